What follows belongs to an exercise in optimizing a design on an open flow for small area; a production flow would make more cautious choices. In this exercise RTL edits were held to simulation tests only and were not proved equivalent to the original. Runs are listed by start time; runs that overlapped did not see each other's results, and the first one shown may already differ from the original design. The series may have gaps, and a smaller design here may also do less where the tests do not look. Power is estimated from default activity; no workload was simulated.

File: flow/design.v
package hce_pkg;
    localparam int FREQ_W            = 23;
    localparam int BINW_W            = 24;
    localparam int MAG_W             = 24;
    localparam int ENERGY_W          = 35;
    localparam int CFG_IDX_W         = 1;
    localparam int CFG_DATA_W        = 24;
    localparam int S_TDATA_W         = 24;
    localparam int M_TDATA_W         = 40;
    localparam int DEF_NUM_HARMONICS = 30;
    localparam int DEF_MAX_BINS      = 2048;
    typedef enum logic [CFG_IDX_W-1:0] {
        CFG_FUND = 1'b0,
        CFG_BINW = 1'b1
    } t_cfg_idx;
endpackage
module hce_match #(
    parameter int NUM_HARMONICS = hce_pkg::DEF_NUM_HARMONICS,
    parameter int HW            = 29,
    parameter int CW            = 36
) (
    input  logic [NUM_HARMONICS-1:0][HW-1:0] i_harm,
    input  logic [CW-1:0]                 i_c2,
    input  logic [hce_pkg::BINW_W-1:0]    i_bw,
    output logic                          o_sel
);
    localparam int CMPW = ((CW > HW) ? CW : HW) + 1;
    logic [CMPW-1:0]          c2_ext;
    logic [CMPW-1:0]          hi_edge;
    logic [NUM_HARMONICS-1:0] hit;
    assign c2_ext  = CMPW'(i_c2);
    assign hi_edge = c2_ext + CMPW'(i_bw);
    always_comb begin
        for (int h = 0; h < NUM_HARMONICS; h++) begin
            hit[h] = ((CMPW'(i_harm[h]) + CMPW'(i_bw)) >= c2_ext) &&
                     (CMPW'(i_harm[h]) <= hi_edge);
        end
    end
    assign o_sel = |hit;
endmodule
module harmonic_comb_energy #(
    parameter int NUM_HARMONICS = hce_pkg::DEF_NUM_HARMONICS,
    parameter int MAX_BINS      = hce_pkg::DEF_MAX_BINS
) (
    input  logic                              i_clk,
    input  logic                              i_rst_n,
    input  logic                              i_s_tvalid,
    output logic                              o_s_tready,
    input  logic [hce_pkg::S_TDATA_W-1:0]     i_s_tdata,    
    input  logic                              i_s_tlast,    
    output logic                              o_m_tvalid,
    input  logic                              i_m_tready,
    output logic [hce_pkg::M_TDATA_W-1:0]     o_m_tdata,    
    input  logic                              i_cfg_we,
    input  logic [hce_pkg::CFG_IDX_W-1:0]     i_cfg_idx,
    input  logic [hce_pkg::CFG_DATA_W-1:0]    i_cfg_data
);
    localparam int KW = (MAX_BINS > 2) ? $clog2(MAX_BINS) : 1;
    localparam int HW = hce_pkg::FREQ_W + 1 + $clog2(NUM_HARMONICS + 1);
    localparam int CW = hce_pkg::BINW_W + KW + 1;
    localparam int PW = hce_pkg::BINW_W + KW;
    localparam int EW = hce_pkg::ENERGY_W;
    localparam int MW = hce_pkg::MAG_W;
    localparam logic [KW-1:0] CNT_MAX = KW'(MAX_BINS - 1);
    logic [NUM_HARMONICS-1:0][HW-1:0] r_harm;
    logic [hce_pkg::BINW_W-1:0]   r_bw;
    logic [KW-1:0]  r_bin_cnt;
    logic           r_v1, r_v2, r_v3;
    logic [KW-1:0]  r_k1;
    logic [MW-1:0]  r_mag1, r_mag2, r_mag3;
    logic           r_last1, r_last2, r_last3;
    logic [CW-1:0]  r_c2;
    logic           r_sel3;
    logic           n_sel;
    logic [EW-1:0]  r_sum;
    logic [EW-1:0]  n_sum;
    logic [EW:0]    sum_wide;
    logic [EW-1:0]  r_out_data;
    logic           r_out_valid;
    logic           advance;
    logic           s_acc;
    assign advance    = !(r_v3 && r_last3 && r_out_valid && !i_m_tready);
    assign o_s_tready = advance;
    assign s_acc      = i_s_tvalid && advance;
    always_ff @(posedge i_clk) begin
        if (!i_rst_n) begin
            r_bw <= '0;
            for (int h = 0; h < NUM_HARMONICS; h++) begin
                r_harm[h] <= '0;
            end
        end else if (i_cfg_we) begin
            if (i_cfg_idx == hce_pkg::CFG_FUND) begin
                for (int h = 0; h < NUM_HARMONICS; h++) begin
                    r_harm[h] <= HW'((HW'(h + 1) *
                                      HW'(i_cfg_data[hce_pkg::FREQ_W-1:0])) << 1);
                end
            end else if (i_cfg_idx == hce_pkg::CFG_BINW) begin
                r_bw <= i_cfg_data[hce_pkg::BINW_W-1:0];
            end
        end
    end
    always_ff @(posedge i_clk) begin
        if (!i_rst_n) begin
            r_bin_cnt <= '0;
        end else if (s_acc) begin
            if (i_s_tlast) begin
                r_bin_cnt <= '0;
            end else if (r_bin_cnt < CNT_MAX) begin
                r_bin_cnt <= r_bin_cnt + 1'b1;
            end
        end
    end
    always_ff @(posedge i_clk) begin
        if (!i_rst_n) begin
            r_v1 <= 1'b0;
            r_v2 <= 1'b0;
            r_v3 <= 1'b0;
        end else if (advance) begin
            r_v1 <= s_acc;
            r_v2 <= r_v1;
            r_v3 <= r_v2;
        end
    end
    hce_match #(
        .NUM_HARMONICS (NUM_HARMONICS),
        .HW            (HW),
        .CW            (CW)
    ) u_match (
        .i_harm (r_harm),
        .i_c2   (r_c2),
        .i_bw   (r_bw),
        .o_sel  (n_sel)
    );
    always_ff @(posedge i_clk) begin
        if (advance) begin
            r_k1    <= r_bin_cnt;
            r_mag1  <= i_s_tdata[MW-1:0];
            r_last1 <= i_s_tlast;
            r_c2    <= {PW'(PW'(r_k1) * PW'(r_bw)), 1'b0};
            r_mag2  <= r_mag1;
            r_last2 <= r_last1;
            r_sel3  <= n_sel;
            r_mag3  <= r_mag2;
            r_last3 <= r_last2;
        end
    end
    always_comb begin
        sum_wide = {1'b0, r_sum} + (EW + 1)'(r_sel3 ? r_mag3 : '0);
        n_sum    = sum_wide[EW] ? {EW{1'b1}} : sum_wide[EW-1:0];
    end
    always_ff @(posedge i_clk) begin
        if (!i_rst_n) begin
            r_sum       <= '0;
            r_out_valid <= 1'b0;
        end else begin
            if (advance && r_v3) begin
                r_sum <= r_last3 ? '0 : n_sum;
            end
            if (advance && r_v3 && r_last3) begin
                r_out_valid <= 1'b1;
            end else if (i_m_tready) begin
                r_out_valid <= 1'b0;
            end
        end
    end
    always_ff @(posedge i_clk) begin
        if (advance && r_v3 && r_last3) begin
            r_out_data <= n_sum;
        end
    end
    assign o_m_tvalid = r_out_valid;
    assign o_m_tdata  = hce_pkg::M_TDATA_W'(r_out_data);
endmodule
File: flow/config.mk
export PLATFORM = sky130hd
export DESIGN_NAME = harmonic_comb_energy
export DESIGN_NICKNAME = harmonic_comb_energy
export VERILOG_FILES = /design/flow/design.v
export SDC_FILE = /design/flow/constraint.sdc
export NUM_CORES = 4
export LEC_CHECK = 0
export CAP_MARGIN = 20
export CORE_MARGIN = 2
export CORE_UTILIZATION = 40
export SLEW_MARGIN = 20
File: flow/constraint.sdc
create_clock -name core_clock -period 10.0 [get_ports {i_clk}]
set_input_delay 2.0000 -clock core_clock [delete_from_list [all_inputs] [get_ports {i_clk}]]
set_output_delay 2.0000 -clock core_clock [all_outputs]
set_load 0.01 [all_outputs]
File: flow/run.sh
#!/bin/bash
# synth_recipe.tcl (not shown) runs the flow's synth.tcl, then flattens the netlist and writes it again
# the make line also repeats each setting of config.mk as NAME=value (left out here)
make -C /OpenROAD-flow-scripts/flow DESIGN_CONFIG=/design/flow/config.mk WORK_HOME=/design/flow/orfs CLKGATE_MAP_FILE= SYNTH_SCRIPT=/design/flow/synth_recipe.tcl finish
==> metrics.md, run 1 <==
| Metric | Value |
|---|---|
| Status | `complete, no violations` |
| Max Clock Freq | `104.5 MHz` |
| Number of setup buffers added after CTS | `0` |
| Hold-critical path depth | `0` |
| RSZ-0062 raised after global routing | `no` |
| Reg-to-Reg End | `r_sel3$_DFFE_PN_` |
| Average wire per standard cell | `about 28 microns` |
| Netlist cell types | `a little under 100` |
| Post-DP HPWL | `approximately 380 mm` |
| VDD IR max | `0.0001363 V` |
| Cts hold-fix bufs | `0` |
| Post-Route Setup TNS | `0 ns` |
| Max Cap Viol | `0` |
| Actual slew at the worst max-slew pin | `around 1.3 ns` |
| Routed wire length | `a little under 500 mm` |
| Worst R2R Start | `r_bw[5]$_SDFFE_PN0P_` |
| Worst Hold Path EP | `r_mag3[7]$_DFFE_PN_` |
| Clock root cell | `clkbuf_16` |
| Pleak | `59.61 nW` |
| Worst hold start | `r_mag2[7]$_DFFE_PN_` |
| CP dominant cell by count | `o21ai_0` |
| H-tree depth | `3` |
| Vias | `between 100k and 150k` |
| Worst EP arrival | `around 10 ns` |
| Final nets | `about 17000` |
| CP Data Required Time | `around 11 ns` |
| Share of layout cells above drive strength 1 | `4.662%` |
| CTS tree | `built` |
| Final hold slack | `0.4145 ns` |
| Setup Viol. Count Final | `0` |
| Most frequent cells in the layout | `ha_1 (2594), nand2_1 (1248), a21oi_1 (1070)` |
| Die height | `532.8 microns` |
| Post-route ant nets | `0` |
| Pwr Density | `136.4 nW/um^2` |
| Worst slack at placement | `about 1.3 ns` |
| Area of the core | `~280000 sq um` |
| Final Critical Period | `9.568 ns` |
| Pre-antenna DRT Iters | `6` |
| Number of remaining DRC errors | `0` |
| Post-synth ARST share | `0%` |
| Vias per cell | `~6` |
| Starting Density | `40.14%` |
| Most used flip-flop cell after synthesis | `dfxtp_1` |
| Tcrit/Tclk final | `a little over nine tenths` |
| Filler instances | `about 28000` |
| Initial DRC Count | `between 10000 and 15000` |
| Mean post-synth cell area | `just over 8 sq um` |
| Num CTS Buffers | `84` |
| Reg2Reg Depth | `26` |
| Endpoints failing hold | `0` |
| Mux share of post-synthesis cell area | `less than 1%` |
| EDFF count, synth | `around 160` |
| Worst-Skew Late Latency | `0.84 ns` |
| GPL Wtd Cong | `between 1 and 1.5` |
| Setup WS post-layout | `0.4325 ns` |
| Initial antenna violation count | `between 40 and 50` |
| Number of global-route vias before repair | `about 99000` |
| Max Clock Skew | `approximately 0.073 ns` |
| Worst path bufs/invs | `1` |
| Reg2reg setup slack | `0.43 ns` |
| Xor/xnor share of the synthesized area | `about 7.6%` |
| Simple-gate share of the synthesized area | `between 15 and 20%` |
| FF+latch count, synth | `slightly below 600` |
| Post_cts resized | `0` |
| Hold crit path type | `flop to flop` |
| WS Path Type | `flop to flop` |
| CP max FO | `26` |
| CTS sink cnt | `592` |
| PortBufs | `91` |
| Sequential area share after synthesis | `12.00%` |
| Total congestion overflow | `0` |
| CP max stage delay | `~0.8 ns` |
| Ys Warns | `2` |
| CP top delay family | `compound AO/OA/AOI/OAI gates` |
| First-pass GRT wire length | `roughly 690 mm` |
| FP Rows | `between 150 and 200` |
| I/O Pins | `between 90 and 100` |
| Max Transition Viols Final | `0` |
| Clock Path Buffers | `4` |
| Synth Instances | `around 14000` |
| Die footprint | `283900 sq um` |
| Syn-to-layout area delta | `9.219%` |
| Largest net degree at the start of global routing | `between 150 and 200` |
| Clk pin slew, worst setup/hold paths | `around 0.06 ns` |
| GR Util All Layers | `around 33%` |
| Largest family of logic cells by synthesized area | `adder cells` |
| Adder-cell share of the synthesized area | `approximately 38%` |
| Syn Std Cell Area | `roughly 110000 sq um` |
| Commonest non-fill, non-tap cell in the layout | `ha_1` |
| Startpoint Class | `flop` |
| Worst relative slew slack | `between 10% and 20%` |
| Die span in x | `around 530 microns` |
| Area fraction in compound gates after synthesis | `21.32%` |
| Type of destination of the critical path | `flop` |
| Slowest-stage cell, CP | `o311ai_0` |
==> flip-flops by register name (all words and copies together) (netlist names), 11 cells and up <==
signal / count
r_harm: 361
r_mag2: 24
r_mag3: 24
r_sum: 35
r_k1: 11
r_c2: 35
r_mag1: 24
r_bin_cnt: 11
r_out_data: 35
r_bw: 24
==> kinds of logic (layout without fill, tap and decap cells) <==
kind of cell    after synthesis  after routing
flops                       592            592
buf+inv                    1194           1494
xor+xnor                    974            974
simple gates               3969           3969
fa+ha+maj                  3071           3071
mux                          13             13
other cells                   1             38
compound gates             3716           3716
==> power by group <==
group | leakage (nW) | internal, mW | switching [mW]
registers | 5.27 | 2.68 | 0.501
clock network | 1.42 | 1.96 | 1.33
logic | 52.9 | 3.88 | 6.32
==> cells in the mapped netlist (25+ instances only) <==
cell type / n / area (sq um)
o21a_1: 159 / 1194
nor4_1: 48 / 300.3
a2111oi_0: 39 / 341.6
clkbuf_1: 194 / 728.2
a41oi_1: 35 / 306.5
nor3_1: 275 / 1376
a221oi_1: 35 / 306.5
xnor2_1: 675 / 5912
and4_1: 28 / 245.2
o31ai_1: 61 / 457.9
nand3b_1: 33 / 247.7
edfxtp_1: 157 / 4715
ha_1: 2594 / 32460
a31o_2: 32 / 280.3
a211o_1: 38 / 332.8
or2_2: 79 / 494.2
o21bai_1: 111 / 833.3
a21oi_1: 1070 / 5355
o31a_1: 25 / 219.0
a21o_1: 485 / 3641
o2111ai_1: 30 / 262.8
nand4_1: 293 / 1833
a211oi_1: 162 / 1216
o21ai_0: 815 / 4079
dfxtp_1: 435 / 8708
or3_1: 96 / 600.6
nor2b_1: 141 / 882.1
nand2b_1: 127 / 794.5
and3_1: 120 / 750.7
a21boi_0: 168 / 1261
o211a_1: 43 / 430.4
o211ai_1: 78 / 585.6
nand3_1: 303 / 1516
inv_1: 969 / 3637
and2_1: 356 / 2227
xor2_1: 299 / 2619
nand2_1: 1250 / 4692
a22o_1: 27 / 236.5
fa_1: 477 / 9549
a31oi_1: 107 / 669.4
nor2_1: 738 / 2770
==> how the worst max path moves through the flow <==
stage | slack (ns) | start | cells past startpoint | endpoint
final | 0.43 | r_bw[5]$_SDFFE_PN0P_ | 26 | r_sel3$_DFFE_PN_
after global routing | 0.43 | r_bw[5]$_SDFFE_PN0P_ | 26 | r_sel3$_DFFE_PN_
after CTS | 1.18 | r_bw[5]$_SDFFE_PN0P_ | 26 | r_sel3$_DFFE_PN_
after detailed placement | 1.28 | r_bw[5]$_SDFFE_PN0P_ | 26 | r_sel3$_DFFE_PN_
after global placement | 1.25 | r_bw[5]$_SDFFE_PN0P_ | 26 | r_sel3$_DFFE_PN_
after floorplan | 3.30 | r_bw[6]$_SDFFE_PN0P_ | 21 | r_c2[33]$_DFFE_PN_
==> cell type report <==
| cell class | instances | area [sq um] | share of cell area (%) |
|---|---|---|---|
| clock buffers | 112 | 2379 | 1.947 |
| well taps | 3724 | 4659 | 3.814 |
| repair buffers | 373 | 3143 | 2.573 |
| flip-flops and latches | 592 | 13450 | 11.01 |
| multi-input cells | 11750 | 94260 | 77.16 |
| diodes | 33 | 82.58 | 0.06760 |
| inverters | 971 | 3650 | 2.988 |
| clock inverters | 38 | 534.3 | 0.4374 |
==> layer usage <==
metal  GRT usage, %  wire [microns]  up-vias
li1               -               -    49860
met1          41.89          195300    50420
met2          48.09          193400     5364
met3          8.357           51240     1436
met4          25.54           45400       10
met5              0              63        -
==> through the flow <==
| stage | utilization, % | power, mW | area, sq um | cells |
|---|---|---|---|---|
| finish | 43.84 | 16.66 | 122200 | 17590 |
| global route | 43.82 | 17.64 | 122100 | 17570 |
| CTS | 43.81 | 16.33 | 122100 | 17560 |
| detailed placement | 42.76 | 13.00 | 119200 | 17410 |
| global placement | 42.76 | 12.98 | 119200 | 17410 |
| floorplan | - | 9.540 | 111900 | 13530 |
==> inputs of run 2 (changes only) <==
==> flow/design.v (replaced) <==
package hce_pkg;
    localparam int FREQ_W            = 23;
    localparam int BINW_W            = 24;
    localparam int MAG_W             = 24;
    localparam int ENERGY_W          = 35;
    localparam int CFG_IDX_W         = 1;
    localparam int CFG_DATA_W        = 24;
    localparam int S_TDATA_W         = 24;
    localparam int M_TDATA_W         = 40;
    localparam int DEF_NUM_HARMONICS = 30;
    localparam int DEF_MAX_BINS      = 2048;
    typedef enum logic [CFG_IDX_W-1:0] {
        CFG_FUND = 1'b0,
        CFG_BINW = 1'b1
    } t_cfg_idx;
endpackage
module hce_match (
    input  logic i_unused,
    output logic o_unused
);
    assign o_unused = i_unused;
endmodule
module harmonic_comb_energy #(
    parameter int NUM_HARMONICS = hce_pkg::DEF_NUM_HARMONICS,
    parameter int MAX_BINS      = hce_pkg::DEF_MAX_BINS
) (
    input  logic                              i_clk,
    input  logic                              i_rst_n,
    input  logic                              i_s_tvalid,
    output logic                              o_s_tready,
    input  logic [hce_pkg::S_TDATA_W-1:0]     i_s_tdata,
    input  logic                              i_s_tlast,
    output logic                              o_m_tvalid,
    input  logic                              i_m_tready,
    output logic [hce_pkg::M_TDATA_W-1:0]     o_m_tdata,
    input  logic                              i_cfg_we,
    input  logic [hce_pkg::CFG_IDX_W-1:0]     i_cfg_idx,
    input  logic [hce_pkg::CFG_DATA_W-1:0]    i_cfg_data
);
    localparam int R  = 7;     
    localparam int XW = 36;    
    localparam int EW = 35;
    logic [22:0] r_f;
    logic [23:0] r_w;
    logic [R-1:0]       r_v, r_l, r_d, r_s;
    logic [R-1:0][23:0] r_m;
    logic signed [XW-1:0] r_x;
    logic [4:0]           r_h;
    logic [10:0]          r_k;
    logic [2:0]           r_ec;    
    logic [EW-1:0] r_sum;
    logic          r_ov;
    logic stall, consume;
    assign stall      = r_ov && !i_m_tready;
    assign o_s_tready = !stall;
    assign consume    = r_v[R-1] && !stall;
    logic mode_l, w_ge_2f;
    assign mode_l  = ({1'b0, r_f} > r_w);
    assign w_ge_2f = ({1'b0, r_w} >= {r_f, 1'b0});
    logic signed [XW-1:0] f2, f4, f64, w1, w2;
    assign f2  = XW'({r_f, 1'b0});
    assign f4  = XW'({r_f, 2'b0});
    assign f64 = XW'({r_f, 6'b0});
    assign w1  = XW'(r_w);
    assign w2  = XW'({r_w, 1'b0});
    logic x_neg, x_zero;
    assign x_neg  = r_x[XW-1];
    assign x_zero = (r_x == '0);
    logic         jv;        
    logic [R-1:0] jsel;      
    logic         jlast;
    always_comb begin
        jsel = '0; jlast = 1'b0; jv = 1'b0;
        for (int i = 0; i < R; i++) begin
            if (r_v[i] && !r_d[i]) begin
                jsel  = '0;
                jsel[i] = 1'b1;
                jlast = r_l[i];
                jv    = 1'b1;
            end
        end
        if (r_ec != 3'd0) begin jv = 1'b0; jsel = '0; end
    end
    logic sel;
    always_comb begin
        if (r_k == '0)  sel = w_ge_2f;
        else if (mode_l) sel = (x_neg || x_zero) && (r_h != 5'd31);
        else             sel = !x_neg;
    end
    logic [11:0] k_odd;
    logic [35:0] prod;
    logic [XW-1:0] p_sat;
    assign k_odd = {r_k, 1'b1} - 12'd2;        
    assign prod  = k_odd * r_w;
    assign p_sat = (prod[35:29] != '0) ? XW'(36'h20000000) : XW'(prod[28:0]);
    logic signed [XW-1:0] op_a, op_b, op_c, row;
    logic signed [XW-1:0] x_next;
    logic [4:0]           h_next;
    logic [2:0]           ec_next;
    always_comb begin
        op_a = r_x; op_b = -w2; op_c = '0;
        row = '0;
        x_next = r_x; h_next = r_h; ec_next = r_ec;
        if (r_ec != 3'd0) begin
            ec_next = r_ec + 3'd1;
            if (r_ec == 3'd1) begin
                if (r_k == '0) ec_next = 3'd0;
                x_next = p_sat;
            end else if (!mode_l) begin
                ec_next = 3'd0;
                op_a = f64; op_b = -f4; op_c = -r_x;
                x_next = op_a + op_b + op_c;
            end else if (r_ec != 3'd7) begin
                op_a = r_x <<< 1; op_b = -f64; op_c = '0;
                row = op_a + op_b + op_c;
                x_next = row[XW-1] ? op_a : row;
                h_next = {r_h[3:0], !row[XW-1]};
            end else begin
                ec_next = 3'd0;
                if (!x_zero) begin
                    op_a = f2; op_b = -w2; op_c = -(r_x >>> 5);
                    x_next = op_a + op_b + op_c;
                    h_next = (r_h == 5'd31) ? 5'd31 : r_h + 5'd1;
                end else begin
                    x_next = -w2;
                    h_next = (r_h == 5'd0) ? 5'd31 : r_h;
                end
            end
        end else if (jv && !jlast) begin
            if (r_k == '0) begin
                h_next = 5'd1;
                if (mode_l) begin op_a = f2;  op_b = -w2; op_c = -w1; end
                else        begin op_a = f64; op_b = -f4; op_c = -w1; end
                x_next = op_a + op_b + op_c;
            end else if (r_k != 11'd2047) begin
                if (mode_l) begin
                    op_a = r_x; op_b = -w2; op_c = x_neg ? f2 : '0;
                    x_next = op_a + op_b + op_c;
                    if (x_neg && r_h != 5'd31) h_next = r_h + 5'd1;
                end else if (!x_neg) begin
                    op_a = r_x; op_b = -w2; op_c = '0;
                    x_next = op_a + op_b + op_c;
                end
            end
        end
    end
    always_ff @(posedge i_clk) begin
        if (!i_rst_n) begin
            r_f  <= '0;
            r_w  <= '0;
            r_ec <= 3'd0;
            r_x  <= '0;
            r_h  <= 5'd1;
        end else begin
            r_x  <= x_next;
            r_h  <= h_next;
            r_ec <= ec_next;
            if (i_cfg_we) begin
                r_ec <= 3'd1;
                if (i_cfg_idx == 1'b0) r_f <= i_cfg_data[22:0];
                else                   r_w <= i_cfg_data;
            end
        end
    end
    always_ff @(posedge i_clk) begin
        if (!i_rst_n) begin
            r_k <= '0;
        end else if (jv) begin
            if (jlast)                  r_k <= '0;
            else if (r_k != 11'd2047)   r_k <= r_k + 11'd1;
        end
    end
    logic [R-1:0] d_now, s_now;
    always_comb begin
        for (int i = 0; i < R; i++) begin
            d_now[i] = r_d[i] || jsel[i];
            s_now[i] = jsel[i] ? sel : r_s[i];
        end
    end
    always_ff @(posedge i_clk) begin
        if (!i_rst_n) begin
            r_v <= '0;
        end else if (!stall) begin
            r_v <= {r_v[R-2:0], i_s_tvalid};
        end
    end
    always_ff @(posedge i_clk) begin
        if (!stall) begin
            r_m <= {r_m[R-2:0], i_s_tdata};
            r_l <= {r_l[R-2:0], i_s_tlast};
            r_d <= {d_now[R-2:0], 1'b0};
            r_s <= {s_now[R-2:0], 1'b0};
        end else begin
            r_d <= d_now;
            r_s <= s_now;
        end
    end
    logic [EW:0] sum_wide;
    assign sum_wide = {1'b0, (r_ov ? {EW{1'b0}} : r_sum)} + (EW+1)'(s_now[R-1] ? r_m[R-1] : 24'd0);
    always_ff @(posedge i_clk) begin
        if (!i_rst_n) begin
            r_sum <= '0;
            r_ov  <= 1'b0;
        end else if (consume) begin
            r_sum <= sum_wide[EW] ? {EW{1'b1}} : sum_wide[EW-1:0];
            r_ov  <= r_l[R-1];
        end else if (r_ov && i_m_tready) begin
            r_sum <= '0;
            r_ov  <= 1'b0;
        end
    end
    assign o_m_tvalid = r_ov;
    assign o_m_tdata  = {5'd0, r_sum};
endmodule
==> run 2 against run 1 <==
Compared with the run above:
- via count is 67% lower
- area after synthesis is 65% lower
- synthesized cell count is 66% lower
- sequential power is 46% lower
- critical path depth stayed put
- clock-buffer cell count is 65 lower
- first-iteration DRC count is 67% lower
- flip-flop and latch count is 258 lower
- sequential share of layout area is 8.8 points higher
- global-route usage is 6.9 points lower
- critical path type unchanged
==> metrics.md, run 2 <==
| Metric | Value |
|---|---|
| FF+latch count, synth | `between 300 and 400` |
| Max Transition Viols Final | `0` |
| Synth Instances | `4646` |
| Tcrit/Tclk final | `~90%` |
| Tot Pwr | `about 12 mW` |
| Die footprint | `a little under 100000 sq um` |
| Worst EP arrival | `9.62 ns` |
| Post-Route Setup TNS | `0 ns` |
| N_diodes | `0` |
| Num CTS Buffers | `39` |
| Clock root cell | `clkbuf_16` |
| Pleak | `18.37 nW` |
| Max Clock Freq | `roughly 110 MHz` |
| Status | `complete, no violations` |
| Most used flip-flop cell after synthesis | `edfxtp_1` |
| CP max FO | `13` |
| Combinational share of power | `73.5%` |
| Post-route ant nets | `0` |
| PortBufs | `91` |
| Pwr Density | `approximately 290 nW/um^2` |
| Worst path bufs/invs | `4` |
| Max Clock Skew | `between 0.03 and 0.04 ns` |
| RSZ-0062 raised after global routing | `no` |
| Post-route cell area | `between 40000 and 50000 sq um` |
| Commonest non-fill, non-tap cell in the layout | `nand2_1` |
| Seq pwr share | `around 14%` |
| FP Rows | `approximately 110` |
| Post-Layout Cell Count | `between 5000 and 6000` |
| Number of global-route vias before repair | `between 30000 and 40000` |
| Final nets | `roughly 5400` |
| CP dominant cell by count | `fa_1` |
| WS Path Type | `flop to flop` |
| Placed cell area | `around 41000 sq um` |
| Average wire per standard cell | `between 20 and 25 microns` |
| Routed wire length | `around 130 mm` |
| CP top delay family | `adder cells` |
| Worst relative slew slack | `20.41%` |
| Number of setup buffers added after CTS | `0` |
| Ys Warns | `1` |
| EDFF count, synth | `between 150 and 200` |
| Vias per cell | `between 5 and 6` |
| Top cell type's share of synthesized area | `about 15%` |
| Net switching power of the design | `~6.3 mW` |
| Sw frac | `51.94%` |
| Slowest-stage cell, CP | `nor4_4` |
| Post_cts resized | `0` |
| Hold crit path type | `flop to flop` |
| Number of remaining DRC errors | `0` |
| Endpoints failing hold | `0` |
| Syn-to-layout area delta | `9.934%` |
| Share of layout cells above drive strength 1 | `4.659%` |
| Post-synth ARST share | `0%` |
| Largest net degree at the start of global routing | `86` |
| Reg2reg setup slack | `0.87 ns` |
| CP Data Required Time | `roughly 10 ns` |
| Pre-antenna DRT Iters | `6` |
| Die height | `315.3 microns` |
| Filler instances | `about 9700` |
| GPL Wtd Cong | `0.9793` |
| Die span in x | `between 300 and 400 microns` |
| Syn Std Cell Area | `a little under 40000 sq um` |
| P_int | `~6 mW` |
| Area of the core | `96420 sq um` |
| Vias | `35050` |
| Yosys top cell by area | `fa_1` |
| Sequential area share after synthesis | `between 20% and 30%` |
| Starting Density | `between 40% and 50%` |
| Clk pin slew, worst setup/hold paths | `about 0.07 ns` |
| Count leader, synth | `nand2_1` |
| Placed Cells | `5909` |
| Post-DP HPWL | `approximately 100 mm` |
| Clk pwr share | `12.3%` |
| Type of destination of the critical path | `flop` |
| Startpoint Class | `flop` |
| Most frequent cells in the layout | `nand2_1 (630), inv_1 (440), a21oi_1 (394)` |
| GR Util All Layers | `roughly a quarter` |
| CTS sink cnt | `~330` |
| VDD IR max | `around 0.00016 V` |
| Setup Viol. Count Final | `0` |
| I/O Pins | `a little under 100` |
| Max Cap Viol | `0` |
| Cts hold-fix bufs | `0` |
| Max reg flops | `168` |
| Mean post-synth cell area | `8.342 sq um` |
| CP max stage delay | `1.00 ns` |
| Final Util | `~44%` |
| Final Critical Period | `between 9 and 10 ns` |
| H-tree depth | `2` |
| Initial antenna violation count | `1` |
| Actual slew at the worst max-slew pin | `about 1.2 ns` |
| Largest reg by FF count | `r_m` |
| Synth top area cells | `fa_1 (15%), edfxtp_1 (14%), ha_1 (12%)` |
| Worst-Skew Late Latency | `0.61 ns` |
| Initial DRC Count | `around 3800` |
| Clock Path Buffers | `3` |
| CTS tree | `built` |
| Total congestion overflow | `0` |
| Synth top cells by count | `nand2_1 (631), inv_1 (441), a21oi_1 (394)` |
| Netlist cell types | `93` |
| First-pass GRT wire length | `202.1 mm` |
| Regs by FF count | `r_m: 168 flops, r_x: 36 flops, r_sum: 35 flops` |
run 2: cell count changes after synthesis, sizes merged, moves of 224 or more:
cell   previous run  this run
inv             970       442
dfxtp           435       159
xor2            299        75
o21ai           833       259
a21o            485        99
a21oi          1072       394
and2            358        55
nor2            738       310
ha             2594       365
nand4           293        36
nand2          1251       631
xnor2           675       179
run 2: worst register-to-register path, delay by kind of cell, from the launching register on:
family / cells / cell delay, ns
compound gates: 8 / 2.05
flops: 1 / 0.38
fa+ha+maj: 7 / 3.23
simple gates: 5 / 2.01
xor+xnor: 2 / 0.82
buf+inv: 4 / 0.55
run 2: logic make-up (layout without fill, tap and decap cells):
group / after synthesis / count (layout) / synth area share [%]
AOI/OAI and AO/OA: 1227 / 1227 / 20.06
xor gates and xnor gates: 254 / 254 / 5.760
adders and majority gates: 665 / 665 / 27.28
buffers and inverters: 635 / 686 / 6.205
DFF: 334 / 334 / 21.77
muxes: 36 / 36 / 1.004
other: 1 / 5 / 0.009676
and+or+nand+nor: 1494 / 1494 / 17.90
run 2: area by class of cell:
class	count	area, sq um	area share [%]
clock inverter	21	310.3	0.7283
clock buffer	47	1006	2.361
tap	1276	1597	3.747
timing repair buffer	174	1529	3.589
inverter	444	1677	3.935
multi-input combinational	3681	28050	65.83
sequential	334	8438	19.80
run 2: path summary, 6_finish.rpt:
kind                  startpoint                  end  cells after the start
min            r_m[98]$_DFFE_PN_   r_m[122]$_DFFE_PN_                      0
max          r_k[0]$_SDFFE_PN0P_  r_x[9]$_SDFFE_PN0P_                     26
max reg2reg  r_k[0]$_SDFFE_PN0P_  r_x[9]$_SDFFE_PN0P_                     26
min reg2reg    r_m[98]$_DFFE_PN_   r_m[122]$_DFFE_PN_                      0
run 2: routing by layer:
| layer | share of wire, % | up-vias | global-route usage (%) |
|---|---|---|---|
| met2 | 44 | 1574 | 40.59 |
| met1 | 44 | 17040 | 37.77 |
| met5 | 0.0099 | - | 0 |
| met3 | 9.5 | 192 | 4.526 |
| met4 | 2.6 | 2 | 7.087 |
| li1 | - | 16240 | - |
run 2: power by group through the flow:
| stage | Clock (mW) | Sequential, mW | Combinational (mW) |
|---|---|---|---|
| after floorplan | 0 | 1.66 | 6.43 |
| after global placement | 0 | 1.74 | 8.61 |
| after detailed placement | 0 | 1.74 | 8.64 |
| after CTS | 1.54 | 1.71 | 8.70 |
| after global routing | 1.58 | 1.73 | 9.78 |
| final | 1.50 | 1.72 | 8.96 |
run 2: per-stage QoR:
step           hold slack, ns  setup WS [ns]
2_1_floorplan          0.4003         0.5525
3_3_place_gp           0.4005          1.183
3_5_place_dp           0.4045         0.9304
4_1_cts                0.4189         0.9127
5_1_grt                0.4226         0.4299
6_report               0.4106         0.8676
==> inputs of run 3 (changes only) <==
--- a/flow/design.v
+++ b/flow/design.v
@@ -21,2 +21,41 @@
     assign o_unused = i_unused;
+endmodule
+module hce_csel #(parameter int N = 36, parameter int B = 12) (
+    input  logic [N-1:0] a,
+    input  logic [N-1:0] b,
+    input  logic         cin,
+    output logic [N-1:0] s,
+    output logic         cout
+);
+    localparam int NB = (N + B - 1) / B;
+    logic [NB:0] bc;
+    assign bc[0] = cin;
+    for (genvar j = 0; j < NB; j++) begin : g_blk
+        localparam int LO = j * B;
+        localparam int HI = (LO + B > N) ? N : LO + B;
+        localparam int W  = HI - LO;
+        logic [W:0]   c0, c1;
+        logic [W-1:0] s0, s1;
+        assign c0[0] = 1'b0;
+        assign c1[0] = 1'b1;
+        for (genvar i = 0; i < W; i++) begin : g_bit
+            assign s0[i]   = a[LO+i] ^ b[LO+i] ^ c0[i];
+            assign c0[i+1] = (a[LO+i] & b[LO+i]) | (c0[i] & (a[LO+i] ^ b[LO+i]));
+            assign s1[i]   = a[LO+i] ^ b[LO+i] ^ c1[i];
+            assign c1[i+1] = (a[LO+i] & b[LO+i]) | (c1[i] & (a[LO+i] ^ b[LO+i]));
+        end
+        if (j == 0) begin : g_first
+            logic [W:0] cr;
+            assign cr[0] = cin;
+            for (genvar i = 0; i < W; i++) begin : g_r
+                assign s[LO+i]  = a[LO+i] ^ b[LO+i] ^ cr[i];
+                assign cr[i+1]  = (a[LO+i] & b[LO+i]) | (cr[i] & (a[LO+i] ^ b[LO+i]));
+            end
+            assign bc[1] = cr[W];
+        end else begin : g_sel
+            assign s[HI-1:LO] = (s1 & {W{bc[j]}}) | (s0 & {W{~bc[j]}});
+            assign bc[j+1]    = (c1[W] & bc[j]) | (c0[W] & ~bc[j]);
+        end
+    end
+    assign cout = bc[NB];
 endmodule
@@ -44,8 +83,10 @@
     logic [23:0] r_w;
+    logic        r_mode;       
+    logic        r_wge;        
     logic [R-1:0]       r_v, r_l, r_d, r_s;
     logic [R-1:0][23:0] r_m;
-    logic signed [XW-1:0] r_x;
-    logic [4:0]           r_h;
-    logic [10:0]          r_k;
-    logic [2:0]           r_ec;    
+    logic [XW-1:0] r_x;
+    logic [4:0]    r_h;
+    logic [10:0]   r_k;
+    logic [2:0]    r_ec;       
     logic [EW-1:0] r_sum;
@@ -56,6 +97,17 @@
     assign consume    = r_v[R-1] && !stall;
-    logic mode_l, w_ge_2f;
-    assign mode_l  = ({1'b0, r_f} > r_w);
-    assign w_ge_2f = ({1'b0, r_w} >= {r_f, 1'b0});
-    logic signed [XW-1:0] f2, f4, f64, w1, w2;
+    logic [24:0] cm, cg;
+    assign cm[0] = 1'b1;
+    assign cg[0] = 1'b1;
+    for (genvar i = 0; i < 24; i++) begin : g_cmp
+        logic fi, f2i;
+        assign fi  = (i < 23) ? r_f[i] : 1'b0;
+        assign f2i = (i == 0) ? 1'b0 : r_f[i-1];
+        assign cm[i+1] = (r_w[i] & ~fi)  | (cm[i] & (r_w[i] | ~fi));
+        assign cg[i+1] = (r_w[i] & ~f2i) | (cg[i] & (r_w[i] | ~f2i));
+    end
+    always_ff @(posedge i_clk) begin
+        r_mode <= !cm[24];
+        r_wge  <= cg[24];
+    end
+    logic [XW-1:0] f2, f4, f64, w1, w2;
     assign f2  = XW'({r_f, 1'b0});
@@ -68,4 +120,4 @@
     assign x_zero = (r_x == '0);
-    logic         jv;        
-    logic [R-1:0] jsel;      
+    logic         jv;
+    logic [R-1:0] jsel;
     logic         jlast;
@@ -75,6 +127,6 @@
             if (r_v[i] && !r_d[i]) begin
-                jsel  = '0;
+                jsel    = '0;
                 jsel[i] = 1'b1;
-                jlast = r_l[i];
-                jv    = 1'b1;
+                jlast   = r_l[i];
+                jv      = 1'b1;
             end
@@ -85,19 +137,42 @@
     always_comb begin
-        if (r_k == '0)  sel = w_ge_2f;
-        else if (mode_l) sel = (x_neg || x_zero) && (r_h != 5'd31);
+        if (r_k == '0)  sel = r_wge;
+        else if (r_mode) sel = (x_neg || x_zero) && (r_h != 5'd31);
         else             sel = !x_neg;
     end
-    logic [11:0] k_odd;
-    logic [35:0] prod;
-    logic [XW-1:0] p_sat;
-    assign k_odd = {r_k, 1'b1} - 12'd2;        
-    assign prod  = k_odd * r_w;
-    assign p_sat = (prod[35:29] != '0) ? XW'(36'h20000000) : XW'(prod[28:0]);
-    logic signed [XW-1:0] op_a, op_b, op_c, row;
-    logic signed [XW-1:0] x_next;
-    logic [4:0]           h_next;
-    logic [2:0]           ec_next;
-    always_comb begin
-        op_a = r_x; op_b = -w2; op_c = '0;
-        row = '0;
+    logic [XW-1:0] pp [11];
+    for (genvar i = 0; i < 11; i++) begin : g_pp
+        assign pp[i] = r_k[i] ? (XW'(r_w) << i) : '0;
+    end
+    function automatic logic [2*XW-1:0] csa(input logic [XW-1:0] x, input logic [XW-1:0] y, input logic [XW-1:0] z);
+        logic [XW-1:0] s, c;
+        s = x ^ y ^ z;
+        c = ((x & y) | (x & z) | (y & z)) << 1;
+        csa = {c, s};
+    endfunction
+    logic [XW-1:0] t1s, t1c, t2s, t2c, t3s, t3c, t4s, t4c, t5s, t5c, t6s, t6c, t7s, t7c, t8s, t8c, t9s, t9c;
+    assign {t1c, t1s} = csa(pp[0], pp[1], pp[2]);
+    assign {t2c, t2s} = csa(pp[3], pp[4], pp[5]);
+    assign {t3c, t3s} = csa(pp[6], pp[7], pp[8]);
+    assign {t4c, t4s} = csa(pp[9], pp[10], t1s);
+    assign {t5c, t5s} = csa(t1c, t2s, t2c);
+    assign {t6c, t6s} = csa(t3s, t3c, t4s);
+    assign {t7c, t7s} = csa(t4c, t5s, t5c);
+    assign {t8c, t8s} = csa(t6s, t6c, t7s);
+    assign {t9c, t9s} = csa(t8s, t8c, t7c);
+    logic p_big;
+    assign p_big = (t9s[XW-1:28] != '0) || (t9c[XW-1:28] != '0);
+    logic [XW-1:0] op_a, op_b, op_c;
+    logic          ci_b, ci_c;      
+    logic [XW-1:0] rs, rc, row;
+    always_comb begin
+        rs = op_a ^ op_b ^ op_c;
+        rc = ((op_a & op_b) | (op_a & op_c) | (op_b & op_c)) << 1;
+        rc[0] = ci_b;
+    end
+    hce_csel #(.N(XW), .B(9)) u_row (.a(rs), .b(rc), .cin(ci_c), .s(row), .cout());
+    logic [XW-1:0] x_next;
+    logic [4:0]    h_next;
+    logic [2:0]    ec_next;
+    always_comb begin
+        op_a = r_x; op_b = ~w2; ci_b = 1'b1; op_c = '0; ci_c = 1'b0;
         x_next = r_x; h_next = r_h; ec_next = r_ec;
@@ -107,10 +182,10 @@
                 if (r_k == '0) ec_next = 3'd0;
-                x_next = p_sat;
-            end else if (!mode_l) begin
+                op_a = t9s << 1; op_b = t9c << 1; ci_b = 1'b0; op_c = ~w1; ci_c = 1'b1;
+                x_next = p_big ? XW'(36'h20000000) : row;
+            end else if (!r_mode) begin
                 ec_next = 3'd0;
-                op_a = f64; op_b = -f4; op_c = -r_x;
-                x_next = op_a + op_b + op_c;
+                op_a = f64; op_b = ~f4; ci_b = 1'b1; op_c = ~r_x; ci_c = 1'b1;
+                x_next = row;
             end else if (r_ec != 3'd7) begin
-                op_a = r_x <<< 1; op_b = -f64; op_c = '0;
-                row = op_a + op_b + op_c;
+                op_a = r_x << 1; op_b = ~f64; ci_b = 1'b1; op_c = '0; ci_c = 1'b0;
                 x_next = row[XW-1] ? op_a : row;
@@ -119,8 +194,8 @@
                 ec_next = 3'd0;
+                op_a = f2; op_b = ~w2; ci_b = 1'b1; op_c = ~{{5{r_x[XW-1]}}, r_x[XW-1:5]}; ci_c = 1'b1;
                 if (!x_zero) begin
-                    op_a = f2; op_b = -w2; op_c = -(r_x >>> 5);
-                    x_next = op_a + op_b + op_c;
+                    x_next = row;
                     h_next = (r_h == 5'd31) ? 5'd31 : r_h + 5'd1;
                 end else begin
-                    x_next = -w2;
+                    x_next = ~w2 + 1'b1;
                     h_next = (r_h == 5'd0) ? 5'd31 : r_h;
@@ -131,13 +206,13 @@
                 h_next = 5'd1;
-                if (mode_l) begin op_a = f2;  op_b = -w2; op_c = -w1; end
-                else        begin op_a = f64; op_b = -f4; op_c = -w1; end
-                x_next = op_a + op_b + op_c;
+                if (r_mode) begin op_a = f2;  op_b = ~w2; ci_b = 1'b1; op_c = ~w1; ci_c = 1'b1; end
+                else        begin op_a = f64; op_b = ~f4; ci_b = 1'b1; op_c = ~w1; ci_c = 1'b1; end
+                x_next = row;
             end else if (r_k != 11'd2047) begin
-                if (mode_l) begin
-                    op_a = r_x; op_b = -w2; op_c = x_neg ? f2 : '0;
-                    x_next = op_a + op_b + op_c;
+                if (r_mode) begin
+                    op_a = r_x; op_b = ~w2; ci_b = 1'b1; op_c = x_neg ? f2 : '0; ci_c = 1'b0;
+                    x_next = row;
                     if (x_neg && r_h != 5'd31) h_next = r_h + 5'd1;
                 end else if (!x_neg) begin
-                    op_a = r_x; op_b = -w2; op_c = '0;
-                    x_next = op_a + op_b + op_c;
+                    op_a = r_x; op_b = ~w2; ci_b = 1'b1; op_c = '0; ci_c = 1'b0;
+                    x_next = row;
                 end
@@ -197,4 +272,17 @@
     end
-    logic [EW:0] sum_wide;
-    assign sum_wide = {1'b0, (r_ov ? {EW{1'b0}} : r_sum)} + (EW+1)'(s_now[R-1] ? r_m[R-1] : 24'd0);
+    logic [EW-1:0] base;
+    logic [23:0]   addend;
+    logic [23:0]   lo_sum;
+    logic          lo_cy;
+    logic [10:0]   hi_inc;
+    logic [EW-1:0] n_sum;
+    assign base   = r_ov ? '0 : r_sum;
+    assign addend = s_now[R-1] ? r_m[R-1] : 24'd0;
+    hce_csel #(.N(24), .B(12)) u_acc (.a(base[23:0]), .b(addend), .cin(1'b0), .s(lo_sum), .cout(lo_cy));
+    assign hi_inc = base[34:24] + 11'd1;
+    always_comb begin
+        if (!lo_cy)                  n_sum = {base[34:24], lo_sum};
+        else if (base[34:24] == '1)  n_sum = '1;
+        else                         n_sum = {hi_inc, lo_sum};
+    end
     always_ff @(posedge i_clk) begin
@@ -204,3 +292,3 @@
         end else if (consume) begin
-            r_sum <= sum_wide[EW] ? {EW{1'b1}} : sum_wide[EW-1:0];
+            r_sum <= n_sum;
             r_ov  <= r_l[R-1];
==> run 3 against run 2 <==
Compared with the run above:
- wire length shrank 32%
- total power shrank 42%
- die area shrank 25%
- critical path type unchanged
- highest routed layer is now met4
==> metrics.md, run 3 <==
| Metric | Value |
|---|---|
| Hold crit path type | `flop to flop` |
| Final nets | `roughly 3600` |
| Max Transition Viols Final | `0` |
| Vias per cell | `~5.7` |
| Multi-input gate area | `18310 sq um` |
| WS Path Type | `flop to flop` |
| Reg-to-Reg End | `r_x[30]$_SDFFE_PN0P_` |
| CP max FO | `10` |
| Worst Hold Path EP | `r_m[155]$_DFFE_PN_` |
| Mean post-synth cell area | `about 9 sq um` |
| CP max stage delay | `around 0.58 ns` |
| Pleak | `around 13 nW` |
| First-pass GRT wire length | `approximately 140 mm` |
| Setup Viol. Count Final | `0` |
| Reg2Reg Depth | `28` |
| Initial DRC Count | `2565` |
| Syn Std Cell Area | `28920 sq um` |
| Max Clock Freq | `104.4 MHz` |
| Die span in x | `272.9 microns` |
| Largest net degree at the start of global routing | `roughly 110` |
| Pwr Density | `around 220 nW/um^2` |
| Endpoints failing hold | `0` |
| Worst-Skew Late Latency | `0.59 ns` |
| Worst EP arrival | `approximately 10 ns` |
| Max reg flops | `roughly 170` |
| FF+latch count, synth | `roughly 340` |
| Die footprint | `approximately 74000 sq um` |
| Top cell type's share of synthesized area | `22.15%` |
| Number of global-route vias before repair | `between 20000 and 25000` |
| Synth top cells by count | `fa_1 (320), inv_1 (316), nand2_1 (303)` |
| Reg2reg setup slack | `between 0.4 and 0.5 ns` |
| VDD IR max | `about 0.00016 V` |
| Count leader, synth | `fa_1` |
| Post-Layout Cell Count | `4165` |
| Synth Instances | `3144` |
| Number of remaining DRC errors | `0` |
| Die height | `roughly 270 microns` |
| Register area | `~8500 sq um` |
| Cts hold-fix bufs | `0` |
| Yosys top cell by area | `fa_1` |
| Final Critical Period | `about 9.6 ns` |
| Routed wire length | `approximately 90 mm` |
| Post-Route Setup TNS | `0 ns` |
| Clock root cell | `clkbuf_16` |
| CTS sink cnt | `between 300 and 400` |
| Num CTS Buffers | `38` |
| N_diodes | `0` |
| CP Data Required Time | `about 10 ns` |
| Initial antenna violation count | `0` |
| Clock Path Buffers | `3` |
| CP dominant cell by count | `fa_1` |
| Clk pin slew, worst setup/hold paths | `around 0.07 ns` |
| Sequential area share after synthesis | `29.32%` |
| Max Cap Viol | `0` |
| Area of the core | `71490 sq um` |
| Setup WS post-layout | `roughly 0.42 ns` |
| Vias | `around 24000` |
| PortBufs | `just over 90` |
| Status | `complete, no violations` |
| Largest reg by FF count | `r_m` |
| Most frequent cells in the layout | `inv_1 (315), fa_1 (312), nand2_1 (302)` |
| Total congestion overflow | `0` |
| FP Rows | `98` |
| CTS tree | `built` |
| Max Clock Skew | `between 0.03 and 0.04 ns` |
| GPL Wtd Cong | `0.9166` |
| Commonest non-fill, non-tap cell in the layout | `inv_1` |
| Type of destination of the critical path | `flop` |
| Share of layout cells above drive strength 1 | `between 9 and 10%` |
| Filler instances | `~7000` |
| Startpoint Class | `flop` |
| Regs by FF count | `r_m: 168 flops, r_x: 36 flops, r_sum: 35 flops` |
| Worst relative slew slack | `approximately a quarter` |
| Post-synth ARST share | `0%` |
| Synth top area cells | `fa_1 (22%), edfxtp_1 (18%), dfxtp_1 (11%)` |
| Ys Warns | `2` |
| Tcrit/Tclk final | `between 90% and 100%` |
| Slowest-stage cell, CP | `fa_1` |
| Final Util | `45.88%` |
| H-tree depth | `2` |
| GR Util All Layers | `roughly a quarter` |
| Worst slack at placement | `roughly 0.13 ns` |
| Worst R2R Start | `r_k[0]$_SDFFE_PN0P_` |
| Netlist cell types | `92` |
| Hold-critical path depth | `0` |
| Placed Cells | `~4000` |
| Starting Density | `between 40% and 50%` |
| Most used flip-flop cell after synthesis | `edfxtp_1` |
| Actual slew at the worst max-slew pin | `between 1 and 1.5 ns` |
| Worst hold start | `r_m[131]$_DFFE_PN_` |
| Average wire per standard cell | `between 20 and 25 microns` |
| Syn-to-layout area delta | `13.43%` |
| Post-route ant nets | `0` |
| I/O Pins | `97` |
| EDFF count, synth | `between 150 and 200` |
| Post-DP HPWL | `approximately 66 mm` |
| Pre-antenna DRT Iters | `6` |
run 3: cell count changes after synthesis, moves of 125 or more:
cell	change
a21oi_1	-182
and2_1	+145
ha_1	-305
inv_1	-125
nand2_1	-328
o21ai_0	-138
xnor2_1	-150
run 3: layout make-up:
class | instances | share of cell area (%)
Sequential cell | 336 | 25.90
Tap cell | 950 | 3.624
Timing Repair Buffer | 256 | 6.790
Clock inverter | 25 | 1.011
Multi-Input combinational cell | 2225 | 55.83
Inverter | 328 | 3.803
Clock buffer | 45 | 3.040
run 3: through the flow:
stage | power, mW | cell area (sq um) | hold WS [ns]
after floorplan | 4.389 | 28930 | 0.4003
after global placement | 5.464 | 31370 | 0.4005
after detailed placement | 5.498 | 31370 | 0.4045
after CTS | 7.007 | 32700 | 0.4129
after global routing | 7.571 | 32800 | 0.4184
final | 7.094 | 32800 | 0.4045
run 3: cells by family after synthesis:
group                    count (synthesis)  share of synthesized area (%)
buffers and inverters                  587                          7.914
other                                    1                        0.01297
flip-flops                             336                          29.32
AO/OA/AOI/OAI                          715                          16.67
adder cells (fa/ha/maj)                398                          25.37
multiplexers                            83                          2.899
AND/OR/NAND/NOR                        987                          16.69
XOR/XNOR                                37                          1.121
run 3: worst max-delay path: cells and delay by family, from the launching register on:
family / cells / cell delay [ns]
compound gates: 6 / 1.38
buf+inv: 4 / 0.62
fa+ha+maj: 13 / 6.22
flops: 1 / 0.31
simple gates: 5 / 0.95
run 3: what timing repair did:
action,4_1_cts,5_1_grt
setup endpoints to repair,0,41
gates resized for setup,0,35
setup buffers,0,1
endpoints found under the hold margin,0,0
run 3: how the worst max path moves through the flow:
| stage | endpoint | startpoint | slack [ns] |
|---|---|---|---|
| finish | r_x[30]$_SDFFE_PN0P_ | r_k[0]$_SDFFE_PN0P_ | 0.42 |
| global route | r_x[30]$_SDFFE_PN0P_ | r_k[1]$_SDFFE_PN0P_ | -0.02 |
| CTS | r_x[30]$_SDFFE_PN0P_ | r_k[4]$_SDFFE_PN0P_ | 0.09 |
| detailed placement | r_x[30]$_SDFFE_PN0P_ | r_k[4]$_SDFFE_PN0P_ | 0.13 |
| global placement | r_x[30]$_SDFFE_PN0P_ | r_k[4]$_SDFFE_PN0P_ | 0.22 |
| floorplan | r_x[31]$_SDFFE_PN0P_ | r_k[1]$_SDFFE_PN0P_ | 0.10 |
run 3: per-layer routing:
layer,vias up,global-route usage [%],part of all wire [%]
met5,-,0,0
met4,0,9.283,3.7
met3,213,4.007,8.1
met2,1033,37.63,45
met1,11840,34.12,44
li1,10810,-,-
run 3: where the power goes:
group	internal (mW)	switching [mW]	leakage [nW]	total, mW
clock network	0.860	0.623	0.640	1.48
logic	1.60	2.28	8.77	3.88
registers	1.57	0.164	3.17	1.73
==> inputs of run 4 (changes only) <==
--- a/flow/design.v
+++ b/flow/design.v
@@ -79,3 +79,3 @@
     localparam int R  = 7;     
-    localparam int XW = 36;    
+    localparam int XW = 32;    
     localparam int EW = 35;
@@ -91,2 +91,3 @@
     logic [2:0]    r_ec;       
+    logic          r_ovf;      
     logic [EW-1:0] r_sum;
@@ -141,6 +142,2 @@
     end
-    logic [XW-1:0] pp [11];
-    for (genvar i = 0; i < 11; i++) begin : g_pp
-        assign pp[i] = r_k[i] ? (XW'(r_w) << i) : '0;
-    end
     function automatic logic [2*XW-1:0] csa(input logic [XW-1:0] x, input logic [XW-1:0] y, input logic [XW-1:0] z);
@@ -151,14 +148,37 @@
     endfunction
-    logic [XW-1:0] t1s, t1c, t2s, t2c, t3s, t3c, t4s, t4c, t5s, t5c, t6s, t6c, t7s, t7c, t8s, t8c, t9s, t9c;
-    assign {t1c, t1s} = csa(pp[0], pp[1], pp[2]);
-    assign {t2c, t2s} = csa(pp[3], pp[4], pp[5]);
-    assign {t3c, t3s} = csa(pp[6], pp[7], pp[8]);
-    assign {t4c, t4s} = csa(pp[9], pp[10], t1s);
-    assign {t5c, t5s} = csa(t1c, t2s, t2c);
-    assign {t6c, t6s} = csa(t3s, t3c, t4s);
-    assign {t7c, t7s} = csa(t4c, t5s, t5c);
-    assign {t8c, t8s} = csa(t6s, t6c, t7s);
-    assign {t9c, t9s} = csa(t8s, t8c, t7c);
+    logic [12:0]   kx;           
+    logic [5:0]    bneg, bone, btwo;
+    logic [XW-1:0] bp [6];
+    logic [XW-1:0] bk;           
+    assign kx = {1'b0, r_k, 1'b0};
+    for (genvar i = 0; i < 6; i++) begin : g_booth
+        logic b2, b1, b0;
+        logic [24:0] m;
+        assign b2 = kx[2*i+2];
+        assign b1 = kx[2*i+1];
+        assign b0 = kx[2*i];
+        assign bneg[i] = b2 & ~(b1 & b0);
+        assign bone[i] = b1 ^ b0;
+        assign btwo[i] = b2 ? (~b1 & ~b0) : (b1 & b0);
+        assign m = ({25{bone[i]}} & {1'b0, r_w}) | ({25{btwo[i]}} & {r_w, 1'b0});
+        if (i == 0) begin : g_r0
+            assign bp[i] = XW'({~bneg[i], m ^ {25{bneg[i]}}});
+        end else begin : g_ri
+            assign bp[i] = XW'({~bneg[i], m ^ {25{bneg[i]}}, 1'b0, bneg[i-1]}) << (2*i - 2);
+        end
+    end
+    assign bk = XW'({11'd683, 25'd0}) | (XW'(bneg[5]) << 10);    
+    logic [XW-1:0] t1s, t1c, t2s, t2c, t3s, t3c, t4s, t4c, t5s, t5c;
+    assign {t1c, t1s} = csa(bp[0], bp[1], bp[2]);
+    assign {t2c, t2s} = csa(bp[3], bp[4], bp[5]);
+    assign {t3c, t3s} = csa(bk, t1s, t1c);
+    assign {t4c, t4s} = csa(t2s, t2c, t3s);
+    assign {t5c, t5s} = csa(t4s, t4c, t3c);
+    logic [XW-1:0] t9s, t9c;
+    assign t9s = t5s;
+    assign t9c = t5c;
     logic p_big;
-    assign p_big = (t9s[XW-1:28] != '0) || (t9c[XW-1:28] != '0);
+    assign p_big = (r_k[5]  & r_w[23])          | (r_k[6]  & (|r_w[23:22])) |
+                   (r_k[7]  & (|r_w[23:21]))    | (r_k[8]  & (|r_w[23:20])) |
+                   (r_k[9]  & (|r_w[23:19]))    | (r_k[10] & (|r_w[23:18]));
     logic [XW-1:0] op_a, op_b, op_c;
@@ -171,3 +191,3 @@
     end
-    hce_csel #(.N(XW), .B(9)) u_row (.a(rs), .b(rc), .cin(ci_c), .s(row), .cout());
+    hce_csel #(.N(XW), .B(8)) u_row (.a(rs), .b(rc), .cin(ci_c), .s(row), .cout());
     logic [XW-1:0] x_next;
@@ -175,5 +195,6 @@
     logic [2:0]    ec_next;
+    logic          ovf_next;
     always_comb begin
         op_a = r_x; op_b = ~w2; ci_b = 1'b1; op_c = '0; ci_c = 1'b0;
-        x_next = r_x; h_next = r_h; ec_next = r_ec;
+        x_next = r_x; h_next = r_h; ec_next = r_ec; ovf_next = r_ovf;
         if (r_ec != 3'd0) begin
@@ -182,4 +203,5 @@
                 if (r_k == '0) ec_next = 3'd0;
+                ovf_next = 1'b0;
                 op_a = t9s << 1; op_b = t9c << 1; ci_b = 1'b0; op_c = ~w1; ci_c = 1'b1;
-                x_next = p_big ? XW'(36'h20000000) : row;
+                x_next = p_big ? XW'(36'h20000000) : {2'b00, row[XW-3:0]};
             end else if (!r_mode) begin
@@ -192,2 +214,3 @@
                 h_next = {r_h[3:0], !row[XW-1]};
+                ovf_next = r_ovf | r_x[XW-2];
             end else begin
@@ -195,3 +218,5 @@
                 op_a = f2; op_b = ~w2; ci_b = 1'b1; op_c = ~{{5{r_x[XW-1]}}, r_x[XW-1:5]}; ci_c = 1'b1;
-                if (!x_zero) begin
+                if (r_ovf) begin
+                    h_next = 5'd31;
+                end else if (!x_zero) begin
                     x_next = row;
@@ -228,2 +253,3 @@
             r_h  <= 5'd1;
+            r_ovf <= 1'b0;
         end else begin
@@ -231,2 +257,3 @@
             r_h  <= h_next;
+            r_ovf <= ovf_next;
             r_ec <= ec_next;
==> run 4 against run 3 <==
Compared with the run above:
- still clean on timing, DRC and antenna
- critical path depth up 6
- total power decreased by 4.3%
- synthesized cell count fell by 6.4%
- first-iteration DRC count grew 5.1%
- largest power group unchanged
==> metrics.md, run 4 <==
| Metric | Value |
|---|---|
| FF+latch count, synth | `roughly 330` |
| Worst hold start | `r_m[92]$_DFFE_PN_` |
| FP Rows | `between 90 and 100` |
| Clock Path Buffers | `3` |
| Post-DP HPWL | `64.09 mm` |
| Initial antenna violation count | `0` |
| Die span in x | `around 260 microns` |
| Initial DRC Count | `between 2000 and 3000` |
| Top cell type's share of synthesized area | `between 10% and 20%` |
| Total congestion overflow | `0` |
| Largest reg by FF count | `r_m` |
| Number of remaining DRC errors | `0` |
| Worst relative slew slack | `between 20% and 30%` |
| Final nets | `3256` |
| Tot Pwr | `6.787 mW` |
| Crit path from | `r_k[7]$_SDFFE_PN0P_` |
| Average wire per standard cell | `23.40 microns` |
| H-tree depth | `2` |
| Status | `complete, no violations` |
| Post-route ant nets | `0` |
| GR Util All Layers | `~25%` |
| Filler instances | `a little over 6000` |
| Pwr Density | `roughly 220 nW/um^2` |
| Ys Warns | `2` |
| Worst EP arrival | `just over 10 ns` |
| Vias per cell | `about 6` |
| CP top delay family | `adder cells` |
| Most frequent cells in the layout | `nand2_1 (289), inv_1 (250), fa_1 (195)` |
| Die footprint | `a little under 70000 sq um` |
| N_diodes | `0` |
| Hold crit path type | `flop to flop` |
| Worst path bufs/invs | `9` |
| Slowest-stage cell, CP | `ha_1` |
| Share of layout cells above drive strength 1 | `8.680%` |
| CP Data Required Time | `10.48 ns` |
| Synth top cells by count | `nand2_1 (289), inv_1 (252), clkbuf_1 (220)` |
| VDD IR max | `0.0002209 V` |
| CP dominant cell by count | `fa_1` |
| Regs by FF count | `r_m: 168 flops, r_sum: 35 flops, r_x: 32 flops` |
| Sequential area share after synthesis | `between 30% and 40%` |
| WS Path Type | `flop to flop` |
| CTS sink cnt | `between 300 and 400` |
| Routed wire length | `between 80 and 90 mm` |
| Post-Route Setup TNS | `0 ns` |
| Synth top area cells | `edfxtp_1 (20%), fa_1 (15%), dfxtp_1 (12%)` |
| Netlist cell types | `80` |
| EDFF count, synth | `between 150 and 200` |
| Clk pin slew, worst setup/hold paths | `about 0.070 ns` |
| Vias | `22990` |
| Max Clock Freq | `103.3 MHz` |
| Pleak | `11.18 nW` |
| Largest net degree at the start of global routing | `around 140` |
| Mean post-synth cell area | `approximately 9.1 sq um` |
| Max Clock Skew | `0.03672 ns` |
| First-pass GRT wire length | `137.0 mm` |
| Setup Viol. Count Final | `0` |
| Number of global-route vias before repair | `22500` |
| PortBufs | `91` |
| Tcrit/Tclk final | `96.82%` |
| Pre-antenna DRT Iters | `8` |
| CP max FO | `20` |
| GPL Wtd Cong | `between 0.9 and 1` |
| I/O Pins | `slightly below 100` |
| Synth Instances | `just under 3000` |
| Count leader, synth | `nand2_1` |
| Max reg flops | `approximately 170` |
| Endpoints failing hold | `0` |
| Syn Std Cell Area | `around 27000 sq um` |
| CTS tree | `built` |
| Startpoint Class | `flop` |
| Most used flip-flop cell after synthesis | `edfxtp_1` |
| Yosys top cell by area | `edfxtp_1` |
| Cts hold-fix bufs | `0` |
| Final Critical Period | `between 9 and 10 ns` |
| Worst-Skew Late Latency | `approximately 0.6 ns` |
| RSZ-0062 raised after global routing | `no` |
| Syn-to-layout area delta | `12.79%` |
| Actual slew at the worst max-slew pin | `roughly 1.1 ns` |
| Max Transition Viols Final | `0` |
| Type of destination of the critical path | `flop` |
| Clock root cell | `clkbuf_16` |
| Starting Density | `a little over 40%` |
| Commonest non-fill, non-tap cell in the layout | `nand2_1` |
| Max Cap Viol | `0` |
| Area of the core | `around 66000 sq um` |
| Post-synth ARST share | `0%` |
| Num CTS Buffers | `38` |
| CP max stage delay | `around 0.65 ns` |
| Worst R2R Start | `r_k[7]$_SDFFE_PN0P_` |
| Die height | `262.7 microns` |
run 4: cell types whose count changed in the layout (fill, tap and decap cells not counted), moves of 26 or more:
cell      delta
and2_1     -185
fa_1       -117
xnor2_1    +117
a22oi_1     +96
nor2_1      -94
a21boi_0    +73
inv_1       -65
buf_4       -41
a21oi_1     -29
o21ai_0     +29
a221oi_1    -26
run 4: power by group:
group / internal (mW) / switching (mW) / total, mW
clock network: 0.831 / 0.612 / 1.44
registers: 1.54 / 0.150 / 1.69
logic: 1.58 / 2.08 / 3.65
run 4: final cells by class:
| type | count | area (sq um) | share of cell area [%] |
|---|---|---|---|
| Clock buffer | 46 | 1005 | 3.328 |
| Clock inverter | 22 | 274.0 | 0.9075 |
| Inverter | 255 | 964.7 | 3.195 |
| Multi-Input combinational cell | 2091 | 16510 | 54.67 |
| Sequential cell | 333 | 8431 | 27.92 |
| Tap cell | 864 | 1081 | 3.580 |
| Timing Repair Buffer | 214 | 1933 | 6.402 |
run 4: cells by family (layout without fill, tap and decap cells):
group | count (synthesis) | count (layout) | synth area share, %
buf+inv | 522 | 537 | 7.506
compound gates | 813 | 813 | 20.20
simple gates | 709 | 709 | 12.24
flops | 333 | 333 | 31.45
xor+xnor | 160 | 160 | 5.286
mux | 121 | 121 | 4.623
fa+ha+maj | 283 | 283 | 18.68
other cells | 1 | 5 | 0.01401
run 4: path summary, 6_finish.rpt:
kind                          end  slack [ns]  cells past startpoint
max reg2reg  r_x[15]$_SDFFE_PN0P_        0.32                     34
max          r_x[15]$_SDFFE_PN0P_        0.32                     34
min            r_m[116]$_DFFE_PN_        0.39                      0
min reg2reg    r_m[116]$_DFFE_PN_        0.39                      0
run 4: layer usage:
metal  track usage [%]  vias up  part of all wire (%)
li1                  -    10260                     -
met1             34.22    11300                    42
met2             40.57     1179                    45
met3             4.376      248                   9.2
met4             9.599        0                   3.8
met5                 0        -                     0
run 4: through the flow:
step | setup WS (ns) | cells | utilization [%] | area [sq um] | hold WS, ns
global placement | 0.2453 | 3752 | 43.56 | 28740 | 0.4006
detailed placement | 0.1531 | 3752 | 43.56 | 28740 | 0.4045
finish | 0.3184 | 3825 | 45.76 | 30190 | 0.3920
CTS | 0.1334 | 3820 | 45.50 | 30020 | 0.4097
global route | 0.008747 | 3825 | 45.76 | 30190 | 0.4157
floorplan | 0.06827 | 2946 | - | 26790 | 0.4003
run 4: timing repair:
action / CTS / global route
setup buffers: 0 / 3
endpoints found under the setup margin: 0 / 63
resized for setup: 0 / 26
==> inputs of run 5 (changes only) <==
--- a/flow/design.v
+++ b/flow/design.v
@@ -92,2 +92,3 @@
     logic          r_ovf;      
+    logic          r_z;        
     logic [EW-1:0] r_sum;
@@ -142,4 +143,5 @@
     end
-    function automatic logic [2*XW-1:0] csa(input logic [XW-1:0] x, input logic [XW-1:0] y, input logic [XW-1:0] z);
-        logic [XW-1:0] s, c;
+    localparam int TW = 29;
+    function automatic logic [2*TW-1:0] csa(input logic [TW-1:0] x, input logic [TW-1:0] y, input logic [TW-1:0] z);
+        logic [TW-1:0] s, c;
         s = x ^ y ^ z;
@@ -150,4 +152,4 @@
     logic [5:0]    bneg, bone, btwo;
-    logic [XW-1:0] bp [6];
-    logic [XW-1:0] bk;           
+    logic [TW-1:0] bp [6];
+    logic [TW-1:0] bk;           
     assign kx = {1'b0, r_k, 1'b0};
@@ -164,9 +166,9 @@
         if (i == 0) begin : g_r0
-            assign bp[i] = XW'({~bneg[i], m ^ {25{bneg[i]}}});
+            assign bp[i] = TW'({~bneg[i], m ^ {25{bneg[i]}}});
         end else begin : g_ri
-            assign bp[i] = XW'({~bneg[i], m ^ {25{bneg[i]}}, 1'b0, bneg[i-1]}) << (2*i - 2);
+            assign bp[i] = TW'(XW'({~bneg[i], m ^ {25{bneg[i]}}, 1'b0, bneg[i-1]}) << (2*i - 2));
         end
     end
-    assign bk = XW'({11'd683, 25'd0}) | (XW'(bneg[5]) << 10);    
-    logic [XW-1:0] t1s, t1c, t2s, t2c, t3s, t3c, t4s, t4c, t5s, t5c;
+    assign bk = TW'({11'd683, 25'd0}) | (TW'(bneg[5]) << 10);    
+    logic [TW-1:0] t1s, t1c, t2s, t2c, t3s, t3c, t4s, t4c, t5s, t5c;
     assign {t1c, t1s} = csa(bp[0], bp[1], bp[2]);
@@ -177,4 +179,4 @@
     logic [XW-1:0] t9s, t9c;
-    assign t9s = t5s;
-    assign t9c = t5c;
+    assign t9s = XW'(t5s);
+    assign t9c = XW'(t5c);
     logic p_big;
@@ -195,6 +197,6 @@
     logic [2:0]    ec_next;
-    logic          ovf_next;
+    logic          ovf_next, z_next;
     always_comb begin
         op_a = r_x; op_b = ~w2; ci_b = 1'b1; op_c = '0; ci_c = 1'b0;
-        x_next = r_x; h_next = r_h; ec_next = r_ec; ovf_next = r_ovf;
+        x_next = r_x; h_next = r_h; ec_next = r_ec; ovf_next = r_ovf; z_next = r_z;
         if (r_ec != 3'd0) begin
@@ -204,2 +206,3 @@
                 ovf_next = 1'b0;
+                z_next   = 1'b0;
                 op_a = t9s << 1; op_b = t9c << 1; ci_b = 1'b0; op_c = ~w1; ci_c = 1'b1;
@@ -211,12 +214,15 @@
             end else if (r_ec != 3'd7) begin
-                op_a = r_x << 1; op_b = ~f64; ci_b = 1'b1; op_c = '0; ci_c = 1'b0;
-                x_next = row[XW-1] ? op_a : row;
+                op_a = r_x << 1; op_c = '0; ci_c = 1'b0;
+                if (x_neg) begin op_b = f64;  ci_b = 1'b0; end
+                else       begin op_b = ~f64; ci_b = 1'b1; end
+                x_next = row;
                 h_next = {r_h[3:0], !row[XW-1]};
-                ovf_next = r_ovf | r_x[XW-2];
+                ovf_next = r_ovf | (r_x[XW-1] != r_x[XW-2]);
+                z_next   = r_z | (row == '0);
             end else begin
                 ec_next = 3'd0;
-                op_a = f2; op_b = ~w2; ci_b = 1'b1; op_c = ~{{5{r_x[XW-1]}}, r_x[XW-1:5]}; ci_c = 1'b1;
+                op_a = x_neg ? '0 : f2; op_b = ~w2; ci_b = 1'b1; op_c = ~{{5{r_x[XW-1]}}, r_x[XW-1:5]}; ci_c = 1'b1;
                 if (r_ovf) begin
                     h_next = 5'd31;
-                end else if (!x_zero) begin
+                end else if (!x_zero && !r_z) begin
                     x_next = row;
@@ -254,2 +260,3 @@
             r_ovf <= 1'b0;
+            r_z   <= 1'b0;
         end else begin
@@ -258,2 +265,3 @@
             r_ovf <= ovf_next;
+            r_z   <= z_next;
             r_ec <= ec_next;
==> run 5 against run 4 <==
Compared with the run above:
- worst hold slack lost 0.00054 ns
- die area decreased by 1.5%
- total power down 9.0%
- synthesized cell count decreased by 1.1%
- critical path depth decreased by 7
- via count is 2.0% lower
- final cell count down 0.81%
- wire length down 0.34%
- combinational power fell by 19%
- area after synthesis shrank 1.5%
- largest cell class unchanged
- largest power group unchanged
==> metrics.md, run 5 <==
| Metric | Value |
|---|---|
| First-pass GRT wire length | `136.4 mm` |
| Hold crit path type | `flop to flop` |
| Num CTS Buffers | `41` |
| Regs by FF count | `r_m: 168 flops, r_sum: 35 flops, r_x: 32 flops` |
| Mean post-synth cell area | `slightly above 9 sq um` |
| Worst Hold Path EP | `r_m[120]$_DFFE_PN_` |
| CP Depth | `27` |
| Die footprint | `68000 sq um` |
| H-tree depth | `2` |
| Register area | `between 8000 and 9000 sq um` |
| Simple-gate share of the synthesized area | `about 13%` |
| Post-Route Setup TNS | `0 ns` |
| Netlist cell types | `84` |
| Most frequent cells in the layout | `nand2_1 (325), inv_1 (219), o21ai_0 (201)` |
| Post-route ant nets | `0` |
| Post-synth ARST share | `0%` |
| VDD IR max | `roughly 0.00015 V` |
| Die span in x | `between 200 and 300 microns` |
| Pleak | `approximately 11 nW` |
| Reg-to-Reg End | `r_sum[31]$_SDFFE_PN0P_` |
| Multi-input gate area | `~16000 sq um` |
| Tot Pwr | `roughly 6 mW` |
| Final Critical Period | `9.556 ns` |
| FF+latch count, synth | `about 330` |
| Final nets | `3259` |
| CP max stage delay | `0.67 ns` |
| Total congestion overflow | `0` |
| Actual slew at the worst max-slew pin | `approximately 1.1 ns` |
| Setup Viol. Count Final | `0` |
| Adder-cell share of the synthesized area | `approximately a fifth` |
| RSZ-0062 raised after global routing | `no` |
| Top cell type's share of synthesized area | `19.93%` |
| Filler instances | `approximately 6300` |
| Max Cap Viol | `0` |
| Initial DRC Count | `2687` |
| Starting Density | `40.26%` |
| Number of global-route vias before repair | `22300` |
| Die height | `260.8 microns` |
| CTS tree | `built` |
| Max Clock Skew | `around 0.034 ns` |
| Ys Warns | `2` |
| Endpoints failing hold | `0` |
| Synth top cells by count | `nand2_1 (326), inv_1 (220), o21ai_0 (201)` |
| Share of layout cells above drive strength 1 | `7.340%` |
| Area fraction in compound gates after synthesis | `about a fifth` |
| Cts hold-fix bufs | `0` |
| Tcrit/Tclk final | `around 96%` |
| Number of remaining DRC errors | `0` |
| CP dominant cell by count | `fa_1` |
| Initial antenna violation count | `3` |
| Max Clock Freq | `roughly 100 MHz` |
| Yosys top cell by area | `edfxtp_1` |
| GPL Wtd Cong | `between 0.9 and 1` |
| Clk pin slew, worst setup/hold paths | `~0.060 ns` |
| Clock root cell | `clkbuf_16` |
| GR Util All Layers | `approximately a quarter` |
| Pre-antenna DRT Iters | `8` |
| Mux share of post-synthesis cell area | `~2.7%` |
| WS Path Type | `flop to flop` |
| I/O Pins | `97` |
| Xor/xnor share of the synthesized area | `under 10%` |
| Startpoint Class | `flop` |
| Vias per cell | `between 5 and 6` |
| Largest family of logic cells by synthesized area | `adder cells` |
| Placed Cells | `roughly 3700` |
| Max Transition Viols Final | `0` |
| Post-DP HPWL | `roughly 64 mm` |
| CTS sink cnt | `around 330` |
| Hold-critical path depth | `0` |
| Syn-to-layout area delta | `12.20%` |
| CP max FO | `12` |
| Placed cell area | `between 20000 and 30000 sq um` |
| Synth top area cells | `edfxtp_1 (20%), fa_1 (15%), dfxtp_1 (12%)` |
| Area of the core | `about 66000 sq um` |
| Pwr Density | `208.8 nW/um^2` |
| Status | `complete, no violations` |
| Slowest-stage cell, CP | `and4b_1` |
| Max reg flops | `around 170` |
| Post-Layout Cell Count | `~3800` |
| Worst relative slew slack | `24.84%` |
| Worst R2R Start | `r_k[10]$_SDFFE_PN0P_` |
| Syn Std Cell Area | `roughly 26000 sq um` |
| Clock Path Buffers | `3` |
| Count leader, synth | `nand2_1` |
| Sequential area share after synthesis | `roughly a third` |
| Worst path bufs/invs | `5` |
| Worst hold start | `r_m[96]$_DFFE_PN_` |
| Type of destination of the critical path | `flop` |
| Vias | `22540` |
| FP Rows | `between 90 and 100` |
| Largest net degree at the start of global routing | `between 100 and 150` |
| EDFF count, synth | `~180` |
| Average wire per standard cell | `23.51 microns` |
| Most used flip-flop cell after synthesis | `edfxtp_1` |
| Final hold slack | `approximately 0.39 ns` |
| Synth Instances | `slightly below 3000` |
| Commonest non-fill, non-tap cell in the layout | `nand2_1` |
| Worst EP arrival | `10.02 ns` |
| Reg2reg setup slack | `~0.44 ns` |
| PortBufs | `91` |
| Routed wire length | `roughly 89 mm` |
| Largest reg by FF count | `r_m` |
| Reg2Reg Depth | `27` |
| CP top delay family | `adder cells` |
| CP Data Required Time | `10.46 ns` |
| Post-route cell area | `roughly 30000 sq um` |
| Worst-Skew Late Latency | `slightly below 0.6 ns` |
run 5: changes by cell type in the layout (fill, tap and decap cells not counted), sizes merged, moves of 29 or more:
cell,before,now
a21boi,74,1
o21ai,146,205
mux2i,103,53
ha,69,115
nor2,152,197
nand2,289,326
o22ai,59,25
buf,122,90
inv,255,226
run 5: worst max-delay path by stage:
stage / slack [ns] / from / end
2_1_floorplan: 0.1 / r_k[1]$_SDFFE_PN0P_ / r_h[0]$_SDFFE_PN1P_
3_3_place_gp: 0.63 / r_k[10]$_SDFFE_PN0P_ / r_sum[31]$_SDFFE_PN0P_
3_5_place_dp: 0.47 / r_k[10]$_SDFFE_PN0P_ / r_sum[31]$_SDFFE_PN0P_
4_1_cts: 0.47 / r_x[5]$_SDFFE_PN0P_ / r_sum[31]$_SDFFE_PN0P_
5_1_grt: 0.0007 / r_x[30]$_SDFFE_PN0P_ / r_sum[31]$_SDFFE_PN0P_
6_report: 0.44 / r_k[10]$_SDFFE_PN0P_ / r_sum[31]$_SDFFE_PN0P_
run 5: what timing repair did:
action / in CTS / in global routing
setup buffers: 0 / 0
gates resized for setup: 0 / 2
endpoints found under the setup margin: 0 / 1
run 5: layout make-up:
| class | instances | share of cell area [%] |
|---|---|---|
| repair buffers | 181 | 5.404 |
| clock inverters | 28 | 1.011 |
| diodes | 1 | 0.008457 |
| multi-input cells | 2113 | 54.85 |
| inverters | 225 | 2.884 |
| flip-flops and latches | 334 | 28.53 |
| well taps | 864 | 3.653 |
| clock buffers | 48 | 3.662 |
run 5: report_power, final:
part / switching, mW / leakage, nW / internal [mW]
clock network: 0.657 / 0.651 / 0.871
registers: 0.156 / 3.15 / 1.56
logic: 1.72 / 7.14 / 1.22
run 5: cell families (layout without fill, tap and decap cells):
group	Yosys count	in the layout
xor+xnor	165	165
simple gates	770	770
other cells	1	6
mux	69	69
compound gates	781	781
buf+inv	467	482
flops	334	334
fa+ha+maj	323	323
run 5: metal layers:
metal	share of wire, %	wire length [microns]	global-route usage (%)	vias to the layer above
li1	-	-	-	10120
met1	43	38230	36.52	11070
met2	44	39470	39.85	1125
met3	9.2	8232	5.332	214
met4	3.6	3252	9.206	2
met5	0.013	12	0	-
run 5: stage by stage:
stage | utilization (%) | worst slack (ns)
final | 45.17 | 0.4439
after global routing | 45.17 | 0.0006519
after CTS | 45.13 | 0.4703
after detailed placement | 43.02 | 0.4733
after global placement | 43.02 | 0.6297
after floorplan | - | 0.09935
==> inputs of run 6 (changes only) <==
--- a/flow/design.v
+++ b/flow/design.v
@@ -78,3 +78,3 @@
 );
-    localparam int R  = 7;     
+    localparam int R  = 4;     
     localparam int XW = 32;    
@@ -193,3 +193,9 @@
     end
-    hce_csel #(.N(XW), .B(8)) u_row (.a(rs), .b(rc), .cin(ci_c), .s(row), .cout());
+    hce_csel #(.N(XW), .B(6)) u_row (.a(rs), .b(rc), .cin(ci_c), .s(row), .cout());
+    logic [XW-1:0] drow, d_b;
+    logic          y_neg, y_zero;
+    assign d_b = x_neg ? f64 : ~f64;
+    hce_csel #(.N(XW), .B(6)) u_drow (.a(r_x << 1), .b(d_b), .cin(!x_neg), .s(drow), .cout());
+    assign y_neg  = drow[XW-1];
+    assign y_zero = (drow == '0);
     logic [XW-1:0] x_next;
@@ -213,21 +219,21 @@
                 x_next = row;
-            end else if (r_ec != 3'd7) begin
-                op_a = r_x << 1; op_c = '0; ci_c = 1'b0;
-                if (x_neg) begin op_b = f64;  ci_b = 1'b0; end
+            end else if (r_ec != 3'd4) begin
+                op_a = drow << 1; op_c = '0; ci_c = 1'b0;
+                if (y_neg) begin op_b = f64;  ci_b = 1'b0; end
                 else       begin op_b = ~f64; ci_b = 1'b1; end
                 x_next = row;
-                h_next = {r_h[3:0], !row[XW-1]};
-                ovf_next = r_ovf | (r_x[XW-1] != r_x[XW-2]);
-                z_next   = r_z | (row == '0);
+                h_next = {r_h[2:0], !y_neg, !row[XW-1]};
+                ovf_next = r_ovf | (r_x[XW-1] != r_x[XW-2]) | (drow[XW-1] != drow[XW-2]);
+                z_next   = r_z | y_zero | ((r_ec == 3'd3) && x_zero);
             end else begin
                 ec_next = 3'd0;
-                op_a = x_neg ? '0 : f2; op_b = ~w2; ci_b = 1'b1; op_c = ~{{5{r_x[XW-1]}}, r_x[XW-1:5]}; ci_c = 1'b1;
-                if (r_ovf) begin
+                op_a = y_neg ? '0 : f2; op_b = ~w2; ci_b = 1'b1; op_c = ~{{5{drow[XW-1]}}, drow[XW-1:5]}; ci_c = 1'b1;
+                if (r_ovf || (r_x[XW-1] != r_x[XW-2])) begin
                     h_next = 5'd31;
-                end else if (!x_zero && !r_z) begin
+                end else if (!y_zero && !r_z && !x_zero) begin
                     x_next = row;
-                    h_next = (r_h == 5'd31) ? 5'd31 : r_h + 5'd1;
+                    h_next = ({r_h[3:0], !y_neg} == 5'd31) ? 5'd31 : {r_h[3:0], !y_neg} + 5'd1;
                 end else begin
                     x_next = ~w2 + 1'b1;
-                    h_next = (r_h == 5'd0) ? 5'd31 : r_h;
+                    h_next = ({r_h[3:0], !y_neg} == 5'd0) ? 5'd31 : {r_h[3:0], !y_neg};
                 end
==> run 6 against run 5 <==
Compared with the run above:
- critical endpoint is now r_x[31]$_SDFFE_PN0P_
- still clean
- sequential power down 24%
- clock skew down 0.017 ns
- global-route usage is 3.8 points higher
- utilization grew 0.36 points
- wire length up 12%
==> metrics.md, run 6 <==
| Metric | Value |
|---|---|
| Starting Density | `40.45%` |
| Max Transition Viols Final | `0` |
| Final nets | `approximately 3400` |
| Final hold slack | `about 0.42 ns` |
| I/O Pins | `97` |
| Number of global-route vias before repair | `about 23000` |
| Startpoint Class | `flop` |
| Max Cap Viol | `0` |
| Setup WS post-layout | `between 0.4 and 0.5 ns` |
| Ys Warns | `2` |
| Largest reg by FF count | `r_m` |
| Max Clock Freq | `~100 MHz` |
| Post-route ant nets | `0` |
| Largest net degree at the start of global routing | `86` |
| Count leader, synth | `nand2_1` |
| Initial antenna violation count | `2` |
| Setup Viol. Count Final | `0` |
| EDFF count, synth | `100` |
| Average wire per standard cell | `25.94 microns` |
| Vias | `~23000` |
| Syn-to-layout area delta | `12.56%` |
| Regs by FF count | `r_m: 96 flops, r_sum: 35 flops, r_x: 32 flops` |
| Number of setup buffers added after CTS | `0` |
| Synth top area cells | `fa_1 (18%), dfxtp_1 (12%), edfxtp_1 (12%)` |
| CTS tree | `built` |
| First-pass GRT wire length | `~150 mm` |
| CP max FO | `17` |
| Die footprint | `between 60000 and 70000 sq um` |
| Pre-antenna DRT Iters | `6` |
| Die span in x | `between 200 and 300 microns` |
| FF+latch count, synth | `250` |
| Cts hold-fix bufs | `0` |
| Commonest non-fill, non-tap cell in the layout | `nand2_1` |
| Clock root cell | `clkbuf_16` |
| DR top layer | `met4` |
| Routed wire length | `between 100 and 150 mm` |
| GR Util All Layers | `29.84%` |
| Synth top cells by count | `nand2_1 (323), inv_1 (321), fa_1 (235)` |
| Worst slack at placement | `-0.01970 ns` |
| WS Path Type | `flop to flop` |
| Endpoints failing hold | `0` |
| FP Rows | `between 90 and 100` |
| Hold crit path type | `flop to flop` |
| Vias per cell | `a little over 6` |
| VDD IR max | `0.0004022 V` |
| Clock Path Buffers | `3` |
| Worst EP arrival | `a little over 10 ns` |
| CP dominant cell by count | `fa_1` |
| GPL Wtd Cong | `1.030` |
| Area of the core | `between 60000 and 70000 sq um` |
| Post-DP HPWL | `approximately 75 mm` |
| Max reg flops | `96` |
| Worst relative slew slack | `between 20% and 30%` |
| N_diodes | `0` |
| Most used flip-flop cell after synthesis | `dfxtp_1` |
| Max Clock Skew | `approximately 0.017 ns` |
| Syn Std Cell Area | `25470 sq um` |
| PortBufs | `approximately 90` |
| Tcrit/Tclk final | `approximately 96%` |
| Top cell type's share of synthesized area | `a little under a fifth` |
| Clk pin slew, worst setup/hold paths | `0.06 ns` |
| Worst-Skew Late Latency | `just over 0.6 ns` |
| H-tree depth | `1` |
| Share of layout cells above drive strength 1 | `8.035%` |
| Number of remaining DRC errors | `0` |
| Mean post-synth cell area | `8.579 sq um` |
| Post-Route Setup TNS | `0 ns` |
| Post-synth ARST share | `0%` |
| Pleak | `10.96 nW` |
| Sequential area share after synthesis | `23.58%` |
| Netlist cell types | `88` |
| Yosys top cell by area | `fa_1` |
| Type of destination of the critical path | `flop` |
| Slowest-stage cell, CP | `fa_1` |
| DR WL met3 | `between 10 and 15 mm` |
| Status | `complete, no violations` |
| Metal-1 WL | `41.21 mm` |
| Most frequent cells in the layout | `nand2_1 (321), inv_1 (320), fa_1 (227)` |
| CP Data Required Time | `10.53 ns` |
| DR WL met2 | `between 40 and 50 mm` |
| CP max stage delay | `0.49 ns` |
| Num CTS Buffers | `31` |
| Initial DRC Count | `2776` |
| Final Critical Period | `9.552 ns` |
| Actual slew at the worst max-slew pin | `between 1 and 1.5 ns` |
| Pwr Density | `~290 nW/um^2` |
| Synth Instances | `2969` |
| Total congestion overflow | `0` |
| Die height | `approximately 260 microns` |
| CTS sink cnt | `between 200 and 300` |
[run 6: cell types whose count changed after synthesis, sizes merged, moves of 28 or more]
cell	before	now
nor2	197	126
edfxtp	175	100
fa	193	235
xnor2	138	172
inv	224	322
nor2b	25	53
o21ai	205	177
a21boi	1	75
[run 6: logic make-up (layout without fill, tap and decap cells)]
group	Yosys count	in the layout	synth area share (%)
compound gates	807	807	21.11
buf+inv	563	602	8.439
flops	250	250	23.58
xor+xnor	187	187	6.430
other cells	1	5	0.01472
fa+ha+maj	361	361	24.48
mux	54	54	2.157
simple gates	746	746	13.78
[run 6: what timing repair did]
action	4_1_cts	5_1_grt
gates resized for setup	1	29
pin swaps	0	3
setup endpoints to repair	2	28
gates cloned	0	1
[run 6: final timing paths]
kind / endpoint / startpoint / depth (start not counted) / slack, ns
max: r_x[31]$_SDFFE_PN0P_ / r_x[31]$_SDFFE_PN0P_ / 36 / 0.45
min: r_m[40]$_DFFE_PN_ / r_m[16]$_DFFE_PN_ / 0 / 0.42
min reg2reg: r_m[40]$_DFFE_PN_ / r_m[16]$_DFFE_PN_ / 0 / 0.42
max reg2reg: r_x[31]$_SDFFE_PN0P_ / r_x[31]$_SDFFE_PN0P_ / 36 / 0.45
[run 6: layer usage]
layer  global-route usage (%)  vias up
met1                    40.43    11600
met4                    11.26        0
met5                        0        -
met3                    8.561      291
met2                    45.03     1335
li1                         -    10250
[run 6: critical path, delay by kind of cell (launching register included)]
kind            cells  cell delay, ns
xor+xnor            1            0.13
fa+ha+maj          14            5.41
flops               1            0.38
buf+inv             5            0.61
compound gates      9            1.91
simple gates        7            0.98
[run 6: report_power, final]
part	total (mW)	switching (mW)	leakage (nW)	internal [mW]
logic	5.76	3.46	8.19	2.30
clock network	1.13	0.502	0.482	0.627
registers	1.30	0.147	2.28	1.15
[run 6: layout make-up]
type / instances / area, sq um
Clock buffer: 34 / 787.0
Tap cell: 846 / 1059
Inverter: 326 / 1230
Fill cell: 6140 / 34300
Clock inverter: 24 / 214.0
Sequential cell: 250 / 6008
Multi-Input combinational cell: 2160 / 17460
Timing Repair Buffer: 218 / 1908
[run 6: stage by stage]
step	instances	area [sq um]	util [%]	total power [mW]
global route	3858	28670	45.53	8.705
finish	3858	28670	45.53	8.189
detailed placement	3799	27550	43.75	6.684
CTS	3857	28550	45.35	7.846
global placement	3799	27550	43.75	6.596
floorplan	2973	25490	-	4.926
==> inputs of run 7 (changes only) <==
--- a/flow/config.mk
+++ b/flow/config.mk
@@ -7,2 +7,3 @@
 export LEC_CHECK = 0
+export ABC_AREA = 1
 export CAP_MARGIN = 20
==> run 7 against run 6 <==
Compared with the run above:
- combinational power down 6.6%
- global-route usage down 0.61 points
- critical endpoint is now r_h[0]$_SDFFE_PN1P_
- critical path depth up 9
- final area fell by 2.3%
- total power down 5.0%
- register-to-register slack gained 0.04 ns
- largest cell class unchanged
- flip-flop and latch count is the same
- area after synthesis shrank 2.3%
==> metrics.md, run 7 <==
| Metric | Value |
|---|---|
| Status | `complete, no violations` |
| CP Data Required Time | `around 10 ns` |
| Hold crit path type | `flop to flop` |
| Placed Cells | `roughly 4000` |
| Pre-antenna DRT Iters | `6` |
| Largest net degree at the start of global routing | `64` |
| Syn-to-layout area delta | `12.49%` |
| Actual slew at the worst max-slew pin | `approximately 1.1 ns` |
| Slowest-stage cell, CP | `fa_1` |
| Syn Std Cell Area | `~25000 sq um` |
| Max Clock Freq | `about 110 MHz` |
| EDFF count, synth | `100` |
| Startpoint Class | `flop` |
| Reg2Reg Depth | `45` |
| Netlist cell types | `67` |
| CTS sink cnt | `250` |
| Largest reg by FF count | `r_m` |
| GR Util met2 | `43.69%` |
| Die height | `roughly 250 microns` |
| Die span in x | `around 250 microns` |
| Clk pin slew, worst setup/hold paths | `0.07 ns` |
| Tcrit/Tclk final | `95.16%` |
| Vias | `about 24000` |
| Initial DRC Count | `a little over 3000` |
| Top cell type's share of synthesized area | `between 10% and 20%` |
| First-pass GRT wire length | `about 140 mm` |
| N_diodes | `0` |
| Synth top cells by count | `inv_1 (479), nand2_1 (479), o21ai_0 (292)` |
| Routed wire length | `94.71 mm` |
| Final Critical Period | `~9.5 ns` |
| Final hold slack | `0.3780 ns` |
| GR Util met3 | `slightly above 7%` |
| Worst relative slew slack | `approximately 28%` |
| Setup Viol. Count Final | `0` |
| Sequential area share after synthesis | `24.13%` |
| Share of layout cells above drive strength 1 | `under 10%` |
| Initial antenna violation count | `2` |
| Type of destination of the critical path | `flop` |
| Max reg flops | `96` |
| Number of remaining DRC errors | `0` |
| PortBufs | `91` |
| Synth Instances | `about 3200` |
| CTS tree | `built` |
| Post-route ant nets | `0` |
| Vias per cell | `~5.8` |
| Die footprint | `about 64000 sq um` |
| Total congestion overflow | `0` |
| Clock Path Buffers | `3` |
| Cts hold-fix bufs | `0` |
| Final nets | `around 3600` |
| Pwr Density | `about 280 nW/um^2` |
| CP max FO | `20` |
| Num CTS Buffers | `29` |
| Final Util | `between 40% and 50%` |
| FP Rows | `91` |
| Hold-critical path depth | `0` |
| Number of global-route vias before repair | `about 23000` |
| GPL Wtd Cong | `approximately 1.0` |
| Regs by FF count | `r_m: 96 flops, r_sum: 35 flops, r_x: 32 flops` |
| GR Util All Layers | `about 29%` |
| Average wire per standard cell | `23.29 microns` |
| Max Transition Viols Final | `0` |
| Post-synth ARST share | `0%` |
| Ys Warns | `2` |
| CP max stage delay | `about 0.5 ns` |
| H-tree depth | `1` |
| VDD IR max | `between 0.0002 and 0.00025 V` |
| GR met1 Demand/Resource | `roughly two fifths` |
| Yosys top cell by area | `fa_1` |
| Starting Density | `around two fifths` |
| Pleak | `~12 nW` |
| Synth top area cells | `fa_1 (19%), dfxtp_1 (12%), edfxtp_1 (12%)` |
| Most frequent cells in the layout | `nand2_1 (478), inv_1 (476), o21ai_0 (287)` |
| Post-Layout Cell Count | `between 4000 and 5000` |
| Commonest non-fill, non-tap cell in the layout | `nand2_1` |
| I/O Pins | `a little under 100` |
| Max Clock Skew | `roughly 0.055 ns` |
| Area of the core | `approximately 62000 sq um` |
| Endpoints failing hold | `0` |
| Worst-Skew Late Latency | `0.62 ns` |
| Worst EP arrival | `roughly 10 ns` |
| WS Path Type | `flop to flop` |
| Post-DP HPWL | `slightly below 70 mm` |
| Mean post-synth cell area | `just under 8 sq um` |
| GRT busiest layer | `met2` |
| Clock root cell | `clkbuf_16` |
| Max Cap Viol | `0` |
| FF+latch count, synth | `250` |
| Most used flip-flop cell after synthesis | `dfxtp_1` |
run 7: cell count changes in the layout (fill, tap and decap cells not counted), sizes merged, moves of 24 or more:
cell,before,now
o21ai,177,312
xor2,15,151
nor2b,53,0
a21boi,75,0
nand2,323,496
mux2i,47,20
inv,328,492
a22oi,149,4
a21oi,171,204
clkinv,16,40
xnor2,172,15
nor2,126,185
nand2b,42,0
o22ai,19,190
run 7: final timing paths:
path / endpoint / slack, ns / start
setup / recovery: r_h[0]$_SDFFE_PN1P_ / 0.48 / r_x[31]$_SDFFE_PN0P_
hold / removal: r_m[94]$_DFFE_PN_ / 0.38 / r_m[70]$_DFFE_PN_
setup reg to reg: r_h[0]$_SDFFE_PN1P_ / 0.48 / r_x[31]$_SDFFE_PN0P_
hold reg to reg: r_m[94]$_DFFE_PN_ / 0.38 / r_m[70]$_DFFE_PN_
run 7: cells by family after synthesis:
family | count (synthesis) | synth area share, %
adders and majority gates | 343 | 24.33
buffers and inverters | 709 | 11.05
other | 1 | 0.01506
DFF | 250 | 24.13
xor gates and xnor gates | 166 | 5.840
muxes | 21 | 0.8494
and+or+nand+nor | 799 | 13.39
AOI/OAI and AO/OA | 864 | 20.40
run 7: worst max-delay path: cells and delay by family, from the launching register on:
kind            cells  cell delay, ns
compound gates      8            1.00
xor+xnor            1            0.24
fa+ha+maj          13            5.50
buf+inv             6            0.76
flops               1            0.36
simple gates       17            1.48
run 7: where the power goes:
group          switching (mW)  internal [mW]
logic                    3.41           1.96
clock network           0.475          0.613
registers               0.150           1.17
run 7: per-stage QoR:
stage	total power, mW	worst slack [ns]	setup TNS [ns]	instance area (sq um)
after floorplan	4.816	0.1491	0	24910
after CTS	7.407	0.02062	0	27850
after global placement	6.303	0.1487	0	26910
after global routing	8.348	-0.01419	-0.01805	28000
final	7.780	0.4839	0	28000
after detailed placement	6.294	0.1327	0	26910
run 7: layer usage:
layer	vias up	routed length [microns]
met5	-	9
met4	2	3789
met3	234	11040
met2	1394	40440
met1	11460	39430
li1	10580	-
run 7: layout make-up:
class,instances,area (sq um)
Clock inverter,19,188.9
Tap cell,837,1047
Clock buffer,35,748.2
Sequential cell,250,6006
Inverter,516,1947
Timing Repair Buffer,211,1823
Fill cell,6198,33590
Multi-Input combinational cell,2198,16240
run 7: timing repair:
item	in CTS	in global routing
endpoints found under the setup margin	0	31
resized for setup	0	18
setup buffers	0	11
==> inputs of run 8 (changes only) <==
--- a/flow/config.mk
+++ b/flow/config.mk
@@ -11,2 +11,3 @@
 export CORE_UTILIZATION = 40
+export CTS_BUF_LIST = sky130_fd_sc_hd__clkbuf_4 sky130_fd_sc_hd__clkbuf_8
 export SLEW_MARGIN = 20
==> run 8 against run 7 <==
Compared with the run above:
- final area grew 0.25%
- synthesized cell count is the same
- flip-flop and latch count is the same
- critical path type unchanged
- critical endpoint is now r_x[29]$_SDFFE_PN0P_
==> metrics.md, run 8 <==
| Metric | Value |
|---|---|
| Status | `complete, no violations` |
| Worst path bufs/invs | `9` |
| FF+latch count, synth | `between 200 and 300` |
| P_int | `3.744 mW` |
| Mean post-synth cell area | `between 7 and 8 sq um` |
| Synth top cells by count | `inv_1 (479), nand2_1 (479), o21ai_0 (292)` |
| Ys Warns | `2` |
| Sequential area share after synthesis | `approximately a quarter` |
| CP Data Required Time | `10.50 ns` |
| Post-route ant nets | `0` |
| Commonest non-fill, non-tap cell in the layout | `nand2_1` |
| Max reg flops | `between 90 and 100` |
| Yosys top cell by area | `fa_1` |
| Worst-Skew Late Latency | `~0.68 ns` |
| Vias per cell | `5.769` |
| Hold crit path type | `flop to flop` |
| Starting Density | `between 40 and 50%` |
| H-tree depth | `2` |
| CTS tree | `built` |
| First-pass GRT wire length | `142.9 mm` |
| CP max stage delay | `0.51 ns` |
| CP top delay family | `adder cells` |
| Post-synth ARST share | `0%` |
| Num CTS Buffers | `46` |
| Initial DRC Count | `2965` |
| Final nets | `approximately 3600` |
| Netlist cell types | `67` |
| Tcrit/Tclk final | `a little over nine tenths` |
| Pwr Density | `277.8 nW/um^2` |
| Max Transition Viols Final | `0` |
| GR Util All Layers | `around 30%` |
| CTS sink cnt | `250` |
| Combinational share of power | `about 70%` |
| Hold-critical path depth | `0` |
| Largest net degree at the start of global routing | `64` |
| Final Critical Period | `roughly 9.5 ns` |
| Most used flip-flop cell after synthesis | `dfxtp_1` |
| Startpoint Class | `flop` |
| Reg2Reg Depth | `46` |
| PortBufs | `between 90 and 100` |
| Top cell type's share of synthesized area | `between 10% and 20%` |
| GPL Wtd Cong | `1.005` |
| Sw frac | `between 50% and 60%` |
| Clk pwr share | `between 10% and 20%` |
| Number of global-route vias before repair | `around 23000` |
| Max Clock Freq | `104.9 MHz` |
| Die footprint | `roughly 64000 sq um` |
| Worst relative slew slack | `between 20% and 30%` |
| Initial antenna violation count | `3` |
| Most frequent cells in the layout | `nand2_1 (478), inv_1 (476), o21ai_0 (287)` |
| Worst EP arrival | `around 10 ns` |
| FP Rows | `a little over 90` |
| CP dominant cell by count | `fa_1` |
| Average wire per standard cell | `about 23 microns` |
| Die span in x | `about 250 microns` |
| VDD IR max | `around 0.00026 V` |
| EDFF count, synth | `100` |
| I/O Pins | `97` |
| Slowest-stage cell, CP | `fa_1` |
| Share of layout cells above drive strength 1 | `under 10%` |
| Largest reg by FF count | `r_m` |
| Total congestion overflow | `0` |
| WS Path Type | `flop to flop` |
| Vias | `23640` |
| Net switching power of the design | `~4.1 mW` |
| Max Clock Skew | `0.08489 ns` |
| Synth top area cells | `fa_1 (19%), dfxtp_1 (12%), edfxtp_1 (12%)` |
| Setup Viol. Count Final | `0` |
| Actual slew at the worst max-slew pin | `approximately 1.1 ns` |
| Register area | `6006 sq um` |
| Filler instances | `between 6000 and 7000` |
| Post-DP HPWL | `slightly below 70 mm` |
| Area of the core | `61600 sq um` |
| Pleak | `11.78 nW` |
| Clock root cell | `clkbuf_8` |
| Endpoints failing hold | `0` |
| Post-Layout Cell Count | `just over 4000` |
| Clk pin slew, worst setup/hold paths | `about 0.06 ns` |
| Post-Route Setup TNS | `0 ns` |
| Max Cap Viol | `0` |
| Die height | `approximately 250 microns` |
| Type of destination of the critical path | `flop` |
| Multi-input gate area | `around 16000 sq um` |
| Syn Std Cell Area | `24890 sq um` |
| Placed Cells | `between 4000 and 5000` |
| Tot Pwr | `approximately 7.8 mW` |
| Routed wire length | `around 95 mm` |
| Synth Instances | `around 3200` |
| Clock Path Buffers | `3` |
| Syn-to-layout area delta | `12.77%` |
| CP max FO | `20` |
| Seq pwr share | `approximately 17%` |
| Number of remaining DRC errors | `0` |
| Regs by FF count | `r_m: 96 flops, r_sum: 35 flops, r_x: 32 flops` |
| CP Depth | `46` |
| Pre-antenna DRT Iters | `6` |
==> run 8: cell families after synthesis <==
logic type      synth area share, %
compound gates                20.40
buf+inv                       11.05
simple gates                  13.39
flops                         24.13
mux                          0.8494
other cells                 0.01506
fa+ha+maj                     24.33
xor+xnor                      5.840
==> run 8: power by group through the flow <==
stage | sequential [mW] | combinational (mW) | clock [mW]
after CTS | 1.31 | 4.99 | 1.14
after global placement | 1.33 | 4.98 | 0
after floorplan | 1.28 | 3.53 | 0
after detailed placement | 1.32 | 4.97 | 0
after global routing | 1.32 | 5.89 | 1.17
final | 1.32 | 5.38 | 1.11
==> run 8: stage by stage <==
| step | instance area, sq um | hold slack (ns) | util, % | setup WS, ns |
|---|---|---|---|---|
| 4_1_cts | 27930 | 0.4172 | 45.34 | 0.02723 |
| 5_1_grt | 28070 | 0.4216 | 45.57 | -0.002222 |
| 6_report | 28070 | 0.4147 | 45.57 | 0.4636 |
| 3_5_place_dp | 26910 | 0.4045 | 43.69 | 0.1327 |
| 2_1_floorplan | 24910 | 0.4003 | - | 0.1491 |
| 3_3_place_gp | 26910 | 0.4007 | 43.69 | 0.1487 |
==> run 8: final cells by class <==
cell class / count / share of cell area (%)
antenna: 2 / 0.01783
clock buffer: 57 / 2.705
clock inverter: 28 / 0.9181
inverter: 516 / 6.935
multi-input combinational: 2198 / 57.86
sequential: 250 / 21.39
tap: 837 / 3.730
timing repair buffer: 209 / 6.440
==> run 8: final timing paths <==
kind | to | start | slack, ns
min reg2reg | r_m[94]$_DFFE_PN_ | r_m[70]$_DFFE_PN_ | 0.41
min | r_m[94]$_DFFE_PN_ | r_m[70]$_DFFE_PN_ | 0.41
max reg2reg | r_x[29]$_SDFFE_PN0P_ | r_x[31]$_SDFFE_PN0P_ | 0.46
max | r_x[29]$_SDFFE_PN0P_ | r_x[31]$_SDFFE_PN0P_ | 0.46
==> run 8: worst register-to-register path, delay by kind of cell, from the launching register on <==
family / cells / cell delay, ns
adders and majority gates: 13 / 5.51
and+or+nand+nor: 15 / 1.33
buffers and inverters: 9 / 1.13
AOI/OAI and AO/OA: 9 / 1.04
DFF: 1 / 0.36
==> run 8: metal layers <==
| metal | vias to the layer above | global-route usage [%] | share of wire [%] |
|---|---|---|---|
| li1 | 10630 | - | - |
| met1 | 11440 | 40.73 | 42 |
| met2 | 1338 | 44.03 | 43 |
| met3 | 226 | 7.897 | 11 |
| met4 | 4 | 10.48 | 3.8 |
| met5 | - | 0 | 0.030 |
==> run 8: repair_timing <==
action / in CTS / in global routing
setup buffers: 0 / 9
resized for setup: 0 / 18
endpoints found under the setup margin: 0 / 31
hold buffers: 0 / 0
==> inputs of run 9 (changes only) <==
--- a/flow/design.v
+++ b/flow/design.v
@@ -93,2 +93,3 @@
     logic          r_z;        
+    logic          r_hit;      
     logic [EW-1:0] r_sum;
@@ -140,3 +141,3 @@
         if (r_k == '0)  sel = r_wge;
-        else if (r_mode) sel = (x_neg || x_zero) && (r_h != 5'd31);
+        else if (r_mode) sel = ((x_neg || x_zero) && (r_h != 5'd31)) || r_hit;
         else             sel = !x_neg;
@@ -203,6 +204,6 @@
     logic [2:0]    ec_next;
-    logic          ovf_next, z_next;
+    logic          ovf_next, z_next, hit_next;
     always_comb begin
         op_a = r_x; op_b = ~w2; ci_b = 1'b1; op_c = '0; ci_c = 1'b0;
-        x_next = r_x; h_next = r_h; ec_next = r_ec; ovf_next = r_ovf; z_next = r_z;
+        x_next = r_x; h_next = r_h; ec_next = r_ec; ovf_next = r_ovf; z_next = r_z; hit_next = r_hit;
         if (r_ec != 3'd0) begin
@@ -213,2 +214,3 @@
                 z_next   = 1'b0;
+                hit_next = 1'b0;
                 op_a = t9s << 1; op_b = t9c << 1; ci_b = 1'b0; op_c = ~w1; ci_c = 1'b1;
@@ -230,13 +232,15 @@
                 op_a = y_neg ? '0 : f2; op_b = ~w2; ci_b = 1'b1; op_c = ~{{5{drow[XW-1]}}, drow[XW-1:5]}; ci_c = 1'b1;
+                x_next = row;
                 if (r_ovf || (r_x[XW-1] != r_x[XW-2])) begin
                     h_next = 5'd31;
-                end else if (!y_zero && !r_z && !x_zero) begin
-                    x_next = row;
-                    h_next = ({r_h[3:0], !y_neg} == 5'd31) ? 5'd31 : {r_h[3:0], !y_neg} + 5'd1;
                 end else begin
-                    x_next = ~w2 + 1'b1;
-                    h_next = ({r_h[3:0], !y_neg} == 5'd0) ? 5'd31 : {r_h[3:0], !y_neg};
+                    h_next = ({r_h[3:0], !y_neg} == 5'd31) ? 5'd31 : {r_h[3:0], !y_neg} + 5'd1;
+                    hit_next = (y_zero || r_z || x_zero) && ({r_h[3:0], !y_neg} != 5'd0) &&
+                               ({r_h[3:0], !y_neg} != 5'd31);
                 end
             end
-        end else if (jv && !jlast) begin
+        end else if (jv) begin
+            hit_next = 1'b0;
+        end
+        if (r_ec == 3'd0 && jv && !jlast) begin
             if (r_k == '0) begin
@@ -267,2 +271,3 @@
             r_z   <= 1'b0;
+            r_hit <= 1'b0;
         end else begin
@@ -272,2 +277,3 @@
             r_z   <= z_next;
+            r_hit <= hit_next;
             r_ec <= ec_next;
==> flow/flow/run.sh (new file) <==
#!/bin/bash
# Standard layout, with the port buffers made from the smallest buffer cell.
set -e
export BUFFER_PORTS_ARGS="-buffer_cell sky130_fd_sc_hd__buf_1"
bash standard.sh finish > standard.log 2>&1
==> flow/standard.sh (new file) <==
#!/bin/bash
# synth_recipe.tcl (not shown) runs the flow's synth.tcl, then flattens the netlist and writes it again
# the make line also repeats each setting of config.mk as NAME=value (left out here)
make -C /OpenROAD-flow-scripts/flow DESIGN_CONFIG=/design/flow/config.mk WORK_HOME=/design/flow/orfs CLKGATE_MAP_FILE= SYNTH_SCRIPT=/design/flow/synth_recipe.tcl "${@:-finish}"
--- a/flow/config.mk
+++ b/flow/config.mk
@@ -11,3 +11,2 @@
 export CORE_UTILIZATION = 40
-export CTS_BUF_LIST = sky130_fd_sc_hd__clkbuf_4 sky130_fd_sc_hd__clkbuf_8
 export SLEW_MARGIN = 20
removed: flow/run.sh
==> run 9 against run 8 <==
Compared with the run above:
- global-route usage is 1.3 points higher
- clock power grew 15%
- utilization down 0.27 points
- via count shrank 0.63%
- fmax increased by 1.3%
- combinational power shrank 11%
- non-clock buffer count is 16 higher
- critical path type unchanged
- highest routed layer is now met4
- clock-buffer cell count decreased by 20
- die area decreased by 1.1%
- largest power group unchanged
- final area fell by 2.2%
- clock skew fell by 0.032 ns
==> metrics.md, run 9 <==
| Metric | Value |
|---|---|
| Setup WS post-layout | `~0.59 ns` |
| Worst EP arrival | `between 9 and 10 ns` |
| Routed wire length | `98.41 mm` |
| EDFF count, synth | `100` |
| Max Clock Skew | `approximately 0.053 ns` |
| CTS sink cnt | `between 200 and 300` |
| Post-route cell area | `27450 sq um` |
| Setup Viol. Count Final | `0` |
| Startpoint Class | `flop` |
| Die span in x | `~250 microns` |
| Crit path from | `r_x[31]$_SDFF_PN0_` |
| Regs by FF count | `r_m: 96 flops, r_sum: 35 flops, r_x: 32 flops` |
| Number of global-route vias before repair | `around 22000` |
| Hold crit path type | `flop to flop` |
| Worst path bufs/invs | `2` |
| Worst R2R Start | `r_x[31]$_SDFF_PN0_` |
| Max Transition Viols Final | `0` |
| Vias per cell | `roughly 6` |
| Number of setup buffers added after CTS | `0` |
| FP Rows | `90` |
| Pwr Density | `between 200 and 300 nW/um^2` |
| Max Clock Freq | `106.2 MHz` |
| Top cell type's share of synthesized area | `approximately a fifth` |
| PortBufs | `91` |
| Post-Layout Cell Count | `a little under 4000` |
| Ys Warns | `2` |
| First-pass GRT wire length | `approximately 150 mm` |
| Clk pin slew, worst setup/hold paths | `~0.060 ns` |
| CTS tree | `built` |
| Netlist cell types | `64` |
| Syn-to-layout area delta | `11.45%` |
| Number of remaining DRC errors | `0` |
| Area of the core | `between 60000 and 70000 sq um` |
| Largest net degree at the start of global routing | `80` |
| GR Util All Layers | `about 30%` |
| Synth Instances | `between 3000 and 4000` |
| Mean post-synth cell area | `7.981 sq um` |
| Pleak | `approximately 11 nW` |
| Slowest-stage cell, CP | `fa_1` |
| Post-route ant nets | `0` |
| Die footprint | `around 64000 sq um` |
| Post-Route Setup TNS | `0 ns` |
| Worst slack at placement | `0.1268 ns` |
| Post-synth ARST share | `0%` |
| I/O Pins | `97` |
| Worst relative slew slack | `about a third` |
| Most frequent cells in the layout | `inv_1 (471), nand2_1 (445), fa_1 (225)` |
| Synth top cells by count | `inv_1 (472), nand2_1 (447), fa_1 (236)` |
| Initial antenna violation count | `2` |
| WS Path Type | `flop to flop` |
| Pre-antenna DRT Iters | `8` |
| Endpoints failing hold | `0` |
| Tot Pwr | `around 7.3 mW` |
| Total congestion overflow | `0` |
| Clock root cell | `clkbuf_16` |
| Max reg flops | `96` |
| Num CTS Buffers | `31` |
| Status | `complete, no violations` |
| Synth top area cells | `fa_1 (19%), dfxtp_1 (12%), edfxtp_1 (12%)` |
| CP max FO | `7` |
| Largest reg by FF count | `r_m` |
| Yosys top cell by area | `fa_1` |
| H-tree depth | `1` |
| Initial DRC Count | `~3400` |
| Placed cell area | `~26000 sq um` |
| Average wire per standard cell | `~25 microns` |
| CP dominant cell by count | `nand2_1` |
| Worst hold start | `r_m[64]$_DFFE_PN_` |
| GPL Wtd Cong | `approximately 1.0` |
| Count leader, synth | `inv_1` |
| Max Cap Viol | `0` |
| Commonest non-fill, non-tap cell in the layout | `inv_1` |
| Most used flip-flop cell after synthesis | `dfxtp_1` |
| VDD IR max | `roughly 0.00035 V` |
| RSZ-0062 raised after global routing | `no` |
| Post-DP HPWL | `73.36 mm` |
| CP Data Required Time | `approximately 11 ns` |
| Type of destination of the critical path | `flop` |
| Die height | `about 250 microns` |
| Final hold slack | `between 0.3 and 0.4 ns` |
| Final Util | `a little under half` |
| Syn Std Cell Area | `about 25000 sq um` |
| Vias | `~23000` |
| Placed Cells | `3905` |
| Final Critical Period | `around 9.4 ns` |
| CP max stage delay | `0.50 ns` |
| Reg2reg setup slack | `slightly below 0.6 ns` |
| FF+latch count, synth | `roughly 250` |
| Worst-Skew Late Latency | `about 0.65 ns` |
| Sequential area share after synthesis | `between 20% and 30%` |
| Clock Path Buffers | `3` |
| Actual slew at the worst max-slew pin | `slightly below 1 ns` |
| Starting Density | `between 40% and 50%` |
| Tcrit/Tclk final | `94.14%` |
| CP top delay family | `adder cells` |
| Share of layout cells above drive strength 1 | `under 10%` |
| Final nets | `~3600` |
| Filler instances | `between 6000 and 7000` |
-- run 9: area by class of cell --
type	instances	area, sq um	area share, %
clock inverter	21	311.5	1.135
multi-input combinational	2134	16000	58.28
antenna	3	7.507	0.02735
tap	782	978.4	3.565
clock buffer	37	818.3	2.981
timing repair buffer	225	1378	5.019
sequential	251	6028	21.96
inverter	513	1931	7.033
-- run 9: worst reg2reg max path, delay by kind of cell, from the launching register on --
kind,cells,cell delay (ns)
flops,1,0.38
compound gates,15,1.66
xor+xnor,2,0.39
simple gates,14,1.42
buf+inv,2,0.15
fa+ha+maj,14,5.30
-- run 9: path summary, 6_finish.rpt --
check | depth (start not counted) | to
hold / removal | 0 | r_m[88]$_DFFE_PN_
hold reg to reg | 0 | r_m[88]$_DFFE_PN_
setup reg to reg | 47 | r_h[0]$_SDFF_PN1_
setup / recovery | 47 | r_h[0]$_SDFF_PN1_
-- run 9: repair_timing --
action,in CTS,in global routing
hold buffers,0,0
resized for setup,0,18
setup endpoints to repair,0,9
-- run 9: logic make-up after synthesis --
kind of cell             count (synthesis)  share of synthesized area, %
flip-flops                             251                         24.47
adder cells (fa/ha/maj)                343                         24.62
AO/OA/AOI/OAI                          836                         20.49
AND/OR/NAND/NOR                        766                         12.73
multiplexers                            24                        0.9906
buffers and inverters                  705                         10.97
XOR/XNOR                               160                         5.720
other                                    1                       0.01523
-- run 9: report_power, final --
part           switching, mW  leakage (nW)  internal (mW)
sequential             0.100          2.29           1.16
combinational           3.05          8.57           1.74
clock                  0.513         0.548          0.768
total                   3.67          11.4           3.66
-- run 9: metal layers --
| layer | track usage (%) | up-vias | share of wire [%] |
|---|---|---|---|
| li1 | - | 10430 | - |
| met1 | 43.76 | 11360 | 43 |
| met2 | 43.86 | 1390 | 41 |
| met3 | 8.393 | 315 | 12 |
| met4 | 11.99 | 0 | 4.7 |
| met5 | 0 | - | 0 |
==> inputs of run 10 (changes only) <==
--- a/flow/design.v
+++ b/flow/design.v
@@ -194,3 +194,3 @@
     end
-    hce_csel #(.N(XW), .B(6)) u_row (.a(rs), .b(rc), .cin(ci_c), .s(row), .cout());
+    hce_csel #(.N(XW), .B(5)) u_row (.a(rs), .b(rc), .cin(ci_c), .s(row), .cout());
     logic [XW-1:0] drow, d_b;
@@ -198,3 +198,3 @@
     assign d_b = x_neg ? f64 : ~f64;
-    hce_csel #(.N(XW), .B(6)) u_drow (.a(r_x << 1), .b(d_b), .cin(!x_neg), .s(drow), .cout());
+    hce_csel #(.N(XW), .B(7)) u_drow (.a(r_x << 1), .b(d_b), .cin(!x_neg), .s(drow), .cout());
     assign y_neg  = drow[XW-1];
==> run 10 against run 9 <==
Compared with the run above:
- still clean on timing, DRC and antenna
- utilization fell by 0.10 points
- global-route usage fell by 1.2 points
- clock power fell by 12%
==> metrics.md, run 10 <==
| Metric | Value |
|---|---|
| Status | `complete, no violations` |
| CP dominant cell by count | `fa_1` |
| Number of global-route vias before repair | `approximately 22000` |
| Worst hold start | `r_m[66]$_DFFE_PN_` |
| Clock Path Buffers | `3` |
| P_int | `approximately 3.7 mW` |
| Synth Instances | `3051` |
| Vias per cell | `roughly 5.9` |
| Xor/xnor share of the synthesized area | `5.597%` |
| Largest family of logic cells by synthesized area | `adder cells` |
| Placed cell area | `26070 sq um` |
| Max reg flops | `96` |
| Regs by FF count | `r_m: 96 flops, r_sum: 35 flops, r_x: 32 flops` |
| Reg-to-Reg End | `r_x[31]$_SDFF_PN0_` |
| Starting Density | `roughly 40%` |
| Final nets | `3538` |
| Average wire per standard cell | `between 20 and 25 microns` |
| Initial antenna violation count | `3` |
| Post-route cell area | `between 20000 and 30000 sq um` |
| Post-synth ARST share | `0%` |
| Setup WS post-layout | `0.4593 ns` |
| Largest net degree at the start of global routing | `68` |
| Post-Route Setup TNS | `0 ns` |
| CP max FO | `10` |
| Syn Std Cell Area | `24410 sq um` |
| Simple-gate share of the synthesized area | `roughly an eighth` |
| FP Rows | `90` |
| GPL Wtd Cong | `about 1.1` |
| Count leader, synth | `inv_1` |
| Actual slew at the worst max-slew pin | `1.225 ns` |
| Adder-cell share of the synthesized area | `between 20 and 25%` |
| Vias | `about 23000` |
| Sequential area share after synthesis | `24.68%` |
| Syn-to-layout area delta | `11.77%` |
| Final Util | `around 45%` |
| Worst EP arrival | `10.05 ns` |
| First-pass GRT wire length | `140.8 mm` |
| Die span in x | `~250 microns` |
| Worst R2R Start | `r_x[31]$_SDFF_PN0_` |
| CP max stage delay | `about 0.56 ns` |
| Max Cap Viol | `0` |
| VDD IR max | `just over 0.0002 V` |
| Top cell type's share of synthesized area | `about a fifth` |
| Filler instances | `roughly 6000` |
| Tcrit/Tclk final | `a little over nine tenths` |
| Slowest-stage cell, CP | `fa_1` |
| Cts hold-fix bufs | `0` |
| Post-Layout Cell Count | `3948` |
| Final hold slack | `about 0.38 ns` |
| Largest reg by FF count | `r_m` |
| Most used flip-flop cell after synthesis | `dfxtp_1` |
| Mux share of post-synthesis cell area | `less than 1%` |
| Max Clock Freq | `~100 MHz` |
| FF+latch count, synth | `251` |
| Routed wire length | `between 90 and 100 mm` |
| Multi-input gate area | `15880 sq um` |
| Die footprint | `around 63000 sq um` |
| Tot Pwr | `around 7.6 mW` |
| Worst Hold Path EP | `r_m[90]$_DFFE_PN_` |
| Sw frac | `between 50% and 60%` |
| Net switching power of the design | `roughly 3.9 mW` |
| Hold-critical path depth | `0` |
| CTS tree | `built` |
| Commonest non-fill, non-tap cell in the layout | `inv_1` |
| Clock root cell | `clkbuf_16` |
| I/O Pins | `97` |
| H-tree depth | `1` |
| Number of remaining DRC errors | `0` |
| Total congestion overflow | `0` |
| Area fraction in compound gates after synthesis | `about 20%` |
| CP Data Required Time | `~11 ns` |
| Pwr Density | `roughly 280 nW/um^2` |
| Yosys top cell by area | `fa_1` |
| GR Util All Layers | `between 20% and 30%` |
| CP top delay family | `adder cells` |
| Seq pwr share | `16.7%` |
| Setup Viol. Count Final | `0` |
| Type of destination of the critical path | `flop` |
| Max Clock Skew | `roughly 0.064 ns` |
| Synth top cells by count | `inv_1 (484), nand2_1 (468), o21ai_0 (247)` |
| Clk pin slew, worst setup/hold paths | `about 0.060 ns` |
| Ys Warns | `2` |
| WS Path Type | `flop to flop` |
| Max Transition Viols Final | `0` |
| Post-DP HPWL | `approximately 70 mm` |
| Area of the core | `60360 sq um` |
| Initial DRC Count | `approximately 3300` |
| Synth top area cells | `fa_1 (19%), dfxtp_1 (12%), edfxtp_1 (12%)` |
| Register area | `6031 sq um` |
| Reg2Reg Depth | `44` |
| Die height | `251.0 microns` |
| Combinational share of power | `approximately two thirds` |
| Startpoint Class | `flop` |
| Worst slack at placement | `-0.001211 ns` |
| Reg2reg setup slack | `roughly 0.46 ns` |
| Most frequent cells in the layout | `inv_1 (481), nand2_1 (464), o21ai_0 (245)` |
| Endpoints failing hold | `0` |
| Pre-antenna DRT Iters | `10` |
| PortBufs | `91` |
| Pleak | `11.40 nW` |
| Mean post-synth cell area | `between 8 and 9 sq um` |
| Worst path bufs/invs | `8` |
| Worst-Skew Late Latency | `~0.65 ns` |
| Worst relative slew slack | `17.48%` |
| Netlist cell types | `66` |
| Post-route ant nets | `0` |
| Share of layout cells above drive strength 1 | `under 10%` |
| Num CTS Buffers | `31` |
| Final Critical Period | `~9.5 ns` |
| Placed Cells | `about 3900` |
| Clk pwr share | `between 10% and 20%` |
| EDFF count, synth | `100` |
| CTS sink cnt | `roughly 250` |
| Hold crit path type | `flop to flop` |
-- run 10: changes by cell type in the layout (fill, tap and decap cells not counted), moves of 12 or more --
cell | before | now
nor2_1 | 187 | 142
o21ai_0 | 214 | 245
o21ai_1 | 34 | 5
nand2_1 | 445 | 464
nand3_1 | 50 | 65
a221oi_1 | 24 | 12
-- run 10: worst max-delay path by stage --
stage | start | cells past startpoint | slack (ns) | endpoint
after floorplan | r_x[31]$_SDFF_PN0_ | 41 | 0.14 | r_h[0]$_SDFF_PN1_
after global placement | r_x[31]$_SDFF_PN0_ | 46 | 0.28 | r_h[0]$_SDFF_PN1_
after detailed placement | r_x[31]$_SDFF_PN0_ | 46 | -0.001 | r_h[0]$_SDFF_PN1_
after CTS | r_x[31]$_SDFF_PN0_ | 46 | 0.12 | r_h[0]$_SDFF_PN1_
after global routing | r_x[31]$_SDFF_PN0_ | 45 | -0.01 | r_h[0]$_SDFF_PN1_
final | r_x[31]$_SDFF_PN0_ | 44 | 0.46 | r_x[31]$_SDFF_PN0_
-- run 10: worst register-to-register path, delay by kind of cell, from the launching register on --
family	cells	cell delay, ns
simple gates	12	1.07
fa+ha+maj	12	5.00
flops	1	0.39
xor+xnor	2	0.32
compound gates	10	1.58
buf+inv	8	1.04
-- run 10: layer usage --
metal  GRT usage (%)  share of wire (%)  up-vias
met3           9.329                 13      385
met4           14.15                5.7        4
met5               0              0.027        -
li1                -                  -    10330
met2           42.85                 41     1514
met1           39.78                 40    11090
-- run 10: repair_timing --
item | in CTS | in global routing
resized for setup | 2 | 26
pin swaps | 0 | 8
gates cloned | 0 | 1
setup endpoints to repair | 1 | 26
setup buffers | 0 | 10
-- run 10: layout make-up --
type / instances / area share, %
Clock inverter: 22 / 0.7796
Inverter: 518 / 7.154
Sequential cell: 251 / 22.10
Clock buffer: 36 / 2.912
Multi-Input combinational cell: 2107 / 58.21
Tap cell: 782 / 3.586
Antenna cell: 1 / 0.009172
Timing Repair Buffer: 231 / 5.242
-- run 10: power by group through the flow --
stage / logic [mW] / clock network [mW] / registers, mW
6_report: 5.21 / 1.13 / 1.27
5_1_grt: 5.70 / 1.19 / 1.28
4_1_cts: 4.77 / 1.15 / 1.26
3_5_place_dp: 4.75 / 0 / 1.28
3_3_place_gp: 4.70 / 0 / 1.28
2_1_floorplan: 3.29 / 0 / 1.27
-- run 10: cells by family after synthesis --
| group | after synthesis |
|---|---|
| AO/OA/AOI/OAI | 820 |
| AND/OR/NAND/NOR | 762 |
| buffers and inverters | 698 |
| adder cells (fa/ha/maj) | 343 |
| flip-flops | 251 |
| XOR/XNOR | 156 |
| multiplexers | 20 |
| other | 1 |
==> inputs of run 11 (changes only) <==
--- a/flow/config.mk
+++ b/flow/config.mk
@@ -10,3 +10,3 @@
 export CORE_MARGIN = 2
-export CORE_UTILIZATION = 40
+export CORE_UTILIZATION = 55
 export SLEW_MARGIN = 20
==> run 11 against run 10 <==
Compared with the run above:
- clock power grew 4%
- die area shrank 27%
- critical endpoint is now r_h[0]$_SDFF_PN1_
- combinational power grew 5.0%
- first-iteration DRC count grew 9.9%
- still clean on timing, DRC and antenna
- synthesized cell count is the same
- largest power group unchanged
- final cell count shrank 4.9%
- via count grew 3.1%
- sequential share of layout area grew 0.20 points
- area after synthesis is the same
==> metrics.md, run 11 <==
| Metric | Value |
|---|---|
| CTS tree | `built` |
| Max Transition Viols Final | `0` |
| Worst-Skew Late Latency | `0.61 ns` |
| Most frequent cells in the layout | `inv_1 (480), nand2_1 (465), o21ai_0 (246)` |
| Setup WS post-layout | `~0.49 ns` |
| Cts hold-fix bufs | `0` |
| Num CTS Buffers | `30` |
| Syn Std Cell Area | `between 20000 and 25000 sq um` |
| Vias per cell | `between 6 and 7` |
| WS Path Type | `flop to flop` |
| Net switching power of the design | `roughly 4.1 mW` |
| Yosys top cell by area | `fa_1` |
| Average wire per standard cell | `approximately 26 microns` |
| Largest net degree at the start of global routing | `84` |
| Ys Warns | `2` |
| Clock root cell | `clkbuf_16` |
| Simple-gate share of the synthesized area | `a little over an eighth` |
| DR top layer | `met5` |
| Number of global-route vias before repair | `approximately 23000` |
| GR Util All Layers | `a little over two fifths` |
| Largest family of logic cells by synthesized area | `adder cells` |
| Register area | `6028 sq um` |
| DR WL met3 | `14.29 mm` |
| Startpoint Class | `flop` |
| Die footprint | `between 40000 and 50000 sq um` |
| Area of the core | `approximately 44000 sq um` |
| Post-DP HPWL | `roughly 75 mm` |
| Initial DRC Count | `about 3600` |
| Max reg flops | `96` |
| Number of remaining DRC errors | `0` |
| CP top delay family | `adder cells` |
| I/O Pins | `97` |
| Actual slew at the worst max-slew pin | `~1.1 ns` |
| CP dominant cell by count | `fa_1` |
| FF+latch count, synth | `around 250` |
| Post-Route Setup TNS | `0 ns` |
| Xor/xnor share of the synthesized area | `between 5 and 6%` |
| Sequential area share after synthesis | `between 20% and 30%` |
| Vias | `between 20000 and 25000` |
| Synth top area cells | `fa_1 (19%), dfxtp_1 (12%), edfxtp_1 (12%)` |
| GPL Wtd Cong | `1.063` |
| Sw frac | `around half` |
| Worst hold start | `r_m[46]$_DFFE_PN_` |
| Post-route ant nets | `0` |
| Worst EP arrival | `around 10 ns` |
| Seq pwr share | `~16%` |
| CP Data Required Time | `~10 ns` |
| Worst slack at placement | `0.1995 ns` |
| Netlist cell types | `66` |
| Max Clock Skew | `0.01621 ns` |
| Die height | `around 210 microns` |
| Metal-1 WL | `~39 mm` |
| Max Cap Viol | `0` |
| Clk pwr share | `approximately 15%` |
| Max Clock Freq | `between 100 and 150 MHz` |
| RSZ-0062 raised after global routing | `no` |
| CP max FO | `14` |
| Mux share of post-synthesis cell area | `0.8406%` |
| Filler instances | `slightly below 4000` |
| VDD IR max | `around 0.00031 V` |
| Adder-cell share of the synthesized area | `24.84%` |
| Pleak | `roughly 11 nW` |
| FP Rows | `77` |
| Tcrit/Tclk final | `95.09%` |
| Endpoints failing hold | `0` |
| Hold crit path type | `flop to flop` |
| Synth top cells by count | `inv_1 (484), nand2_1 (468), o21ai_0 (247)` |
| DR WL met2 | `approximately 40 mm` |
| Die span in x | `between 200 and 250 microns` |
| Starting Density | `55.44%` |
| EDFF count, synth | `100` |
| CTS sink cnt | `251` |
| Final nets | `3536` |
| Status | `complete, no violations` |
| Slowest-stage cell, CP | `fa_1` |
| H-tree depth | `1` |
| Largest reg by FF count | `r_m` |
| Multi-input gate area | `roughly 16000 sq um` |
| Post-synth ARST share | `0%` |
| Worst path bufs/invs | `6` |
| Total congestion overflow | `0` |
| Most used flip-flop cell after synthesis | `dfxtp_1` |
| First-pass GRT wire length | `147.2 mm` |
| Clock Path Buffers | `3` |
| Worst relative slew slack | `27.67%` |
| Reg2Reg Depth | `46` |
| Clk pin slew, worst setup/hold paths | `0.07 ns` |
| PortBufs | `91` |
| Initial antenna violation count | `3` |
| Combinational share of power | `between 60 and 70%` |
| Commonest non-fill, non-tap cell in the layout | `inv_1` |
| Top cell type's share of synthesized area | `19.35%` |
| Routed wire length | `~99 mm` |
| Pwr Density | `slightly below 300 nW/um^2` |
| CP max stage delay | `0.48 ns` |
| Type of destination of the critical path | `flop` |
| Reg-to-Reg End | `r_h[0]$_SDFF_PN1_` |
| Area fraction in compound gates after synthesis | `20.04%` |
| Pre-antenna DRT Iters | `6` |
| Worst Hold Path EP | `r_m[70]$_DFFE_PN_` |
| Syn-to-layout area delta | `10.71%` |
| Count leader, synth | `inv_1` |
| Worst R2R Start | `r_f[1]$_SDFFE_PN0P_` |
| Mean post-synth cell area | `approximately 8.0 sq um` |
| Share of layout cells above drive strength 1 | `slightly below 9%` |
| P_int | `between 3 and 4 mW` |
| Final Critical Period | `~9.5 ns` |
| Reg2reg setup slack | `roughly 0.49 ns` |
| Synth Instances | `between 3000 and 4000` |
| Hold-critical path depth | `0` |
| Regs by FF count | `r_m: 96 flops, r_sum: 35 flops, r_x: 32 flops` |
| Setup Viol. Count Final | `0` |
[run 11: kinds of logic after synthesis]
family / count (synthesis)
adders and majority gates: 343
DFF: 251
and+or+nand+nor: 762
xor gates and xnor gates: 156
muxes: 20
other: 1
buffers and inverters: 698
AOI/OAI and AO/OA: 820
[run 11: per-stage QoR]
step	instances	hold WS, ns	util [%]	power, mW	instance area [sq um]
after floorplan	3055	0.4003	-	4.559	24430
after global placement	3696	0.4005	58.75	6.311	25870
after detailed placement	3696	0.4045	58.75	6.401	25870
after CTS	3752	0.4197	61.14	7.598	26920
after global routing	3754	0.4225	61.37	8.430	27020
final	3756	0.4187	61.38	7.919	27030
[run 11: worst reg2reg max path, delay by kind of cell, from the launching register on]
kind / cells / cell delay, ns
xor gates and xnor gates: 2 / 0.31
DFF: 1 / 0.39
buffers and inverters: 6 / 0.73
AOI/OAI and AO/OA: 10 / 1.22
adders and majority gates: 14 / 5.51
and+or+nand+nor: 14 / 1.16
[run 11: repair_timing]
| item | 4_1_cts | 5_1_grt |
|---|---|---|
| endpoints found under the setup margin | 0 | 29 |
| endpoints found under the hold margin | 0 | 0 |
| gates resized for setup | 0 | 18 |
| setup buffers | 0 | 2 |
[run 11: power by group through the flow]
stage               clock (mW)  sequential, mW  combinational (mW)
CTS                       1.19            1.26                5.15
detailed placement           0            1.28                5.12
floorplan                    0            1.27                3.29
global route              1.22            1.28                5.93
global placement             0            1.28                5.03
finish                    1.18            1.27                5.47
[run 11: worst max path at each step]
stage,slack (ns),endpoint,from,cells after the start
CTS,0.19,r_h[0]$_SDFF_PN1_,r_x[31]$_SDFF_PN0_,45
detailed placement,0.20,r_x[31]$_SDFF_PN0_,r_x[31]$_SDFF_PN0_,45
global route,0.01,r_h[0]$_SDFF_PN1_,r_f[1]$_SDFFE_PN0P_,45
finish,0.49,r_h[0]$_SDFF_PN1_,r_f[1]$_SDFFE_PN0P_,46
global placement,0.41,r_x[31]$_SDFF_PN0_,r_x[31]$_SDFF_PN0_,45
floorplan,0.14,r_h[0]$_SDFF_PN1_,r_x[31]$_SDFF_PN0_,41
[run 11: routing by layer]
metal | track usage (%) | vias to the layer above
li1 | - | 10320
met5 | 0 | -
met2 | 59.59 | 1818
met1 | 59.88 | 11520
met3 | 12.95 | 387
met4 | 18.03 | 2
[run 11: cell type report]
cell class,instances,area share [%]
clock buffers,33,2.819
flip-flops and latches,251,22.31
repair buffers,231,5.245
inverters,518,7.222
well taps,592,2.741
multi-input cells,2106,58.57
diodes,2,0.01852
clock inverters,23,1.074
==> inputs of run 12 (changes only) <==
--- a/flow/config.mk
+++ b/flow/config.mk
@@ -10,3 +10,5 @@
 export CORE_MARGIN = 2
-export CORE_UTILIZATION = 55
+export CORE_UTILIZATION = 40
+export CTS_CLUSTER_DIAMETER = 80
+export CTS_CLUSTER_SIZE = 20
 export SLEW_MARGIN = 20
==> run 12 against run 11 <==
Compared with the run above:
- clock-buffer cell count down 4
- fmax down 0.24%
- final area up 0.26%
- register-to-register slack worse by 0.02 ns
- combinational power down 4.4%
- die area up 37%
- via count down 3.6%
- largest power group unchanged
- wire length down 3.8%
==> metrics.md, run 12 <==
| Metric | Value |
|---|---|
| Area of the core | `~60000 sq um` |
| Synth Instances | `approximately 3000` |
| Pre-antenna DRT Iters | `8` |
| Clock Path Buffers | `3` |
| Worst EP arrival | `9.99 ns` |
| Post-route ant nets | `0` |
| Largest net degree at the start of global routing | `between 60 and 70` |
| CTS tree | `built` |
| GR Util All Layers | `about 30%` |
| Vias per cell | `roughly 5.9` |
| Max reg flops | `96` |
| Top cell type's share of synthesized area | `around a fifth` |
| Synth top cells by count | `inv_1 (484), nand2_1 (468), o21ai_0 (247)` |
| Initial DRC Count | `about 3100` |
| Yosys top cell by area | `fa_1` |
| Tcrit/Tclk final | `95.31%` |
| Post-synth ARST share | `0%` |
| GPL Wtd Cong | `~1.1` |
| Max Clock Freq | `104.9 MHz` |
| N_diodes | `0` |
| Final hold slack | `roughly 0.41 ns` |
| I/O Pins | `97` |
| Starting Density | `40.44%` |
| Sequential area share after synthesis | `roughly 25%` |
| Num CTS Buffers | `24` |
| Pwr Density | `between 200 and 300 nW/um^2` |
| Final nets | `between 3000 and 4000` |
| Average wire per standard cell | `roughly 24 microns` |
| Share of layout cells above drive strength 1 | `roughly 8.6%` |
| Number of global-route vias before repair | `roughly 22000` |
| WS Path Type | `flop to flop` |
| Pleak | `11.32 nW` |
| Synth top area cells | `fa_1 (19%), dfxtp_1 (12%), edfxtp_1 (12%)` |
| VDD IR max | `about 0.00023 V` |
| Commonest non-fill, non-tap cell in the layout | `inv_1` |
| Syn Std Cell Area | `24410 sq um` |
| Max Clock Skew | `between 0.03 and 0.04 ns` |
| Max Transition Viols Final | `0` |
| CP max stage delay | `roughly 0.49 ns` |
| Netlist cell types | `66` |
| Most frequent cells in the layout | `inv_1 (481), nand2_1 (464), o21ai_0 (245)` |
| Startpoint Class | `flop` |
| Die footprint | `between 60000 and 70000 sq um` |
| Setup Viol. Count Final | `0` |
| FF+latch count, synth | `between 200 and 300` |
| Max Cap Viol | `0` |
| PortBufs | `91` |
| CP dominant cell by count | `fa_1` |
| Vias | `23180` |
| Placed cell area | `roughly 26000 sq um` |
| CP max FO | `12` |
| Die height | `251.0 microns` |
| Total congestion overflow | `0` |
| CP top delay family | `adder cells` |
| FP Rows | `90` |
| Filler instances | `between 6000 and 7000` |
| Clock root cell | `clkbuf_16` |
| First-pass GRT wire length | `140.7 mm` |
| CP Data Required Time | `10.46 ns` |
| Regs by FF count | `r_m: 96 flops, r_sum: 35 flops, r_x: 32 flops` |
| Most used flip-flop cell after synthesis | `dfxtp_1` |
| Clk pin slew, worst setup/hold paths | `roughly 0.08 ns` |
| Worst path bufs/invs | `9` |
| Endpoints failing hold | `0` |
| Cts hold-fix bufs | `0` |
| Die span in x | `251.0 microns` |
| Count leader, synth | `inv_1` |
| Syn-to-layout area delta | `11.00%` |
| EDFF count, synth | `100` |
| Actual slew at the worst max-slew pin | `1.139 ns` |
| Ys Warns | `2` |
| Worst-Skew Late Latency | `slightly below 0.6 ns` |
| CTS sink cnt | `between 200 and 300` |
| Hold crit path type | `flop to flop` |
| H-tree depth | `1` |
| Mean post-synth cell area | `~8 sq um` |
| Largest reg by FF count | `r_m` |
| Post-DP HPWL | `approximately 70 mm` |
| Worst relative slew slack | `between 20% and 30%` |
| Type of destination of the critical path | `flop` |
| Number of remaining DRC errors | `0` |
| Post-route cell area | `~27000 sq um` |
| Routed wire length | `94.76 mm` |
| Status | `complete, no violations` |
| Final Critical Period | `roughly 9.5 ns` |
| Slowest-stage cell, CP | `fa_1` |
| Initial antenna violation count | `2` |
| Post-Route Setup TNS | `0 ns` |
## run 12: layout make-up
cell class	instances	area (sq um)	area share, %
Inverter	518	1952	7.204
Multi-Input combinational cell	2107	15880	58.61
Timing Repair Buffer	232	1438	5.306
Sequential cell	251	6031	22.26
Clock buffer	29	639.4	2.360
Tap cell	782	978.4	3.611
Clock inverter	14	177.7	0.6557
## run 12: logic make-up after synthesis
group                    count (synthesis)  share of synthesized area (%)
AO/OA/AOI/OAI                          820                          20.04
XOR/XNOR                               156                          5.597
adder cells (fa/ha/maj)                343                          24.84
buffers and inverters                  698                          10.92
flip-flops                             251                          24.68
multiplexers                            20                         0.8406
other                                    1                        0.01536
AND/OR/NAND/NOR                        762                          13.06
## run 12: path summary, 6_finish.rpt
path / startpoint / end / slack, ns / cells past startpoint
worst max register to register: r_x[31]$_SDFF_PN0_ / r_x[31]$_SDFF_PN0_ / 0.47 / 46
worst min-delay path: r_m[11]$_DFFE_PN_ / r_m[35]$_DFFE_PN_ / 0.41 / 0
worst max-delay path: r_x[31]$_SDFF_PN0_ / r_x[31]$_SDFF_PN0_ / 0.47 / 46
worst min register to register: r_m[11]$_DFFE_PN_ / r_m[35]$_DFFE_PN_ / 0.41 / 0
## run 12: metrics by stage
stage	utilization, %	std cells	total power [mW]	setup WS, ns
after floorplan	-	3055	4.559	0.1404
after global placement	43.19	3878	5.981	0.2768
after detailed placement	43.19	3878	6.029	-0.001211
after CTS	44.56	3921	7.043	0.1227
after global routing	44.89	3933	8.023	-0.003144
final	44.89	3933	7.482	0.4687
## run 12: layer usage
metal	track usage [%]	vias up	part of all wire, %
li1	-	10330	-
met1	39.64	11070	41
met2	42.76	1427	41
met3	9.515	350	13
met4	14.35	4	5.3
met5	0	-	0.027
## run 12: report_power, final
group	internal, mW	total (mW)	switching [mW]
sequential	1.17	1.27	0.0990
combinational	1.96	5.23	3.28
clock	0.521	0.981	0.461
## run 12: what timing repair did
item / CTS / global route
cloned: 0 / 1
pin swaps: 0 / 9
resized for setup: 2 / 25
setup buffers: 0 / 11
setup endpoints to repair: 1 / 25
==> inputs of run 13 (changes only) <==
--- a/flow/config.mk
+++ b/flow/config.mk
@@ -11,4 +11,4 @@
 export CORE_UTILIZATION = 40
-export CTS_CLUSTER_DIAMETER = 80
-export CTS_CLUSTER_SIZE = 20
+export CTS_CLUSTER_DIAMETER = 100
+export CTS_CLUSTER_SIZE = 26
 export SLEW_MARGIN = 20
==> run 13 against run 12 <==
Compared with the run above:
- still clean
- register-to-register slack about the same
- critical path depth down 2
- clock-buffer cell count down 7
- setup slack worse by 0.0081 ns
- wire length up 0.15%
- utilization down 0.26 points
- sequential share of layout area up 0.13 points
- worst hold slack about the same
- critical path type unchanged
==> metrics.md, run 13 <==
| Metric | Value |
|---|---|
| Tot Pwr | `7.360 mW` |
| Most used flip-flop cell after synthesis | `dfxtp_1` |
| Pre-antenna DRT Iters | `9` |
| Area of the core | `about 60000 sq um` |
| Startpoint Class | `flop` |
| Yosys top cell by area | `fa_1` |
| GPL Wtd Cong | `approximately 1.1` |
| GRT busiest layer | `met2` |
| Regs by FF count | `r_m: 96 flops, r_sum: 35 flops, r_x: 32 flops` |
| Max Clock Freq | `around 100 MHz` |
| CP max FO | `10` |
| Sw frac | `between 50% and 60%` |
| Pwr Density | `273.2 nW/um^2` |
| Setup crit end | `r_x[31]$_SDFF_PN0_` |
| P_int | `~3.5 mW` |
| Clk pwr share | `between 10% and 20%` |
| Cts hold-fix bufs | `0` |
| CTS tree | `built` |
| EDFF count, synth | `100` |
| Synth top area cells | `fa_1 (19%), dfxtp_1 (12%), edfxtp_1 (12%)` |
| GR Util met3 | `8.894%` |
| H-tree depth | `1` |
| Total congestion overflow | `0` |
| FF+latch count, synth | `251` |
| Reg2Reg Depth | `44` |
| Net switching power of the design | `3.849 mW` |
| Worst-Skew Late Latency | `roughly 0.57 ns` |
| Die footprint | `63020 sq um` |
| Largest net degree at the start of global routing | `slightly below 70` |
| CP dominant cell by count | `fa_1` |
| VDD IR max | `0.0001827 V` |
| Routed wire length | `approximately 95 mm` |
| GR Util met2 | `42.98%` |
| CP Data Required Time | `10.42 ns` |
| Post-synth ARST share | `0%` |
| Slowest-stage cell, CP | `fa_1` |
| Final nets | `~3500` |
| Hold crit path type | `flop to flop` |
| Setup Viol. Count Final | `0` |
| Die height | `251.0 microns` |
| Initial DRC Count | `between 3000 and 4000` |
| First-pass GRT wire length | `approximately 140 mm` |
| Pleak | `between 10 and 15 nW` |
| Actual slew at the worst max-slew pin | `approximately 1.2 ns` |
| Max reg flops | `96` |
| GR met1 Demand/Resource | `40.38%` |
| Setup WS post-layout | `0.4605 ns` |
| Max Clock Skew | `approximately 0.025 ns` |
| Final hold slack | `between 0.4 and 0.5 ns` |
| Clock root cell | `clkbuf_16` |
| Reg2reg setup slack | `between 0.4 and 0.5 ns` |
| CP max stage delay | `approximately 0.5 ns` |
| I/O Pins | `97` |
| Commonest non-fill, non-tap cell in the layout | `inv_1` |
| Clock Path Buffers | `3` |
| Largest reg by FF count | `r_m` |
| Clk pin slew, worst setup/hold paths | `about 0.1 ns` |
| Seq pwr share | `17.2%` |
| Initial antenna violation count | `4` |
| Endpoints failing hold | `0` |
| Syn Std Cell Area | `24410 sq um` |
| Die span in x | `around 250 microns` |
| Vias per cell | `~5.9` |
| FP Rows | `90` |
| Tcrit/Tclk final | `a little over nine tenths` |
| Syn-to-layout area delta | `10.35%` |
| Netlist cell types | `between 60 and 70` |
| Max Transition Viols Final | `0` |
| Num CTS Buffers | `19` |
| Post-DP HPWL | `about 71 mm` |
| Final Critical Period | `~9.5 ns` |
| CP Depth | `44` |
| Crit path from | `r_x[31]$_SDFF_PN0_` |
| Final Util | `between 40% and 50%` |
| Synth Instances | `3051` |
| Worst path bufs/invs | `8` |
| Reg-to-Reg End | `r_x[31]$_SDFF_PN0_` |
| Worst EP arrival | `between 9 and 10 ns` |
| Sequential area share after synthesis | `about a quarter` |
| Combinational share of power | `a little under three quarters` |
| Post-route ant nets | `0` |
| Status | `complete, no violations` |
| Worst relative slew slack | `between 10% and 20%` |
| Most frequent cells in the layout | `inv_1 (481), nand2_1 (464), o21ai_0 (245)` |
| Average wire per standard cell | `approximately 24 microns` |
| Synth top cells by count | `inv_1 (484), nand2_1 (468), o21ai_0 (247)` |
| Share of layout cells above drive strength 1 | `approximately 8.5%` |
| Mean post-synth cell area | `8.001 sq um` |
| Ys Warns | `2` |
| WS Path Type | `flop to flop` |
| Type of destination of the critical path | `flop` |
| Top cell type's share of synthesized area | `between 10% and 20%` |
| Starting Density | `about two fifths` |
| GR Util All Layers | `slightly below 30%` |
| Filler instances | `approximately 6000` |
| CP top delay family | `adder cells` |
| CTS sink cnt | `251` |
| Worst R2R Start | `r_x[31]$_SDFF_PN0_` |
| PortBufs | `91` |
| Placed Cells | `between 3000 and 4000` |
| Post-Layout Cell Count | `approximately 3900` |
| Number of global-route vias before repair | `22140` |
| Vias | `around 23000` |
| Max Cap Viol | `0` |
| Count leader, synth | `inv_1` |
| Number of remaining DRC errors | `0` |
| Worst slack at placement | `-0.001211 ns` |
## run 13: logic make-up (layout without fill, tap and decap cells)
kind of cell,Yosys count,count (layout),synth area share [%]
AOI/OAI and AO/OA,820,821,20.04
xor gates and xnor gates,156,156,5.597
DFF,251,251,24.68
adders and majority gates,343,343,24.84
and+or+nand+nor,762,762,13.06
buffers and inverters,698,784,10.92
muxes,20,20,0.8406
other,1,7,0.01536
## run 13: cell type report
| type | instances | area, sq um | area share, % |
|---|---|---|---|
| flip-flops and latches | 251 | 6031 | 22.39 |
| inverters | 518 | 1952 | 7.246 |
| diodes | 2 | 5.005 | 0.01858 |
| clock buffers | 22 | 486.7 | 1.807 |
| multi-input cells | 2107 | 15890 | 58.99 |
| clock inverters | 12 | 157.7 | 0.5852 |
| repair buffers | 232 | 1438 | 5.337 |
| well taps | 782 | 978.4 | 3.632 |
## run 13: worst min-delay path by stage
| stage | depth (start not counted) | from | endpoint | slack (ns) |
|---|---|---|---|---|
| after CTS | 0 | r_m[58]$_DFFE_PN_ | r_m[82]$_DFFE_PN_ | 0.42 |
| after global placement | 0 | r_m[19]$_DFFE_PN_ | r_m[43]$_DFFE_PN_ | 0.40 |
| final | 0 | r_m[58]$_DFFE_PN_ | r_m[82]$_DFFE_PN_ | 0.41 |
| after floorplan | 0 | r_m[0]$_DFFE_PN_ | r_m[24]$_DFFE_PN_ | 0.40 |
| after global routing | 0 | r_m[58]$_DFFE_PN_ | r_m[82]$_DFFE_PN_ | 0.42 |
| after detailed placement | 0 | r_m[2]$_DFFE_PN_ | r_m[26]$_DFFE_PN_ | 0.40 |
## run 13: layer usage
layer / share of wire (%) / routed length, microns / vias up
li1: - / - / 10290
met1: 41 / 39150 / 11280
met2: 41 / 39180 / 1430
met3: 12 / 11450 / 328
met4: 5.4 / 5094 / 4
met5: 0.022 / 21 / -
## run 13: power by group through the flow
stage | sequential (mW) | combinational, mW | clock [mW]
floorplan | 1.27 | 3.29 | 0
global placement | 1.28 | 4.70 | 0
detailed placement | 1.28 | 4.75 | 0
CTS | 1.26 | 4.78 | 0.865
global route | 1.27 | 5.74 | 0.897
finish | 1.27 | 5.25 | 0.844
## run 13: per-stage QoR
stage               area (sq um)  setup TNS, ns
detailed placement         26070      -0.001211
finish                     26940              0
CTS                        26720              0
global route               26930     -0.0005631
global placement           26070              0
floorplan                  24430              0
## run 13: repair_timing
action,in CTS,in global routing
gates resized for setup,2,27
pin swaps,0,8
cloned,0,1
setup endpoints to repair,1,24
setup buffers,0,11
==> inputs of run 14 (changes only) <==
--- a/flow/design.v
+++ b/flow/design.v
@@ -241,3 +241,3 @@
             end
-        end else if (jv) begin
+        end else if (jv && (jlast || r_k != 11'd2047)) begin
             hit_next = 1'b0;
--- a/flow/config.mk
+++ b/flow/config.mk
@@ -11,4 +11,4 @@
 export CORE_UTILIZATION = 40
-export CTS_CLUSTER_DIAMETER = 100
-export CTS_CLUSTER_SIZE = 26
+export CTS_CLUSTER_DIAMETER = 80
+export CTS_CLUSTER_SIZE = 20
 export SLEW_MARGIN = 20
==> run 14 against run 13 <==
Compared with the run above:
- utilization down 0.11 points
- total power hardly changed
- first-iteration DRC count down 8.3%
- critical path type unchanged
- largest cell class unchanged
- highest routed layer is now met4
==> metrics.md, run 14 <==
| Metric | Value |
|---|---|
| Status | `complete, no violations` |
| Worst hold start | `r_m[70]$_DFFE_PN_` |
| CP dominant cell by count | `fa_1` |
| Die footprint | `around 63000 sq um` |
| Endpoints failing hold | `0` |
| Clk pwr share | `between 10% and 20%` |
| Max Clock Freq | `104.6 MHz` |
| Post-synth ARST share | `0%` |
| Pleak | `about 11 nW` |
| Final hold slack | `approximately 0.42 ns` |
| CP Data Required Time | `approximately 11 ns` |
| N_diodes | `0` |
| P_int | `around 3.5 mW` |
| Max reg flops | `96` |
| Setup Viol. Count Final | `0` |
| Ys Warns | `2` |
| Clock Path Buffers | `3` |
| Pre-antenna DRT Iters | `6` |
| RSZ-0062 raised after global routing | `yes` |
| Worst relative slew slack | `~27%` |
| EDFF count, synth | `100` |
| VDD IR max | `about 0.00014 V` |
| Type of destination of the critical path | `flop` |
| Syn Std Cell Area | `24420 sq um` |
| Number of remaining DRC errors | `0` |
| Tot Pwr | `7.355 mW` |
| Initial DRC Count | `between 2000 and 3000` |
| CP max stage delay | `0.49 ns` |
| Area of the core | `60360 sq um` |
| Regs by FF count | `r_m: 96 flops, r_sum: 35 flops, r_x: 32 flops` |
| Worst EP arrival | `just over 10 ns` |
| Number of global-route vias before repair | `22290` |
| Pwr Density | `between 200 and 300 nW/um^2` |
| GPL Wtd Cong | `between 1 and 1.5` |
| Worst R2R Start | `r_x[31]$_SDFF_PN0_` |
| GR Util All Layers | `31.96%` |
| Syn-to-layout area delta | `10.03%` |
| CTS sink cnt | `251` |
| Post-DP HPWL | `~77 mm` |
| Share of layout cells above drive strength 1 | `7.595%` |
| Synth top cells by count | `inv_1 (493), nand2_1 (439), fa_1 (236)` |
| Most frequent cells in the layout | `inv_1 (492), nand2_1 (437), fa_1 (232)` |
| Actual slew at the worst max-slew pin | `~1.1 ns` |
| Num CTS Buffers | `24` |
| First-pass GRT wire length | `150.6 mm` |
| Post-route ant nets | `0` |
| Commonest non-fill, non-tap cell in the layout | `inv_1` |
| Die height | `between 200 and 300 microns` |
| Combinational share of power | `between 60 and 70%` |
| Most used flip-flop cell after synthesis | `dfxtp_1` |
| Max Cap Viol | `0` |
| Clk pin slew, worst setup/hold paths | `0.08 ns` |
| I/O Pins | `between 90 and 100` |
| Hold crit path type | `flop to flop` |
| Die span in x | `approximately 250 microns` |
| Starting Density | `roughly two fifths` |
| Synth Instances | `3021` |
| Synth top area cells | `fa_1 (19%), dfxtp_1 (12%), edfxtp_1 (12%)` |
| H-tree depth | `1` |
| Yosys top cell by area | `fa_1` |
| CTS tree | `built` |
| Count leader, synth | `inv_1` |
| Sequential area share after synthesis | `between 20% and 30%` |
| Initial antenna violation count | `0` |
| Vias | `between 20000 and 25000` |
| Clock root cell | `clkbuf_16` |
| Sw frac | `between 50% and 60%` |
| Average wire per standard cell | `about 26 microns` |
| PortBufs | `91` |
| Max Transition Viols Final | `0` |
| FP Rows | `90` |
| Vias per cell | `approximately 6` |
| Final Critical Period | `roughly 9.6 ns` |
| Slowest-stage cell, CP | `fa_1` |
| Total congestion overflow | `0` |
| Largest net degree at the start of global routing | `80` |
| Largest reg by FF count | `r_m` |
| Startpoint Class | `flop` |
| Netlist cell types | `63` |
| Seq pwr share | `roughly 17%` |
| Final nets | `between 3000 and 4000` |
| Top cell type's share of synthesized area | `19.35%` |
| Mean post-synth cell area | `8.084 sq um` |
| Net switching power of the design | `around 3.9 mW` |
| WS Path Type | `flop to flop` |
| Worst-Skew Late Latency | `around 0.6 ns` |
| Max Clock Skew | `slightly below 0.05 ns` |
| Crit path from | `r_x[31]$_SDFF_PN0_` |
| Routed wire length | `102.2 mm` |
| CP max FO | `14` |
| Tcrit/Tclk final | `95.56%` |
| FF+latch count, synth | `approximately 250` |
==> run 14: final timing paths <==
| kind | slack, ns | cells after the start | endpoint |
|---|---|---|---|
| setup / recovery | 0.44 | 42 | r_h[0]$_SDFF_PN1_ |
| hold / removal | 0.42 | 0 | r_m[94]$_DFFE_PN_ |
| setup reg to reg | 0.44 | 42 | r_h[0]$_SDFF_PN1_ |
| hold reg to reg | 0.42 | 0 | r_m[94]$_DFFE_PN_ |
==> run 14: final cells by class <==
type / count / area [sq um]
fillers: 6103 / 33490
multi-input cells: 2070 / 15820
flip-flops and latches: 251 / 6028
inverters: 526 / 1982
repair buffers: 203 / 1207
well taps: 782 / 978.4
clock buffers: 28 / 625.6
clock inverters: 16 / 230.2
==> run 14: kinds of logic after synthesis <==
family,synth area share [%]
muxes,0.7941
xor gates and xnor gates,5.626
DFF,24.67
adders and majority gates,24.83
and+or+nand+nor,12.49
buffers and inverters,11.08
AOI/OAI and AO/OA,20.49
other,0.01536
==> run 14: worst max-delay path: cells and delay by family (launching register included) <==
kind / cells / cell delay [ns]
AO/OA/AOI/OAI: 9 / 1.41
XOR/XNOR: 2 / 0.37
adder cells (fa/ha/maj): 14 / 5.58
buffers and inverters: 5 / 0.72
flip-flops: 1 / 0.36
AND/OR/NAND/NOR: 12 / 0.98
==> run 14: per-layer routing <==
layer / share of wire (%) / up-vias / global-route usage [%]
li1: - / 10190 / -
met1: 43 / 11420 / 47.00
met2: 41 / 1444 / 46.09
met3: 12 / 251 / 7.403
met4: 3.8 / 0 / 10.43
met5: 0 / - / 0
==> run 14: power groups by stage <==
stage	Combinational, mW	Sequential, mW	Clock, mW
final	5.06	1.27	1.02
after global routing	5.55	1.28	1.07
after CTS	4.73	1.27	1.04
after detailed placement	4.71	1.29	0
after global placement	4.65	1.29	0
after floorplan	3.20	1.26	0
==> run 14: timing repair <==
item,4_1_cts,5_1_grt
hold buffers,0,0
endpoints found under the hold margin,0,0
resized for setup,1,27
pin swaps,0,10
setup buffers,0,8
endpoints found under the setup margin,22,27
cloned,0,1
==> run 14: through the flow <==
step	instance area, sq um	TNS [ns]	setup WS, ns	util (%)	instances
CTS	26690	0	0.07398	44.23	3867
finish	26870	0	0.4438	44.52	3876
global placement	25830	0	0.2765	42.80	3823
detailed placement	25840	0	0.02096	42.81	3823
floorplan	24440	0	0.1313	-	3025
global route	26870	-1.490	-0.1014	44.52	3876
==> inputs of run 15 (changes only) <==
--- a/flow/config.mk
+++ b/flow/config.mk
@@ -11,4 +11,4 @@
 export CORE_UTILIZATION = 40
-export CTS_CLUSTER_DIAMETER = 80
-export CTS_CLUSTER_SIZE = 20
+export CTS_CLUSTER_DIAMETER = 100
+export CTS_CLUSTER_SIZE = 26
 export SLEW_MARGIN = 20
==> run 15 against run 14 <==
Compared with the run above:
- still clean
- combinational power about the same
- area after synthesis unchanged
- wire length about the same
- clock skew down 0.0097 ns
- final cell count down 0.26%
- largest cell class unchanged
==> metrics.md, run 15 <==
| Metric | Value |
|---|---|
| Initial antenna violation count | `2` |
| Syn Std Cell Area | `around 24000 sq um` |
| Post-route ant nets | `0` |
| Filler instances | `6107` |
| Max Clock Freq | `between 100 and 150 MHz` |
| Final nets | `around 3500` |
| CP max stage delay | `0.84 ns` |
| GR met1 Demand/Resource | `47.33%` |
| Largest family of logic cells by synthesized area | `adder cells` |
| Vias | `around 23000` |
| I/O Pins | `97` |
| Number of remaining DRC errors | `0` |
| Post-synth ARST share | `0%` |
| Synth Instances | `3021` |
| GR Util All Layers | `between 30% and 40%` |
| Cts hold-fix bufs | `0` |
| Max Cap Viol | `0` |
| Regs by FF count | `r_m: 96 flops, r_sum: 35 flops, r_x: 32 flops` |
| CTS tree | `built` |
| Synth top cells by count | `inv_1 (493), nand2_1 (439), fa_1 (236)` |
| Pwr Density | `roughly 270 nW/um^2` |
| Total congestion overflow | `0` |
| Num CTS Buffers | `19` |
| Simple-gate share of the synthesized area | `12.49%` |
| Die footprint | `63040 sq um` |
| WS Path Type | `flop to flop` |
| PortBufs | `91` |
| Worst-Skew Late Latency | `approximately 0.57 ns` |
| Initial DRC Count | `3100` |
| Startpoint Class | `flop` |
| Area of the core | `roughly 60000 sq um` |
| Number of global-route vias before repair | `about 22000` |
| EDFF count, synth | `100` |
| Pleak | `11.12 nW` |
| Placed cell area | `around 26000 sq um` |
| Average wire per standard cell | `~26 microns` |
| Most used flip-flop cell after synthesis | `dfxtp_1` |
| Largest reg by FF count | `r_m` |
| Most frequent cells in the layout | `inv_1 (492), nand2_1 (437), fa_1 (230)` |
| CTS sink cnt | `roughly 250` |
| Slowest-stage cell, CP | `o21ai_0` |
| Die height | `roughly 250 microns` |
| Mean post-synth cell area | `~8.1 sq um` |
| Netlist cell types | `between 60 and 70` |
| CP dominant cell by count | `fa_1` |
| Xor/xnor share of the synthesized area | `around 5.6%` |
| Routed wire length | `roughly 100 mm` |
| Post-route cell area | `26680 sq um` |
| VDD IR max | `between 0.0001 and 0.00015 V` |
| Clock Path Buffers | `3` |
| Endpoints failing hold | `0` |
| FF+latch count, synth | `about 250` |
| GRT busiest layer | `met1` |
| Post-Route Setup TNS | `0 ns` |
| Die span in x | `about 250 microns` |
| GPL Wtd Cong | `~1` |
| CP Data Required Time | `about 10 ns` |
| Worst EP arrival | `around 10 ns` |
| Syn-to-layout area delta | `9.243%` |
| Max Transition Viols Final | `0` |
| Area fraction in compound gates after synthesis | `between 20% and 30%` |
| Ys Warns | `2` |
| First-pass GRT wire length | `~150 mm` |
| FP Rows | `90` |
| Synth top area cells | `fa_1 (19%), dfxtp_1 (12%), edfxtp_1 (12%)` |
| Final Util | `between 40% and 50%` |
| GR Util met3 | `between 6 and 7%` |
| H-tree depth | `1` |
| Largest net degree at the start of global routing | `80` |
| Clk pin slew, worst setup/hold paths | `0.10 ns` |
| Actual slew at the worst max-slew pin | `approximately 1.1 ns` |
| Setup Viol. Count Final | `0` |
| Status | `complete, no violations` |
| Starting Density | `approximately two fifths` |
| Tcrit/Tclk final | `95.71%` |
| Hold crit path type | `flop to flop` |
| Clock root cell | `clkbuf_16` |
| Final Critical Period | `about 9.6 ns` |
| Commonest non-fill, non-tap cell in the layout | `inv_1` |
| Post-DP HPWL | `slightly below 80 mm` |
| Count leader, synth | `inv_1` |
| Yosys top cell by area | `fa_1` |
| Pre-antenna DRT Iters | `6` |
| CP max FO | `11` |
| Max reg flops | `96` |
| Adder-cell share of the synthesized area | `between 20% and 30%` |
| Top cell type's share of synthesized area | `slightly below 20%` |
| Max Clock Skew | `a little under 0.04 ns` |
| GR Util met2 | `roughly 46%` |
| Sequential area share after synthesis | `24.67%` |
| Type of destination of the critical path | `flop` |
| Mux share of post-synthesis cell area | `0.7941%` |
| Worst relative slew slack | `roughly a quarter` |
| Vias per cell | `a little over 6` |
| Share of layout cells above drive strength 1 | `approximately 7.3%` |
[run 15: cell type report]
cell class | instances | area (sq um) | share of cell area, %
antenna | 1 | 2.502 | 0.009380
clock buffer | 22 | 486.7 | 1.824
clock inverter | 12 | 176.4 | 0.6613
inverter | 526 | 1982 | 7.429
multi-input combinational | 2070 | 15820 | 59.31
sequential | 251 | 6028 | 22.60
tap | 782 | 978.4 | 3.668
timing repair buffer | 202 | 1200 | 4.498
[run 15: cell families (layout without fill, tap and decap cells)]
family / count (synthesis) / in the layout
flops: 251 / 251
fa+ha+maj: 343 / 343
buf+inv: 704 / 762
compound gates: 822 / 822
other cells: 1 / 6
mux: 19 / 19
simple gates: 725 / 725
xor+xnor: 156 / 156
[run 15: critical path: cells and delay by family, from the launching register on]
family | cells | cell delay [ns]
DFF | 1 | 0.39
and+or+nand+nor | 10 | 1.14
AOI/OAI and AO/OA | 10 | 2.28
xor gates and xnor gates | 2 | 0.38
adders and majority gates | 12 | 4.90
buffers and inverters | 3 | 0.34
[run 15: path summary, 6_finish.rpt]
kind / startpoint / end / slack (ns) / depth (start not counted)
max: r_x[31]$_SDFF_PN0_ / r_h[0]$_SDFF_PN1_ / 0.43 / 37
min: r_m[48]$_DFFE_PN_ / r_m[72]$_DFFE_PN_ / 0.40 / 0
max reg2reg: r_x[31]$_SDFF_PN0_ / r_h[0]$_SDFF_PN1_ / 0.43 / 37
min reg2reg: r_m[48]$_DFFE_PN_ / r_m[72]$_DFFE_PN_ / 0.40 / 0
[run 15: per-layer routing]
layer  part of all wire [%]  vias up
met1                     43    11340
met4                    3.9        4
met2                     41     1536
li1                       -    10180
met5                  0.022        -
met3                     12      262
[run 15: power by group]
part	switching, mW	internal, mW	leakage, nW
logic	3.26	1.79	8.51
registers	0.113	1.16	2.29
clock network	0.468	0.386	0.316
[run 15: per-stage QoR]
stage	worst slack, ns	hold slack (ns)	power (mW)	cells
5_1_grt	-0.07274	0.3995	7.727	3865
6_report	0.4288	0.3982	7.178	3866
3_5_place_dp	0.02096	0.4045	6.002	3823
2_1_floorplan	0.1313	0.4003	4.455	3025
4_1_cts	0.07376	0.3962	6.870	3857
3_3_place_gp	0.2765	0.4004	5.938	3823
[run 15: timing repair]
| item | in CTS | in global routing |
|---|---|---|
| setup endpoints to repair | 20 | 27 |
| gates resized for setup | 1 | 29 |
| hold endpoints to repair | 0 | 0 |
| pin swaps | 0 | 11 |
| cloned | 0 | 1 |
| setup buffers | 0 | 7 |
==> inputs of run 16 (changes only) <==
--- a/flow/config.mk
+++ b/flow/config.mk
@@ -8,3 +8,3 @@
 export ABC_AREA = 1
-export CAP_MARGIN = 20
+export CAP_MARGIN = 5
 export CORE_MARGIN = 2
@@ -13,2 +13,2 @@
 export CTS_CLUSTER_SIZE = 26
-export SLEW_MARGIN = 20
+export SLEW_MARGIN = 5
==> run 16 against run 15 <==
Compared with the run above:
- still clean on timing, DRC and antenna
- clock skew rose by 0.0044 ns
- sequential share of layout area barely moved
- fmax fell by 0.38%
- synthesized cell count did not move
- final cell count barely moved
- clock power barely moved
- largest cell class unchanged
==> metrics.md, run 16 <==
| Metric | Value |
|---|---|
| First-pass GRT wire length | `~150 mm` |
| H-tree depth | `1` |
| FF+latch count, synth | `between 200 and 300` |
| Reg2Reg Depth | `between 40 and 50` |
| GR Util All Layers | `31.88%` |
| Sequential area share after synthesis | `between 20% and 30%` |
| Hold crit path type | `flop to flop` |
| I/O Pins | `slightly below 100` |
| Type of destination of the critical path | `flop` |
| Most frequent cells in the layout | `inv_1 (492), nand2_1 (437), fa_1 (231)` |
| Worst relative slew slack | `between 10% and 20%` |
| FP Rows | `90` |
| Clock Path Buffers | `3` |
| Largest reg by FF count | `r_m` |
| EDFF count, synth | `100` |
| Top cell type's share of synthesized area | `between 10% and 20%` |
| CP max stage delay | `between 0.4 and 0.5 ns` |
| Worst hold start | `r_m[48]$_DFFE_PN_` |
| Initial antenna violation count | `6` |
| Most used flip-flop cell after synthesis | `dfxtp_1` |
| Reg-to-Reg End | `r_h[0]$_SDFF_PN1_` |
| Post-synth ARST share | `0%` |
| Max Transition Viols Final | `0` |
| Max Clock Freq | `approximately 100 MHz` |
| CTS tree | `built` |
| Clk pwr share | `roughly an eighth` |
| Total congestion overflow | `0` |
| Worst Hold Path EP | `r_m[72]$_DFFE_PN_` |
| Startpoint Class | `flop` |
| Die footprint | `between 60000 and 70000 sq um` |
| Placed cell area | `around 26000 sq um` |
| Worst path bufs/invs | `5` |
| P_int | `about 3.3 mW` |
| Routed wire length | `approximately 100 mm` |
| Clk pin slew, worst setup/hold paths | `0.11 ns` |
| Hold-critical path depth | `0` |
| Vias | `between 20000 and 25000` |
| Post-route cell area | `26680 sq um` |
| CP max FO | `12` |
| Max Clock Skew | `0.04359 ns` |
| Pwr Density | `268.4 nW/um^2` |
| GPL Wtd Cong | `1.021` |
| Share of layout cells above drive strength 1 | `roughly 7.2%` |
| Status | `complete, no violations` |
| CP top delay family | `adder cells` |
| RSZ-0062 raised after global routing | `yes` |
| Average wire per standard cell | `about 26 microns` |
| PortBufs | `roughly 90` |
| Slowest-stage cell, CP | `fa_1` |
| Worst R2R Start | `r_x[31]$_SDFF_PN0_` |
| CTS sink cnt | `between 200 and 300` |
| Syn Std Cell Area | `about 24000 sq um` |
| CP dominant cell by count | `fa_1` |
| Area of the core | `60360 sq um` |
| Max reg flops | `96` |
| Starting Density | `approximately 40%` |
| Largest net degree at the start of global routing | `80` |
| Combinational share of power | `70.2%` |
| Die span in x | `251.1 microns` |
| Reg2reg setup slack | `approximately 0.39 ns` |
| Max Cap Viol | `0` |
| Final Critical Period | `about 9.6 ns` |
| CP Data Required Time | `~10 ns` |
| Seq pwr share | `between 15 and 20%` |
| Synth top cells by count | `inv_1 (493), nand2_1 (439), fa_1 (236)` |
| Count leader, synth | `inv_1` |
| Final hold slack | `between 0.3 and 0.4 ns` |
| Sw frac | `a little over half` |
| Initial DRC Count | `3094` |
| Net switching power of the design | `between 3 and 4 mW` |
| Regs by FF count | `r_m: 96 flops, r_sum: 35 flops, r_x: 32 flops` |
| Number of global-route vias before repair | `22140` |
| Synth Instances | `about 3000` |
| Pleak | `between 10 and 15 nW` |
| Vias per cell | `6.049` |
| Filler instances | `6054` |
| Setup Viol. Count Final | `0` |
| Number of remaining DRC errors | `0` |
| Mean post-synth cell area | `8.084 sq um` |
| Commonest non-fill, non-tap cell in the layout | `inv_1` |
| Worst-Skew Late Latency | `0.57 ns` |
| Post-route ant nets | `0` |
| Endpoints failing hold | `0` |
| Final nets | `3470` |
| Num CTS Buffers | `19` |
| WS Path Type | `flop to flop` |
| Netlist cell types | `between 60 and 70` |
| Yosys top cell by area | `fa_1` |
| Pre-antenna DRT Iters | `7` |
| VDD IR max | `about 0.00015 V` |
| Die height | `between 200 and 300 microns` |
| Tcrit/Tclk final | `around 96%` |
| Synth top area cells | `fa_1 (19%), dfxtp_1 (12%), edfxtp_1 (12%)` |
| Clock root cell | `clkbuf_16` |
| Ys Warns | `2` |
| Post-DP HPWL | `around 77 mm` |
| Worst EP arrival | `approximately 10 ns` |
| Actual slew at the worst max-slew pin | `around 1.3 ns` |
| Syn-to-layout area delta | `9.268%` |
[run 16: changes by cell type in the layout (fill, tap and decap cells not counted), sizes merged]
cell,before,now
buf,200,203
clkbuf,24,23
[run 16: power by group through the flow]
stage	combinational [mW]	sequential [mW]	clock (mW)
2_1_floorplan	3.20	1.26	0
3_3_place_gp	4.65	1.29	0
3_5_place_dp	4.71	1.29	0
4_1_cts	4.73	1.27	0.875
5_1_grt	5.50	1.28	0.905
6_report	5.03	1.28	0.857
[run 16: cell type report]
type | count | area, sq um | area share, %
clock buffer | 22 | 486.7 | 1.824
sequential | 251 | 6027 | 22.59
tap | 782 | 978.4 | 3.667
timing repair buffer | 204 | 1222 | 4.581
multi-input combinational | 2070 | 15810 | 59.23
antenna | 1 | 2.502 | 0.009378
inverter | 526 | 1982 | 7.427
clock inverter | 12 | 178.9 | 0.6705
[run 16: worst max path at each step]
| stage | start | to | slack (ns) | cells after the start |
|---|---|---|---|---|
| 6_report | r_x[31]$_SDFF_PN0_ | r_h[0]$_SDFF_PN1_ | 0.39 | 45 |
| 5_1_grt | r_x[31]$_SDFF_PN0_ | r_sum[16]$_SDFFE_PN0P_ | -0.02 | 36 |
| 4_1_cts | r_x[31]$_SDFF_PN0_ | r_h[0]$_SDFF_PN1_ | 0.05 | 48 |
| 3_5_place_dp | r_x[31]$_SDFF_PN0_ | r_sum[32]$_SDFFE_PN0P_ | -0.0007 | 34 |
| 3_3_place_gp | r_x[26]$_SDFF_PN0_ | r_sum[31]$_SDFFE_PN0P_ | 0.28 | 30 |
| 2_1_floorplan | r_x[31]$_SDFF_PN0_ | r_h[0]$_SDFF_PN1_ | 0.13 | 46 |
[run 16: cell families after synthesis]
logic type / after synthesis / synth area share, %
adder cells (fa/ha/maj): 343 / 24.83
other: 1 / 0.01536
flip-flops: 251 / 24.67
multiplexers: 19 / 0.7941
AO/OA/AOI/OAI: 822 / 20.49
buffers and inverters: 704 / 11.08
XOR/XNOR: 156 / 5.626
AND/OR/NAND/NOR: 725 / 12.49
[run 16: routing by layer]
| layer | vias up | part of all wire, % | track usage (%) |
|---|---|---|---|
| met4 | 10 | 4.0 | 10.05 |
| met1 | 11560 | 44 | 46.79 |
| met2 | 1396 | 41 | 46.22 |
| met3 | 252 | 11 | 7.393 |
| met5 | - | 0.094 | 0 |
| li1 | 10180 | - | - |
[run 16: what timing repair did]
action	CTS	global route
gates resized for setup	1	27
setup buffers	0	8
hold buffers	0	0
pin swaps	0	11
endpoints found under the setup margin	21	25
hold endpoints to repair	0	0
gates cloned	0	1
[run 16: through the flow]
stage | instances | total power, mW | worst slack (ns) | util (%) | TNS (ns)
2_1_floorplan | 3025 | 4.455 | 0.1313 | - | 0
3_3_place_gp | 3823 | 5.938 | 0.2765 | 42.80 | 0
3_5_place_dp | 3823 | 6.004 | -0.0007292 | 42.80 | -0.0007292
4_1_cts | 3857 | 6.877 | 0.04823 | 43.90 | 0
5_1_grt | 3867 | 7.687 | -0.02359 | 44.21 | -0.1252
6_report | 3868 | 7.162 | 0.3919 | 44.21 | 0
==> inputs of run 17 (changes only) <==
--- a/flow/config.mk
+++ b/flow/config.mk
@@ -8,7 +8,7 @@
 export ABC_AREA = 1
-export CAP_MARGIN = 5
+export CAP_MARGIN = 20
 export CORE_MARGIN = 2
 export CORE_UTILIZATION = 40
-export CTS_CLUSTER_DIAMETER = 100
-export CTS_CLUSTER_SIZE = 26
-export SLEW_MARGIN = 5
+export CTS_CLUSTER_DIAMETER = 115
+export CTS_CLUSTER_SIZE = 30
+export SLEW_MARGIN = 20
==> run 17 against run 16 <==
Compared with the run above:
- still clean
- clock power is about 20% lower
- worst hold slack better by 0.029 ns
- sequential power about the same
- final cell count down 0.31%
- global-route usage barely moved
- setup slack lost 0.021 ns
- die area unchanged
- wire length increased by 0.46%
- critical path type unchanged
- largest power group unchanged
- highest routed layer unchanged
==> metrics.md, run 17 <==
| Metric | Value |
|---|---|
| Synth top cells by count | `inv_1 (493), nand2_1 (439), fa_1 (236)` |
| Initial antenna violation count | `3` |
| Final Util | `a little over two fifths` |
| Area of the core | `~60000 sq um` |
| Mean post-synth cell area | `between 8 and 9 sq um` |
| Max reg flops | `96` |
| Die span in x | `251.1 microns` |
| Pre-antenna DRT Iters | `9` |
| Startpoint Class | `flop` |
| Sequential area share after synthesis | `around 25%` |
| Pwr Density | `between 200 and 300 nW/um^2` |
| Initial DRC Count | `a little under 3000` |
| Multi-input gate area | `~16000 sq um` |
| Die height | `about 250 microns` |
| Post-DP HPWL | `~77 mm` |
| Total congestion overflow | `0` |
| Post-synth ARST share | `0%` |
| Max Transition Viols Final | `0` |
| Slowest-stage cell, CP | `fa_1` |
| H-tree depth | `1` |
| Most frequent cells in the layout | `inv_1 (492), nand2_1 (437), fa_1 (232)` |
| CP Data Required Time | `between 10 and 15 ns` |
| Average wire per standard cell | `roughly 27 microns` |
| WS Path Type | `flop to flop` |
| Type of destination of the critical path | `flop` |
| Worst relative slew slack | `between 20 and 30%` |
| CP max stage delay | `~0.5 ns` |
| Final Critical Period | `9.629 ns` |
| Worst R2R Start | `r_x[31]$_SDFF_PN0_` |
| Clock root cell | `clkbuf_16` |
| Worst-Skew Late Latency | `0.55 ns` |
| Number of global-route vias before repair | `between 20000 and 25000` |
| Vias per cell | `6.050` |
| Clk pin slew, worst setup/hold paths | `between 0.1 and 0.15 ns` |
| Share of layout cells above drive strength 1 | `between 6 and 7%` |
| Cts hold-fix bufs | `0` |
| Count leader, synth | `inv_1` |
| Setup Viol. Count Final | `0` |
| Max Clock Freq | `103.9 MHz` |
| PortBufs | `91` |
| Post-route ant nets | `0` |
| Clock Path Buffers | `3` |
| Worst EP arrival | `10.08 ns` |
| Final hold slack | `0.4228 ns` |
| Status | `complete, no violations` |
| Crit path from | `r_x[31]$_SDFF_PN0_` |
| Largest reg by FF count | `r_m` |
| Die footprint | `roughly 63000 sq um` |
| CP max FO | `11` |
| Synth Instances | `between 3000 and 4000` |
| Routed wire length | `between 100 and 150 mm` |
| EDFF count, synth | `100` |
| Worst hold start | `r_m[50]$_DFFE_PN_` |
| Max Cap Viol | `0` |
| Actual slew at the worst max-slew pin | `~1.1 ns` |
| Final nets | `roughly 3500` |
| Post-route cell area | `~26000 sq um` |
| Netlist cell types | `63` |
| Yosys top cell by area | `fa_1` |
| Ys Warns | `2` |
| Num CTS Buffers | `14` |
| Endpoints failing hold | `0` |
| Commonest non-fill, non-tap cell in the layout | `inv_1` |
| CP dominant cell by count | `fa_1` |
| Hold crit path type | `flop to flop` |
| Regs by FF count | `r_m: 96 flops, r_sum: 35 flops, r_x: 32 flops` |
| Top cell type's share of synthesized area | `about a fifth` |
| Register area | `about 6000 sq um` |
| CTS sink cnt | `between 200 and 300` |
| Number of remaining DRC errors | `0` |
| Starting Density | `between 40% and 50%` |
| Placed cell area | `about 26000 sq um` |
| Post-Route Setup TNS | `0 ns` |
| Max Clock Skew | `0.03245 ns` |
| Syn-to-layout area delta | `8.459%` |
| FP Rows | `90` |
| I/O Pins | `97` |
| CTS tree | `built` |
| Tcrit/Tclk final | `96.29%` |
| GR Util All Layers | `31.88%` |
| Synth top area cells | `fa_1 (19%), dfxtp_1 (12%), edfxtp_1 (12%)` |
| GPL Wtd Cong | `1.021` |
| Vias | `23330` |
| Most used flip-flop cell after synthesis | `dfxtp_1` |
| Largest net degree at the start of global routing | `80` |
| Filler instances | `a little over 6000` |
| First-pass GRT wire length | `between 150 and 200 mm` |
| VDD IR max | `between 0.00015 and 0.0002 V` |
| Pleak | `11.05 nW` |
| Syn Std Cell Area | `roughly 24000 sq um` |
| FF+latch count, synth | `between 200 and 300` |
## run 17: cell types whose count changed in the layout (fill, tap and decap cells not counted), sizes merged
cell and change:
buf -2, clkbuf -2, clkinv -4, clkinvlp -1, inv -3
## run 17: metrics by stage
step	setup WS, ns	power [mW]	cells
after detailed placement	0.02096	6.002	3823
after floorplan	0.1313	4.455	3025
after global routing	-0.1115	7.552	3855
after CTS	0.07039	6.704	3847
final	0.3711	7.025	3856
after global placement	0.2765	5.938	3823
## run 17: routing by layer
metal  global-route usage (%)  vias up  wire, microns
met2                    45.89     1419          42180
met3                    6.906      240          11640
met5                        0        -             71
met4                    10.82        4           4085
li1                         -    10140              -
met1                    47.07    11530          44560
## run 17: where the power goes
part	total, mW	switching (mW)	internal (mW)	leakage (nW)
Clock	0.688	0.391	0.297	0.222
Sequential	1.28	0.113	1.16	2.29
Combinational	5.06	3.27	1.79	8.53
## run 17: worst paths after layout
| kind | endpoint | slack (ns) | cells past startpoint |
|---|---|---|---|
| max | r_sum[32]$_SDFFE_PN0P_ | 0.37 | 36 |
| min | r_m[74]$_DFFE_PN_ | 0.42 | 0 |
| max reg2reg | r_sum[32]$_SDFFE_PN0P_ | 0.37 | 36 |
| min reg2reg | r_m[74]$_DFFE_PN_ | 0.42 | 0 |
## run 17: layout make-up
type	instances	area share, %
flip-flops and latches	251	22.76
inverters	526	7.483
clock inverters	4	0.2031
multi-input cells	2070	59.78
clock buffers	20	1.526
diodes	1	0.009448
well taps	782	3.694
repair buffers	202	4.544
## run 17: cell families (layout without fill, tap and decap cells)
logic type / count (synthesis) / in the layout / synth area share [%]
xor gates and xnor gates: 156 / 156 / 5.626
DFF: 251 / 251 / 24.67
other: 1 / 6 / 0.01536
and+or+nand+nor: 725 / 725 / 12.49
muxes: 19 / 19 / 0.7941
AOI/OAI and AO/OA: 822 / 822 / 20.49
buffers and inverters: 704 / 752 / 11.08
adders and majority gates: 343 / 343 / 24.83
## run 17: critical path, delay by kind of cell (launching register included)
| kind | cells | cell delay (ns) |
|---|---|---|
| adder cells (fa/ha/maj) | 13 | 5.49 |
| AND/OR/NAND/NOR | 11 | 1.82 |
| AO/OA/AOI/OAI | 5 | 0.96 |
| buffers and inverters | 7 | 0.89 |
| flip-flops | 1 | 0.37 |
## run 17: repair_timing
item,in CTS,in global routing
pin swaps,0,11
endpoints found under the setup margin,22,27
resized for setup,1,31
gates cloned,0,1
setup buffers,0,7
==> inputs of run 18 (changes only) <==
--- a/flow/config.mk
+++ b/flow/config.mk
@@ -11,4 +11,5 @@
 export CORE_UTILIZATION = 40
-export CTS_CLUSTER_DIAMETER = 115
-export CTS_CLUSTER_SIZE = 30
+export CTS_CLUSTER_DIAMETER = 100
+export CTS_CLUSTER_SIZE = 26
+export GPL_TIMING_DRIVEN = 0
 export SLEW_MARGIN = 20
==> run 18 against run 17 <==
Compared with the run above:
- still clean on timing, DRC and antenna
- register-to-register slack worse by 0.11 ns
- utilization is 0.91 points higher
- via count rose by 3.7%
- clock skew shrank 0.0032 ns
- combinational power increased by 4.5%
- non-clock buffer count increased by 101
- critical endpoint is now r_h[0]$_SDFF_PN1_
- highest routed layer unchanged
==> metrics.md, run 18 <==
| Metric | Value |
|---|---|
| Vias | `24200` |
| Final nets | `between 3000 and 4000` |
| Ys Warns | `2` |
| Synth Instances | `3021` |
| GR Util All Layers | `between 30% and 40%` |
| Worst path bufs/invs | `6` |
| Number of remaining DRC errors | `0` |
| Pwr Density | `272.5 nW/um^2` |
| Regs by FF count | `r_m: 96 flops, r_sum: 35 flops, r_x: 32 flops` |
| Largest net degree at the start of global routing | `58` |
| Pleak | `roughly 11 nW` |
| Status | `complete, no violations` |
| Clk pwr share | `between 10% and 20%` |
| Net switching power of the design | `4.005 mW` |
| Worst slack at placement | `-2.362 ns` |
| VDD IR max | `roughly 0.0002 V` |
| GPL Wtd Cong | `between 1 and 1.5` |
| Seq pwr share | `~18%` |
| Endpoints failing hold | `0` |
| Sw frac | `around 54%` |
| Type of destination of the critical path | `flop` |
| Post-DP HPWL | `just over 90 mm` |
| Starting Density | `approximately 40%` |
| PortBufs | `90` |
| Setup WS post-layout | `0.2651 ns` |
| Largest reg by FF count | `r_m` |
| Most frequent cells in the layout | `inv_1 (486), nand2_1 (436), o21ai_0 (226)` |
| Share of layout cells above drive strength 1 | `6.608%` |
| Routed wire length | `about 120 mm` |
| Max Clock Freq | `between 100 and 150 MHz` |
| Yosys top cell by area | `fa_1` |
| Actual slew at the worst max-slew pin | `approximately 1.2 ns` |
| CP top delay family | `adder cells` |
| Netlist cell types | `63` |
| EDFF count, synth | `100` |
| CTS sink cnt | `between 200 and 300` |
| Num CTS Buffers | `16` |
| Post-route ant nets | `0` |
| CP max stage delay | `0.49 ns` |
| Final Critical Period | `9.735 ns` |
| Area of the core | `slightly above 60000 sq um` |
| Startpoint Class | `flop` |
| Vias per cell | `slightly above 6` |
| Average wire per standard cell | `between 20 and 30 microns` |
| Filler instances | `~6200` |
| Tcrit/Tclk final | `97.35%` |
| Clock root cell | `clkbuf_16` |
| Mean post-synth cell area | `~8.1 sq um` |
| First-pass GRT wire length | `between 150 and 200 mm` |
| CTS tree | `built` |
| Die footprint | `63040 sq um` |
| Combinational share of power | `a little under three quarters` |
| Post-Route Setup TNS | `0 ns` |
| Top cell type's share of synthesized area | `19.35%` |
| Hold crit path type | `flop to flop` |
| Post-route cell area | `27030 sq um` |
| Most used flip-flop cell after synthesis | `dfxtp_1` |
| Setup Viol. Count Final | `0` |
| Pre-antenna DRT Iters | `6` |
| Worst EP arrival | `between 10 and 15 ns` |
| Slowest-stage cell, CP | `fa_1` |
| Max reg flops | `96` |
| Worst-Skew Late Latency | `approximately 0.55 ns` |
| Clock Path Buffers | `3` |
| Initial DRC Count | `between 3000 and 4000` |
| Initial antenna violation count | `2` |
| I/O Pins | `97` |
| Clk pin slew, worst setup/hold paths | `about 0.11 ns` |
| Total congestion overflow | `0` |
| Number of global-route vias before repair | `roughly 23000` |
| Synth top cells by count | `inv_1 (493), nand2_1 (439), fa_1 (236)` |
| Count leader, synth | `inv_1` |
| Post-synth ARST share | `0%` |
| Syn Std Cell Area | `24420 sq um` |
| Syn-to-layout area delta | `10.70%` |
| Max Transition Viols Final | `0` |
| Max Cap Viol | `0` |
| CP Data Required Time | `10.45 ns` |
| Worst relative slew slack | `roughly a fifth` |
| Die height | `between 200 and 300 microns` |
| Sequential area share after synthesis | `~25%` |
| FP Rows | `90` |
| WS Path Type | `flop to flop` |
| Max Clock Skew | `approximately 0.03 ns` |
| Die span in x | `approximately 250 microns` |
| P_int | `about 3.4 mW` |
| Placed cell area | `25850 sq um` |
| CP max FO | `10` |
| H-tree depth | `1` |
| FF+latch count, synth | `251` |
| Synth top area cells | `fa_1 (19%), dfxtp_1 (12%), edfxtp_1 (12%)` |
| Commonest non-fill, non-tap cell in the layout | `inv_1` |
-- run 18: cell types whose count changed in the layout (fill, tap and decap cells not counted), moves of 4 or more --
cell / delta
buf_6: +7
buf_2: +11
fa_2: +23
inv_1: -6
buf_1: +14
buf_4: -67
ha_4: +4
ha_1: -6
fa_1: -23
clkbuf_1: +130
-- run 18: cell families after synthesis --
| logic type | after synthesis | synth area share [%] |
|---|---|---|
| simple gates | 725 | 12.49 |
| compound gates | 822 | 20.49 |
| xor+xnor | 156 | 5.626 |
| mux | 19 | 0.7941 |
| fa+ha+maj | 343 | 24.83 |
| buf+inv | 704 | 11.08 |
| other cells | 1 | 0.01536 |
| flops | 251 | 24.67 |
-- run 18: routing by layer --
| layer | GRT usage (%) | share of wire, % | up-vias |
|---|---|---|---|
| met5 | 0 | 0.011 | - |
| met4 | 15.17 | 5.1 | 2 |
| met3 | 10.47 | 12 | 330 |
| met2 | 52.71 | 41 | 1610 |
| met1 | 51.75 | 42 | 11900 |
| li1 | - | - | 10360 |
-- run 18: repair_timing --
item,4_1_cts,5_1_grt
setup endpoints to repair,53,25
gates cloned,0,2
hold buffers,0,0
setup buffers,19,12
resized for setup,49,69
pin swaps,10,19
-- run 18: cell type report --
class                      count  area (sq um)  share of cell area [%]
clock buffer                  20         415.4                   1.537
multi-input combinational   2070         15990                   59.13
antenna                        1         2.502                0.009256
sequential                   251          6033                   22.32
timing repair buffer         127         678.2                   2.508
buffer                       176         789.5                   2.920
clock inverter                 8         145.1                  0.5369
tap                          782         978.4                   3.619
inverter                     526          2007                   7.423
-- run 18: metrics by stage --
step / instances / utilization (%) / hold WS (ns) / power [mW]
after floorplan: 3025 / - / 0.4003 / 4.455
after global routing: 3960 / 44.79 / 0.4121 / 7.811
after detailed placement: 3901 / 42.82 / 0.4045 / 6.050
after CTS: 3946 / 44.25 / 0.4180 / 7.066
final: 3961 / 44.79 / 0.4170 / 7.366
after global placement: 3897 / 42.67 / 0.4004 / 6.004
-- run 18: worst paths after layout --
check / start / end / slack [ns] / cells after the start
setup / recovery: r_x[31]$_SDFF_PN0_ / r_h[0]$_SDFF_PN1_ / 0.27 / 43
hold / removal: r_m[12]$_DFFE_PN_ / r_m[36]$_DFFE_PN_ / 0.42 / 0
setup reg to reg: r_x[31]$_SDFF_PN0_ / r_h[0]$_SDFF_PN1_ / 0.27 / 43
hold reg to reg: r_m[12]$_DFFE_PN_ / r_m[36]$_DFFE_PN_ / 0.42 / 0
-- run 18: power groups by stage --
stage,Combinational [mW],Clock [mW],Sequential [mW]
global placement,4.67,0,1.33
detailed placement,4.73,0,1.32
CTS,4.98,0.784,1.30
global route,5.69,0.812,1.31
floorplan,3.20,0,1.26
finish,5.29,0.768,1.31

## afterwards: timing with drivers on the ports
The results above use ideal ports. As a check the final layouts listed here were re-extracted and re-timed, cells and wires unchanged.
Step 1 assumes that a clkbuf_16 drives the clock port and a buf_2 every other input.
Step 2 also shifts input and output timing later by t, the mid clock arrival at the registers, as if the neighbouring blocks saw the same clock.
Three values: ideal ports, drivers, drivers and shift; two values: the first two.
| run | t, ns | slack for setup (ns) | worst data-port slew with drivers (ns) |
|---|---|---|---|
| run 1 | 0.910 | 0.432 / 0.432 / 0.432 | 0.12 |
| run 2 | 0.658 | 0.868 / 0.868 / 0.868 | 0.10 |
| run 3 | 0.635 | 0.424 / 0.424 / 0.424 | 0.06 |
| run 4 | 0.633 | 0.318 / 0.318 / 0.318 | 0.05 |
| run 5 | 0.642 | 0.444 / 0.444 / 0.444 | 0.08 |
| run 6 | 0.669 | 0.448 / 0.448 / 0.448 | 0.06 |
| run 7 | 0.654 | 0.484 / 0.484 / 0.484 | 0.06 |
| run 8 | 0.685 | 0.464 / 0.464 / 0.464 | 0.06 |
| run 9 | 0.678 | 0.586 / 0.586 / 0.586 | 0.06 |
| run 10 | 0.674 | 0.459 / 0.459 / 0.459 | 0.07 |
| run 11 | 0.662 | 0.491 / 0.491 / 0.491 | 0.06 |
| run 12 | 0.640 | 0.469 / 0.469 / 0.469 | 0.07 |
| run 13 | 0.613 | 0.461 / 0.461 / 0.461 | 0.07 |
| run 14 | 0.639 | 0.444 / 0.444 / 0.444 | 0.06 |
| run 15 | 0.611 | 0.429 / 0.429 / 0.429 | 0.06 |
| run 16 | 0.605 | 0.392 / 0.392 / 0.392 | 0.07 |
| run 17 | 0.597 | 0.371 / 0.371 / 0.371 | 0.07 |
| run 18 | 0.597 | 0.265 / 0.265 / 0.265 | 0.06 |
After both steps every run listed still meets setup and hold.
